Background: an optimization exercise with open tools, aiming at small area and a short achievable clock period. Do not read the settings as production practice. RTL that was checked went through simulation tests only; none was proved equivalent to the original. Order is by start time. A run may have started before the one above it ended, and the first run may already hold edits. Not every run is shown, and edits may drop behaviour that the tests do not exercise. Only the layout flow was run in run 2; the RTL was not checked for function there. Power is estimated from default activity; no workload was simulated.

==> flow/design.v <==
`default_nettype none
package fetch_pkg;
   typedef logic [32-1:0] word_t;
   typedef logic [2-1:0] btb_idx_t;                   
   typedef logic [32-2-3:0] btb_tag_t;     
   typedef enum logic [1:0] {
      STRONG_TAKEN = 2'b00,
      WEAK_TAKEN   = 2'b01,
      WEAK_NOT     = 2'b10,
      STRONG_NOT   = 2'b11
   } pred_state_t;
   typedef struct packed {
      logic        valid;
      btb_tag_t    tag;
      word_t       target;     
      pred_state_t state;
   } btb_entry_t;
   typedef struct packed {
      logic  valid;       
      logic  cond;        
      logic  jump;        
      logic  taken;       
      logic  predicted;   
      word_t pc;          
      word_t target;      
   } resolve_t;
   typedef struct packed {
      word_t instr;
      word_t pc_plus_4;
      logic  predicted;
   } fetch_t;
   typedef struct packed {
      logic        write;
      btb_idx_t    idx;
      btb_tag_t    tag;
      word_t       target;
      pred_state_t state;
   } btb_update_t;
   function automatic logic [2-1:0] btb_idx_of(input word_t addr);
      btb_idx_of = addr[2+1:2];   
   endfunction
   function automatic logic [32-2-3:0] btb_tag_of(input word_t addr);
      btb_tag_of = addr[32-1:2+2];
   endfunction
endpackage
`default_nettype wire
`default_nettype none
module btb
(
   input  logic        CLK,
   input  logic        nRST,
   input  fetch_pkg::word_t       fetch_pc,
   input  fetch_pkg::word_t       resolve_pc,
   input  fetch_pkg::btb_update_t update,
   output fetch_pkg::btb_entry_t  lookup,
   output fetch_pkg::btb_entry_t  check
);
   localparam int ENTRY_W = 1 + (32 - 2 - 2) + 32 + 2;
   logic [ENTRY_W-1:0] entries [0:(1 << 2)-1];
   fetch_pkg::btb_idx_t fetch_idx;
   fetch_pkg::btb_idx_t resolve_idx;
   fetch_pkg::btb_entry_t wr_entry;
   assign fetch_idx   = fetch_pkg::btb_idx_of(fetch_pc);
   assign resolve_idx = fetch_pkg::btb_idx_of(resolve_pc);
   assign lookup = entries[fetch_idx];    
   assign check  = entries[resolve_idx];  
   assign wr_entry.valid  = 1'b1;
   assign wr_entry.tag    = update.tag;
   assign wr_entry.target = update.target;
   assign wr_entry.state  = update.state;
   for (genvar g = 0; g < (1 << 2); g++)
   begin : g_entry
      always_ff @(posedge CLK, negedge nRST)
      begin
         if (!nRST)
         begin
            entries[g] <= '0;  
         end
         else if (update.write && (update.idx == g))
         begin
            entries[g] <= wr_entry;  
         end
      end
   end
endmodule
`default_nettype wire
`default_nettype none
module redirect_control
(
   input  fetch_pkg::word_t       fetch_pc,
   input  fetch_pkg::btb_entry_t  lookup,
   input  fetch_pkg::btb_entry_t  check,
   input  fetch_pkg::resolve_t    resolve,
   input  logic        ihit,
   output logic        predict,
   output fetch_pkg::word_t       predict_target,
   output logic        redirect,
   output fetch_pkg::word_t       redirect_addr,
   output fetch_pkg::btb_update_t update
);
   fetch_pkg::btb_tag_t    res_tag;
   logic        lookup_hit;
   logic        check_hit;
   logic        false_taken;   
   logic        mispredict;
   fetch_pkg::pred_state_t next_state;
   assign lookup_hit     = lookup.valid && (lookup.tag == fetch_pkg::btb_tag_of(fetch_pc));
   assign predict        = lookup_hit && (lookup.state == fetch_pkg::STRONG_TAKEN || lookup.state == fetch_pkg::WEAK_TAKEN);
   assign predict_target = lookup.target;
   assign false_taken = resolve.cond && !resolve.taken && resolve.predicted;
   assign mispredict  = resolve.cond && (resolve.taken != resolve.predicted);
   assign redirect    = resolve.valid && (resolve.jump || mispredict);
   assign redirect_addr = (!resolve.jump && false_taken) ? resolve.pc + 32'd4
                                                         : resolve.target;
   always_comb
   begin
      next_state = check.state;
      if (resolve.taken)
      begin
         case (check.state)
            fetch_pkg::STRONG_NOT: next_state = fetch_pkg::WEAK_NOT;
            fetch_pkg::WEAK_NOT:   next_state = fetch_pkg::WEAK_TAKEN;
            default:    next_state = fetch_pkg::STRONG_TAKEN;
         endcase
      end
      else
      begin
         case (check.state)
            fetch_pkg::STRONG_TAKEN: next_state = fetch_pkg::WEAK_TAKEN;
            fetch_pkg::WEAK_TAKEN:   next_state = fetch_pkg::WEAK_NOT;
            default:      next_state = fetch_pkg::STRONG_NOT;
         endcase
      end
   end
   assign res_tag   = fetch_pkg::btb_tag_of(resolve.pc);
   assign check_hit = check.valid && (check.tag == res_tag);
   assign update.write  = resolve.valid && resolve.cond && !resolve.jump && ihit;
   assign update.idx    = fetch_pkg::btb_idx_of(resolve.pc);
   assign update.tag    = res_tag;
   assign update.target = check_hit ? check.target : resolve.target;  
   assign update.state  = check_hit ? next_state : fetch_pkg::STRONG_TAKEN;      
endmodule
`default_nettype wire
`default_nettype none
module program_counter
(
   input  logic  CLK,
   input  logic  nRST,
   input  logic  ihit,
   input  logic  predict,
   input  fetch_pkg::word_t predict_target,
   input  logic  redirect,
   input  fetch_pkg::word_t redirect_addr,
   output fetch_pkg::word_t pc,
   output fetch_pkg::word_t pc_plus_4
);
   fetch_pkg::word_t pc_next;
   logic  pc_en;
   assign pc_plus_4 = pc + 32'd4;
   assign pc_en     = ihit || redirect;  
   always_comb
   begin
      if (redirect)
         pc_next = redirect_addr;   
      else if (predict)
         pc_next = predict_target;
      else
         pc_next = pc_plus_4;
   end
   always_ff @(posedge CLK, negedge nRST)
   begin
      if (!nRST)
      begin
         pc <= 32'h0000_0000;
      end
      else if (pc_en)
      begin
         pc <= pc_next;
      end
   end
endmodule
`default_nettype wire
`default_nettype none
module fetch_latch
(
   input  logic   CLK,
   input  logic   nRST,
   input  logic   ihit,
   input  logic   flush,
   input  fetch_pkg::word_t  instr,
   input  fetch_pkg::word_t  pc_plus_4,
   input  logic   predict,
   output fetch_pkg::fetch_t fetch_out
);
   fetch_pkg::fetch_t fetch_in;
   assign fetch_in.instr     = instr;
   assign fetch_in.pc_plus_4 = pc_plus_4;
   assign fetch_in.predicted = predict;  
   always_ff @(posedge CLK, negedge nRST)
   begin
      if (!nRST)
      begin
         fetch_out <= '0;
      end
      else if (flush)
      begin
         fetch_out <= '0;         
      end
      else if (ihit)
      begin
         fetch_out <= fetch_in;
      end
   end
endmodule
`default_nettype wire
`default_nettype none
module fetch_predict
(
   input  logic        CLK,
   input  logic        nRST,
   input  logic        ihit,
   input  logic [31:0] imemload,
   input  logic        resolve_valid,
   input  logic        resolve_cond,
   input  logic        resolve_jump,
   input  logic        resolve_taken,
   input  logic        resolve_predicted,
   input  logic [31:0] resolve_pc,
   input  logic [31:0] resolve_target,
   output logic [31:0] imemaddr,
   output logic [31:0] fetch_instr,
   output logic [31:0] fetch_pc_plus_4,
   output logic        fetch_predicted,
   output logic        flush
);
   fetch_pkg::resolve_t    resolve;
   fetch_pkg::fetch_t      fetch_out;
   assign resolve.valid     = resolve_valid;
   assign resolve.cond      = resolve_cond;
   assign resolve.jump      = resolve_jump;
   assign resolve.taken     = resolve_taken;
   assign resolve.predicted = resolve_predicted;
   assign resolve.pc        = resolve_pc;
   assign resolve.target    = resolve_target;
   assign fetch_instr     = fetch_out.instr;
   assign fetch_pc_plus_4 = fetch_out.pc_plus_4;
   assign fetch_predicted = fetch_out.predicted;
   fetch_pkg::btb_entry_t  lookup;
   fetch_pkg::btb_entry_t  check;
   fetch_pkg::btb_update_t update;
   logic        predict;
   fetch_pkg::word_t       predict_target;
   logic        redirect;
   fetch_pkg::word_t       redirect_addr;
   fetch_pkg::word_t       pc_plus_4;
   assign flush = redirect;
   btb u_btb (
      .CLK        (CLK),
      .nRST       (nRST),
      .fetch_pc   (imemaddr),
      .resolve_pc (resolve.pc),
      .update     (update),
      .lookup     (lookup),
      .check      (check)
   );
   redirect_control u_redirect_control (
      .fetch_pc       (imemaddr),
      .lookup         (lookup),
      .check          (check),
      .resolve        (resolve),
      .ihit           (ihit),
      .predict        (predict),
      .predict_target (predict_target),
      .redirect       (redirect),
      .redirect_addr  (redirect_addr),
      .update         (update)
   );
   program_counter u_program_counter (
      .CLK            (CLK),
      .nRST           (nRST),
      .ihit           (ihit),
      .predict        (predict),
      .predict_target (predict_target),
      .redirect       (redirect),
      .redirect_addr  (redirect_addr),
      .pc             (imemaddr),
      .pc_plus_4      (pc_plus_4)
   );
   fetch_latch u_fetch_latch (
      .CLK       (CLK),
      .nRST      (nRST),
      .ihit      (ihit),
      .flush     (redirect),
      .instr     (imemload),
      .pc_plus_4 (pc_plus_4),
      .predict   (predict),
      .fetch_out (fetch_out)
   );
endmodule
`default_nettype wire
==> flow/run.sh <==
#!/bin/bash
# synth_recipe.tcl (not shown) runs the flow's synth.tcl, then flattens the netlist and writes it again
# the make line also repeats each setting of config.mk as NAME=value (left out here)
make -C /OpenROAD-flow-scripts/flow DESIGN_CONFIG=/design/flow/config.mk WORK_HOME=/design/flow/orfs CLKGATE_MAP_FILE= SYNTH_SCRIPT=/design/flow/synth_recipe.tcl finish
==> flow/config.mk <==
export PLATFORM = sky130hd
export DESIGN_NAME = fetch_predict
export DESIGN_NICKNAME = fetch_predict
export VERILOG_FILES = /design/flow/design.v
export SDC_FILE = /design/flow/constraint.sdc
export NUM_CORES = 4
export LEC_CHECK = 0
export CAP_MARGIN = 20
export CORE_MARGIN = 2
export CORE_UTILIZATION = 40
export SLEW_MARGIN = 20
==> flow/constraint.sdc <==
create_clock -name core_clock -period 4.3 [get_ports {CLK}]
set_input_delay 0.8600 -clock core_clock [delete_from_list [all_inputs] [get_ports {CLK}]]
set_output_delay 0.8600 -clock core_clock [all_outputs]
set_load 0.01 [all_outputs]
==> results of run 1 <==
## cells in the final DEF (no fill, tap or decap), types with 12 or more instances in the layout
master,count
buf_4,87
clkbuf_1,12
clkdlybuf4s50_1,199
mux2_2,161
nand3_1,45
a21oi_1,48
mux2i_1,82
buf_12,14
o21ai_0,128
inv_1,44
nand4_1,31
clkbuf_16,42
nor2_1,113
nand2_1,368
a31oi_1,18
a222oi_1,117
nor2b_1,15
o211ai_1,16
xnor2_1,68
dfrtp_1,349
clkbuf_8,14
a211oi_1,33
xor2_1,30
## critical path, cell delays in order (launching register included)
cell	delay [ps]
dfrtp_1	470
inv_1	140
ha_2	370
a222oi_1	190
a2111oi_2	630
a31oi_1	140
or4b_4	600
nor4_4	430
nand3_1	370
o21ai_1	450
buf_4	180
a221o_1	100
## stage by stage
step / utilization (%) / total power, mW / hold WS [ps] / area, um^2
after floorplan: - / 6.01 / 445 / 19300
after global placement: 46.7 / 7.34 / 458 / 22200
after detailed placement: 46.7 / 7.41 / 479 / 22200
after CTS: 49.6 / 11.0 / 157 / 23600
after global routing: 49.6 / 11.5 / 185 / 23600
final: 49.6 / 11.1 / 166 / 23600
## layout make-up
cell class              instances  area, um^2
fillers                      4403       24000
multi-input cells            1423        9620
flip-flops and latches        349        8730
repair buffers                301        2940
clock buffers                  68        1290
well taps                     615         769
inverters                      46         173
clock inverters                 7         109
diodes                          1        2.50
## final timing paths
check	to	slack, ps	depth (start not counted)
worst max-delay path	u_program_counter.pc[16]$_DFFE_PN0P_	120	11
worst min-delay path	u_btb.entries[2][49]$_DFFE_PN0P_	170	1
worst max register to register	u_program_counter.pc[16]$_DFFE_PN0P_	120	11
worst min register to register	u_btb.entries[2][0]$_DFFE_PN0P_	490	2
max in group asynchronous	u_fetch_latch.fetch_out[17]$_DFFE_PN0P_	2940	2
min in group core_clock	u_btb.entries[2][0]$_DFFE_PN0P_	490	2
## power by group through the flow
stage / combinational (mW) / clock, mW / sequential, mW
6_report: 3.00 / 3.62 / 4.43
3_3_place_gp: 2.90 / 0 / 4.44
4_1_cts: 2.96 / 3.67 / 4.41
5_1_grt: 3.21 / 3.80 / 4.50
2_1_floorplan: 1.68 / 0 / 4.33
3_5_place_dp: 2.95 / 0 / 4.46
## synthesized netlist by cell type, types with 31 or more instances
library cell	count
nand2_1	368
clkbuf_1	142
nand3_1	45
a21oi_1	48
mux2i_1	82
xnor2_1	68
inv_1	46
mux2_2	161
dfrtp_1	349
a222oi_1	117
nand4_1	31
nor2_1	113
o21ai_0	129
a211oi_1	33
## metal layers
layer | track usage (%) | vias up | share of wire (%)
met3 | 5.37 | 144 | 8.6
met5 | 0 | - | 0.017
met1 | 39.8 | 8493 | 42
li1 | - | 7594 | -
met4 | 11.2 | 2 | 3.9
met2 | 43.7 | 871 | 45
## logic make-up after synthesis
kind of cell | count (synthesis)
AOI/OAI and AO/OA | 436
xor gates and xnor gates | 98
adders and majority gates | 10
buffers and inverters | 232
DFF | 349
muxes | 243
and+or+nand+nor | 636
## sequential cells by signal, indices dropped and copies added (netlist names)
name	count
u_btb.entries	252
u_program_counter.pc	32
u_fetch_latch.fetch_out	65
## repair_timing
item / in CTS / in global routing
setup buffers: 0 / 1
endpoints found under the hold margin: 0 / 0
gates resized for setup: 0 / 1
endpoints found under the setup margin: 0 / 2
==> flow_metrics.tcl, run 1 <==
set metrics [dict create \
    r2r-start "u_program_counter.pc[2]$_DFFE_PN0P_" \
    dieWidth_um 223 \
    max_slew_margin_pct 43.1 \
    synth_comb_area_leader "compound AO/OA/AOI/OAI gates" \
    synth_edf_count 0 \
    cts_tree "done" \
    insertion_delay_ps 590 \
    synth-seq-cells 349 \
    netlist_instances 2004 \
    port_buffers 201 \
    startpoint "u_program_counter.pc[2]$_DFFE_PN0P_" \
    synth_area_um2 19300 \
    synth_top_cell_area_share_pct 45.3 \
    grt_pass1_vias 16600 \
    ant_nets 0 \
    finalHoldViolations 0 \
    grt_pass1_wl_um 108000 \
    power_frac_comb_pct 27.1 \
    path_class "flop to flop" \
    instances_no_fill 2810 \
    switchingPower_mw 3.70 \
    min_period_ps 4180 \
    grt.total_usage_pct 28.5 \
    ys_types 62 \
    clockBufferDepth 3 \
    p_clk_share_pct 32.7 \
    synthAdderAreaFrac_pct 0.637 \
    cts_buffers 42 \
    yosysTopAreaCell "dfrtp_1" \
    wirelength_um 71900 \
    seq_power_share_pct 40.1 \
    final_nets 2276 \
    std_cell_rows 80 \
    syn_area_per_cell_um2 9.61 \
    start_kind "flop" \
    place_congestion 0.919 \
    synth-seq-area-share_pct 45.3 \
    yosys.area_share.simple_pct 14.4 \
    powerDensity_nw_per_um2 468 \
    synth_compound_area_share_pct 16.6 \
    grt-ovfl-total 0 \
    cts_hold_buf 0 \
    dr.pass1.iters 12 \
    p_int_mw 7.35 \
    root_buffer "clkbuf_16" \
    antenna_found_initial 4 \
    max_freq_mhz 239 \
    ir_worst_vdd_mv 0.250 \
    rsz0062_at_grt "no" \
    start_util_pct 40.4 \
    dp_hpwl_um 49600 \
    boundaryPins 202 \
    place_ws_ps -29.8 \
    grt_max_degree 113 \
    drv_slew 0 \
    p_sw_share_pct 33.5 \
    cp-end-kind "flop" \
    path_max_fanout 8 \
    vias_per_cell 6.09 \
    wire_per_inst_um 25.6 \
    synthMuxAreaShare_pct 13.7 \
    clk_pin_slew_worst_paths_ps 60 \
    cp_data_arrival_time_ps 4690 \
    fin_skew_ps 29.3 \
    ctsHtreeMaxLevel 2 \
    die_h_um 223 \
    drt_iter0_markers 2599 \
    drive_gt1_share_pct 16.4 \
    synthesis.nets 2117 \
    tns_ps 0 \
    synthFlopType "dfrtp_1" \
    area_growth_pct 22.7 \
    worstMarginPinSlew_ps 853 \
    setup_ws_ps 116 \
    synth.area.top_cells "dfrtp_1 45%, mux2_2 9.4%, nand2_1 7.2%, a222oi_1 6.1%, mux2i_1 4.3%" \
    maxCapViolCount 0 \
    async_reset_ff_share_pct 100 \
    fin_crit_sh_pct 97.3 \
    clock-sinks 349 \
    synthXorXnorAreaFrac_pct 4.46 \
    setup_viol 0 \
    status "complete, no violations" \
    leakagePower_nw 10.2 \
    cp.required_ps 4800 \
    numPlacedInstances 2733 \
    core_area_um2 47600 \
    yosys_warnings 5 \
    dieArea_um2 49900 \
    drcViolationCount 0 \
    vias 17100 \
    hp-class "primary input to async pin" \
]
==> run 2, diff against run 1 <==
==> flow/design.v (replaced) <==
`default_nettype none
module fetch_predict
(
   input  logic        CLK,
   input  logic        nRST,
   input  logic        ihit,
   input  logic [31:0] imemload,
   input  logic        resolve_valid,
   input  logic        resolve_cond,
   input  logic        resolve_jump,
   input  logic        resolve_taken,
   input  logic        resolve_predicted,
   input  logic [31:0] resolve_pc,
   input  logic [31:0] resolve_target,
   output logic [31:0] imemaddr,
   output logic [31:0] fetch_instr,
   output logic [31:0] fetch_pc_plus_4,
   output logic        fetch_predicted,
   output logic        flush
);
   logic [3:0]  btb_valid;
   logic [27:0] btb_tag    [0:3];
   logic [31:0] btb_target [0:3];
   logic [1:0]  btb_state  [0:3];    
   logic [1:0]  fidx;
   logic        predict;
   logic [31:0] pc_plus_4;
   assign fidx      = imemaddr[3:2];
   assign predict   = btb_valid[fidx] && (btb_tag[fidx] == imemaddr[31:4]) && !btb_state[fidx][1];
   assign pc_plus_4 = imemaddr + 32'd4;
   logic        redirect;
   logic [31:0] redirect_addr;
   logic        fall_through;
   assign redirect     = resolve_valid && (resolve_jump || (resolve_cond && (resolve_taken != resolve_predicted)));
   assign fall_through = !resolve_jump && resolve_cond && !resolve_taken && resolve_predicted;
   assign redirect_addr = fall_through ? resolve_pc + 32'd4 : resolve_target;
   assign flush = redirect;
   logic [1:0]  ridx;
   logic        btb_write;
   logic        check_hit;
   logic [1:0]  cstate;
   logic [1:0]  step_state;
   assign ridx      = resolve_pc[3:2];
   assign btb_write = resolve_valid && resolve_cond && !resolve_jump && ihit;
   assign check_hit = btb_valid[ridx] && (btb_tag[ridx] == resolve_pc[31:4]);
   assign cstate    = btb_state[ridx];
   always_comb
   begin
      if (resolve_taken)
         step_state = (cstate == 2'b00) ? 2'b00 : cstate - 2'd1;
      else
         step_state = (cstate == 2'b11) ? 2'b11 : cstate + 2'd1;
   end
   for (genvar g = 0; g < 4; g++)
   begin : g_entry
      logic wr;
      assign wr = btb_write && (ridx == g);
      always_ff @(posedge CLK, negedge nRST)
      begin
         if (!nRST)
            btb_valid[g] <= 1'b0;
         else if (wr)
            btb_valid[g] <= 1'b1;
      end
      always_ff @(posedge CLK)
      begin
         if (wr)
         begin
            btb_tag[g]   <= resolve_pc[31:4];
            btb_state[g] <= check_hit ? step_state : 2'b00;
            if (!check_hit)
               btb_target[g] <= resolve_target;
         end
      end
   end
   always_ff @(posedge CLK, negedge nRST)
   begin
      if (!nRST)
         imemaddr <= 32'd0;
      else if (redirect)
         imemaddr <= redirect_addr;
      else if (ihit)
         imemaddr <= predict ? btb_target[fidx] : pc_plus_4;
   end
   always_ff @(posedge CLK, negedge nRST)
   begin
      if (!nRST)
      begin
         fetch_instr     <= 32'd0;
         fetch_pc_plus_4 <= 32'd0;
         fetch_predicted <= 1'b0;
      end
      else if (redirect)
      begin
         fetch_instr     <= 32'd0;
         fetch_pc_plus_4 <= 32'd0;
         fetch_predicted <= 1'b0;
      end
      else if (ihit)
      begin
         fetch_instr     <= imemload;
         fetch_pc_plus_4 <= pc_plus_4;
         fetch_predicted <= predict;
      end
   end
endmodule
`default_nettype wire
==> run 2 against run 1 <==
Compared with the run above:
- clock skew shrank 17 ps
- register-to-register slack gained 230 ps
- power shrank 15%
- cell count shrank 24%
- fmax grew 5.7%
- clock power shrank 6.9%
- sequential cell count is the same
- design area shrank 12%
- hold slack gained 310 ps
- still clean on timing, DRC and antenna
==> flow_metrics.tcl, run 2 <==
set metrics [dict create \
    syn_area_per_cell_um2 12.1 \
    ir_worst_vdd_mv 0.221 \
    drive_gt1_share_pct 9.97 \
    ys_types 57 \
    wl_met2_um 25000 \
    wl_met3_um 5500 \
    cts_buffers 39 \
    cts_setup_buffers 0 \
    grt_max_degree 87 \
    wirelength_um 56000 \
    synth_edf_count 248 \
    place_congestion 0.901 \
    vias_per_cell 6.17 \
    yosysTopAreaCell "edfxtp_1" \
    diodes 0 \
    antenna_found_initial 0 \
    fin_area_um2 20700 \
    crit_chain "inv_1 -> ha_2 -> a222oi_1 -> a211oi_1 -> a31oi_1 -> nand4_1 -> nor3_2 -> and3_1 -> buf_4 -> mux2i_1 -> o221ai_1" \
    cts_resized 0 \
    min_period_ps 3960 \
    insertion_delay_ps 550 \
    area_growth_pct 25.1 \
    start_util_pct 40.6 \
    cp_data_arrival_time_ps 4360 \
    wire_per_inst_um 26.1 \
    dr.pass1.iters 8 \
    drcViolationCount 0 \
    synth.area.top_cells "edfxtp_1 45%, dfrtp_1 15%, a222oi_1 5.3%, mux2i_1 4.2%, xnor2_1 3.4%" \
    boundaryPins 202 \
    cts_tree "done" \
    worstMarginPinSlew_ps 992 \
    mostFrequentLayoutCells "248 x edfxtp_1, 199 x clkdlybuf4s50_1, 104 x nor2_1, 101 x dfrtp_1, 96 x nand2_1" \
    grt-ovfl-total 0 \
    synthesis.nets 1485 \
    grt_pass1_wl_um 83300 \
    synth_commonest_cells "248 x edfxtp_1, 104 x nor2_1, 101 x dfrtp_1" \
    path_class "flop to flop" \
    placed_area_um2 19500 \
    port_buffers 201 \
    slowest_delay_ps 690 \
    tns_ps 0 \
    drv_slew 0 \
    dieArea_um2 43100 \
    clock-sinks 349 \
    leakagePower_nw 7.45 \
    fin_skew_ps 12.7 \
    clockBufferDepth 3 \
    synth-seq-area-share_pct 60.2 \
    fillCellCount 3565 \
    std_cell_rows 74 \
    synth_area_um2 16600 \
    synth-seq-cells 349 \
    netlist_instances 1372 \
    synth_top_cell_area_share_pct 44.9 \
    die_h_um 208 \
    ant_nets 0 \
    met1Wirelength_um 23500 \
    dp_hpwl_um 38700 \
    r2r_cells 11 \
    rsz0062_at_grt "no" \
    max_freq_mhz 253 \
    root_buffer "clkbuf_16" \
    cts_hold_buf 0 \
    yosysMostFrequentCell "edfxtp_1" \
    fin_util_pct 50.8 \
    fin_crit_sh_pct 92.0 \
    cp.required_ps 4700 \
    cpMaxStageDelayCell "a222oi_1" \
    setup_viol 0 \
    top_layer "met4" \
    largest_reg_flops 128 \
    ctsHtreeMaxLevel 2 \
    path_max_fanout 30 \
    dieWidth_um 208 \
    cp-end-kind "flop" \
    max_slew_margin_pct 33.9 \
    grt_pass1_vias 12900 \
    layout_commonest_cell "edfxtp_1" \
    status "complete, no violations" \
    async_reset_ff_share_pct 28.9 \
    powerDensity_nw_per_um2 451 \
    start_kind "flop" \
    yosys_warnings 4 \
    top_regs "btb_target x128, btb_tag x112" \
    regMostFlops "btb_target" \
    grt.total_usage_pct 25.5 \
    synthFlopType "edfxtp_1" \
    core_area_um2 40800 \
    final_nets 1700 \
    hp-class "primary input to async pin" \
    drt_iter0_markers 1998 \
    clk_pin_slew_worst_paths_ps 60 \
    vias 13200 \
    finalHoldViolations 0 \
    maxCapViolCount 0 \
]
[run 2: cell types whose count changed after synthesis, sizes merged, moves of 29 or more]
| cell | previous run | this run |
|---|---|---|
| a222oi | 117 | 88 |
| a31oi | 18 | 47 |
| clkbuf | 142 | 78 |
| dfrtp | 349 | 101 |
| edfxtp | 0 | 248 |
| mux2 | 161 | 1 |
| nand2 | 368 | 96 |
| o21ai | 129 | 48 |
[run 2: power by group]
group          switching, mW  internal [mW]
Clock                   1.36           2.01
Combinational           1.14          0.836
Sequential             0.230           3.77
Total                   2.73           6.62
[run 2: worst max-delay path, delay by kind of cell, from the launching register on]
family / cells / cell delay [ps]
flops: 1 / 530
fa+ha+maj: 1 / 450
simple gates: 3 / 840
compound gates: 4 / 1320
buf+inv: 2 / 410
mux: 1 / 230
[run 2: area by class of cell]
cell class | count | area (um^2) | area share, %
clock buffer | 49 | 1080 | 5.19
clock inverter | 20 | 204 | 0.984
inverter | 38 | 143 | 0.688
timing repair buffer | 280 | 2690 | 13.0
sequential | 349 | 9970 | 48.1
tap | 532 | 666 | 3.21
multi-input combinational | 879 | 5980 | 28.9
[run 2: stage by stage]
| stage | hold slack (ps) | setup WS [ps] | instances | total power, mW |
|---|---|---|---|---|
| final | 478 | 343 | 2147 | 9.35 |
| after global routing | 502 | 237 | 2147 | 9.67 |
| after CTS | 489 | 453 | 2147 | 9.37 |
| after detailed placement | 475 | 311 | 2078 | 6.01 |
| after global placement | 473 | 352 | 2078 | 5.99 |
| after floorplan | 452 | 629 | 1372 | 5.02 |
[run 2: layer usage]
metal | vias up | global-route usage, %
met5 | - | 0
met1 | 6514 | 35.7
met3 | 123 | 5.26
met4 | 0 | 9.43
met2 | 857 | 39.2
li1 | 5749 | -
[run 2: cell families (layout without fill, tap and decap cells)]
family / count (synthesis) / after routing / share of synthesized area (%)
simple gates: 363 / 363 / 10.7
flops: 349 / 349 / 60.2
compound gates: 340 / 340 / 15.1
buf+inv: 144 / 387 / 3.79
xor+xnor: 93 / 93 / 4.92
mux: 73 / 73 / 4.57
fa+ha+maj: 10 / 10 / 0.740
[run 2: final timing paths]
kind	start	slack, ps	endpoint
worst max-delay path	imemaddr[2]$_DFFE_PN0P_	340	imemaddr[20]$_DFFE_PN0P_
worst min-delay path	nRST	480	fetch_instr[28]$_DFFE_PN0P_
worst max register to register	imemaddr[2]$_DFFE_PN0P_	340	imemaddr[20]$_DFFE_PN0P_
worst min register to register	fetch_pc_plus_4[28]$_DFFE_PN0P_	480	fetch_pc_plus_4[28]$_DFFE_PN0P_
max in group asynchronous	nRST	2960	fetch_instr[16]$_DFFE_PN0P_
min in group core_clock	fetch_pc_plus_4[28]$_DFFE_PN0P_	480	fetch_pc_plus_4[28]$_DFFE_PN0P_
==> run 3, diff against run 2 <==
--- a/flow/design.v
+++ b/flow/design.v
@@ -26,6 +26,12 @@
    logic        predict;
    logic [31:0] pc_plus_4;
+   logic [3:0]  fhit;         
    assign fidx      = imemaddr[3:2];
-   assign predict   = btb_valid[fidx] && (btb_tag[fidx] == imemaddr[31:4]) && !btb_state[fidx][1];
+   for (genvar g = 0; g < 4; g++)
+   begin : g_fhit
+      assign fhit[g] = (fidx == g) && btb_valid[g] && !btb_state[g][1] &&
+                       (btb_tag[g] == imemaddr[31:4]);
+   end
+   assign predict   = |fhit;
    assign pc_plus_4 = imemaddr + 32'd4;
    logic        redirect;
@@ -43,5 +49,10 @@
    assign ridx      = resolve_pc[3:2];
    assign btb_write = resolve_valid && resolve_cond && !resolve_jump && ihit;
-   assign check_hit = btb_valid[ridx] && (btb_tag[ridx] == resolve_pc[31:4]);
+   logic [3:0]  chit;
+   for (genvar g = 0; g < 4; g++)
+   begin : g_chit
+      assign chit[g] = btb_valid[g] && (btb_tag[g] == resolve_pc[31:4]);
+   end
+   assign check_hit = chit[ridx];
    assign cstate    = btb_state[ridx];
    always_comb
@@ -68,6 +79,6 @@
          begin
             btb_tag[g]   <= resolve_pc[31:4];
-            btb_state[g] <= check_hit ? step_state : 2'b00;
-            if (!check_hit)
+            btb_state[g] <= chit[g] ? step_state : 2'b00;
+            if (!chit[g])
                btb_target[g] <= resolve_target;
          end
==> flow/flow/run.sh (new file) <==
#!/bin/bash
# Standard layout, with plain buf_2 cells as the port buffers instead of
# the delay buffers buffer_ports picks by default. Every port still gets
# its own buffer.
set -euo pipefail
export BUFFER_PORTS_ARGS="-buffer_cell sky130_fd_sc_hd__buf_2"
bash standard.sh > standard.log 2>&1
==> flow/standard.sh (new file) <==
#!/bin/bash
# synth_recipe.tcl (not shown) runs the flow's synth.tcl, then flattens the netlist and writes it again
# the make line also repeats each setting of config.mk as NAME=value (left out here)
make -C /OpenROAD-flow-scripts/flow DESIGN_CONFIG=/design/flow/config.mk WORK_HOME=/design/flow/orfs CLKGATE_MAP_FILE= SYNTH_SCRIPT=/design/flow/synth_recipe.tcl "${@:-finish}"
--- a/flow/config.mk
+++ b/flow/config.mk
@@ -8,4 +8,5 @@
 export CAP_MARGIN = 20
 export CORE_MARGIN = 2
-export CORE_UTILIZATION = 40
+export CORE_UTILIZATION = 62
+export SETUP_SLACK_MARGIN = 1.8
 export SLEW_MARGIN = 20
removed: flow/run.sh
==> run 3 against run 2 <==
Compared with the run above:
- synthesized cell count grew 5.2%
- register-to-register slack gained 1400 ps
- largest power group unchanged
- critical path depth shrank 3
- synthesized area grew 5.2%
- global-route usage grew 14 points
- combinational power shrank 14%
- sequential cell count is the same
- cell count shrank 4.3%
==> flow_metrics.tcl, run 3 <==
set metrics [dict create \
    dr.pass1.iters 8 \
    maxCapViolCount 0 \
    synthesis.nets 1556 \
    powerDensity_nw_per_um2 432 \
    vias 13700 \
    ys_types 65 \
    status "complete, no violations" \
    start_kind "flop" \
    path_class "flop to flop" \
    tns_ps 0 \
    max_slew_margin_pct 39.8 \
    cp_data_arrival_time_ps 3010 \
    final_nets 1763 \
    core_area_um2 27700 \
    synth_edf_count 248 \
    start_util_pct 62.9 \
    drcViolationCount 0 \
    boundaryPins 202 \
    ant_nets 0 \
    diodes 0 \
    seq_area_um2 10000 \
    layout_commonest_cell "edfxtp_1" \
    yosys_warnings 4 \
    synth_area_um2 17400 \
    drive_gt1_share_pct 27.4 \
    cts_buffers 37 \
    netlist_instances 1443 \
    fin_skew_ps 38.2 \
    grt.total_usage_pct 39.1 \
    finalHoldViolations 0 \
    area_growth_pct 20.1 \
    vias_per_cell 6.66 \
    clock-sinks 349 \
    cp.required_ps 4760 \
    insertion_delay_ps 550 \
    grt_pass1_wl_um 82900 \
    worstMarginPinSlew_ps 903 \
    wirelength_um 59500 \
    place_congestion 0.984 \
    port_buffers 201 \
    yosysTopAreaCell "edfxtp_1" \
    regMostFlops "btb_target" \
    fillCellCount 1849 \
    grt-ovfl-total 0 \
    largest_reg_flops 128 \
    synth_top_cell_area_share_pct 42.7 \
    ir_worst_vdd_mv 0.422 \
    path_max_fanout 8 \
    die_h_um 172 \
    hp-class "primary input to async pin" \
    cp-end-kind "flop" \
    yosysMostFrequentCell "edfxtp_1" \
    rsz0062_at_grt "yes" \
    drt_iter0_markers 2177 \
    drv_slew 0 \
    mostFrequentLayoutCells "248 x edfxtp_1, 195 x buf_2, 178 x xnor2_1, 128 x nor2_1, 81 x xor2_1" \
    dp_hpwl_um 38600 \
    synth-seq-cells 349 \
    fin_crit_sh_pct 59.3 \
    setup_viol 0 \
    synth.area.top_cells "edfxtp_1 43%, dfrtp_1 15%, xnor2_1 9.7%, xor2_1 4.2%, nor2_1 2.8%" \
    dieArea_um2 29500 \
    async_reset_ff_share_pct 28.9 \
    leakagePower_nw 7.86 \
    grt_max_degree 69 \
    ctsHtreeMaxLevel 2 \
    min_period_ps 2550 \
    synth_commonest_cells "248 x edfxtp_1, 193 x xnor2_1, 129 x nor2_1" \
    clk_pin_slew_worst_paths_ps 70 \
    syn_area_per_cell_um2 12.1 \
    top_regs "btb_target x128, btb_tag x112" \
    antenna_found_initial 1 \
    dieWidth_um 172 \
    cts_tree "done" \
    root_buffer "clkbuf_16" \
    synthFlopType "edfxtp_1" \
    cts_hold_buf 0 \
    multi_input_area_um2 7130 \
    wire_per_inst_um 29.0 \
    finalPower_mw 9.03 \
    max_freq_mhz 392 \
    std_cell_rows 61 \
    grt_pass1_vias 12600 \
    clockBufferDepth 3 \
    synth-seq-area-share_pct 57.2 \
]
## run 3: changes by cell type after synthesis, moves of 19 or more
cell | previous run | this run
nor2_1 | 104 | 129
a222oi_1 | 88 | 34
xor2_1 | 28 | 83
xnor2_1 | 65 | 193
nor3_1 | 7 | 32
a21oi_1 | 56 | 28
mux2i_1 | 70 | 39
inv_1 | 35 | 16
nand2_1 | 96 | 60
a31oi_1 | 47 | 3
nand4_1 | 28 | 52
## run 3: final timing paths
path                                          start                         endpoint  slack (ps)  cells after the start
min                                            nRST  fetch_pc_plus_4[29]$_DFFE_PN0P_         460                      1
max                        imemaddr[30]$_DFFE_PN0P_         imemaddr[30]$_DFFE_PN0P_        1750                      8
max in group asynchronous                      nRST         imemaddr[10]$_DFFE_PN0P_        2920                      2
min in group core_clock    btb_valid[1]$_DFFE_PN0P_         btb_valid[1]$_DFFE_PN0P_         510                      1
min reg2reg                btb_valid[1]$_DFFE_PN0P_         btb_valid[1]$_DFFE_PN0P_         510                      1
max reg2reg                imemaddr[30]$_DFFE_PN0P_         imemaddr[30]$_DFFE_PN0P_        1750                      8
## run 3: critical path: stages, from the launching register on
cell and delay, ps:
dfrtp_2 530, xnor2_2 220, nand4_1 280, nor4_4 420, a22o_4 250, clkbuf_16 190
o221ai_1 240, o211ai_1 190, a21o_1 130
## run 3: stage by stage
step	instance area, um^2	setup slack (ps)	instances	hold slack, ps	utilization, %
floorplan	17500	1680	1443	462	-
global placement	18500	1120	1930	491	66.9
detailed placement	18500	1110	1930	491	66.9
CTS	20200	1790	2007	484	72.8
global route	20900	1710	2054	531	75.5
finish	20900	1750	2054	459	75.5
## run 3: layout make-up
type | instances | share of cell area [%]
Clock inverter | 15 | 0.610
Tap cell | 378 | 2.26
Multi-Input combinational cell | 952 | 34.1
Clock buffer | 50 | 5.15
Inverter | 18 | 0.419
Timing Repair Buffer | 290 | 9.42
Timing Repair inverter | 2 | 0.0837
Sequential cell | 349 | 48.0
## run 3: cell families (layout without fill, tap and decap cells)
| group | Yosys count | after routing | synth area share, % |
|---|---|---|---|
| AOI/OAI and AO/OA | 222 | 222 | 9.53 |
| xor gates and xnor gates | 278 | 278 | 14.1 |
| adders and majority gates | 10 | 10 | 0.704 |
| buffers and inverters | 143 | 375 | 4.26 |
| DFF | 349 | 349 | 57.2 |
| muxes | 39 | 39 | 2.24 |
| and+or+nand+nor | 402 | 403 | 12.0 |
## run 3: power by group
group          total, mW  switching (mW)  internal, mW  leakage (nW)
Sequential          4.09           0.302          3.78          3.46
Combinational       1.71            1.01         0.700          3.80
Clock               3.24            1.36          1.88         0.598
## run 3: metal layers
layer / share of wire [%] / vias up / track usage [%] / wire length [um]
met5: 0 / - / 0 / 0
met3: 12 / 231 / 7.69 / 7080
met1: 36 / 6672 / 53.0 / 21700
li1: - / 5718 / - / -
met4: 6.2 / 0 / 18.4 / 3670
met2: 45 / 1067 / 61.0 / 27100
## run 3: what timing repair did
| item | in CTS | in global routing |
|---|---|---|
| setup endpoints to repair | 77 | 70 |
| pin swaps | 11 | 24 |
| setup buffers | 7 | 42 |
| resized for setup | 78 | 62 |
| cloned | 5 | 5 |
==> run 4, diff against run 3 <==
--- a/flow/design.v
+++ b/flow/design.v
@@ -34,11 +34,8 @@
    end
    assign predict   = |fhit;
-   assign pc_plus_4 = imemaddr + 32'd4;
    logic        redirect;
-   logic [31:0] redirect_addr;
    logic        fall_through;
    assign redirect     = resolve_valid && (resolve_jump || (resolve_cond && (resolve_taken != resolve_predicted)));
    assign fall_through = !resolve_jump && resolve_cond && !resolve_taken && resolve_predicted;
-   assign redirect_addr = fall_through ? resolve_pc + 32'd4 : resolve_target;
    assign flush = redirect;
    logic [1:0]  ridx;
@@ -85,13 +82,39 @@
       end
    end
+   logic [31:0] pc_carry;
+   logic [31:0] rpc_carry;
+   logic [31:0] pc_keep;      
+   logic [31:0] pc_flip;      
+   logic        take_seq;     
+   logic        take_fall;    
+   assign pc_carry[1:0]  = 2'b00;
+   assign rpc_carry[1:0] = 2'b00;
+   assign pc_carry[2]    = 1'b1;
+   assign rpc_carry[2]   = 1'b1;
+   for (genvar k = 3; k < 32; k++)
+   begin : g_carry
+      assign pc_carry[k]  = &imemaddr[k-1:2];
+      assign rpc_carry[k] = &resolve_pc[k-1:2];
+   end
+   assign take_seq  = !redirect && ihit && !predict;
+   assign take_fall = redirect && fall_through;
+   always_comb
+   begin
+      if (redirect)
+         pc_keep = fall_through ? resolve_pc : resolve_target;
+      else if (ihit && predict)
+         pc_keep = btb_target[fidx];
+      else
+         pc_keep = imemaddr;
+      pc_flip = ({32{take_seq}} & pc_carry) | ({32{take_fall}} & rpc_carry);
+   end
    always_ff @(posedge CLK, negedge nRST)
    begin
       if (!nRST)
          imemaddr <= 32'd0;
-      else if (redirect)
-         imemaddr <= redirect_addr;
-      else if (ihit)
-         imemaddr <= predict ? btb_target[fidx] : pc_plus_4;
+      else
+         imemaddr <= pc_keep ^ pc_flip;
    end
+   assign pc_plus_4 = imemaddr ^ pc_carry;
    always_ff @(posedge CLK, negedge nRST)
    begin
--- a/flow/config.mk
+++ b/flow/config.mk
@@ -9,4 +9,6 @@
 export CORE_MARGIN = 2
 export CORE_UTILIZATION = 62
+export CTS_CLUSTER_DIAMETER = 100
+export CTS_CLUSTER_SIZE = 30
 export SETUP_SLACK_MARGIN = 1.8
 export SLEW_MARGIN = 20
==> run 4 against run 3 <==
Compared with the run above:
- highest routed layer unchanged
- still clean on timing, DRC and antenna
- global-route usage down 2.8 points
- non-clock buffer count up 21
- critical path type unchanged
- setup slack got worse by 220 ps
- combinational power increased by 3%
- synthesized cell count decreased by 4.1%
==> flow_metrics.tcl, run 4 <==
set metrics [dict create \
    largest_reg_flops 128 \
    cts_buffers 15 \
    r2r_cells 9 \
    finalHoldViolations 0 \
    drive_gt1_share_pct 28.5 \
    rsz0062_at_grt "yes" \
    syn_area_per_cell_um2 12.3 \
    top_regs "btb_target x128, btb_tag x112" \
    drv_slew 0 \
    start_kind "flop" \
    insertion_delay_ps 530 \
    vias 12500 \
    synthesis.nets 1496 \
    cpMaxStageDelayCell "dfrtp_2" \
    synth_commonest_cells "248 x edfxtp_1, 192 x xor2_1, 103 x nand2_1" \
    synth_edf_count 248 \
    dp_hpwl_um 35500 \
    r2r-end "imemaddr[14]$_DFF_PN0_" \
    final_nets 1712 \
    grt_pass1_wl_um 76000 \
    async_reset_ff_share_pct 28.9 \
    root_buffer "clkbuf_16" \
    fin_crit_sh_pct 64.4 \
    regMostFlops "btb_target" \
    synth-seq-cells 349 \
    grt.total_usage_pct 36.3 \
    yosysMostFrequentCell "edfxtp_1" \
    cts_tree "done" \
    leakagePower_nw 7.74 \
    cp_data_arrival_time_ps 3190 \
    grt_pass1_vias 11600 \
    startpoint "imemaddr[19]$_DFF_PN0_" \
    maxCapViolCount 0 \
    vias_per_cell 6.41 \
    port_buffers 201 \
    slowest_delay_ps 530 \
    wirelength_um 53700 \
    yosysTopAreaCell "edfxtp_1" \
    synth_top_cell_area_share_pct 43.8 \
    ant_nets 0 \
    min_period_ps 2770 \
    yosys_warnings 4 \
    synthFlopType "edfxtp_1" \
    dieWidth_um 170 \
    path_max_fanout 7 \
    path_class "flop to flop" \
    boundaryPins 202 \
    hp-class "primary input to async pin" \
    layout_commonest_cell "edfxtp_1" \
    fin_skew_ps 26.6 \
    antenna_found_initial 0 \
    ys_types 66 \
    synth_area_um2 17000 \
    std_cell_rows 60 \
    setup_viol 0 \
    place_congestion 0.996 \
    r2r-start "imemaddr[19]$_DFF_PN0_" \
    cp.required_ps 4720 \
    regToRegSetupSlack_ps 1530 \
    clock-sinks 349 \
    drcViolationCount 0 \
    ir_worst_vdd_mv 0.514 \
    diodes 0 \
    start_util_pct 63.1 \
    cts_hold_buf 0 \
    tns_ps 0 \
    dr.pass1.iters 8 \
    holdWs_ps 406 \
    grt_max_degree 91 \
    max_slew_margin_pct 43.6 \
    crit_path_end "imemaddr[14]$_DFF_PN0_" \
    netlist_instances 1384 \
    synth-seq-area-share_pct 58.7 \
    crit_buf_inv 1 \
    area_growth_pct 16.4 \
    worstMarginPinSlew_ps 846 \
    drt_iter0_markers 1826 \
    status "complete, no violations" \
    crit_chain "xor2_1 -> nor4_2 -> nand4_1 -> o22ai_4 -> o21ai_4 -> buf_12 -> mux2_4 -> a2111oi_4 -> nor2_1" \
    clk_pin_slew_worst_paths_ps 110 \
    powerDensity_nw_per_um2 380 \
    path_depth 9 \
    cp-end-kind "flop" \
    dieArea_um2 28800 \
    max_freq_mhz 361 \
    grt-ovfl-total 0 \
    synth.area.top_cells "edfxtp_1 44%, dfrtp_1 15%, xor2_1 9.9%, xnor2_1 3.9%, mux2i_1 3.8%" \
    wire_per_inst_um 27.5 \
    core_area_um2 27000 \
    mostFrequentLayoutCells "248 x edfxtp_1, 194 x buf_2, 189 x xor2_1, 103 x nand2_1, 100 x nor2_1" \
    die_h_um 170 \
    path_delay_family "compound AO/OA/AOI/OAI gates" \
    ctsHtreeMaxLevel 1 \
    clockBufferDepth 3 \
]
[run 4: changes by cell type in the layout (fill, tap and decap cells not counted), sizes merged, moves of 25 or more]
cell and change:
clkbuf -30, xor2 +109, buf +25, mux2i +25
nand2 +43, nor2 -28, xnor2 -120
[run 4: cell families (layout without fill, tap and decap cells)]
logic type	count (synthesis)	in the layout	synth area share [%]
DFF	349	349	58.7
AOI/OAI and AO/OA	171	171	7.10
adders and majority gates	10	10	0.706
and+or+nand+nor	386	388	11.2
muxes	72	72	4.36
xor gates and xnor gates	267	267	13.8
buffers and inverters	129	352	4.17
[run 4: worst min path at each step]
| stage | from | end | slack, ps |
|---|---|---|---|
| finish | nRST | fetch_instr[13]$_DFFE_PN0P_ | 410 |
| global placement | fetch_instr[11]$_DFFE_PN0P_ | fetch_instr[11]$_DFFE_PN0P_ | 500 |
| global route | nRST | fetch_instr[11]$_DFFE_PN0P_ | 470 |
| detailed placement | fetch_instr[0]$_DFFE_PN0P_ | fetch_instr[0]$_DFFE_PN0P_ | 500 |
| floorplan | btb_valid[1]$_DFFE_PN0P_ | btb_valid[1]$_DFFE_PN0P_ | 460 |
| CTS | nRST | fetch_instr[11]$_DFFE_PN0P_ | 450 |
[run 4: area by class of cell]
| cell class | instances | area [um^2] |
|---|---|---|
| Clock buffer | 23 | 405 |
| Clock inverter | 3 | 23.8 |
| Fill cell | 1886 | 7170 |
| Inverter | 15 | 66.3 |
| Multi-Input combinational cell | 908 | 6830 |
| Sequential cell | 349 | 10000 |
| Tap cell | 341 | 427 |
| Timing Repair Buffer | 311 | 2010 |
[run 4: where the power goes]
| part | total [mW] | internal, mW | switching, mW | leakage (nW) |
|---|---|---|---|---|
| sequential | 4.05 | 3.78 | 0.268 | 3.44 |
| clock | 1.71 | 0.677 | 1.03 | 0.210 |
| combinational | 1.76 | 0.713 | 1.05 | 4.09 |
| total | 7.52 | 5.17 | 2.35 | 7.74 |
[run 4: repair_timing]
| item | CTS | global route |
|---|---|---|
| gates resized for setup | 76 | 56 |
| setup buffers | 42 | 36 |
| pin swaps | 18 | 28 |
| setup endpoints to repair | 142 | 86 |
| endpoints found under the hold margin | 0 | 0 |
| cloned | 1 | 2 |
[run 4: metal layers]
| metal | wire (um) | GRT usage, % |
|---|---|---|
| met1 | 21000 | 51.6 |
| met2 | 23500 | 54.6 |
| met3 | 6580 | 8.82 |
| met4 | 2690 | 13.7 |
| met5 | 0 | 0 |
[run 4: metrics by stage]
step                      power (mW)  setup WS (ps)  util (%)  std cells  instance area [um^2]
after floorplan                 4.94           1410         -       1384                 17100
after global placement          5.53           1100      67.3       1843                 18100
after detailed placement        5.55           1070      67.3       1843                 18100
after CTS                       7.36           1660      71.3       1912                 19200
after global routing            7.73           1500      73.4       1950                 19800
final                           7.52           1530      73.4       1950                 19800
==> run 5, diff against run 4 <==
--- a/flow/design.v
+++ b/flow/design.v
@@ -34,8 +34,11 @@
    end
    assign predict   = |fhit;
+   assign pc_plus_4 = imemaddr + 32'd4;
    logic        redirect;
+   logic [31:0] redirect_addr;
    logic        fall_through;
    assign redirect     = resolve_valid && (resolve_jump || (resolve_cond && (resolve_taken != resolve_predicted)));
    assign fall_through = !resolve_jump && resolve_cond && !resolve_taken && resolve_predicted;
+   assign redirect_addr = fall_through ? resolve_pc + 32'd4 : resolve_target;
    assign flush = redirect;
    logic [1:0]  ridx;
@@ -82,60 +85,44 @@
       end
    end
-   logic [31:0] pc_carry;
-   logic [31:0] rpc_carry;
-   logic [31:0] pc_keep;      
-   logic [31:0] pc_flip;      
-   logic        take_seq;     
-   logic        take_fall;    
-   assign pc_carry[1:0]  = 2'b00;
-   assign rpc_carry[1:0] = 2'b00;
-   assign pc_carry[2]    = 1'b1;
-   assign rpc_carry[2]   = 1'b1;
-   for (genvar k = 3; k < 32; k++)
-   begin : g_carry
-      assign pc_carry[k]  = &imemaddr[k-1:2];
-      assign rpc_carry[k] = &resolve_pc[k-1:2];
-   end
-   assign take_seq  = !redirect && ihit && !predict;
-   assign take_fall = redirect && fall_through;
-   always_comb
-   begin
-      if (redirect)
-         pc_keep = fall_through ? resolve_pc : resolve_target;
-      else if (ihit && predict)
-         pc_keep = btb_target[fidx];
-      else
-         pc_keep = imemaddr;
-      pc_flip = ({32{take_seq}} & pc_carry) | ({32{take_fall}} & rpc_carry);
-   end
    always_ff @(posedge CLK, negedge nRST)
    begin
       if (!nRST)
          imemaddr <= 32'd0;
-      else
-         imemaddr <= pc_keep ^ pc_flip;
+      else if (redirect)
+         imemaddr <= redirect_addr;
+      else if (ihit)
+         imemaddr <= predict ? btb_target[fidx] : pc_plus_4;
    end
-   assign pc_plus_4 = imemaddr ^ pc_carry;
+   logic        fetch_valid;
+   logic [31:0] fetch_instr_q;
+   logic [31:0] fetch_pc4_q;
    always_ff @(posedge CLK, negedge nRST)
    begin
       if (!nRST)
       begin
-         fetch_instr     <= 32'd0;
-         fetch_pc_plus_4 <= 32'd0;
+         fetch_valid     <= 1'b0;
          fetch_predicted <= 1'b0;
       end
       else if (redirect)
       begin
-         fetch_instr     <= 32'd0;
-         fetch_pc_plus_4 <= 32'd0;
+         fetch_valid     <= 1'b0;
          fetch_predicted <= 1'b0;
       end
       else if (ihit)
       begin
-         fetch_instr     <= imemload;
-         fetch_pc_plus_4 <= pc_plus_4;
+         fetch_valid     <= 1'b1;
          fetch_predicted <= predict;
       end
    end
+   always_ff @(posedge CLK)
+   begin
+      if (ihit)
+      begin
+         fetch_instr_q <= imemload;
+         fetch_pc4_q   <= pc_plus_4;
+      end
+   end
+   assign fetch_instr     = fetch_instr_q & {32{fetch_valid}};
+   assign fetch_pc_plus_4 = fetch_pc4_q   & {32{fetch_valid}};
 endmodule
 `default_nettype wire
--- a/flow/config.mk
+++ b/flow/config.mk
@@ -9,6 +9,4 @@
 export CORE_MARGIN = 2
 export CORE_UTILIZATION = 62
-export CTS_CLUSTER_DIAMETER = 100
-export CTS_CLUSTER_SIZE = 30
 export SETUP_SLACK_MARGIN = 1.8
 export SLEW_MARGIN = 20
==> run 5 against run 4 <==
Compared with the run above:
- wire length grew 3.8%
- die area increased by 1.7%
- cell count increased by 3.8%
- critical endpoint is now flush
==> flow_metrics.tcl, run 5 <==
set metrics [dict create \
    synth_top_cell_area_share_pct 54.2 \
    grt.total_usage_pct 37.5 \
    grt_pass1_wl_um 78900 \
    max_slew_margin_pct 44.0 \
    place_congestion 1.05 \
    synth_area_um2 17300 \
    fin_skew_ps 20.0 \
    dieWidth_um 171 \
    drv_slew 0 \
    finalHoldViolations 0 \
    start_util_pct 62.6 \
    start_kind "primary input" \
    synthFlopType "edfxtp_1" \
    use_met1_pct 53.1 \
    syn_area_per_cell_um2 12.4 \
    port_buffers 201 \
    slowest_delay_ps 170 \
    min_period_ps 2540 \
    maxCapViolCount 0 \
    hp-class "primary input to async pin" \
    area_growth_pct 20.4 \
    clock-sinks 350 \
    drt_iter0_markers 1744 \
    async_reset_ff_share_pct 10.9 \
    netlist_instances 1390 \
    path_class "primary input to primary output" \
    cp.required_ps 3440 \
    yosysMostFrequentCell "edfxtp_1" \
    fin_area_um2 20800 \
    grtUsageMet3_pct 7.63 \
    fillCellCount 1854 \
    cts_hold_buf 0 \
    placed_area_um2 18500 \
    cts_buffers 37 \
    tns_ps 0 \
    yosysTopAreaCell "edfxtp_1" \
    ant_nets 0 \
    clockBufferDepth 3 \
    root_buffer "clkbuf_16" \
    setup_viol 0 \
    final_nets 1733 \
    dieArea_um2 29200 \
    leakagePower_nw 7.70 \
    vias 13000 \
    powerDensity_nw_per_um2 436 \
    insertion_delay_ps 530 \
    synth-seq-cells 350 \
    layout_commonest_cell "edfxtp_1" \
    regMostFlops "btb_target" \
    worstMarginPinSlew_ps 840 \
    synth.area.top_cells "edfxtp_1 54%, xor2_1 10%, dfrtp_1 5.5%, xnor2_1 4.0%, and2_1 2.6%" \
    drive_gt1_share_pct 28.2 \
    status "complete, no violations" \
    wire_per_inst_um 27.5 \
    vias_per_cell 6.44 \
    cp-end-kind "primary output" \
    synth_commonest_cells "312 x edfxtp_1, 200 x xor2_1, 78 x xnor2_1" \
    boundaryPins 202 \
    cts_tree "done" \
    crit_chain "buf_8 -> xor2_2 -> a21oi_2 -> nand2b_4 -> clkinvlp_4 -> buf_6" \
    clk_pin_slew_worst_paths_ps 60 \
    die_h_um 171 \
    use_met2_pct 58.4 \
    grt_max_degree 54 \
    dr.pass1.iters 6 \
    diodes 0 \
    synth_edf_count 312 \
    synth-seq-area-share_pct 59.7 \
    ys_types 59 \
    synthesis.nets 1503 \
    mostFrequentLayoutCells "312 x edfxtp_1, 194 x xor2_1, 185 x buf_2, 89 x buf_4, 75 x xnor2_1" \
    grt-ovfl-total 0 \
    ir_worst_vdd_mv 0.322 \
    fin_crit_sh_pct 59.0 \
    yosys_warnings 4 \
    dp_hpwl_um 37400 \
    std_cell_rows 61 \
    instances_no_fill 2024 \
    core_area_um2 27600 \
    drcViolationCount 0 \
    max_freq_mhz 394 \
    numPlacedInstances 1882 \
    grt_most_used_layer "met2" \
    rsz0062_at_grt "yes" \
    largest_reg_flops 128 \
    path_max_fanout 3 \
    cpMaxStageDelayCell "xor2_2" \
    wirelength_um 55700 \
    cp_data_arrival_time_ps 1680 \
    antenna_found_initial 1 \
    top_regs "btb_target x128, btb_tag x112" \
    grt_pass1_vias 12000 \
    ctsHtreeMaxLevel 2 \
]
==> run 5: where the power goes <==
group	internal [mW]	total, mW	switching, mW	leakage, nW
registers	3.90	4.11	0.211	3.29
clock network	1.87	3.18	1.31	0.587
logic	0.692	1.79	1.10	3.83
==> run 5: critical path: cells and delay by family <==
family | cells | cell delay, ps
buffers and inverters | 3 | 370
xor gates and xnor gates | 1 | 170
and+or+nand+nor | 1 | 150
AOI/OAI and AO/OA | 1 | 130
==> run 5: cell type report <==
type | count | area [um^2] | share of cell area, %
multi-input combinational | 909 | 6740 | 32.4
tap | 378 | 473 | 2.27
timing repair buffer | 302 | 1950 | 9.38
clock inverter | 16 | 171 | 0.823
clock buffer | 49 | 1030 | 4.95
sequential | 350 | 10400 | 49.8
inverter | 20 | 82.6 | 0.397
==> run 5: through the flow <==
stage	hold slack, ps	utilization (%)	setup slack [ps]	power [mW]
global route	382	75.4	1730	9.33
CTS	504	73.4	1750	8.90
floorplan	441	-	1570	5.00
detailed placement	492	67.0	973	5.65
finish	357	75.4	1760	9.08
global placement	482	66.9	965	5.64
==> run 5: worst paths after layout <==
kind                                     startpoint                        to  slack [ps]  cells past startpoint
setup / recovery                      resolve_taken                     flush        1760                      6
setup reg to reg            imemaddr[4]$_DFFE_PN0P_  imemaddr[13]$_DFFE_PN0P_        1760                     10
min in group core_clock    btb_valid[0]$_DFFE_PN0P_  btb_valid[0]$_DFFE_PN0P_         510                      1
max in group asynchronous                      nRST  imemaddr[24]$_DFFE_PN0P_        3470                      1
hold reg to reg            btb_valid[0]$_DFFE_PN0P_  btb_valid[0]$_DFFE_PN0P_         510                      1
hold / removal                                 nRST  imemaddr[15]$_DFFE_PN0P_         360                      1
==> run 5: layer usage <==
metal	routed length [um]	vias up
met4	2230	2
li1	-	5617
met1	21700	6332
met3	6540	152
met2	25300	925
met5	12	-
==> run 5: logic make-up after synthesis <==
| kind of cell | Yosys count | synth area share [%] |
|---|---|---|
| simple gates | 418 | 13.3 |
| flops | 350 | 59.7 |
| xor+xnor | 278 | 14.1 |
| compound gates | 181 | 7.62 |
| buf+inv | 135 | 3.53 |
| mux | 18 | 1.06 |
| fa+ha+maj | 10 | 0.709 |
==> run 5: timing repair <==
action	CTS	global route
gates cloned	4	0
setup buffers	41	32
pin swaps	23	25
resized for setup	71	50
endpoints found under the setup margin	227	139
==> run 6, diff against run 5 <==
--- a/flow/design.v
+++ b/flow/design.v
@@ -94,35 +94,25 @@
          imemaddr <= predict ? btb_target[fidx] : pc_plus_4;
    end
-   logic        fetch_valid;
-   logic [31:0] fetch_instr_q;
-   logic [31:0] fetch_pc4_q;
    always_ff @(posedge CLK, negedge nRST)
    begin
       if (!nRST)
       begin
-         fetch_valid     <= 1'b0;
+         fetch_instr     <= 32'd0;
+         fetch_pc_plus_4 <= 32'd0;
          fetch_predicted <= 1'b0;
       end
       else if (redirect)
       begin
-         fetch_valid     <= 1'b0;
+         fetch_instr     <= 32'd0;
+         fetch_pc_plus_4 <= 32'd0;
          fetch_predicted <= 1'b0;
       end
       else if (ihit)
       begin
-         fetch_valid     <= 1'b1;
+         fetch_instr     <= imemload;
+         fetch_pc_plus_4 <= pc_plus_4;
          fetch_predicted <= predict;
       end
    end
-   always_ff @(posedge CLK)
-   begin
-      if (ihit)
-      begin
-         fetch_instr_q <= imemload;
-         fetch_pc4_q   <= pc_plus_4;
-      end
-   end
-   assign fetch_instr     = fetch_instr_q & {32{fetch_valid}};
-   assign fetch_pc_plus_4 = fetch_pc4_q   & {32{fetch_valid}};
 endmodule
 `default_nettype wire
--- a/flow/config.mk
+++ b/flow/config.mk
@@ -9,4 +9,4 @@
 export CORE_MARGIN = 2
 export CORE_UTILIZATION = 62
-export SETUP_SLACK_MARGIN = 1.8
+export SETUP_SLACK_MARGIN = 2.0
 export SLEW_MARGIN = 20
==> run 6 against run 5 <==
Compared with the run above:
- sequential share of layout area down 2.9 points
- die area up 0.76%
- register-to-register slack worse by 120 ps
- sequential power about the same
- hold slack worse by 90 ps
- core utilization up 1.9 points
- still clean
- cell count up 2.7%
==> flow_metrics.tcl, run 6 <==
set metrics [dict create \
    multi_input_area_um2 7350 \
    clockBufferDepth 3 \
    tns_ps 0 \
    insertion_delay_ps 530 \
    start_kind "flop" \
    drt_iter0_markers 2322 \
    yosysMostFrequentCell "edfxtp_1" \
    setup_viol 0 \
    antenna_found_initial 2 \
    port_buffers 201 \
    ctsHtreeMaxLevel 2 \
    max_freq_mhz 376 \
    synth-seq-cells 349 \
    cp_data_arrival_time_ps 3080 \
    maxCapViolCount 0 \
    top_regs "btb_target x128, btb_tag x112" \
    synth_commonest_cells "248 x edfxtp_1, 193 x xnor2_1, 129 x nor2_1" \
    r2r_cells 12 \
    leakagePower_nw 7.98 \
    ys_types 65 \
    drcViolationCount 0 \
    drv_slew 0 \
    async_reset_ff_share_pct 28.9 \
    die_h_um 172 \
    grt_pass1_vias 13200 \
    synth_area_um2 17400 \
    seq_area_um2 10000 \
    boundaryPins 202 \
    cts_buffers 37 \
    cp-end-kind "flop" \
    fin_util_pct 77.3 \
    std_cell_rows 61 \
    layout_commonest_cell "edfxtp_1" \
    finalPower_mw 9.15 \
    dieWidth_um 172 \
    worstMarginPinSlew_ps 822 \
    cp.required_ps 4720 \
    min_period_ps 2660 \
    area_growth_pct 22.8 \
    regMostFlops "btb_target" \
    wirelength_um 62100 \
    largest_reg_flops 128 \
    rsz0062_at_grt "yes" \
    ir_worst_vdd_mv 0.335 \
    fillCellCount 1764 \
    synthesis.nets 1556 \
    place_ws_ps 1160 \
    netlist_instances 1443 \
    synth_top_cell_area_share_pct 42.7 \
    vias 14100 \
    path_max_fanout 6 \
    synth.area.top_cells "edfxtp_1 43%, dfrtp_1 15%, xnor2_1 9.7%, xor2_1 4.2%, nor2_1 2.8%" \
    numPlacedInstances 1918 \
    fin_area_um2 21400 \
    start_util_pct 62.9 \
    cts_tree "done" \
    wire_per_inst_um 29.9 \
    clk_pin_slew_worst_paths_ps 60 \
    instances_no_fill 2079 \
    grt_pass1_wl_um 84500 \
    syn_area_per_cell_um2 12.1 \
    mostFrequentLayoutCells "248 x edfxtp_1, 191 x buf_2, 182 x xnor2_1, 128 x nor2_1, 83 x xor2_1" \
    core_area_um2 27700 \
    vias_per_cell 6.79 \
    max_slew_margin_pct 45.0 \
    powerDensity_nw_per_um2 427 \
    grt-ovfl-total 0 \
    cts_hold_buf 0 \
    dr.pass1.iters 10 \
    dieArea_um2 29500 \
    place_congestion 0.964 \
    synth_edf_count 248 \
    placed_area_um2 18500 \
    status "complete, no violations" \
    grt.total_usage_pct 40.4 \
    hp-class "primary input to async pin" \
    yosysTopAreaCell "edfxtp_1" \
    final_nets 1785 \
    grt_max_degree 72 \
    fin_crit_sh_pct 61.8 \
    yosys_warnings 4 \
    fin_skew_ps 27.4 \
    root_buffer "clkbuf_16" \
    finalHoldViolations 0 \
    holdWs_ps 267 \
    synthFlopType "edfxtp_1" \
    synth-seq-area-share_pct 57.2 \
    path_class "flop to flop" \
    drive_gt1_share_pct 29.6 \
    dp_hpwl_um 37000 \
    clock-sinks 349 \
    ant_nets 0 \
    setup_ws_ps 1640 \
]
-- run 6: cell types whose count changed after synthesis, moves of 16 or more --
cell,change
a211oi_1,+22
and2_1,-63
buf_2,-18
buf_6,+16
dfrtp_1,+63
edfxtp_1,-64
mux2i_1,+23
nor2_1,+58
nor4_1,-52
xnor2_1,+115
xor2_1,-117
-- run 6: cell families after synthesis --
| logic type | synth area share (%) |
|---|---|
| AND/OR/NAND/NOR | 12.0 |
| flip-flops | 57.2 |
| XOR/XNOR | 14.1 |
| AO/OA/AOI/OAI | 9.53 |
| buffers and inverters | 4.26 |
| multiplexers | 2.24 |
| adder cells (fa/ha/maj) | 0.704 |
-- run 6: layout make-up --
cell class | count | share of cell area [%]
diodes | 1 | 0.0117
clock buffers | 51 | 4.90
multi-input cells | 961 | 34.4
clock inverters | 16 | 0.877
inverters | 18 | 0.374
repair buffers | 304 | 10.3
flip-flops and latches | 349 | 46.9
well taps | 378 | 2.21
repair inverters | 1 | 0.0292
-- run 6: timing repair --
action | in CTS | in global routing
setup buffers | 38 | 35
gates cloned | 9 | 11
pin swaps | 50 | 47
endpoints found under the setup margin | 208 | 176
gates resized for setup | 126 | 69
endpoints found under the hold margin | 0 | 0
-- run 6: worst max-delay path: stages, from the launching register on --
cell,delay (ps)
dfrtp_4,570
buf_12,170
xnor2_2,120
nand4_1,120
nor4_4,80
buf_4,150
a22oi_2,210
buf_6,220
nand2_8,130
buf_12,170
clkbuf_16,160
a311o_1,260
a22o_1,180
-- run 6: worst paths after layout --
kind	start	slack, ps	to
setup / recovery	imemaddr[11]$_DFFE_PN0P_	1640	imemaddr[11]$_DFFE_PN0P_
max in group asynchronous	nRST	3060	fetch_instr[30]$_DFFE_PN0P_
setup reg to reg	imemaddr[11]$_DFFE_PN0P_	1640	imemaddr[11]$_DFFE_PN0P_
hold / removal	nRST	270	imemaddr[16]$_DFFE_PN0P_
min in group core_clock	fetch_instr[20]$_DFFE_PN0P_	510	fetch_instr[20]$_DFFE_PN0P_
hold reg to reg	fetch_instr[20]$_DFFE_PN0P_	510	fetch_instr[20]$_DFFE_PN0P_
-- run 6: layer usage --
| metal | vias up | global-route usage, % | share of wire, % |
|---|---|---|---|
| li1 | 5772 | - | - |
| met1 | 6803 | 54.0 | 35 |
| met2 | 1223 | 61.4 | 44 |
| met3 | 316 | 9.41 | 14 |
| met4 | 0 | 22.0 | 7.3 |
| met5 | - | 0 | 0 |
-- run 6: report_power, final --
group | switching, mW | total [mW] | internal [mW]
clock network | 1.31 | 3.26 | 1.95
registers | 0.312 | 4.10 | 3.78
logic | 1.08 | 1.79 | 0.718
total | 2.70 | 9.15 | 6.45
==> run 7, diff against run 6 <==
--- a/flow/design.v
+++ b/flow/design.v
@@ -94,25 +94,35 @@
          imemaddr <= predict ? btb_target[fidx] : pc_plus_4;
    end
+   logic        fetch_valid;
+   logic [31:0] fetch_instr_q;
+   logic [31:0] fetch_pc4_q;
    always_ff @(posedge CLK, negedge nRST)
    begin
       if (!nRST)
       begin
-         fetch_instr     <= 32'd0;
-         fetch_pc_plus_4 <= 32'd0;
+         fetch_valid     <= 1'b0;
          fetch_predicted <= 1'b0;
       end
       else if (redirect)
       begin
-         fetch_instr     <= 32'd0;
-         fetch_pc_plus_4 <= 32'd0;
+         fetch_valid     <= 1'b0;
          fetch_predicted <= 1'b0;
       end
       else if (ihit)
       begin
-         fetch_instr     <= imemload;
-         fetch_pc_plus_4 <= pc_plus_4;
+         fetch_valid     <= 1'b1;
          fetch_predicted <= predict;
       end
    end
+   always_ff @(posedge CLK)
+   begin
+      if (ihit)
+      begin
+         fetch_instr_q <= imemload;
+         fetch_pc4_q   <= pc_plus_4;
+      end
+   end
+   assign fetch_instr     = fetch_instr_q & {32{fetch_valid}};
+   assign fetch_pc_plus_4 = fetch_pc4_q   & {32{fetch_valid}};
 endmodule
 `default_nettype wire
--- a/flow/config.mk
+++ b/flow/config.mk
@@ -9,4 +9,6 @@
 export CORE_MARGIN = 2
 export CORE_UTILIZATION = 62
-export SETUP_SLACK_MARGIN = 2.0
+export CTS_CLUSTER_DIAMETER = 80
+export CTS_CLUSTER_SIZE = 24
+export SETUP_SLACK_MARGIN = 1.8
 export SLEW_MARGIN = 20
==> run 7 against run 6 <==
Compared with the run above:
- still clean
- via count is 9.3% lower
- cell count is 4.7% lower
- setup slack better by 120 ps
- core utilization is 4.6 points lower
- power is 14% lower
- sequential power hardly changed
- clock skew is 11 ps lower
- synthesized cell count is 3.7% lower
- register-to-register slack better by 120 ps
- sequential share of layout area is 4.7 points higher
- combinational power hardly changed
- first-iteration DRC count is 28% lower
==> flow_metrics.tcl, run 7 <==
set metrics [dict create \
    top_regs "btb_target x128, btb_tag x112" \
    dr.pass1.iters 6 \
    vias_per_cell 6.46 \
    fin_skew_ps 16.5 \
    drive_gt1_share_pct 26.2 \
    regMostFlops "btb_target" \
    cp.required_ps 3440 \
    placed_area_um2 18500 \
    netlist_instances 1390 \
    worstMarginPinSlew_ps 815 \
    dp_hpwl_um 37400 \
    core_area_um2 27600 \
    cts_buffers 19 \
    ant_nets 0 \
    grt.total_usage_pct 36.6 \
    cp_data_arrival_time_ps 1680 \
    yosys_warnings 4 \
    drt_iter0_markers 1673 \
    grt_pass1_wl_um 77200 \
    maxCapViolCount 0 \
    place_congestion 1.05 \
    holdWs_ps 339 \
    async_reset_ff_share_pct 10.9 \
    synth_area_um2 17300 \
    port_buffers 201 \
    grt-ovfl-total 0 \
    dieArea_um2 29200 \
    synth-seq-area-share_pct 59.7 \
    ctsHtreeMaxLevel 1 \
    wire_per_inst_um 27.9 \
    fin_util_pct 72.6 \
    switchingPower_mw 2.41 \
    rsz0062_at_grt "yes" \
    final_nets 1705 \
    synth_edf_count 312 \
    die_h_um 171 \
    dieWidth_um 171 \
    setup_ws_ps 1760 \
    path_max_fanout 3 \
    drcViolationCount 0 \
    synthFlopType "edfxtp_1" \
    powerDensity_nw_per_um2 392 \
    cts_tree "done" \
    status "complete, no violations" \
    cts_hold_buf 0 \
    wirelength_um 55200 \
    numPlacedInstances 1882 \
    synthesis.nets 1503 \
    mostFrequentLayoutCells "312 x edfxtp_1, 191 x xor2_1, 185 x buf_2, 82 x buf_4, 78 x xnor2_1" \
    cp-end-kind "primary output" \
    crit_buf_inv 3 \
    seq_power_share_pct 52.1 \
    cpMaxStageDelayCell "xor2_2" \
    hp-class "primary input to async pin" \
    syn_area_per_cell_um2 12.4 \
    wl_met3_um 6970 \
    instances_no_fill 1982 \
    synth.area.top_cells "edfxtp_1 54%, xor2_1 10%, dfrtp_1 5.5%, xnor2_1 4.0%, and2_1 2.6%" \
    synth_commonest_cells "312 x edfxtp_1, 200 x xor2_1, 78 x xnor2_1" \
    place_ws_ps 973 \
    tns_ps 0 \
    crit_chain "buf_8 -> xor2_2 -> a21oi_2 -> nand2b_4 -> clkinvlp_4 -> buf_6" \
    power_frac_comb_pct 22.4 \
    synth_top_cell_area_share_pct 54.2 \
    fillCellCount 1978 \
    yosysTopAreaCell "edfxtp_1" \
    grt_max_degree 54 \
    root_buffer "clkbuf_16" \
    start_kind "primary input" \
    top_layer "met4" \
    largest_reg_flops 128 \
    max_freq_mhz 394 \
    min_period_ps 2540 \
    ir_worst_vdd_mv 0.443 \
    p_int_mw 5.46 \
    ys_types 59 \
    drv_slew 0 \
    synth-seq-cells 350 \
    area_growth_pct 16.0 \
    fin_area_um2 20100 \
    slowest_delay_ps 170 \
    boundaryPins 202 \
    finalHoldViolations 0 \
    path_class "primary input to primary output" \
    layout_commonest_cell "edfxtp_1" \
    grt_pass1_vias 11700 \
    wl_met2_um 24900 \
    setup_viol 0 \
    p_sw_share_pct 30.6 \
    path_delay_family "buffers and inverters" \
    clk_pin_slew_worst_paths_ps 90 \
    vias 12800 \
    finalPower_mw 7.87 \
    start_util_pct 62.6 \
    leakagePower_nw 7.30 \
    clock-sinks 350 \
    antenna_found_initial 1 \
    clockBufferDepth 3 \
    p_clk_share_pct 25.5 \
    insertion_delay_ps 530 \
    std_cell_rows 61 \
    yosysMostFrequentCell "edfxtp_1" \
    met1Wirelength_um 21400 \
    diodes 0 \
    fin_crit_sh_pct 59.1 \
    max_slew_margin_pct 45.7 \
]
## run 7: cell types whose count changed in the layout (fill, tap and decap cells not counted), sizes merged, moves of 27 or more
cell / previous run / this run
nor4: 30 / 73
xor2: 83 / 200
clkbuf: 63 / 36
edfxtp: 248 / 312
xnor2: 195 / 78
and2: 20 / 77
nor2: 130 / 72
dfrtp: 101 / 38
## run 7: what timing repair did
action | CTS | global route
pin swaps | 22 | 24
endpoints found under the setup margin | 228 | 139
setup buffers | 36 | 25
resized for setup | 69 | 48
gates cloned | 5 | 1
## run 7: power groups by stage
stage,registers [mW],clock network [mW],logic [mW]
5_1_grt,4.11,2.13,1.85
2_1_floorplan,4.03,0,0.967
4_1_cts,4.11,2.02,1.58
3_3_place_gp,4.20,0,1.43
3_5_place_dp,4.21,0,1.44
6_report,4.10,2.01,1.76
## run 7: path summary, 6_finish.rpt
| check | startpoint | endpoint | slack [ps] | depth (start not counted) |
|---|---|---|---|---|
| setup / recovery | resolve_taken | flush | 1760 | 6 |
| hold / removal | nRST | imemaddr[7]$_DFFE_PN0P_ | 340 | 1 |
| setup reg to reg | imemaddr[6]$_DFFE_PN0P_ | imemaddr[24]$_DFFE_PN0P_ | 1760 | 7 |
| hold reg to reg | btb_valid[0]$_DFFE_PN0P_ | btb_valid[0]$_DFFE_PN0P_ | 520 | 1 |
| max in group asynchronous | nRST | imemaddr[9]$_DFFE_PN0P_ | 3490 | 1 |
| min in group core_clock | imemload[16] | fetch_instr_q[16]$_DFFE_PP_ | 510 | 1 |
## run 7: area by class of cell
cell class | instances | area, um^2 | share of cell area (%)
Timing Repair inverter | 1 | 5.00 | 0.0249
Sequential cell | 350 | 10400 | 51.7
Multi-Input combinational cell | 910 | 6760 | 33.7
Timing Repair Buffer | 290 | 1810 | 9.01
Tap cell | 378 | 473 | 2.36
Inverter | 20 | 82.6 | 0.412
Clock inverter | 5 | 66.3 | 0.330
Clock buffer | 28 | 509 | 2.54
## run 7: cell families after synthesis
group	share of synthesized area, %
XOR/XNOR	14.1
AND/OR/NAND/NOR	13.3
flip-flops	59.7
AO/OA/AOI/OAI	7.62
adder cells (fa/ha/maj)	0.709
multiplexers	1.06
buffers and inverters	3.53
## run 7: routing by layer
| layer | track usage [%] | vias up |
|---|---|---|
| met5 | 0 | - |
| met4 | 11.1 | 0 |
| met3 | 8.03 | 120 |
| met2 | 57.0 | 914 |
| met1 | 52.0 | 6217 |
| li1 | - | 5546 |
==> run 8, diff against run 7 <==
--- a/flow/config.mk
+++ b/flow/config.mk
@@ -11,4 +11,4 @@
 export CTS_CLUSTER_DIAMETER = 80
 export CTS_CLUSTER_SIZE = 24
-export SETUP_SLACK_MARGIN = 1.8
+export SETUP_SLACK_MARGIN = 1.6
 export SLEW_MARGIN = 20
==> run 8 against run 7 <==
Compared with the run above:
- largest cell class unchanged
- count of clock-buffer cells in the layout rose by 2
- synthesized area did not move
- critical endpoint is now imemaddr[24]$_DFFE_PN0P_
- die area did not move
- combinational power fell by about 20%
- critical path depth rose by 1
- sequential share of layout area rose by 2.2 points
- core utilization fell by 3.0 points
- power fell by 4.0%
- non-clock buffer count fell by 60
- clock skew barely moved
- design area fell by 4.2%
- largest power group unchanged
- still clean on timing, DRC and antenna
==> flow_metrics.tcl, run 8 <==
set metrics [dict create \
    leakagePower_nw 6.92 \
    ir_worst_vdd_mv 0.322 \
    grt_pass1_wl_um 72500 \
    worstMarginPinSlew_ps 932 \
    max_freq_mhz 374 \
    r2r_cells 7 \
    start_util_pct 62.6 \
    drv_slew 0 \
    cts_buffers 19 \
    ys_types 59 \
    grt_most_used_layer "met1" \
    top_regs "btb_target x128, btb_tag x112" \
    synth_area_um2 17300 \
    boundaryPins 202 \
    largest_reg_flops 128 \
    tns_ps 0 \
    ctsHtreeMaxLevel 1 \
    synth.area.top_cells "edfxtp_1 54%, xor2_1 10%, dfrtp_1 5.5%, xnor2_1 4.0%, and2_1 2.6%" \
    cp_data_arrival_time_ps 3080 \
    cpMaxStageDelayCell "dfrtp_1" \
    max_slew_margin_pct 37.8 \
    drive_gt1_share_pct 21.0 \
    grt_pass1_vias 11300 \
    syn_area_per_cell_um2 12.4 \
    fin_crit_sh_pct 62.1 \
    synth-seq-area-share_pct 59.7 \
    drt_iter0_markers 1661 \
    use_met2_pct 51.4 \
    vias_per_cell 6.48 \
    ant_nets 0 \
    crit_chain "xor2_1 -> nor4_1 -> nand4_1 -> o22ai_4 -> nor2_4 -> a32o_1 -> or3_1" \
    min_period_ps 2670 \
    core_area_um2 27600 \
    grtUsageMet3_pct 6.32 \
    port_buffers 201 \
    cp-end-kind "flop" \
    die_h_um 171 \
    powerDensity_nw_per_um2 393 \
    clock-sinks 350 \
    cp.required_ps 4710 \
    slowest_delay_ps 700 \
    use_met1_pct 51.4 \
    dr.pass1.iters 8 \
    insertion_delay_ps 520 \
    yosys_warnings 4 \
    hp-class "primary input to async pin" \
    diodes 0 \
    synthFlopType "edfxtp_1" \
    drcViolationCount 0 \
    fin_skew_ps 16.0 \
    finalHoldViolations 0 \
    regMostFlops "btb_target" \
    grt-ovfl-total 0 \
    layout_commonest_cell "edfxtp_1" \
    async_reset_ff_share_pct 10.9 \
    path_delay_family "simple AND/OR/NAND/NOR gates" \
    vias 12400 \
    dieWidth_um 171 \
    finalPower_mw 7.56 \
    grt.total_usage_pct 34.0 \
    wire_per_inst_um 26.2 \
    std_cell_rows 61 \
    final_nets 1641 \
    rsz0062_at_grt "yes" \
    yosysMostFrequentCell "edfxtp_1" \
    wirelength_um 50300 \
    synth-seq-cells 350 \
    clk_pin_slew_worst_paths_ps 100 \
    setup_viol 0 \
    synth_top_cell_area_share_pct 54.2 \
    status "complete, no violations" \
    dieArea_um2 29200 \
    dp_hpwl_um 35800 \
    area_growth_pct 11.2 \
    start_kind "flop" \
    synth_commonest_cells "312 x edfxtp_1, 200 x xor2_1, 78 x xnor2_1" \
    path_class "flop to flop" \
    yosysTopAreaCell "edfxtp_1" \
    path_depth 7 \
    synthesis.nets 1503 \
    synth_edf_count 312 \
    cts_tree "done" \
    path_max_fanout 14 \
    place_congestion 1.06 \
    crit_buf_inv 0 \
    maxCapViolCount 0 \
    netlist_instances 1390 \
    antenna_found_initial 0 \
    cts_hold_buf 0 \
    root_buffer "clkbuf_16" \
    mostFrequentLayoutCells "312 x edfxtp_1, 200 x xor2_1, 199 x buf_2, 77 x xnor2_1, 71 x nor4_1" \
    grt_max_degree 66 \
    clockBufferDepth 3 \
]
## run 8: timing repair
action                     4_1_cts  5_1_grt
gates cloned                     2        0
setup buffers                    3        5
hold endpoints to repair         0        0
pin swaps                        2        0
gates resized for setup         25       20
setup endpoints to repair       38       86
## run 8: cell families after synthesis
| kind of cell | Yosys count | share of synthesized area, % |
|---|---|---|
| xor gates and xnor gates | 278 | 14.1 |
| AOI/OAI and AO/OA | 181 | 7.62 |
| and+or+nand+nor | 418 | 13.3 |
| adders and majority gates | 10 | 0.709 |
| buffers and inverters | 135 | 3.53 |
| muxes | 18 | 1.06 |
| DFF | 350 | 59.7 |
## run 8: per-layer routing
layer / up-vias / routed length, um
li1: 5425 / -
met2: 845 / 22400
met1: 6073 / 21100
met3: 89 / 5620
met4: 0 / 1200
met5: - / 0
## run 8: metrics by stage
| stage | area [um^2] | hold slack [ps] | utilization, % | setup slack, ps | cells |
|---|---|---|---|---|---|
| floorplan | 17400 | 441 | - | 1570 | 1390 |
| global placement | 18400 | 500 | 66.8 | 1050 | 1875 |
| detailed placement | 18500 | 494 | 66.8 | 1050 | 1875 |
| CTS | 19100 | 498 | 69.2 | 1520 | 1913 |
| global route | 19200 | 379 | 69.6 | 1550 | 1918 |
| finish | 19200 | 343 | 69.6 | 1630 | 1918 |
## run 8: report_power, final
part | switching, mW | leakage, nW | internal [mW]
clock | 1.08 | 0.273 | 0.872
combinational | 0.886 | 3.36 | 0.526
sequential | 0.311 | 3.29 | 3.88
## run 8: final cells by class
cell class,instances,area (um^2)
repair buffers,230,1240
repair inverters,1,5.00
clock inverters,3,43.8
clock buffers,30,527
flip-flops and latches,350,10400
multi-input cells,906,6520
well taps,378,473
fillers,2030,8400
inverters,20,82.6
## run 8: worst paths after layout
check | from | endpoint | slack (ps)
worst min-delay path | nRST | fetch_predicted$_DFFE_PN0P_ | 340
worst max-delay path | imemaddr[22]$_DFFE_PN0P_ | imemaddr[24]$_DFFE_PN0P_ | 1630
min in group core_clock | imemload[8] | fetch_instr_q[8]$_DFFE_PP_ | 510
worst min register to register | btb_valid[2]$_DFFE_PN0P_ | btb_valid[2]$_DFFE_PN0P_ | 520
worst max register to register | imemaddr[22]$_DFFE_PN0P_ | imemaddr[24]$_DFFE_PN0P_ | 1630
max in group asynchronous | nRST | imemaddr[27]$_DFFE_PN0P_ | 3490
==> run 9, diff against run 8 <==
--- a/flow/design.v
+++ b/flow/design.v
@@ -35,4 +35,6 @@
    assign predict   = |fhit;
    assign pc_plus_4 = imemaddr + 32'd4;
+   logic [31:0] pc_step;
+   assign pc_step = imemaddr + {29'd0, ihit, 2'b00};
    logic        redirect;
    logic [31:0] redirect_addr;
@@ -91,6 +93,8 @@
       else if (redirect)
          imemaddr <= redirect_addr;
-      else if (ihit)
-         imemaddr <= predict ? btb_target[fidx] : pc_plus_4;
+      else if (predict && ihit)
+         imemaddr <= btb_target[fidx];
+      else
+         imemaddr <= pc_step;    
    end
    logic        fetch_valid;
--- a/flow/config.mk
+++ b/flow/config.mk
@@ -11,4 +11,4 @@
 export CTS_CLUSTER_DIAMETER = 80
 export CTS_CLUSTER_SIZE = 24
-export SETUP_SLACK_MARGIN = 1.6
+export SETUP_SLACK_MARGIN = 1.8
 export SLEW_MARGIN = 20
==> run 9 against run 8 <==
Compared with the run above:
- critical path depth is the same
- synthesized cell count shrank 3.2%
- largest power group unchanged
- count of clock-buffer cells in the layout is the same
- design area grew 2.2%
- clock skew grew 3.9 ps
- setup slack gained 130 ps
- global-route usage grew 1.3 points
- sequential share of layout area shrank 1.1 points
- sequential cell count is the same
- still clean
- wire length grew 4.9%
==> flow_metrics.tcl, run 9 <==
set metrics [dict create \
    status "complete, no violations" \
    p_sw_share_pct 31.1 \
    multi_input_area_um2 6510 \
    fin_util_pct 72.5 \
    fillCellCount 1935 \
    clockBufferDepth 3 \
    ys_types 53 \
    grt.total_usage_pct 35.3 \
    boundaryPins 202 \
    worstMarginPinSlew_ps 613 \
    r2r-start "imemaddr[20]$_DFF_PN0_" \
    antenna_found_initial 1 \
    yosysMostFrequentCell "edfxtp_1" \
    core_area_um2 27100 \
    synthFlopType "edfxtp_1" \
    startpoint "resolve_predicted" \
    cts_tree "done" \
    synth_edf_count 312 \
    root_buffer "clkbuf_16" \
    rsz0062_at_grt "yes" \
    synth-seq-cells 350 \
    dieArea_um2 29100 \
    cts_buffers 18 \
    r2r_cells 8 \
    drive_gt1_share_pct 24.8 \
    regMostFlops "btb_target" \
    dr.pass1.iters 9 \
    drcViolationCount 0 \
    path_max_fanout 2 \
    drv_slew 0 \
    synth_area_um2 17200 \
    dieWidth_um 170 \
    place_congestion 0.959 \
    max_slew_margin_pct 59.1 \
    grt_pass1_vias 11300 \
    area_growth_pct 14.4 \
    die_h_um 170 \
    p_int_mw 5.47 \
    fin_crit_sh_pct 59.1 \
    r2r-end "imemaddr[21]$_DFF_PN0_" \
    syn_area_per_cell_um2 12.8 \
    clk_pin_slew_worst_paths_ps 100 \
    hp-class "primary input to async pin" \
    vias_per_cell 6.36 \
    layout_commonest_cell "edfxtp_1" \
    grt-ovfl-total 0 \
    grt_pass1_wl_um 74100 \
    start_util_pct 63.4 \
    regToRegSetupSlack_ps 1770 \
    wire_per_inst_um 27.4 \
    finalHoldViolations 0 \
    port_buffers 201 \
    yosys_warnings 4 \
    setup_viol 0 \
    ctsHtreeMaxLevel 1 \
    crit_path_end "flush" \
    p_clk_share_pct 24.3 \
    leakagePower_nw 7.28 \
    yosysTopAreaCell "edfxtp_1" \
    seq_area_um2 10400 \
    cp.required_ps 3440 \
    cts_hold_buf 0 \
    insertion_delay_ps 540 \
    grt_max_degree 65 \
    cp_data_arrival_time_ps 1680 \
    seq_power_share_pct 52.5 \
    final_nets 1654 \
    clock-sinks 350 \
    cp-end-kind "primary output" \
    top_regs "btb_target x128, btb_tag x112" \
    synthesis.nets 1460 \
    dp_hpwl_um 35200 \
    synth.area.top_cells "edfxtp_1 55%, xor2_1 11%, dfrtp_1 5.5%, xnor2_1 4.8%, and2_1 2.7%" \
    wirelength_um 52800 \
    drt_iter0_markers 1871 \
    async_reset_ff_share_pct 10.9 \
    maxCapViolCount 0 \
    std_cell_rows 60 \
    ant_nets 0 \
    largest_reg_flops 128 \
    fin_skew_ps 19.9 \
    synth-seq-area-share_pct 60.0 \
    path_class "primary input to primary output" \
    switchingPower_mw 2.47 \
    ir_worst_vdd_mv 0.399 \
    diodes 0 \
    mostFrequentLayoutCells "312 x edfxtp_1, 206 x xor2_1, 195 x buf_2, 95 x xnor2_1" \
    start_kind "primary input" \
    max_freq_mhz 394 \
    tns_ps 0 \
    powerDensity_nw_per_um2 404 \
    min_period_ps 2540 \
    power_frac_comb_pct 23.2 \
    vias 12200 \
    finalPower_mw 7.94 \
    synth_top_cell_area_share_pct 54.5 \
    synth_commonest_cells "312 x edfxtp_1, 208 x xor2_1, 95 x xnor2_1" \
    netlist_instances 1345 \
]
run 9: worst max-delay path, stage by stage:
cell and delay (ps):
buf_8 100, xor2_2 170, a21oi_2 120, nand2b_4 150, inv_4 40, buf_12 120, buf_6 110
run 9: stage by stage:
stage | setup WS (ps) | area (um^2) | hold WS (ps) | cells
after CTS | 1770 | 19300 | 494 | 1892
after detailed placement | 1110 | 18500 | 479 | 1850
after global routing | 1730 | 19700 | 352 | 1923
final | 1760 | 19700 | 326 | 1923
after floorplan | 1800 | 17200 | 448 | 1345
after global placement | 1190 | 18500 | 478 | 1850
run 9: timing repair:
action,CTS,global route
cloned,2,5
pin swaps,8,16
gates resized for setup,53,23
setup buffers,8,26
endpoints found under the setup margin,47,100
run 9: per-layer routing:
metal  GRT usage, %  wire length [um]  share of wire (%)  vias to the layer above
met5              0                51              0.097                        -
met1           50.0             20200                 38                     5980
met3           6.78              6330                 12                      138
met4           12.8              2140                4.1                        2
li1               -                 -                  -                     5258
met2           54.9             24000                 46                      845
run 9: power by group through the flow:
stage,clock [mW],combinational [mW],sequential [mW]
2_1_floorplan,0,1.08,4.06
3_3_place_gp,0,1.61,4.24
3_5_place_dp,0,1.63,4.24
4_1_cts,1.94,1.71,4.17
5_1_grt,2.04,1.94,4.18
6_report,1.93,1.84,4.17
run 9: cell type report:
| type | instances | area share, % |
|---|---|---|
| well taps | 372 | 2.37 |
| repair inverters | 1 | 0.0382 |
| clock buffers | 30 | 2.73 |
| repair buffers | 275 | 8.75 |
| flip-flops and latches | 350 | 52.7 |
| inverters | 9 | 0.204 |
| clock inverters | 2 | 0.0509 |
| multi-input cells | 884 | 33.1 |
run 9: how the worst min path moves through the flow:
stage                                  endpoint  cells past startpoint
floorplan              fetch_pc4_q[0]$_DFFE_PP_                      0
global placement        fetch_valid$_DFFE_PN0P_                      2
detailed placement     btb_valid[2]$_DFFE_PN0P_                      1
finish                  imemaddr[1]$_DFFE_PN0P_                      1
global route            imemaddr[0]$_DFFE_PN0P_                      1
CTS                 fetch_instr_q[12]$_DFFE_PP_                      1
run 9: cells by family after synthesis:
family / count (synthesis) / share of synthesized area, %
AO/OA/AOI/OAI: 142 / 5.59
multiplexers: 34 / 1.99
adder cells (fa/ha/maj): 12 / 0.859
buffers and inverters: 113 / 3.25
XOR/XNOR: 303 / 15.4
AND/OR/NAND/NOR: 391 / 12.8
flip-flops: 350 / 60.0
==> run 10, diff against run 9 <==
--- a/flow/config.mk
+++ b/flow/config.mk
@@ -11,4 +11,4 @@
 export CTS_CLUSTER_DIAMETER = 80
 export CTS_CLUSTER_SIZE = 24
-export SETUP_SLACK_MARGIN = 1.8
+export SETUP_SLACK_MARGIN = 1.7
 export SLEW_MARGIN = 20
==> run 10 against run 9 <==
Compared with the run above:
- fmax fell by 1.3%
- synthesized cell count did not move
- core utilization fell by 0.63 points
- synthesized area did not move
- sequential power barely moved
- hold slack improved by 150 ps
- cell count fell by 0.73%
- still clean on timing, DRC and antenna
- via count fell by 2.5%
==> flow_metrics.tcl, run 10 <==
set metrics [dict create \
    fin_crit_sh_pct 59.9 \
    worstMarginPinSlew_ps 1030 \
    synthFlopType "edfxtp_1" \
    core_area_um2 27100 \
    std_cell_rows 60 \
    yosysTopAreaCell "edfxtp_1" \
    port_buffers 201 \
    r2r_cells 8 \
    cp-end-kind "flop" \
    r2r-end "imemaddr[30]$_DFF_PN0_" \
    grt_max_degree 74 \
    wirelength_um 51100 \
    rsz0062_at_grt "no" \
    netlist_instances 1345 \
    holdWs_ps 479 \
    grt-ovfl-total 0 \
    dieWidth_um 170 \
    start_kind "flop" \
    min_period_ps 2570 \
    dieArea_um2 29100 \
    mostFrequentLayoutCells "312 x edfxtp_1, 208 x xor2_1, 197 x buf_2, 92 x xnor2_1, 67 x and2_1" \
    largest_reg_flops 128 \
    status "complete, no violations" \
    final_nets 1640 \
    wire_per_inst_um 26.8 \
    hp-class "primary input to async pin" \
    ys_types 53 \
    regToRegSetupSlack_ps 1730 \
    insertion_delay_ps 540 \
    dr.pass1.iters 8 \
    synth_commonest_cells "312 x edfxtp_1, 208 x xor2_1, 95 x xnor2_1" \
    grt_pass1_wl_um 73200 \
    vias_per_cell 6.24 \
    grt.total_usage_pct 34.9 \
    path_max_fanout 10 \
    async_reset_ff_share_pct 10.9 \
    instances_no_fill 1909 \
    crit_path_end "imemaddr[30]$_DFF_PN0_" \
    die_h_um 170 \
    drive_gt1_share_pct 23.6 \
    diodes 0 \
    startpoint "imemaddr[26]$_DFF_PN0_" \
    synth.area.top_cells "edfxtp_1 55%, xor2_1 11%, dfrtp_1 5.5%, xnor2_1 4.8%, and2_1 2.7%" \
    grt_pass1_vias 11300 \
    path_class "flop to flop" \
    maxCapViolCount 0 \
    finalPower_mw 7.95 \
    r2r-start "imemaddr[26]$_DFF_PN0_" \
    synth_edf_count 312 \
    ant_nets 0 \
    setup_viol 0 \
    regMostFlops "btb_target" \
    antenna_found_initial 0 \
    cts_tree "done" \
    yosysMostFrequentCell "edfxtp_1" \
    cp.required_ps 4730 \
    cts_buffers 18 \
    yosys_warnings 4 \
    place_congestion 1.01 \
    max_slew_margin_pct 31.0 \
    top_regs "btb_target x128, btb_tag x112" \
    fin_util_pct 71.9 \
    synth_top_cell_area_share_pct 54.5 \
    synthesis.nets 1460 \
    cts_hold_buf 0 \
    vias 11900 \
    start_util_pct 63.4 \
    finalHoldViolations 0 \
    tns_ps 0 \
    ctsHtreeMaxLevel 1 \
    max_freq_mhz 388 \
    dp_hpwl_um 35400 \
    synth-seq-area-share_pct 60.0 \
    clockBufferDepth 3 \
    cp_data_arrival_time_ps 3000 \
    fin_skew_ps 20.4 \
    leakagePower_nw 7.22 \
    drt_iter0_markers 1596 \
    clk_pin_slew_worst_paths_ps 100 \
    ir_worst_vdd_mv 0.404 \
    drcViolationCount 0 \
    root_buffer "clkbuf_16" \
    numPlacedInstances 1850 \
    clock-sinks 350 \
    layout_commonest_cell "edfxtp_1" \
    area_growth_pct 13.4 \
    drv_slew 0 \
    powerDensity_nw_per_um2 408 \
    synth-seq-cells 350 \
    synth_area_um2 17200 \
    syn_area_per_cell_um2 12.8 \
    boundaryPins 202 \
]
[run 10: cell counts after synthesis]
No cell type changed its count.
[run 10: worst min path at each step]
stage / startpoint / to / slack (ps) / cells past startpoint
floorplan: imemaddr[0]$_DFFE_PN0P_ / fetch_pc4_q[0]$_DFFE_PP_ / 450 / 0
global placement: btb_valid[0]$_DFFE_PN0P_ / btb_valid[0]$_DFFE_PN0P_ / 500 / 1
detailed placement: btb_valid[0]$_DFFE_PN0P_ / btb_valid[0]$_DFFE_PN0P_ / 510 / 1
CTS: imemload[25] / fetch_instr_q[25]$_DFFE_PP_ / 500 / 1
global route: imemload[21] / fetch_instr_q[21]$_DFFE_PP_ / 490 / 1
finish: nRST / btb_valid[1]$_DFFE_PN0P_ / 480 / 1
[run 10: logic make-up (layout without fill, tap and decap cells)]
family	count (synthesis)	after routing	share of synthesized area [%]
XOR/XNOR	303	303	15.4
adder cells (fa/ha/maj)	12	12	0.859
AND/OR/NAND/NOR	391	391	12.8
multiplexers	34	34	1.99
flip-flops	350	350	60.0
buffers and inverters	113	304	3.25
AO/OA/AOI/OAI	142	143	5.59
[run 10: cell type report]
class / count / area (um^2)
clock buffers: 30 / 517
clock inverters: 2 / 60.1
fillers: 1914 / 7620
inverters: 9 / 40.0
multi-input cells: 883 / 6460
flip-flops and latches: 350 / 10400
well taps: 372 / 465
repair buffers: 262 / 1580
repair inverters: 1 / 7.51
[run 10: critical path, stage by stage, from the launching register on]
cell and delay [ps]:
dfrtp_2 580, xor2_1 230, nor4_1 450, nand4_1 250, o22ai_4 240, buf_4 180
o21ai_4 160, mux2i_1 200, a21o_1 190
[run 10: power by group]
| group | switching [mW] | leakage [nW] | internal (mW) |
|---|---|---|---|
| Sequential | 0.291 | 3.27 | 3.89 |
| Clock | 1.07 | 0.275 | 0.955 |
| Combinational | 1.08 | 3.67 | 0.668 |
| Total | 2.44 | 7.22 | 5.52 |
[run 10: through the flow]
| stage | area [um^2] | setup slack, ps |
|---|---|---|
| 3_5_place_dp | 18400 | 1110 |
| 3_3_place_gp | 18400 | 1110 |
| 4_1_cts | 19200 | 1690 |
| 5_1_grt | 19500 | 1690 |
| 6_report | 19500 | 1730 |
| 2_1_floorplan | 17200 | 1790 |
[run 10: repair_timing]
item	CTS	global route
cloned	3	0
setup buffers	8	16
gates resized for setup	39	26
pin swaps	3	8
setup endpoints to repair	35	165
[run 10: metal layers]
metal  GRT usage, %  vias up  routed length (um)
li1               -     5241                   -
met4           13.3        0                2270
met2           55.3      741               23400
met5              0        -                   0
met1           49.1     5801               20000
met3           5.55      129                5410
==> run 11, diff against run 10 <==
--- a/flow/design.v
+++ b/flow/design.v
@@ -25,5 +25,4 @@
    logic [1:0]  fidx;
    logic        predict;
-   logic [31:0] pc_plus_4;
    logic [3:0]  fhit;         
    assign fidx      = imemaddr[3:2];
@@ -34,5 +33,4 @@
    end
    assign predict   = |fhit;
-   assign pc_plus_4 = imemaddr + 32'd4;
    logic [31:0] pc_step;
    assign pc_step = imemaddr + {29'd0, ihit, 2'b00};
@@ -124,5 +122,5 @@
       begin
          fetch_instr_q <= imemload;
-         fetch_pc4_q   <= pc_plus_4;
+         fetch_pc4_q   <= pc_step;     
       end
    end
--- a/flow/config.mk
+++ b/flow/config.mk
@@ -11,4 +11,4 @@
 export CTS_CLUSTER_DIAMETER = 80
 export CTS_CLUSTER_SIZE = 24
-export SETUP_SLACK_MARGIN = 1.7
+export SETUP_SLACK_MARGIN = 1.8
 export SLEW_MARGIN = 20
==> run 11 against run 10 <==
Compared with the run above:
- sequential power is 1% lower
- register-to-register slack better by 30 ps
- setup slack gained 32 ps
- hold slack gained 10 ps
- cell count decreased by 8.5%
- sequential cell count did not move
- synthesized area shrank 1.9%
- die area is 1.8% lower
- power fell by 3.8%
- combinational power decreased by 14%
- global-route usage fell by 1.1 points
- via count is 7.9% lower
- highest routed layer unchanged
==> flow_metrics.tcl, run 11 <==
set metrics [dict create \
    p_clk_share_pct 26.3 \
    power_frac_comb_pct 19.7 \
    yosysMostFrequentCell "edfxtp_1" \
    area_growth_pct 13.6 \
    max_freq_mhz 393 \
    path_max_fanout 6 \
    wire_per_inst_um 27.7 \
    use_met2_pct 52.9 \
    synth_commonest_cells "312 x edfxtp_1, 147 x xor2_1, 128 x xnor2_1" \
    syn_area_per_cell_um2 14.1 \
    cp_data_arrival_time_ps 2990 \
    synthFlopType "edfxtp_1" \
    core_area_um2 26800 \
    dr.pass1.iters 5 \
    async_reset_ff_share_pct 10.9 \
    grtUsageMet3_pct 7.79 \
    synth-seq-cells 350 \
    maxCapViolCount 0 \
    fillCellCount 1896 \
    ant_nets 0 \
    antenna_found_initial 1 \
    ctsHtreeMaxLevel 1 \
    drt_iter0_markers 1388 \
    place_congestion 1.02 \
    ir_worst_vdd_mv 0.468 \
    p_int_mw 5.47 \
    cts_buffers 19 \
    insertion_delay_ps 540 \
    dp_hpwl_um 32500 \
    p_sw_share_pct 28.5 \
    grt-ovfl-total 0 \
    largest_reg_flops 128 \
    dieWidth_um 169 \
    powerDensity_nw_per_um2 399 \
    port_buffers 201 \
    seq_power_share_pct 54.0 \
    top_regs "btb_target x128, btb_tag x112" \
    leakagePower_nw 7.02 \
    cp.required_ps 4750 \
    worstMarginPinSlew_ps 1050 \
    grt.total_usage_pct 33.7 \
    rsz0062_at_grt "yes" \
    finalPower_mw 7.65 \
    synth_top_cell_area_share_pct 55.6 \
    std_cell_rows 60 \
    startpoint "imemaddr[14]$_DFF_PN0_" \
    use_met1_pct 47.4 \
    cts_hold_buf 0 \
    fin_skew_ps 34.2 \
    grt_pass1_vias 10600 \
    root_buffer "clkbuf_16" \
    synth-seq-area-share_pct 61.2 \
    fin_crit_sh_pct 59.1 \
    yosys_warnings 4 \
    r2r-end "imemaddr[4]$_DFF_PN0_" \
    regMostFlops "btb_target" \
    min-delay-start "imemaddr[1]$_DFFE_PN0P_" \
    netlist_instances 1194 \
    cts_tree "done" \
    die_h_um 169 \
    clk_pin_slew_worst_paths_ps 100 \
    synth.area.top_cells "edfxtp_1 56%, xor2_1 7.6%, xnor2_1 6.6%, dfrtp_1 5.6%, mux4_2 4.1%" \
    path_class "flop to flop" \
    regToRegSetupSlack_ps 1760 \
    drive_gt1_share_pct 28.6 \
    boundaryPins 202 \
    vias_per_cell 6.28 \
    synth_edf_count 312 \
    start_kind "flop" \
    finalHoldViolations 0 \
    r2r_cells 10 \
    dieArea_um2 28500 \
    hp-class "flop to flop" \
    yosysTopAreaCell "edfxtp_1" \
    vias 11000 \
    holdPathEnd "fetch_pc4_q[1]$_DFFE_PP_" \
    r2r-start "imemaddr[14]$_DFF_PN0_" \
    wirelength_um 48400 \
    layout_commonest_cell "edfxtp_1" \
    drcViolationCount 0 \
    synthesis.nets 1305 \
    synth_area_um2 16900 \
    grt_max_degree 69 \
    cp-end-kind "flop" \
    grt_pass1_wl_um 69500 \
    drv_slew 0 \
    final_nets 1503 \
    setup_viol 0 \
    worstHoldPathCells 0 \
    ys_types 48 \
    min_period_ps 2540 \
    clock-sinks 350 \
    mostFrequentLayoutCells "312 x edfxtp_1, 195 x buf_2, 146 x xor2_1, 127 x xnor2_1, 69 x and2_1" \
    start_util_pct 62.9 \
    tns_ps 0 \
    grt_most_used_layer "met2" \
    status "complete, no violations" \
    switchingPower_mw 2.18 \
    max_slew_margin_pct 30.2 \
    clockBufferDepth 3 \
]
run 11: cell types whose count changed in the layout (fill, tap and decap cells not counted), sizes merged, moves of 5 or more:
cell    previous run  this run
nand3             41        31
mux4               0        32
nor2              60        42
nor3              19        11
o21ai             38         8
a21oi             44        35
a211oi             9        21
xor2             208       150
or3                1         7
xnor2             95       128
a222oi            34         2
o211ai             5         0
nand2             63        27
run 11: routing by layer:
metal	wire [um]	vias to the layer above
li1	-	4729
met5	0	-
met2	22300	625
met1	19400	5513
met3	5160	102
met4	1650	0
run 11: layout make-up:
class,instances,area (um^2),area share [%]
clock inverter,4,63.8,0.333
sequential,350,10400,54.1
antenna,1,2.50,0.0131
timing repair buffer,269,1650,8.63
inverter,8,30.0,0.157
clock buffer,29,513,2.68
multi-input combinational,744,6110,31.9
tap,341,427,2.23
run 11: kinds of logic after synthesis:
kind of cell | count (synthesis) | share of synthesized area [%]
DFF | 350 | 61.2
and+or+nand+nor | 321 | 11.1
xor gates and xnor gates | 278 | 14.6
buffers and inverters | 102 | 3.66
AOI/OAI and AO/OA | 71 | 2.68
muxes | 64 | 6.20
adders and majority gates | 8 | 0.579
run 11: power by group through the flow:
stage | combinational [mW] | sequential [mW] | clock [mW]
floorplan | 1.00 | 4.04 | 0
global placement | 1.33 | 4.22 | 0
detailed placement | 1.33 | 4.23 | 0
CTS | 1.44 | 4.13 | 2.03
global route | 1.61 | 4.14 | 2.12
finish | 1.51 | 4.13 | 2.01
run 11: critical path: stages (launching register included):
cell and delay, ps:
dfrtp_2 510, xor2_2 190, nor4_2 310, nand4_1 200, nor4_4 360, o41ai_4 140
buf_4 210, buf_6 120, buf_12 140, mux2i_1 110, a21oi_1 170
run 11: worst max-delay path by stage:
stage | slack (ps) | to | depth (start not counted)
after floorplan | 1810 | btb_target[3][0]$_DFFE_PP_ | 4
after global placement | 1010 | btb_target[2][23]$_DFFE_PP_ | 5
after detailed placement | 1010 | btb_target[0][23]$_DFFE_PP_ | 5
after CTS | 1780 | imemaddr[24]$_DFF_PN0_ | 9
after global routing | 1730 | imemaddr[4]$_DFF_PN0_ | 10
final | 1760 | imemaddr[4]$_DFF_PN0_ | 10
run 11: through the flow:
stage	cell area [um^2]	setup WS [ps]	cells	util [%]	hold WS, ps
2_1_floorplan	16900	1810	1194	-	448
3_3_place_gp	17900	1010	1668	66.9	484
3_5_place_dp	17900	1010	1668	66.9	470
4_1_cts	18900	1780	1733	70.4	496
5_1_grt	19200	1730	1746	71.5	492
6_report	19200	1760	1746	71.5	489
run 11: timing repair:
item	in CTS	in global routing
pin swaps	11	17
gates resized for setup	46	31
cloned	4	1
setup buffers	28	11
endpoints found under the setup margin	324	112
==> run 12, diff against run 11 <==
--- a/flow/config.mk
+++ b/flow/config.mk
@@ -11,4 +11,4 @@
 export CTS_CLUSTER_DIAMETER = 80
 export CTS_CLUSTER_SIZE = 24
-export SETUP_SLACK_MARGIN = 1.8
+export SETUP_SLACK_MARGIN = 1.9
 export SLEW_MARGIN = 20
==> run 12 against run 11 <==
Compared with the run above:
- hold slack worse by 230 ps
- sequential share of layout area down 1.5 points
- fmax up 0.48%
- clock skew down 15 ps
- combinational power up 9%
- cell count up 0.40%
- setup slack better by 12 ps
- synthesized cell count unchanged
- sequential power about the same
- first-iteration DRC count down 2.1%
- critical endpoint is now imemaddr[22]$_DFF_PN0_
- highest routed layer unchanged
==> flow_metrics.tcl, run 12 <==
set metrics [dict create \
    drv_slew 0 \
    dieArea_um2 28500 \
    antenna_found_initial 0 \
    setup_ws_ps 1770 \
    p_clk_share_pct 24.8 \
    yosys_warnings 4 \
    power_frac_comb_pct 21.3 \
    place_ws_ps 974 \
    mostFrequentLayoutCells "312 x edfxtp_1, 154 x buf_2, 145 x xor2_1, 127 x xnor2_1, 57 x buf_4" \
    insertion_delay_ps 530 \
    switchingPower_mw 2.20 \
    cp-end-kind "flop" \
    cts_buffers 18 \
    regMostFlops "btb_target" \
    yosysMostFrequentCell "edfxtp_1" \
    worstMarginPinSlew_ps 873 \
    finalHoldViolations 0 \
    path_delay_family "simple AND/OR/NAND/NOR gates" \
    min_period_ps 2530 \
    fillCellCount 1803 \
    hp-class "primary input to async pin" \
    p_sw_share_pct 28.5 \
    path_depth 9 \
    maxCapViolCount 0 \
    vias 11000 \
    async_reset_ff_share_pct 10.9 \
    wire_per_inst_um 28.2 \
    synth_commonest_cells "312 x edfxtp_1, 147 x xor2_1, 128 x xnor2_1" \
    r2r-start "imemaddr[21]$_DFF_PN0_" \
    cpMaxStageDelayCell "dfrtp_2" \
    synthAdderAreaFrac_pct 0.579 \
    drt_iter0_markers 1359 \
    grt_pass1_wl_um 66900 \
    synth_compound_area_share_pct 2.68 \
    ctsHtreeMaxLevel 1 \
    boundaryPins 202 \
    slowest_delay_ps 520 \
    leakagePower_nw 7.22 \
    p_int_mw 5.52 \
    ant_nets 0 \
    rsz0062_at_grt "yes" \
    grt_max_degree 63 \
    synthFlopType "edfxtp_1" \
    clockBufferDepth 3 \
    path_class "flop to flop" \
    start_kind "flop" \
    fin_skew_ps 19.6 \
    cp_data_arrival_time_ps 2910 \
    largest_reg_flops 128 \
    grt-ovfl-total 0 \
    clk_pin_slew_worst_paths_ps 100 \
    synthXorXnorAreaFrac_pct 14.6 \
    synth.area.top_cells "edfxtp_1 56%, xor2_1 7.6%, xnor2_1 6.6%, dfrtp_1 5.6%, mux4_2 4.1%" \
    holdWs_ps 260 \
    dr.pass1.iters 5 \
    vias_per_cell 6.29 \
    cts_tree "done" \
    dieWidth_um 169 \
    synth_comb_area_leader "XOR/XNOR gates" \
    yosys.area_share.simple_pct 11.1 \
    netlist_instances 1194 \
    area_growth_pct 16.9 \
    die_h_um 169 \
    crit_chain "xor2_1 -> nor4_2 -> nand4_1 -> nor4_4 -> o41ai_4 -> buf_6 -> clkbuf_16 -> mux2i_1 -> a21oi_1" \
    synth_area_um2 16900 \
    synth-seq-cells 350 \
    root_buffer "clkbuf_16" \
    powerDensity_nw_per_um2 391 \
    dp_hpwl_um 32200 \
    core_area_um2 26800 \
    start_util_pct 62.9 \
    path_max_fanout 8 \
    syn_area_per_cell_um2 14.1 \
    ys_types 48 \
    setup_viol 0 \
    drcViolationCount 0 \
    synth_top_cell_area_share_pct 55.6 \
    place_congestion 1.01 \
    synth-seq-area-share_pct 61.2 \
    max_slew_margin_pct 41.8 \
    placed_area_um2 17900 \
    layout_commonest_cell "edfxtp_1" \
    diodes 0 \
    yosysTopAreaCell "edfxtp_1" \
    synthMuxAreaShare_pct 6.20 \
    synthesis.nets 1305 \
    fin_area_um2 19700 \
    ir_worst_vdd_mv 0.431 \
    startpoint "imemaddr[21]$_DFF_PN0_" \
    clock-sinks 350 \
    max_freq_mhz 395 \
    std_cell_rows 60 \
    top_regs "btb_target x128, btb_tag x112" \
    status "complete, no violations" \
    wirelength_um 49400 \
    grt_pass1_vias 10500 \
    cts_hold_buf 0 \
    synth_edf_count 312 \
    seq_power_share_pct 53.9 \
    fin_crit_sh_pct 58.8 \
    drive_gt1_share_pct 32.2 \
    tns_ps 0 \
    cp.required_ps 4680 \
    grt.total_usage_pct 32.2 \
    final_nets 1511 \
    port_buffers 201 \
    crit_buf_inv 2 \
    r2r_cells 9 \
]
==> run 12: area by class of cell <==
| type | instances | area (um^2) | share of cell area [%] |
|---|---|---|---|
| multi-input combinational | 747 | 6320 | 32.0 |
| timing repair buffer | 275 | 2050 | 10.4 |
| clock inverter | 1 | 8.76 | 0.0444 |
| tap | 341 | 427 | 2.16 |
| sequential | 350 | 10400 | 52.5 |
| clock buffer | 31 | 520 | 2.64 |
| inverter | 8 | 32.5 | 0.165 |
==> run 12: power groups by stage <==
stage	combinational [mW]	clock [mW]	sequential (mW)
finish	1.64	1.91	4.16
detailed placement	1.29	0	4.25
global route	1.73	2.02	4.17
global placement	1.29	0	4.24
CTS	1.42	1.91	4.15
floorplan	1.01	0	4.04
==> run 12: timing repair <==
action	4_1_cts	5_1_grt
setup buffers	25	20
endpoints found under the setup margin	210	178
cloned	1	15
pin swaps	16	17
resized for setup	63	117
==> run 12: per-layer routing <==
metal	GRT usage (%)	up-vias	part of all wire, %
met5	0	-	0
met4	9.93	0	3.4
met1	45.2	5529	39
met3	5.59	104	9.9
li1	-	4747	-
met2	52.1	648	47
==> run 12: path summary, 6_finish.rpt <==
check | to | slack [ps]
max | imemaddr[22]$_DFF_PN0_ | 1770
min | imemaddr[28]$_DFF_PN0_ | 260
max reg2reg | imemaddr[22]$_DFF_PN0_ | 1770
min reg2reg | fetch_pc4_q[0]$_DFFE_PP_ | 500
max in group asynchronous | imemaddr[2]$_DFF_PN0_ | 3250
min in group core_clock | fetch_instr_q[27]$_DFFE_PP_ | 500
==> run 12: logic make-up (layout without fill, tap and decap cells) <==
logic type,count (synthesis),after routing
XOR/XNOR,278,278
AO/OA/AOI/OAI,71,71
AND/OR/NAND/NOR,321,326
adder cells (fa/ha/maj),8,8
multiplexers,64,64
buffers and inverters,102,315
flip-flops,350,350
==> run 12: per-stage QoR <==
step	total power, mW	cells	util (%)
2_1_floorplan	5.05	1194	-
3_3_place_gp	5.53	1660	66.9
3_5_place_dp	5.54	1660	66.9
4_1_cts	7.48	1718	70.4
5_1_grt	7.92	1753	73.6
6_report	7.72	1753	73.6
==> run 13, diff against run 12 <==
--- a/flow/config.mk
+++ b/flow/config.mk
@@ -11,4 +11,4 @@
 export CTS_CLUSTER_DIAMETER = 80
 export CTS_CLUSTER_SIZE = 24
-export SETUP_SLACK_MARGIN = 1.9
+export SETUP_SLACK_MARGIN = 1.75
 export SLEW_MARGIN = 20
==> run 13 against run 12 <==
Compared with the run above:
- sequential share of layout area increased by 2.3 points
- synthesized area unchanged
- clock power about the same
- global-route usage decreased by 0.30 points
- first-iteration DRC count decreased by 2.4%
- register-to-register slack got worse by 50 ps
==> flow_metrics.tcl, run 13 <==
set metrics [dict create \
    status "complete, no violations" \
    numPlacedInstances 1659 \
    dieArea_um2 28500 \
    vias_per_cell 6.24 \
    drive_gt1_share_pct 27.0 \
    drt_iter0_markers 1327 \
    cts_buffers 18 \
    crit_buf_inv 2 \
    cp_data_arrival_time_ps 2990 \
    min_period_ps 2580 \
    startpoint "imemaddr[10]$_DFF_PN0_" \
    crit_chain "xor2_1 -> nor4_1 -> nand4_1 -> nor4_4 -> o41ai_4 -> buf_6 -> buf_12 -> mux2i_2 -> o22ai_1" \
    tns_ps 0 \
    fin_crit_sh_pct 59.9 \
    drcViolationCount 0 \
    ys_types 48 \
    fin_util_pct 70.5 \
    ctsHtreeMaxLevel 1 \
    yosysTopAreaCell "edfxtp_1" \
    ant_nets 0 \
    instances_no_fill 1725 \
    cts_tree "done" \
    start_util_pct 62.9 \
    synth_edf_count 312 \
    r2r-start "imemaddr[10]$_DFF_PN0_" \
    finalHoldViolations 0 \
    dr.pass1.iters 6 \
    start_kind "flop" \
    synth-seq-cells 350 \
    max_freq_mhz 388 \
    vias 10800 \
    layout_commonest_cell "edfxtp_1" \
    wl_met3_um 4410 \
    worstMarginPinSlew_ps 924 \
    seq_area_um2 10400 \
    setup_ws_ps 1720 \
    clock-sinks 350 \
    synthFlopType "edfxtp_1" \
    clockBufferDepth 3 \
    multi_input_area_um2 6070 \
    grt_max_degree 68 \
    cp.required_ps 4720 \
    top_layer "met5" \
    area_growth_pct 12.0 \
    wl_met2_um 21300 \
    top_regs "btb_target x128, btb_tag x112" \
    grt_pass1_vias 10400 \
    synth.area.top_cells "edfxtp_1 56%, xor2_1 7.6%, xnor2_1 6.6%, dfrtp_1 5.6%, mux4_2 4.1%" \
    rsz0062_at_grt "yes" \
    holdWs_ps 281 \
    cp-end-kind "flop" \
    path_max_fanout 11 \
    cpMaxStageDelayCell "dfrtp_2" \
    clk_pin_slew_worst_paths_ps 110 \
    met1Wirelength_um 19100 \
    mostFrequentLayoutCells "312 x edfxtp_1, 199 x buf_2, 146 x xor2_1, 128 x xnor2_1, 69 x and2_1" \
    wire_per_inst_um 26.7 \
    synth_area_um2 16900 \
    syn_area_per_cell_um2 14.1 \
    synth_top_cell_area_share_pct 55.6 \
    antenna_found_initial 2 \
    leakagePower_nw 6.85 \
    synth-seq-area-share_pct 61.2 \
    fin_area_um2 18900 \
    setup_viol 0 \
    fin_skew_ps 34.1 \
    powerDensity_nw_per_um2 398 \
    wirelength_um 46100 \
    die_h_um 169 \
    path_class "flop to flop" \
    dieWidth_um 169 \
    boundaryPins 202 \
    regMostFlops "btb_target" \
    slowest_delay_ps 520 \
    path_delay_family "simple AND/OR/NAND/NOR gates" \
    synthesis.nets 1305 \
    place_congestion 0.990 \
    max_slew_margin_pct 38.4 \
    ir_worst_vdd_mv 0.441 \
    yosys_warnings 4 \
    port_buffers 201 \
    synth_commonest_cells "312 x edfxtp_1, 147 x xor2_1, 128 x xnor2_1" \
    finalPower_mw 7.52 \
    dp_hpwl_um 31800 \
    yosysMostFrequentCell "edfxtp_1" \
    placed_area_um2 17900 \
    drv_slew 0 \
    std_cell_rows 60 \
    maxCapViolCount 0 \
    insertion_delay_ps 540 \
    final_nets 1482 \
    cts_hold_buf 0 \
    async_reset_ff_share_pct 10.9 \
    grt_pass1_wl_um 66700 \
    core_area_um2 26800 \
    largest_reg_flops 128 \
    grt-ovfl-total 0 \
    fillCellCount 1928 \
    root_buffer "clkbuf_16" \
    grt.total_usage_pct 31.9 \
    place_ws_ps 1200 \
    netlist_instances 1194 \
    hp-class "primary input to async pin" \
]
[run 13: kinds of logic after synthesis]
| group | share of synthesized area [%] |
|---|---|
| xor+xnor | 14.6 |
| buf+inv | 3.66 |
| flops | 61.2 |
| simple gates | 11.1 |
| compound gates | 2.68 |
| fa+ha+maj | 0.579 |
| mux | 6.20 |
[run 13: final cells by class]
type	count	share of cell area (%)
Antenna cell	1	0.0132
Inverter	8	0.159
Timing Repair Buffer	251	7.77
Multi-Input combinational cell	742	32.1
Sequential cell	350	54.8
Clock buffer	30	2.74
Clock inverter	2	0.0795
Tap cell	341	2.26
[run 13: path summary, 6_finish.rpt]
path	endpoint	cells past startpoint	slack, ps
worst min-delay path	btb_valid[1]$_DFFE_PN0P_	1	280
worst max register to register	imemaddr[26]$_DFF_PN0_	9	1720
worst min register to register	fetch_pc4_q[1]$_DFFE_PP_	0	500
worst max-delay path	imemaddr[26]$_DFF_PN0_	9	1720
min in group core_clock	fetch_pc4_q[1]$_DFFE_PP_	0	500
max in group asynchronous	imemaddr[5]$_DFF_PN0_	2	3220
[run 13: what timing repair did]
action,CTS,global route
gates resized for setup,44,22
setup endpoints to repair,92,68
setup buffers,4,28
pin swaps,3,8
gates cloned,0,1
[run 13: layer usage]
layer / vias up / track usage, %
met4: 2 / 8.62
met5: - / 0
met3: 95 / 4.89
li1: 4699 / -
met1: 5343 / 47.0
met2: 617 / 50.3
[run 13: report_power, final]
part	total, mW	switching, mW	internal, mW
clock network	1.90	1.06	0.838
logic	1.44	0.787	0.649
registers	4.18	0.286	3.89
total	7.52	2.14	5.38
==> run 14, diff against run 13 <==
--- a/flow/config.mk
+++ b/flow/config.mk
@@ -8,7 +8,7 @@
 export CAP_MARGIN = 20
 export CORE_MARGIN = 2
-export CORE_UTILIZATION = 62
+export CORE_UTILIZATION = 55
 export CTS_CLUSTER_DIAMETER = 80
 export CTS_CLUSTER_SIZE = 24
-export SETUP_SLACK_MARGIN = 1.75
+export SETUP_SLACK_MARGIN = 1.8
 export SLEW_MARGIN = 20
==> run 14 against run 13 <==
Compared with the run above:
- cell count rose by 2.6%
- hold slack improved by 110 ps
- via count fell by 1.4%
- non-clock buffer count fell by 14
- clock skew fell by 8.9 ps
- critical path depth fell by 3
- critical endpoint is now flush
- largest cell class unchanged
==> flow_metrics.tcl, run 14 <==
set metrics [dict create \
    wire_per_inst_um 26.7 \
    synthFlopType "edfxtp_1" \
    rsz0062_at_grt "yes" \
    boundaryPins 202 \
    yosys_warnings 4 \
    synth_commonest_cells "312 x edfxtp_1, 147 x xor2_1, 128 x xnor2_1" \
    placed_area_um2 18000 \
    fin_skew_ps 25.2 \
    insertion_delay_ps 540 \
    wirelength_um 47300 \
    grt_most_used_layer "met2" \
    path_class "primary input to primary output" \
    ctsHtreeMaxLevel 1 \
    largest_reg_flops 128 \
    multi_input_area_um2 6080 \
    holdWs_ps 386 \
    crit_buf_inv 3 \
    std_cell_rows 64 \
    syn_area_per_cell_um2 14.1 \
    ant_nets 0 \
    synthesis.nets 1305 \
    p_clk_share_pct 26.6 \
    switchingPower_mw 2.16 \
    cp_data_arrival_time_ps 1620 \
    grt_pass1_vias 10100 \
    r2r-start "imemaddr[19]$_DFF_PN0_" \
    path_delay_family "buffers and inverters" \
    netlist_instances 1194 \
    grt-ovfl-total 0 \
    port_buffers 201 \
    synth.area.top_cells "edfxtp_1 56%, xor2_1 7.6%, xnor2_1 6.6%, dfrtp_1 5.6%, mux4_2 4.1%" \
    dieArea_um2 32100 \
    fillCellCount 2436 \
    fin_area_um2 19000 \
    root_buffer "clkbuf_16" \
    hp-class "primary input to async pin" \
    dr.pass1.iters 5 \
    place_congestion 0.985 \
    cts_tree "done" \
    use_met1_pct 41.1 \
    maxCapViolCount 0 \
    drive_gt1_share_pct 26.2 \
    tns_ps 0 \
    synth_edf_count 312 \
    fin_crit_sh_pct 57.7 \
    ir_worst_vdd_mv 0.336 \
    drcViolationCount 0 \
    fin_util_pct 62.5 \
    worstMarginPinSlew_ps 860 \
    clk_pin_slew_worst_paths_ps 90 \
    power_frac_comb_pct 18.9 \
    regMostFlops "btb_target" \
    top_regs "btb_target x128, btb_tag x112" \
    synth_area_um2 16900 \
    core_area_um2 30300 \
    seq_power_share_pct 54.6 \
    use_met2_pct 47.6 \
    synth-seq-cells 350 \
    setup_viol 0 \
    vias 10600 \
    cts_buffers 19 \
    leakagePower_nw 6.89 \
    regToRegSetupSlack_ps 1830 \
    synth-seq-area-share_pct 61.2 \
    powerDensity_nw_per_um2 403 \
    grt_max_degree 64 \
    drt_iter0_markers 1142 \
    status "complete, no violations" \
    yosysMostFrequentCell "edfxtp_1" \
    grt_pass1_wl_um 67100 \
    max_freq_mhz 403 \
    yosysTopAreaCell "edfxtp_1" \
    finalHoldViolations 0 \
    clock-sinks 350 \
    seq_area_um2 10400 \
    ys_types 48 \
    r2r-end "imemaddr[4]$_DFF_PN0_" \
    async_reset_ff_share_pct 10.9 \
    clockBufferDepth 3 \
    mostFrequentLayoutCells "312 x edfxtp_1, 196 x buf_2, 147 x xor2_1, 128 x xnor2_1, 69 x and2_1" \
    grtUsageMet3_pct 4.13 \
    max_slew_margin_pct 42.6 \
    place_ws_ps 1050 \
    path_max_fanout 5 \
    cp-end-kind "primary output" \
    dp_hpwl_um 33200 \
    slowest_delay_ps 180 \
    layout_commonest_cell "edfxtp_1" \
    final_nets 1471 \
    p_int_mw 5.48 \
    grt.total_usage_pct 29.1 \
    cpMaxStageDelayCell "nand2b_4" \
    setup_ws_ps 1820 \
    cp.required_ps 3440 \
    vias_per_cell 5.99 \
    min_period_ps 2480 \
    synth_top_cell_area_share_pct 55.6 \
    area_growth_pct 12.6 \
    start_kind "primary input" \
    path_depth 6 \
    start_util_pct 55.6 \
    die_h_um 179 \
    drv_slew 0 \
    crit_chain "buf_12 -> xor2_1 -> a21oi_1 -> nand2b_4 -> inv_6 -> buf_6" \
    dieWidth_um 179 \
    p_sw_share_pct 28.3 \
    r2r_cells 8 \
    antenna_found_initial 2 \
    cts_hold_buf 0 \
]
==> run 14: changes by cell type in the layout (fill, tap and decap cells not counted), sizes merged, moves of 2 or more <==
cell,delta
and2,+2
buf,-15
bufbuf,+2
clkinv,+2
clkinvlp,-2
==> run 14: worst max-delay path by stage <==
stage / end / slack, ps / from
3_5_place_dp: btb_target[1][27]$_DFFE_PP_ / 1050 / resolve_pc[14]
2_1_floorplan: btb_target[3][0]$_DFFE_PP_ / 1810 / resolve_cond
6_report: flush / 1820 / resolve_taken
3_3_place_gp: imemaddr[22]$_DFF_PN0_ / 1070 / resolve_pc[2]
4_1_cts: imemaddr[14]$_DFF_PN0_ / 1780 / imemaddr[19]$_DFF_PN0_
5_1_grt: imemaddr[22]$_DFF_PN0_ / 1700 / ihit
==> run 14: worst register-to-register path, cell delays in order, from the launching register on <==
cell and delay (ps):
dfrtp_2 530, xor2_1 230, nor4_1 430, nand4_1 220, nor4_4 240, o41ai_4 150
buf_12 200, mux2i_1 240, a21oi_1 90
==> run 14: power groups by stage <==
stage / clock, mW / sequential, mW / combinational (mW)
2_1_floorplan: 0 / 4.04 / 1.00
3_3_place_gp: 0 / 4.23 / 1.32
3_5_place_dp: 0 / 4.24 / 1.32
4_1_cts: 2.07 / 4.15 / 1.44
5_1_grt: 2.17 / 4.18 / 1.56
6_report: 2.03 / 4.17 / 1.44
==> run 14: layout make-up <==
cell class	count	area share, %
sequential	350	54.5
multi-input combinational	744	32.0
timing repair buffer	237	7.50
clock buffer	30	2.78
tap	396	2.61
clock inverter	3	0.330
inverter	8	0.185
antenna	2	0.0264
==> run 14: kinds of logic after synthesis <==
group	share of synthesized area, %
flip-flops	61.2
AND/OR/NAND/NOR	11.1
XOR/XNOR	14.6
buffers and inverters	3.66
AO/OA/AOI/OAI	2.68
multiplexers	6.20
adder cells (fa/ha/maj)	0.579
==> run 14: repair_timing <==
item | in CTS | in global routing
setup buffers | 7 | 6
resized for setup | 34 | 36
setup endpoints to repair | 198 | 149
pin swaps | 4 | 6
cloned | 2 | 2
==> run 14: routing by layer <==
layer	routed length (um)	part of all wire, %
met1	19800	42
met2	22200	47
met3	3750	7.9
met4	1420	3.0
met5	0	0
==> run 14: per-stage QoR <==
stage,std cells,power [mW]
after global routing,1770,7.91
after CTS,1760,7.66
after floorplan,1194,5.05
after global placement,1718,5.55
after detailed placement,1718,5.56
final,1770,7.64
==> run 15, diff against run 14 <==
==> flow/flow/run.sh (replaced) <==
#!/bin/bash
# Standard layout, with two changes to how it is made:
#  - plain buf_2 cells as the port buffers instead of the delay buffers
#    buffer_ports picks by default (every port still gets its own buffer);
#  - the resizer may swap a cell for any other size of the same function,
#    not only ones with the same footprint (placement is legalised after
#    every repair step).
set -euo pipefail
export BUFFER_PORTS_ARGS="-buffer_cell sky130_fd_sc_hd__buf_2"
bash standard.sh MATCH_CELL_FOOTPRINT=0 finish > standard.log 2>&1
==> run 15 against run 14 <==
Compared with the run above:
- power about the same
- non-clock buffer count grew 1
- global-route usage about the same
- sequential share of layout area hardly changed
- die area unchanged
- clock power barely moved
- synthesized cell count is the same
- design area about the same
- sequential power barely moved
- count of clock-buffer cells in the layout unchanged
- fmax is essentially flat
- cell count barely moved
==> flow_metrics.tcl, run 15 <==
set metrics [dict create \
    status "complete, no violations" \
    mostFrequentLayoutCells "312 x edfxtp_1, 196 x buf_2, 147 x xor2_1, 128 x xnor2_1, 69 x and2_1" \
    powerDensity_nw_per_um2 402 \
    largest_reg_flops 128 \
    worstMarginPinSlew_ps 868 \
    hp-class "primary input to async pin" \
    grt_pass1_wl_um 67100 \
    port_buffers 201 \
    insertion_delay_ps 540 \
    r2r-start "imemaddr[11]$_DFF_PN0_" \
    std_cell_rows 64 \
    synth_edf_count 312 \
    fin_skew_ps 23.6 \
    cp-end-kind "primary output" \
    dieArea_um2 32100 \
    leakagePower_nw 6.90 \
    cts_hold_buf 0 \
    area_growth_pct 12.7 \
    root_buffer "clkbuf_16" \
    fin_crit_sh_pct 57.7 \
    vias_per_cell 5.96 \
    wl_met3_um 3630 \
    async_reset_ff_share_pct 10.9 \
    synth.area.top_cells "edfxtp_1 56%, xor2_1 7.6%, xnor2_1 6.6%, dfrtp_1 5.6%, mux4_2 4.1%" \
    yosysMostFrequentCell "edfxtp_1" \
    syn_area_per_cell_um2 14.1 \
    dieWidth_um 179 \
    ys_types 48 \
    drt_iter0_markers 1107 \
    ir_worst_vdd_mv 0.336 \
    ant_nets 0 \
    wl_met2_um 22300 \
    synthesis.nets 1305 \
    regMostFlops "btb_target" \
    synth_commonest_cells "312 x edfxtp_1, 147 x xor2_1, 128 x xnor2_1" \
    max_freq_mhz 403 \
    seq_area_um2 10400 \
    grt_max_degree 64 \
    boundaryPins 202 \
    yosys_warnings 4 \
    grt.total_usage_pct 29.1 \
    finalHoldViolations 0 \
    maxCapViolCount 0 \
    start_kind "primary input" \
    synth-seq-cells 350 \
    final_nets 1472 \
    multi_input_area_um2 6090 \
    cp_data_arrival_time_ps 1620 \
    rsz0062_at_grt "yes" \
    ctsHtreeMaxLevel 1 \
    synthFlopType "edfxtp_1" \
    netlist_instances 1194 \
    fin_util_pct 62.6 \
    synth_top_cell_area_share_pct 55.6 \
    met1Wirelength_um 20000 \
    grt_pass1_vias 10100 \
    path_class "primary input to primary output" \
    drv_slew 0 \
    max_slew_margin_pct 42.1 \
    wirelength_um 47200 \
    dr.pass1.iters 8 \
    layout_commonest_cell "edfxtp_1" \
    antenna_found_initial 2 \
    synth-seq-area-share_pct 61.2 \
    cts_buffers 19 \
    holdWs_ps 385 \
    cts_tree "done" \
    die_h_um 179 \
    clk_pin_slew_worst_paths_ps 90 \
    cp.required_ps 3440 \
    drcViolationCount 0 \
    top_regs "btb_target x128, btb_tag x112" \
    vias 10600 \
    clockBufferDepth 3 \
    start_util_pct 55.6 \
    regToRegSetupSlack_ps 1850 \
    synth_area_um2 16900 \
    top_layer "met4" \
    path_max_fanout 5 \
    core_area_um2 30300 \
    r2r-end "imemaddr[4]$_DFF_PN0_" \
    grt-ovfl-total 0 \
    drive_gt1_share_pct 26.4 \
    fillCellCount 2434 \
    setup_viol 0 \
    dp_hpwl_um 33200 \
    wire_per_inst_um 26.7 \
    min_period_ps 2480 \
    r2r_cells 8 \
    place_congestion 0.985 \
    yosysTopAreaCell "edfxtp_1" \
    clock-sinks 350 \
    tns_ps 0 \
]
## run 15: cell counts after synthesis
No cell type changed its count.
## run 15: where the power goes
group,switching (mW),internal [mW]
clock,1.10,0.925
sequential,0.272,3.89
combinational,0.789,0.660
## run 15: repair_timing
action,4_1_cts,5_1_grt
resized for setup,38,39
setup buffers,7,7
endpoints found under the setup margin,198,149
pin swaps,4,6
endpoints found under the hold margin,0,0
gates cloned,2,2
## run 15: logic make-up (layout without fill, tap and decap cells)
logic type      after synthesis  count (layout)  share of synthesized area [%]
mux                          64              64                           6.20
fa+ha+maj                     8               8                          0.579
simple gates                321             323                           11.1
buf+inv                     102             279                           3.66
compound gates               71              71                           2.68
flops                       350             350                           61.2
other cells                   0               2                              0
xor+xnor                    278             278                           14.6
## run 15: final cells by class
type,count,share of cell area [%]
Sequential cell,350,54.5
Multi-Input combinational cell,744,32.0
Timing Repair Buffer,238,7.52
Clock buffer,30,2.77
Tap cell,396,2.61
Clock inverter,3,0.329
Inverter,8,0.184
Antenna cell,2,0.0263
## run 15: through the flow
| step | setup slack, ps | total power, mW | area, um^2 | instances |
|---|---|---|---|---|
| global placement | 1070 | 5.55 | 18000 | 1718 |
| floorplan | 1810 | 5.05 | 16900 | 1194 |
| global route | 1700 | 7.91 | 19000 | 1771 |
| CTS | 1780 | 7.64 | 18800 | 1760 |
| finish | 1820 | 7.64 | 19000 | 1771 |
| detailed placement | 1050 | 5.56 | 18000 | 1718 |
## run 15: layer usage
layer	track usage (%)	vias up
met5	0	-
met4	8.13	0
met3	4.13	67
met2	47.5	477
met1	41.2	5335
li1	-	4675
## run 15: worst max-delay path by stage
stage | start | to | slack [ps] | cells after the start
after floorplan | resolve_cond | btb_target[3][0]$_DFFE_PP_ | 1810 | 4
after global placement | resolve_pc[2] | imemaddr[22]$_DFF_PN0_ | 1070 | 9
after detailed placement | resolve_pc[14] | btb_target[1][27]$_DFFE_PP_ | 1050 | 7
final | resolve_taken | flush | 1820 | 6
after global routing | ihit | imemaddr[22]$_DFF_PN0_ | 1700 | 11
after CTS | imemaddr[19]$_DFF_PN0_ | imemaddr[14]$_DFF_PN0_ | 1780 | 8
## run 15: critical path, cell delays in order
cell      delay (ps)
buf_12           120
xor2_1           130
a21oi_1          170
nand2b_4         180
inv_6             50
buf_6            110
==> run 16, diff against run 15 <==
==> flow/flow/run.sh (replaced) <==
#!/bin/bash
# Standard layout, with plain buf_2 cells as the port buffers instead of
# the delay buffers buffer_ports picks by default. Every port still gets
# its own buffer.
set -euo pipefail
export BUFFER_PORTS_ARGS="-buffer_cell sky130_fd_sc_hd__buf_2"
bash standard.sh > standard.log 2>&1
--- a/flow/config.mk
+++ b/flow/config.mk
@@ -8,5 +8,5 @@
 export CAP_MARGIN = 20
 export CORE_MARGIN = 2
-export CORE_UTILIZATION = 55
+export CORE_UTILIZATION = 48
 export CTS_CLUSTER_DIAMETER = 80
 export CTS_CLUSTER_SIZE = 24
==> run 16 against run 15 <==
Compared with the run above:
- still clean on timing, DRC and antenna
- count of clock-buffer cells in the layout decreased by 2
- design area increased by 2.8%
- die area increased by 14%
- power increased by 2.9%
- highest routed layer unchanged
==> flow_metrics.tcl, run 16 <==
set metrics [dict create \
    clk_pin_slew_worst_paths_ps 110 \
    drt_iter0_markers 1272 \
    cts_tree "done" \
    ctsHtreeMaxLevel 1 \
    dp_hpwl_um 35300 \
    maxCapViolCount 0 \
    async_reset_ff_share_pct 10.9 \
    r2r-end "imemaddr[17]$_DFF_PN0_" \
    dieArea_um2 36600 \
    synthAdderAreaFrac_pct 0.579 \
    wirelength_um 53300 \
    synth_top_cell_area_share_pct 55.6 \
    ir_worst_vdd_mv 0.288 \
    synth_area_um2 16900 \
    ant_nets 0 \
    cp_data_arrival_time_ps 3100 \
    regToRegSetupSlack_ps 1610 \
    boundaryPins 202 \
    setup_viol 0 \
    start_kind "flop" \
    numPlacedInstances 1781 \
    synthesis.nets 1305 \
    synth-seq-area-share_pct 61.2 \
    r2r-start "imemaddr[21]$_DFF_PN0_" \
    finalHoldViolations 0 \
    start_util_pct 48.8 \
    drive_gt1_share_pct 29.3 \
    dr.pass1.iters 5 \
    largest_reg_flops 128 \
    r2r_cells 11 \
    clock-sinks 350 \
    final_nets 1509 \
    area_growth_pct 15.9 \
    cp-end-kind "flop" \
    path_max_fanout 4 \
    fin_area_um2 19500 \
    core_area_um2 34500 \
    wire_per_inst_um 28.5 \
    layout_commonest_cell "edfxtp_1" \
    leakagePower_nw 7.09 \
    top_regs "btb_target x128, btb_tag x112" \
    dieWidth_um 191 \
    root_buffer "clkbuf_16" \
    fillCellCount 2909 \
    rsz0062_at_grt "yes" \
    fin_skew_ps 23.0 \
    crit_chain "buf_4 -> xor2_1 -> nor4_1 -> nand4_1 -> nor4_4 -> o41ai_4 -> buf_6 -> buf_12 -> buf_16 -> mux2i_2 -> a21oi_1" \
    finalPower_mw 7.86 \
    instances_no_fill 1867 \
    fin_crit_sh_pct 62.5 \
    yosysTopAreaCell "edfxtp_1" \
    grt_pass1_wl_um 74700 \
    std_cell_rows 68 \
    max_slew_margin_pct 43.8 \
    path_class "flop to flop" \
    synth_compound_area_share_pct 2.68 \
    synth-seq-cells 350 \
    netlist_instances 1194 \
    slowest_delay_ps 500 \
    syn_area_per_cell_um2 14.1 \
    antenna_found_initial 0 \
    synthFlopType "edfxtp_1" \
    port_buffers 201 \
    synth_commonest_cells "312 x edfxtp_1, 147 x xor2_1, 128 x xnor2_1" \
    synthXorXnorAreaFrac_pct 14.6 \
    synth_comb_area_leader "XOR/XNOR gates" \
    die_h_um 191 \
    drcViolationCount 0 \
    synthMuxAreaShare_pct 6.20 \
    grt-ovfl-total 0 \
    powerDensity_nw_per_um2 402 \
    min_period_ps 2690 \
    cpMaxStageDelayCell "dfrtp_2" \
    grt_max_degree 44 \
    regMostFlops "btb_target" \
    vias 11000 \
    cp.required_ps 4710 \
    drv_slew 0 \
    yosys.area_share.simple_pct 11.1 \
    vias_per_cell 5.87 \
    ys_types 48 \
    place_congestion 0.953 \
    holdWs_ps 256 \
    mostFrequentLayoutCells "312 x edfxtp_1, 194 x buf_2, 144 x xor2_1, 128 x xnor2_1, 69 x and2_1" \
    status "complete, no violations" \
    insertion_delay_ps 540 \
    hp-class "primary input to async pin" \
    synth.area.top_cells "edfxtp_1 56%, xor2_1 7.6%, xnor2_1 6.6%, dfrtp_1 5.6%, mux4_2 4.1%" \
    diodes 0 \
    grt.total_usage_pct 28.6 \
    worstMarginPinSlew_ps 841 \
    max_freq_mhz 372 \
    placed_area_um2 18100 \
    clockBufferDepth 3 \
    synth_edf_count 312 \
    cts_buffers 20 \
    yosys_warnings 4 \
    grt_pass1_vias 10600 \
    yosysMostFrequentCell "edfxtp_1" \
    tns_ps 0 \
]
run 16: cell counts after synthesis:
No cell type changed its count.
run 16: how the worst max path moves through the flow:
stage | startpoint | to | slack (ps)
2_1_floorplan | resolve_cond | btb_target[3][0]$_DFFE_PP_ | 1810
3_3_place_gp | resolve_pc[15] | imemaddr[23]$_DFF_PN0_ | 1090
3_5_place_dp | resolve_pc[15] | imemaddr[23]$_DFF_PN0_ | 1110
4_1_cts | imemaddr[10]$_DFF_PN0_ | imemaddr[12]$_DFF_PN0_ | 1700
5_1_grt | imemaddr[21]$_DFF_PN0_ | imemaddr[17]$_DFF_PN0_ | 1540
6_report | imemaddr[21]$_DFF_PN0_ | imemaddr[17]$_DFF_PN0_ | 1610
run 16: per-stage QoR:
stage | setup WS [ps] | utilization [%]
6_report | 1610 | 56.6
5_1_grt | 1540 | 56.6
4_1_cts | 1700 | 55.8
3_5_place_dp | 1110 | 52.3
3_3_place_gp | 1090 | 52.3
2_1_floorplan | 1810 | -
run 16: routing by layer:
metal | share of wire (%) | wire length [um] | vias to the layer above | track usage [%]
li1 | - | - | 4747 | -
met1 | 41 | 22000 | 5489 | 40.8
met2 | 46 | 24700 | 633 | 45.3
met3 | 9.1 | 4870 | 86 | 4.39
met4 | 3.3 | 1770 | 0 | 8.70
met5 | 0 | 0 | - | 0
run 16: power by group:
| part | switching (mW) | internal (mW) |
|---|---|---|
| sequential | 0.277 | 3.89 |
| clock | 1.17 | 0.936 |
| combinational | 0.884 | 0.700 |
run 16: cell families (layout without fill, tap and decap cells):
family / Yosys count / count (layout)
AOI/OAI and AO/OA: 71 / 71
xor gates and xnor gates: 278 / 278
adders and majority gates: 8 / 8
buffers and inverters: 102 / 317
DFF: 350 / 350
muxes: 64 / 64
and+or+nand+nor: 321 / 324
run 16: critical path, delay by kind of cell, from the launching register on:
kind | cells | cell delay, ps
and+or+nand+nor | 3 | 830
buffers and inverters | 4 | 650
DFF | 1 | 500
AOI/OAI and AO/OA | 2 | 220
xor gates and xnor gates | 1 | 180
muxes | 1 | 180
run 16: timing repair:
item | CTS | global route
resized for setup | 53 | 33
pin swaps | 20 | 12
cloned | 4 | 3
hold endpoints to repair | 0 | 0
endpoints found under the setup margin | 100 | 99
setup buffers | 32 | 11
hold buffers | 0 | 0
run 16: cell type report:
class | count | area (um^2) | share of cell area (%)
multi-input cells | 745 | 6190 | 31.7
flip-flops and latches | 350 | 10400 | 53.0
repair buffers | 273 | 1770 | 9.04
well taps | 455 | 569 | 2.91
clock buffers | 28 | 552 | 2.82
inverters | 8 | 30.0 | 0.154
clock inverters | 8 | 71.3 | 0.365
==> run 17, diff against run 16 <==
==> flow/flow/run.sh (replaced) <==
#!/bin/bash
# Standard layout, with two changes to how it is made:
#  - plain buf_2 cells as the port buffers instead of the delay buffers
#    buffer_ports picks by default (every port still gets its own buffer);
#  - the resizer may swap a cell for any other size of the same function,
#    not only ones with the same footprint (placement is legalised after
#    every repair step).
set -euo pipefail
export BUFFER_PORTS_ARGS="-buffer_cell sky130_fd_sc_hd__buf_2"
bash standard.sh MATCH_CELL_FOOTPRINT=0 finish > standard.log 2>&1
--- a/flow/config.mk
+++ b/flow/config.mk
@@ -8,7 +8,7 @@
 export CAP_MARGIN = 20
 export CORE_MARGIN = 2
-export CORE_UTILIZATION = 48
+export CORE_UTILIZATION = 55
 export CTS_CLUSTER_DIAMETER = 80
 export CTS_CLUSTER_SIZE = 24
-export SETUP_SLACK_MARGIN = 1.8
+export SETUP_SLACK_MARGIN = 1.9
 export SLEW_MARGIN = 20
==> run 17 against run 16 <==
Compared with the run above:
- die area is 12% lower
- fmax is 1.0% lower
- count of clock-buffer cells in the layout is 1 higher
- synthesized area stayed put
- wire length is 3.1% lower
- clock skew is 3.4 ps higher
- cell count is 3.4% lower
- sequential cell count stayed put
- critical path depth is 2 lower
- synthesized cell count stayed put
- global-route usage is 1.8 points higher
- critical path type unchanged
==> flow_metrics.tcl, run 17 <==
set metrics [dict create \
    largest_reg_flops 128 \
    grt_pass1_vias 10200 \
    use_met1_pct 43.8 \
    ir_worst_vdd_mv 0.370 \
    std_cell_rows 64 \
    dp_hpwl_um 34000 \
    finalHoldViolations 0 \
    port_buffers 201 \
    ant_nets 0 \
    leakagePower_nw 7.22 \
    drt_iter0_markers 1177 \
    synthFlopType "edfxtp_1" \
    grt_pass1_wl_um 69000 \
    mostFrequentLayoutCells "312 x edfxtp_1, 146 x xor2_1, 143 x buf_2, 128 x xnor2_1, 60 x and2_4" \
    start_kind "flop" \
    clockBufferDepth 3 \
    cpMaxStageDelayCell "dfrtp_2" \
    dr.pass1.iters 6 \
    cts_buffers 18 \
    fin_util_pct 65.6 \
    synthXorXnorAreaFrac_pct 14.6 \
    worstMarginPinSlew_ps 854 \
    setup_ws_ps 1580 \
    fin_crit_sh_pct 63.2 \
    placed_area_um2 18000 \
    synthesis.nets 1305 \
    dieArea_um2 32100 \
    grt.total_usage_pct 30.4 \
    synth-seq-area-share_pct 61.2 \
    synth_top_cell_area_share_pct 55.6 \
    status "complete, no violations" \
    wirelength_um 51600 \
    clk_pin_slew_worst_paths_ps 100 \
    place_ws_ps 1060 \
    synth.area.top_cells "edfxtp_1 56%, xor2_1 7.6%, xnor2_1 6.6%, dfrtp_1 5.6%, mux4_2 4.1%" \
    layout_commonest_cell "edfxtp_1" \
    syn_area_per_cell_um2 14.1 \
    yosys.area_share.simple_pct 11.1 \
    use_met2_pct 48.6 \
    grt_max_degree 64 \
    ys_types 48 \
    final_nets 1505 \
    drv_slew 0 \
    tns_ps 0 \
    path_class "flop to flop" \
    maxCapViolCount 0 \
    drcViolationCount 0 \
    synthAdderAreaFrac_pct 0.579 \
    top_regs "btb_target x128, btb_tag x112" \
    antenna_found_initial 1 \
    insertion_delay_ps 540 \
    grt_most_used_layer "met2" \
    drive_gt1_share_pct 33.5 \
    die_h_um 179 \
    slowest_delay_ps 530 \
    vias 10800 \
    fin_skew_ps 26.4 \
    yosysTopAreaCell "edfxtp_1" \
    boundaryPins 202 \
    setup_viol 0 \
    synth_edf_count 312 \
    vias_per_cell 6.01 \
    netlist_instances 1194 \
    wire_per_inst_um 28.6 \
    cp_data_arrival_time_ps 3110 \
    core_area_um2 30300 \
    regMostFlops "btb_target" \
    clock-sinks 350 \
    start_util_pct 55.6 \
    hp-class "primary input to async pin" \
    synthMuxAreaShare_pct 6.20 \
    yosysMostFrequentCell "edfxtp_1" \
    synth-seq-cells 350 \
    cts_tree "done" \
    path_max_fanout 8 \
    cp.required_ps 4700 \
    rsz0062_at_grt "yes" \
    cts_hold_buf 0 \
    grt-ovfl-total 0 \
    place_congestion 0.966 \
    max_slew_margin_pct 43.1 \
    dieWidth_um 179 \
    cp-end-kind "flop" \
    crit_chain "nand2_1 -> nor4_2 -> nand4_1 -> nor4_4 -> o41ai_4 -> buf_6 -> clkbuf_16 -> mux2i_1 -> a21oi_1" \
    synth_area_um2 16900 \
    yosys_warnings 4 \
    area_growth_pct 18.1 \
    synth_commonest_cells "312 x edfxtp_1, 147 x xor2_1, 128 x xnor2_1" \
    max_freq_mhz 368 \
    grtUsageMet3_pct 4.47 \
    root_buffer "clkbuf_16" \
    powerDensity_nw_per_um2 390 \
    synth_comb_area_leader "XOR/XNOR gates" \
    fin_area_um2 19900 \
    min_period_ps 2720 \
    async_reset_ff_share_pct 10.9 \
    ctsHtreeMaxLevel 1 \
    synth_compound_area_share_pct 2.68 \
    finalPower_mw 7.76 \
]
## run 17: cell counts after synthesis
Identical to the previous run, type by type.
## run 17: critical path, delay by kind of cell (launching register included)
family,cells,cell delay [ps]
mux,1,190
simple gates,4,1280
buf+inv,2,350
flops,1,530
compound gates,2,230
## run 17: cells by family after synthesis
logic type,after synthesis
AO/OA/AOI/OAI,71
XOR/XNOR,278
adder cells (fa/ha/maj),8
buffers and inverters,102
flip-flops,350
multiplexers,64
AND/OR/NAND/NOR,321
## run 17: cell type report
| class | instances | area, um^2 |
|---|---|---|
| fillers | 2296 | 10400 |
| flip-flops and latches | 350 | 10400 |
| multi-input cells | 748 | 6380 |
| repair buffers | 268 | 2120 |
| well taps | 396 | 495 |
| clock buffers | 29 | 492 |
| clock inverters | 3 | 30.0 |
| inverters | 8 | 30.0 |
| diodes | 1 | 2.50 |
## run 17: repair_timing
action                                  CTS  global route
gates resized for setup                 100           126
cloned                                    6            11
setup buffers                            25            15
endpoints found under the setup margin  332           226
pin swaps                                15            24
## run 17: metal layers
layer | up-vias | wire length, um
met2 | 517 | 24300
li1 | 4751 | -
met3 | 64 | 4170
met4 | 0 | 1390
met5 | - | 0
met1 | 5511 | 21700
## run 17: power breakdown
part / internal [mW] / switching [mW] / total [mW]
registers: 3.89 / 0.279 / 4.17
clock network: 0.808 / 1.09 / 1.90
logic: 0.816 / 0.874 / 1.69
total: 5.52 / 2.24 / 7.76
## run 17: final timing paths
path,depth (start not counted),startpoint,slack (ps),endpoint
setup / recovery,9,imemaddr[2]$_DFF_PN0_,1580,imemaddr[31]$_DFF_PN0_
max in group asynchronous,2,nRST,3130,imemaddr[5]$_DFF_PN0_
min in group core_clock,1,imemload[29],500,fetch_instr_q[29]$_DFFE_PP_
hold reg to reg,0,imemaddr[1]$_DFFE_PN0P_,520,fetch_pc4_q[1]$_DFFE_PP_
setup reg to reg,9,imemaddr[2]$_DFF_PN0_,1580,imemaddr[31]$_DFF_PN0_
hold / removal,1,nRST,420,imemaddr[30]$_DFF_PN0_
## run 17: metrics by stage
stage | std cells | hold WS, ps
finish | 1803 | 424
global route | 1803 | 458
CTS | 1776 | 449
detailed placement | 1713 | 475
global placement | 1713 | 461
floorplan | 1194 | 448
==> run 18, diff against run 17 <==
--- a/flow/config.mk
+++ b/flow/config.mk
@@ -8,7 +8,7 @@
 export CAP_MARGIN = 20
 export CORE_MARGIN = 2
-export CORE_UTILIZATION = 55
+export CORE_UTILIZATION = 58
 export CTS_CLUSTER_DIAMETER = 80
 export CTS_CLUSTER_SIZE = 24
-export SETUP_SLACK_MARGIN = 1.9
+export SETUP_SLACK_MARGIN = 1.8
 export SLEW_MARGIN = 20
==> run 18 against run 17 <==
Compared with the run above:
- sequential cell count stayed put
- wire length down 6.5%
- core utilization grew 0.27 points
- count of clock-buffer cells in the layout rose by 2
- non-clock buffer count down 29
- global-route usage is 1.1 points higher
- first-iteration DRC count is 4.2% lower
==> flow_metrics.tcl, run 18 <==
set metrics [dict create \
    synthFlopType "edfxtp_1" \
    port_buffers 201 \
    top_layer "met4" \
    grt_pass1_vias 10300 \
    r2r-start "imemaddr[7]$_DFF_PN0_" \
    synth_comb_area_leader "XOR/XNOR gates" \
    fin_crit_sh_pct 57.4 \
    place_congestion 0.998 \
    cp_data_arrival_time_ps 2720 \
    r2r_cells 7 \
    drive_gt1_share_pct 27.0 \
    start_util_pct 58.7 \
    synthMuxAreaShare_pct 6.20 \
    powerDensity_nw_per_um2 395 \
    mostFrequentLayoutCells "312 x edfxtp_1, 192 x buf_2, 147 x xor2_1, 128 x xnor2_1, 69 x and2_1" \
    synth_edf_count 312 \
    yosys.area_share.simple_pct 11.1 \
    dieWidth_um 175 \
    synth.area.top_cells "edfxtp_1 56%, xor2_1 7.6%, xnor2_1 6.6%, dfrtp_1 5.6%, mux4_2 4.1%" \
    yosysMostFrequentCell "edfxtp_1" \
    grt_pass1_wl_um 69500 \
    grt.total_usage_pct 31.5 \
    boundaryPins 202 \
    top_regs "btb_target x128, btb_tag x112" \
    vias_per_cell 6.04 \
    grt_max_degree 67 \
    met1Wirelength_um 20200 \
    finalHoldViolations 0 \
    leakagePower_nw 6.84 \
    netlist_instances 1194 \
    ctsHtreeMaxLevel 1 \
    min_period_ps 2470 \
    largest_reg_flops 128 \
    startpoint "resolve_pc[18]" \
    dp_hpwl_um 33300 \
    dieArea_um2 30500 \
    synthAdderAreaFrac_pct 0.579 \
    drcViolationCount 0 \
    drt_iter0_markers 1128 \
    wl_met2_um 22500 \
    drv_slew 0 \
    insertion_delay_ps 540 \
    regToRegSetupSlack_ps 1840 \
    root_buffer "clkbuf_16" \
    ir_worst_vdd_mv 0.450 \
    regMostFlops "btb_target" \
    ant_nets 0 \
    synthXorXnorAreaFrac_pct 14.6 \
    ys_types 48 \
    clk_pin_slew_worst_paths_ps 90 \
    max_slew_margin_pct 41.1 \
    wirelength_um 48300 \
    tns_ps 0 \
    wire_per_inst_um 27.4 \
    synth-seq-cells 350 \
    r2r-end "imemaddr[31]$_DFF_PN0_" \
    cts_buffers 18 \
    die_h_um 175 \
    fin_skew_ps 30.6 \
    max_freq_mhz 405 \
    synth_top_cell_area_share_pct 55.6 \
    clockBufferDepth 3 \
    placed_area_um2 17900 \
    hp-class "primary input to async pin" \
    yosysTopAreaCell "edfxtp_1" \
    cts_tree "done" \
    synth_compound_area_share_pct 2.68 \
    grt-ovfl-total 0 \
    std_cell_rows 62 \
    status "complete, no violations" \
    layout_commonest_cell "edfxtp_1" \
    core_area_um2 28700 \
    path_class "primary input to flop" \
    clock-sinks 350 \
    async_reset_ff_share_pct 10.9 \
    synthesis.nets 1305 \
    dr.pass1.iters 7 \
    area_growth_pct 12.2 \
    fin_area_um2 18900 \
    wl_met3_um 4220 \
    synth_commonest_cells "312 x edfxtp_1, 147 x xor2_1, 128 x xnor2_1" \
    syn_area_per_cell_um2 14.1 \
    worstMarginPinSlew_ps 883 \
    antenna_found_initial 2 \
    path_max_fanout 16 \
    rsz0062_at_grt "no" \
    maxCapViolCount 0 \
    cts_hold_buf 0 \
    synth_area_um2 16900 \
    synth-seq-area-share_pct 61.2 \
    setup_viol 0 \
    yosys_warnings 4 \
    cp-end-kind "flop" \
    fillCellCount 2180 \
    final_nets 1473 \
    fin_util_pct 65.9 \
    start_kind "primary input" \
    cp.required_ps 4550 \
    vias 10600 \
]
run 18: cell types whose count changed in the layout (fill, tap and decap cells not counted), sizes merged:
cell    delta
and2       -3
buf       -25
clkbuf     -2
clkinv     -2
diode      +1
run 18: metal layers:
layer / vias up / track usage (%)
met5: - / 0
met4: 0 / 8.16
met3: 82 / 5.75
met2: 536 / 49.4
met1: 5340 / 46.0
li1: 4681 / -
run 18: layout make-up:
cell class	count	area [um^2]	area share (%)
Sequential cell	350	10400	54.8
Multi-Input combinational cell	745	6140	32.5
Timing Repair Buffer	239	1360	7.20
Clock buffer	31	520	2.75
Tap cell	384	480	2.54
Inverter	8	32.5	0.172
Clock inverter	1	8.76	0.0463
Antenna cell	2	5.00	0.0265
run 18: repair_timing:
action | in CTS | in global routing
gates resized for setup | 40 | 43
gates cloned | 0 | 3
endpoints found under the setup margin | 119 | 139
endpoints found under the hold margin | 0 | 0
setup buffers | 12 | 7
pin swaps | 5 | 6
run 18: logic make-up (layout without fill, tap and decap cells):
group	Yosys count	in the layout
adders and majority gates	8	8
AOI/OAI and AO/OA	71	71
and+or+nand+nor	321	324
other	0	2
DFF	350	350
buffers and inverters	102	279
xor gates and xnor gates	278	278
muxes	64	64
run 18: through the flow:
stage	total power, mW	cells	worst slack, ps	hold WS, ps
3_5_place_dp	5.54	1704	1020	483
6_report	7.47	1760	1830	403
2_1_floorplan	5.05	1194	1810	448
5_1_grt	7.72	1759	1810	450
3_3_place_gp	5.53	1704	1050	469
4_1_cts	7.45	1748	1800	411
run 18: worst max path at each step:
stage,end,slack [ps],cells after the start
after global placement,imemaddr[31]$_DFF_PN0_,1050,9
after global routing,flush,1810,6
after CTS,btb_target[3][22]$_DFFE_PP_,1800,7
after floorplan,btb_target[3][0]$_DFFE_PP_,1810,4
final,btb_target[2][20]$_DFFE_PP_,1830,7
after detailed placement,imemaddr[27]$_DFF_PN0_,1020,8
run 18: power by group:
group / internal (mW) / switching, mW / leakage, nW
Sequential: 3.89 / 0.284 / 3.26
Combinational: 0.629 / 0.767 / 3.33
Clock: 0.839 / 1.06 / 0.253
Total: 5.36 / 2.11 / 6.84
run 18: worst max-delay path, stage by stage:
cell and delay [ps]:
buf_2 320, xor2_1 120, nor4_1 300, nand3_1 130
nor3_1 210, nand4_1 370, and2_4 380
==> run 19, diff against run 18 <==
==> flow/flow/run.sh (replaced) <==
#!/bin/bash
# Standard layout, with two changes to how it is made:
#  - plain buf_1 cells as the port buffers instead of the delay buffers
#    buffer_ports picks by default (every port still gets its own buffer);
#  - the resizer may swap a cell for any other size of the same function,
#    not only ones with the same footprint (placement is legalised after
#    every repair step).
set -euo pipefail
export BUFFER_PORTS_ARGS="-buffer_cell sky130_fd_sc_hd__buf_1"
bash standard.sh MATCH_CELL_FOOTPRINT=0 finish > standard.log 2>&1
--- a/flow/config.mk
+++ b/flow/config.mk
@@ -8,5 +8,5 @@
 export CAP_MARGIN = 20
 export CORE_MARGIN = 2
-export CORE_UTILIZATION = 58
+export CORE_UTILIZATION = 55
 export CTS_CLUSTER_DIAMETER = 80
 export CTS_CLUSTER_SIZE = 24
==> run 19 against run 18 <==
Compared with the run above:
- still clean
- critical path depth grew 2
- synthesized cell count is the same
- sequential share of layout area decreased by 0.93 points
- design area is 1.7% higher
- hold slack better by 57 ps
- count of clock-buffer cells in the layout is 3 lower
- largest cell class unchanged
==> flow_metrics.tcl, run 19 <==
set metrics [dict create \
    synth_area_um2 16900 \
    top_regs "btb_target x128, btb_tag x112" \
    grtUsageMet3_pct 3.20 \
    synth_edf_count 312 \
    synth.area.top_cells "edfxtp_1 56%, xor2_1 7.6%, xnor2_1 6.6%, dfrtp_1 5.6%, mux4_2 4.1%" \
    maxCapViolCount 0 \
    grt_most_used_layer "met2" \
    finalHoldViolations 0 \
    synthesis.nets 1305 \
    cp-end-kind "flop" \
    setup_viol 0 \
    synth-seq-cells 350 \
    start_util_pct 55.6 \
    final_nets 1508 \
    vias 10700 \
    grt.total_usage_pct 29.9 \
    max_slew_margin_pct 35.3 \
    synthFlopType "edfxtp_1" \
    cts_hold_buf 0 \
    regMostFlops "btb_target" \
    dieWidth_um 179 \
    fin_area_um2 19200 \
    netlist_instances 1194 \
    slowest_delay_ps 510 \
    yosysMostFrequentCell "edfxtp_1" \
    dieArea_um2 32100 \
    drive_gt1_share_pct 17.2 \
    place_congestion 0.964 \
    status "complete, no violations" \
    dr.pass1.iters 7 \
    yosysTopAreaCell "edfxtp_1" \
    ant_nets 0 \
    r2r-end "imemaddr[22]$_DFF_PN0_" \
    placed_area_um2 17800 \
    powerDensity_nw_per_um2 402 \
    syn_area_per_cell_um2 14.1 \
    clock-sinks 350 \
    use_met2_pct 47.0 \
    drv_slew 0 \
    cpMaxStageDelayCell "dfrtp_2" \
    synth_top_cell_area_share_pct 55.6 \
    dp_hpwl_um 33400 \
    max_freq_mhz 387 \
    largest_reg_flops 128 \
    async_reset_ff_share_pct 10.9 \
    fillCellCount 2377 \
    cp_data_arrival_time_ps 2970 \
    mostFrequentLayoutCells "312 x edfxtp_1, 183 x buf_1, 142 x xor2_1, 127 x xnor2_1, 68 x and2_1" \
    ir_worst_vdd_mv 0.334 \
    path_class "flop to flop" \
    cp.required_ps 4680 \
    path_delay_family "compound AO/OA/AOI/OAI gates" \
    r2r-start "imemaddr[22]$_DFF_PN0_" \
    regToRegSetupSlack_ps 1720 \
    hp-class "primary input to async pin" \
    wire_per_inst_um 27.0 \
    rsz0062_at_grt "yes" \
    grt-ovfl-total 0 \
    fin_crit_sh_pct 60.1 \
    leakagePower_nw 6.52 \
    place_ws_ps 907 \
    layout_commonest_cell "edfxtp_1" \
    core_area_um2 30300 \
    setup_ws_ps 1720 \
    clockBufferDepth 3 \
    crit_chain "xor2_1 -> nor4_2 -> nand4_1 -> nor4_4 -> o41ai_4 -> buf_4 -> buf_12 -> mux2i_2 -> a21oi_1" \
    grt_pass1_vias 10300 \
    worstMarginPinSlew_ps 970 \
    r2r_cells 9 \
    die_h_um 179 \
    root_buffer "clkbuf_16" \
    use_met1_pct 44.0 \
    cts_buffers 20 \
    grt_pass1_wl_um 68300 \
    fin_skew_ps 23.3 \
    yosys_warnings 4 \
    tns_ps 0 \
    area_growth_pct 14.0 \
    cts_tree "done" \
    crit_buf_inv 2 \
    path_max_fanout 8 \
    std_cell_rows 64 \
    min_period_ps 2580 \
    antenna_found_initial 2 \
    synth-seq-area-share_pct 61.2 \
    ys_types 48 \
    drt_iter0_markers 1099 \
    clk_pin_slew_worst_paths_ps 90 \
    insertion_delay_ps 540 \
    start_kind "flop" \
    drcViolationCount 0 \
    synth_commonest_cells "312 x edfxtp_1, 147 x xor2_1, 128 x xnor2_1" \
    boundaryPins 202 \
    grt_max_degree 67 \
    port_buffers 201 \
    vias_per_cell 5.94 \
    wirelength_um 48800 \
    ctsHtreeMaxLevel 1 \
]
## run 19: cell types whose count changed in the layout (fill, tap and decap cells not counted), sizes merged
cell and change:
buf +20, clkbuf +10, clkinv +3, inv +3, diode -1
## run 19: cell type report
| cell class | instances | area (um^2) | area share (%) |
|---|---|---|---|
| diodes | 1 | 2.50 | 0.0130 |
| clock buffers | 28 | 552 | 2.87 |
| clock inverters | 7 | 70.1 | 0.364 |
| inverters | 8 | 32.5 | 0.169 |
| multi-input cells | 745 | 6270 | 32.6 |
| flip-flops and latches | 350 | 10400 | 53.9 |
| well taps | 396 | 495 | 2.58 |
| repair buffers | 272 | 1450 | 7.54 |
## run 19: repair_timing
| action | in CTS | in global routing |
|---|---|---|
| cloned | 3 | 4 |
| pin swaps | 14 | 29 |
| setup buffers | 20 | 10 |
| gates resized for setup | 85 | 40 |
| endpoints found under the setup margin | 229 | 133 |
## run 19: how the worst max path moves through the flow
| stage | end | cells past startpoint | start |
|---|---|---|---|
| 6_report | imemaddr[22]$_DFF_PN0_ | 9 | imemaddr[22]$_DFF_PN0_ |
| 5_1_grt | imemaddr[21]$_DFF_PN0_ | 10 | imemaddr[5]$_DFF_PN0_ |
| 4_1_cts | imemaddr[15]$_DFF_PN0_ | 10 | imemaddr[12]$_DFF_PN0_ |
| 3_5_place_dp | imemaddr[24]$_DFF_PN0_ | 8 | resolve_pc[4] |
| 3_3_place_gp | imemaddr[22]$_DFF_PN0_ | 8 | resolve_pc[4] |
| 2_1_floorplan | btb_target[3][0]$_DFFE_PP_ | 4 | resolve_cond |
## run 19: kinds of logic after synthesis
family | synth area share, %
compound gates | 2.68
xor+xnor | 14.6
fa+ha+maj | 0.579
buf+inv | 3.66
flops | 61.2
mux | 6.20
simple gates | 11.1
## run 19: worst register-to-register path, stage by stage (launching register included)
cell	delay [ps]
dfrtp_2	510
xor2_1	380
nor4_2	110
nand4_1	200
nor4_4	80
o41ai_4	450
buf_4	230
buf_12	180
mux2i_2	220
a21oi_1	80
## run 19: per-layer routing
layer	up-vias	part of all wire [%]
met4	2	3.7
met2	508	45
met3	88	7.8
met1	5393	43
li1	4745	-
met5	-	0.027
## run 19: per-stage QoR
stage / hold WS [ps] / util, % / std cells / total power [mW]
after floorplan: 448 / - / 1194 / 5.05
after global placement: 467 / 58.7 / 1734 / 5.53
after detailed placement: 475 / 58.7 / 1734 / 5.53
after CTS: 463 / 62.4 / 1792 / 7.70
after global routing: 470 / 63.4 / 1807 / 8.01
final: 460 / 63.4 / 1807 / 7.74
## run 19: power breakdown
group	total, mW	switching (mW)	leakage, nW	internal (mW)
clock	2.09	1.16	0.303	0.937
sequential	4.16	0.263	3.26	3.89
combinational	1.49	0.841	2.96	0.648
total	7.74	2.26	6.52	5.48
==> run 20, diff against run 19 <==
==> flow/flow/run.sh (replaced) <==
#!/bin/bash
# Standard layout, with two changes to how it is made:
#  - plain buf_2 cells as the port buffers instead of the delay buffers
#    buffer_ports picks by default (every port still gets its own buffer);
#  - the resizer may swap a cell for any other size of the same function,
#    not only ones with the same footprint (placement is legalised after
#    every repair step).
set -euo pipefail
export BUFFER_PORTS_ARGS="-buffer_cell sky130_fd_sc_hd__buf_2"
bash standard.sh MATCH_CELL_FOOTPRINT=0 finish > standard.log 2>&1
--- a/flow/config.mk
+++ b/flow/config.mk
@@ -13,2 +13,3 @@
 export SETUP_SLACK_MARGIN = 1.8
 export SLEW_MARGIN = 20
+export TNS_END_PERCENT = 50
==> run 20 against run 19 <==
Compared with the run above:
- clock power shrank 5%
- still clean on timing, DRC and antenna
- design area shrank 1.5%
- clock skew shrank 3.5 ps
- fmax grew 3.5%
- sequential power is essentially flat
- global-route usage shrank 1.3 points
- critical endpoint is now imemaddr[20]$_DFF_PN0_
==> flow_metrics.tcl, run 20 <==
set metrics [dict create \
    numPlacedInstances 1718 \
    placed_area_um2 18000 \
    port_buffers 201 \
    synthFlopType "edfxtp_1" \
    instances_no_fill 1774 \
    core_area_um2 30300 \
    layout_commonest_cell "edfxtp_1" \
    path_max_fanout 33 \
    path_class "flop to flop" \
    ys_types 48 \
    synth-seq-area-share_pct 61.2 \
    clk_pin_slew_worst_paths_ps 100 \
    seq_power_share_pct 55.1 \
    dieWidth_um 179 \
    boundaryPins 202 \
    dp_hpwl_um 32200 \
    yosys_warnings 4 \
    async_reset_ff_share_pct 10.9 \
    cp-end-kind "flop" \
    synth_commonest_cells "312 x edfxtp_1, 147 x xor2_1, 128 x xnor2_1" \
    maxCapViolCount 0 \
    ctsHtreeMaxLevel 1 \
    synth_comb_area_leader "XOR/XNOR gates" \
    holdWs_ps 462 \
    cts_buffers 18 \
    dr.pass1.iters 5 \
    clock-sinks 350 \
    grt.total_usage_pct 28.6 \
    area_growth_pct 12.4 \
    vias 10400 \
    power_frac_comb_pct 18.9 \
    antenna_found_initial 0 \
    grt_pass1_wl_um 65800 \
    insertion_delay_ps 530 \
    finalHoldViolations 0 \
    fin_skew_ps 19.8 \
    max_freq_mhz 400 \
    fin_crit_sh_pct 58.1 \
    wirelength_um 46000 \
    synth_compound_area_share_pct 2.68 \
    p_int_mw 5.46 \
    fin_area_um2 18900 \
    synthXorXnorAreaFrac_pct 14.6 \
    hp-class "primary input to async pin" \
    synthMuxAreaShare_pct 6.20 \
    vias_per_cell 5.88 \
    synth_area_um2 16900 \
    synthesis.nets 1305 \
    grt_pass1_vias 10000 \
    synth-seq-cells 350 \
    place_congestion 0.978 \
    root_buffer "clkbuf_16" \
    start_kind "flop" \
    synth_top_cell_area_share_pct 55.6 \
    tns_ps 0 \
    min_period_ps 2500 \
    drive_gt1_share_pct 26.9 \
    mostFrequentLayoutCells "312 x edfxtp_1, 199 x buf_2, 147 x xor2_1, 128 x xnor2_1, 69 x and2_1" \
    syn_area_per_cell_um2 14.1 \
    setup_viol 0 \
    yosysMostFrequentCell "edfxtp_1" \
    cts_hold_buf 0 \
    cp.required_ps 4670 \
    largest_reg_flops 128 \
    p_clk_share_pct 26.1 \
    synth_edf_count 312 \
    synth.area.top_cells "edfxtp_1 56%, xor2_1 7.6%, xnor2_1 6.6%, dfrtp_1 5.6%, mux4_2 4.1%" \
    cts_tree "done" \
    yosysTopAreaCell "edfxtp_1" \
    fin_util_pct 62.4 \
    max_slew_margin_pct 37.6 \
    diodes 0 \
    switchingPower_mw 2.14 \
    std_cell_rows 64 \
    grt_max_degree 62 \
    powerDensity_nw_per_um2 401 \
    yosys.area_share.simple_pct 11.1 \
    wire_per_inst_um 25.9 \
    synthAdderAreaFrac_pct 0.579 \
    start_util_pct 55.6 \
    worstMarginPinSlew_ps 935 \
    status "complete, no violations" \
    ant_nets 0 \
    rsz0062_at_grt "yes" \
    die_h_um 179 \
    regMostFlops "btb_target" \
    leakagePower_nw 6.87 \
    netlist_instances 1194 \
    clockBufferDepth 3 \
    drcViolationCount 0 \
    top_regs "btb_target x128, btb_tag x112" \
    p_sw_share_pct 28.2 \
    drv_slew 0 \
    final_nets 1477 \
    ir_worst_vdd_mv 0.371 \
    fillCellCount 2382 \
    dieArea_um2 32100 \
    grt-ovfl-total 0 \
    drt_iter0_markers 1084 \
    cp_data_arrival_time_ps 2870 \
]
## run 20: final cells by class
class	instances	area, um^2	area share (%)
Inverter	8	30.0	0.158
Multi-Input combinational cell	742	6070	32.1
Timing Repair Buffer	246	1420	7.48
Tap cell	396	495	2.62
Clock inverter	2	35.0	0.185
Clock buffer	30	527	2.78
Sequential cell	350	10400	54.7
## run 20: metal layers
metal / wire [um] / vias to the layer above / share of wire (%) / track usage (%)
met5: 0 / - / 0 / 0
met2: 21700 / 462 / 47 / 46.7
met1: 19500 / 5211 / 42 / 40.4
li1: - / 4686 / - / -
met3: 3390 / 75 / 7.4 / 3.24
met4: 1460 / 0 / 3.2 / 9.21
## run 20: path summary, 6_finish.rpt
check	start	to	slack [ps]	depth (start not counted)
setup reg to reg	imemaddr[19]$_DFF_PN0_	imemaddr[20]$_DFF_PN0_	1800	8
hold reg to reg	imemaddr[1]$_DFFE_PN0P_	fetch_pc4_q[1]$_DFFE_PP_	490	0
min in group core_clock	imemaddr[1]$_DFFE_PN0P_	fetch_pc4_q[1]$_DFFE_PP_	490	0
hold / removal	nRST	imemaddr[22]$_DFF_PN0_	460	1
max in group asynchronous	nRST	imemaddr[12]$_DFF_PN0_	3090	2
setup / recovery	imemaddr[19]$_DFF_PN0_	imemaddr[20]$_DFF_PN0_	1800	8
## run 20: power groups by stage
stage / combinational, mW / clock, mW / sequential, mW
after CTS: 1.38 / 2.01 / 4.19
final: 1.43 / 1.98 / 4.18
after detailed placement: 1.29 / 0 / 4.28
after global placement: 1.28 / 0 / 4.28
after global routing: 1.54 / 2.12 / 4.19
after floorplan: 1.00 / 0 / 4.04
## run 20: logic make-up (layout without fill, tap and decap cells)
family          after synthesis  count (layout)
flops                       350             350
simple gates                321             321
xor+xnor                    278             278
buf+inv                     102             286
compound gates               71              71
mux                          64              64
fa+ha+maj                     8               8
## run 20: critical path: stages, from the launching register on
cell and delay [ps]:
dfrtp_2 530, xor2_1 240, nor4_1 350, nand4_1 220, nor4_4 330, o41ai_4 130
buf_12 230, mux2i_1 210, a21oi_1 90
## run 20: through the flow
step                      power [mW]  setup WS [ps]
final                           7.59           1800
after global routing            7.86           1740
after CTS                       7.59           1740
after detailed placement        5.57           1140
after global placement          5.56           1160
after floorplan                 5.05           1780
## run 20: what timing repair did
item | in CTS | in global routing
setup buffers | 16 | 8
gates resized for setup | 44 | 22
pin swaps | 3 | 5
setup endpoints to repair | 132 | 146
==> run 21, diff against run 20 <==
--- a/flow/config.mk
+++ b/flow/config.mk
@@ -11,5 +11,5 @@
 export CTS_CLUSTER_DIAMETER = 80
 export CTS_CLUSTER_SIZE = 24
+export GPL_TIMING_DRIVEN = 0
 export SETUP_SLACK_MARGIN = 1.8
 export SLEW_MARGIN = 20
-export TNS_END_PERCENT = 50
==> run 21 against run 20 <==
Compared with the run above:
- power grew 2.5%
- still clean on timing, DRC and antenna
- die area is the same
- via count grew 6.0%
- critical path depth shrank 1
- global-route usage grew 2.4 points
- sequential cell count is the same
- first-iteration DRC count grew 9.9%
- clock power grew 5%
- sequential power shrank 5.0%
==> flow_metrics.tcl, run 21 <==
set metrics [dict create \
    status "complete, no violations" \
    std_cell_rows 64 \
    setup_viol 0 \
    syn_area_per_cell_um2 14.1 \
    r2r-start "imemaddr[6]$_DFF_PN0_" \
    seq_area_um2 10300 \
    crit_chain "buf_8 -> xor2_1 -> a21oi_1 -> nand2b_4 -> inv_4 -> buf_8 -> buf_6" \
    drv_slew 0 \
    wire_per_inst_um 26.8 \
    p_sw_share_pct 28.8 \
    grt_max_degree 57 \
    root_buffer "clkbuf_16" \
    dieWidth_um 179 \
    synth_commonest_cells "312 x edfxtp_1, 147 x xor2_1, 128 x xnor2_1" \
    synthFlopType "edfxtp_1" \
    port_buffers 201 \
    p_int_mw 5.55 \
    switchingPower_mw 2.24 \
    seq_power_share_pct 51.0 \
    clockBufferDepth 3 \
    ctsHtreeMaxLevel 1 \
    grt.total_usage_pct 31.1 \
    ys_types 48 \
    clk_pin_slew_worst_paths_ps 100 \
    wirelength_um 50000 \
    fin_crit_sh_pct 59.5 \
    mostFrequentLayoutCells "312 x edfxtp_1, 210 x buf_2, 144 x xor2_1, 128 x xnor2_1, 69 x and2_1" \
    cts_buffers 19 \
    synth_top_cell_area_share_pct 55.6 \
    numPlacedInstances 1792 \
    die_h_um 179 \
    min_period_ps 2560 \
    synth.area.top_cells "edfxtp_1 56%, xor2_1 7.6%, xnor2_1 6.6%, dfrtp_1 5.6%, mux4_2 4.1%" \
    max_slew_margin_pct 50.3 \
    synth_area_um2 16900 \
    p_clk_share_pct 26.5 \
    synthesis.nets 1305 \
    setup_ws_ps 1740 \
    area_growth_pct 17.2 \
    finalPower_mw 7.79 \
    ir_worst_vdd_mv 0.491 \
    worstMarginPinSlew_ps 746 \
    synth_edf_count 312 \
    leakagePower_nw 7.28 \
    rsz0062_at_grt "yes" \
    vias_per_cell 5.94 \
    holdWs_ps 319 \
    slowest_delay_ps 160 \
    regToRegSetupSlack_ps 1750 \
    tns_ps 0 \
    yosysTopAreaCell "edfxtp_1" \
    grt_pass1_vias 10600 \
    path_class "primary input to primary output" \
    cts_hold_buf 0 \
    fillCellCount 2371 \
    top_regs "btb_target x128, btb_tag x112" \
    dr.pass1.iters 6 \
    drcViolationCount 0 \
    maxCapViolCount 0 \
    cp_common_cell "buf_8" \
    multi_input_area_um2 6280 \
    async_reset_ff_share_pct 10.9 \
    yosysMostFrequentCell "edfxtp_1" \
    r2r_cells 10 \
    regMostFlops "btb_target" \
    synth-seq-area-share_pct 61.2 \
    layout_commonest_cell "edfxtp_1" \
    antenna_found_initial 2 \
    instances_no_fill 1862 \
    synth-seq-cells 350 \
    drt_iter0_markers 1191 \
    ant_nets 0 \
    largest_reg_flops 128 \
    fin_skew_ps 31.0 \
    r2r-end "imemaddr[11]$_DFF_PN0_" \
    cp-end-kind "primary output" \
    place_congestion 0.997 \
    dp_hpwl_um 35500 \
    boundaryPins 202 \
    vias 11100 \
    power_frac_comb_pct 22.5 \
    clock-sinks 350 \
    powerDensity_nw_per_um2 394 \
    max_freq_mhz 391 \
    grt_pass1_wl_um 70900 \
    netlist_instances 1194 \
    insertion_delay_ps 550 \
    final_nets 1561 \
    finalHoldViolations 0 \
    drive_gt1_share_pct 29.3 \
    startpoint "resolve_predicted" \
    start_kind "primary input" \
    cp.required_ps 3440 \
    dieArea_um2 32100 \
    cts_tree "done" \
    yosys_warnings 4 \
    path_max_fanout 3 \
    hp-class "primary input to async pin" \
    cpMaxStageDelayCell "nand2b_4" \
    place_ws_ps 786 \
    cp_data_arrival_time_ps 1700 \
    grt-ovfl-total 0 \
    core_area_um2 30300 \
    start_util_pct 55.6 \
]
[run 21: cell count changes in the layout (fill, tap and decap cells not counted), sizes merged]
cell    delta
and2       +6
buf       +32
inv        +4
clkbuf    +44
clkinv     -1
diode      +3
[run 21: worst max path at each step]
stage | end | depth (start not counted)
floorplan | btb_target[3][0]$_DFFE_PP_ | 4
global placement | imemaddr[24]$_DFF_PN0_ | 10
detailed placement | imemaddr[24]$_DFF_PN0_ | 10
CTS | flush | 7
global route | imemaddr[17]$_DFF_PN0_ | 10
finish | flush | 7
[run 21: timing repair]
action                     in CTS  in global routing
hold endpoints to repair        0                  0
setup buffers                  19                  5
gates cloned                    8                  1
pin swaps                      41                 19
setup endpoints to repair     224                184
resized for setup              97                 49
[run 21: logic make-up after synthesis]
family | count (synthesis) | synth area share, %
buffers and inverters | 102 | 3.66
adders and majority gates | 8 | 0.579
muxes | 64 | 6.20
AOI/OAI and AO/OA | 71 | 2.68
DFF | 350 | 61.2
xor gates and xnor gates | 278 | 14.6
and+or+nand+nor | 321 | 11.1
[run 21: critical path: cells and delay by family]
kind,cells,cell delay (ps)
AO/OA/AOI/OAI,1,140
XOR/XNOR,1,150
buffers and inverters,4,380
AND/OR/NAND/NOR,1,160
[run 21: per-stage QoR]
stage,area (um^2),utilization [%]
2_1_floorplan,16900,-
3_3_place_gp,18400,60.6
3_5_place_dp,18400,60.7
4_1_cts,19500,64.4
5_1_grt,19800,65.1
6_report,19800,65.1
[run 21: cell type report]
class                      count  share of cell area, %
sequential                   350                   52.2
buffer                        94                   3.51
timing repair buffer         229                   6.78
multi-input combinational    748                   31.8
antenna                        3                 0.0380
inverter                       8                  0.165
tap                          396                   2.51
clock buffer                  29                   2.65
clock inverter                 5                  0.355
[run 21: power by group through the flow]
| stage | combinational (mW) | sequential (mW) | clock [mW] |
|---|---|---|---|
| floorplan | 1.00 | 4.04 | 0 |
| detailed placement | 1.63 | 4.04 | 0 |
| global placement | 1.62 | 4.04 | 0 |
| global route | 1.86 | 3.98 | 2.19 |
| CTS | 1.70 | 3.97 | 2.09 |
| finish | 1.75 | 3.97 | 2.07 |
[run 21: layer usage]
layer | vias up | track usage (%) | share of wire [%]
met4 | 0 | 7.06 | 2.2
met3 | 59 | 4.41 | 8.6
li1 | 4874 | - | -
met1 | 5567 | 44.7 | 42
met2 | 562 | 50.6 | 47
met5 | - | 0 | 0
==> run 22, diff against run 21 <==
--- a/flow/config.mk
+++ b/flow/config.mk
@@ -11,5 +11,5 @@
 export CTS_CLUSTER_DIAMETER = 80
 export CTS_CLUSTER_SIZE = 24
-export GPL_TIMING_DRIVEN = 0
+export PLACE_DENSITY = 0.7
 export SETUP_SLACK_MARGIN = 1.8
 export SLEW_MARGIN = 20
==> run 22 against run 21 <==
Compared with the run above:
- still clean on timing, DRC and antenna
- wire length fell by 0.96%
- non-clock buffer count shrank 60
- synthesized cell count did not move
- die area unchanged
- cell count down 3.7%
- clock power down 8%
- sequential power increased by 4%
- sequential cell count did not move
- critical endpoint is now imemaddr[8]$_DFF_PN0_
- largest cell class unchanged
- largest power group unchanged
==> flow_metrics.tcl, run 22 <==
set metrics [dict create \
    status "complete, no violations" \
    dp_hpwl_um 33000 \
    worstMarginPinSlew_ps 746 \
    seq_area_um2 10400 \
    wire_per_inst_um 27.6 \
    drv_slew 0 \
    mostFrequentLayoutCells "312 x edfxtp_1, 196 x buf_2, 143 x xor2_1, 128 x xnor2_1, 69 x and2_1" \
    antenna_found_initial 1 \
    hp-class "primary input to async pin" \
    max_freq_mhz 383 \
    rsz0062_at_grt "yes" \
    path_class "flop to flop" \
    startpoint "imemaddr[11]$_DFF_PN0_" \
    grt_pass1_vias 10500 \
    insertion_delay_ps 540 \
    r2r-end "imemaddr[8]$_DFF_PN0_" \
    numPlacedInstances 1720 \
    root_buffer "clkbuf_16" \
    synthFlopType "edfxtp_1" \
    std_cell_rows 64 \
    p_sw_share_pct 28.8 \
    cts_hold_buf 0 \
    synthAdderAreaFrac_pct 0.579 \
    instances_no_fill 1793 \
    regToRegSetupSlack_ps 1690 \
    fillCellCount 2323 \
    tns_ps 0 \
    yosys.area_share.simple_pct 11.1 \
    ctsHtreeMaxLevel 1 \
    top_regs "btb_target x128, btb_tag x112" \
    ir_worst_vdd_mv 0.234 \
    synthXorXnorAreaFrac_pct 14.6 \
    seq_power_share_pct 54.9 \
    crit_path_end "imemaddr[8]$_DFF_PN0_" \
    cp.required_ps 4690 \
    drt_iter0_markers 1566 \
    synthesis.nets 1305 \
    yosys_warnings 4 \
    path_max_fanout 8 \
    synth_comb_area_leader "XOR/XNOR gates" \
    grt.total_usage_pct 30.6 \
    multi_input_area_um2 6150 \
    cp-end-kind "flop" \
    async_reset_ff_share_pct 10.9 \
    final_nets 1497 \
    power_frac_comb_pct 19.9 \
    place_ws_ps 1170 \
    grt_max_degree 59 \
    grt-ovfl-total 0 \
    grt_pass1_wl_um 70100 \
    r2r-start "imemaddr[11]$_DFF_PN0_" \
    holdWs_ps 428 \
    port_buffers 201 \
    crit_chain "buf_4 -> xor2_1 -> nor4_1 -> nand4_1 -> nor4_4 -> o41ai_4 -> buf_6 -> clkbuf_16 -> mux2i_2 -> a21oi_1" \
    diodes 0 \
    synth_commonest_cells "312 x edfxtp_1, 147 x xor2_1, 128 x xnor2_1" \
    fin_skew_ps 29.6 \
    synthMuxAreaShare_pct 6.20 \
    dr.pass1.iters 6 \
    clockBufferDepth 3 \
    drcViolationCount 0 \
    synth_area_um2 16900 \
    switchingPower_mw 2.17 \
    dieWidth_um 179 \
    synth_top_cell_area_share_pct 55.6 \
    cp_data_arrival_time_ps 3010 \
    clock-sinks 350 \
    wirelength_um 49500 \
    synth-seq-cells 350 \
    setup_viol 0 \
    cpMaxStageDelayCell "dfrtp_2" \
    boundaryPins 202 \
    die_h_um 179 \
    start_util_pct 55.6 \
    slowest_delay_ps 510 \
    p_clk_share_pct 25.2 \
    cts_buffers 18 \
    regMostFlops "btb_target" \
    yosysMostFrequentCell "edfxtp_1" \
    place_congestion 1.00 \
    clk_pin_slew_worst_paths_ps 100 \
    ys_types 48 \
    setup_ws_ps 1690 \
    layout_commonest_cell "edfxtp_1" \
    cts_tree "done" \
    core_area_um2 30300 \
    fin_area_um2 19200 \
    p_int_mw 5.38 \
    fin_crit_sh_pct 60.8 \
    leakagePower_nw 6.98 \
    drive_gt1_share_pct 28.0 \
    synth_compound_area_share_pct 2.68 \
    vias_per_cell 6.14 \
    vias 11000 \
    ant_nets 0 \
    yosysTopAreaCell "edfxtp_1" \
    min_period_ps 2610 \
    placed_area_um2 18000 \
    largest_reg_flops 128 \
    max_slew_margin_pct 50.3 \
    synth-seq-area-share_pct 61.2 \
    r2r_cells 10 \
    syn_area_per_cell_um2 14.1 \
    synth.area.top_cells "edfxtp_1 56%, xor2_1 7.6%, xnor2_1 6.6%, dfrtp_1 5.6%, mux4_2 4.1%" \
    maxCapViolCount 0 \
    synth_edf_count 312 \
    netlist_instances 1194 \
    start_kind "flop" \
    area_growth_pct 13.6 \
    finalHoldViolations 0 \
    powerDensity_nw_per_um2 394 \
    dieArea_um2 32100 \
]
==> run 22: changes by cell type in the layout (fill, tap and decap cells not counted), moves of 4 or more <==
cell,before,now
nor4_1,22,27
nor4_2,18,12
clkbuf_4,5,0
dfrtp_4,0,4
clkbuf_2,15,0
clkbuf_1,28,9
buf_2,210,196
buf_4,39,49
buf_6,21,11
dfrtp_2,0,19
dfrtp_1,38,15
and2_4,13,7
==> run 22: per-layer routing <==
layer / track usage (%) / part of all wire, % / vias up / wire length (um)
li1: - / - / 4714 / -
met1: 43.6 / 40 / 5438 / 19600
met2: 48.5 / 46 / 748 / 22600
met3: 5.43 / 11 / 114 / 5410
met4: 9.34 / 3.8 / 2 / 1890
met5: 0 / 0.026 / - / 13
==> run 22: stage by stage <==
| step | utilization, % | total power, mW |
|---|---|---|
| final | 63.1 | 7.55 |
| after global routing | 63.1 | 7.78 |
| after CTS | 62.5 | 7.51 |
| after detailed placement | 59.2 | 5.57 |
| after global placement | 59.2 | 5.56 |
| after floorplan | - | 5.05 |
==> run 22: worst min path at each step <==
stage               cells after the start                        to  slack, ps                     from
finish                                  2  btb_valid[2]$_DFFE_PN0P_        430                     nRST
global route                            2    imemaddr[27]$_DFF_PN0_        470                     nRST
CTS                                     2  btb_valid[1]$_DFFE_PN0P_        440                     nRST
detailed placement                      0  fetch_pc4_q[1]$_DFFE_PP_        480  imemaddr[1]$_DFFE_PN0P_
global placement                        0  fetch_pc4_q[1]$_DFFE_PP_        470  imemaddr[1]$_DFFE_PN0P_
floorplan                               0  fetch_pc4_q[0]$_DFFE_PP_        450  imemaddr[0]$_DFFE_PN0P_
==> run 22: power by group through the flow <==
stage                     Clock [mW]  Sequential, mW  Combinational, mW
after CTS                       1.91            4.14               1.46
final                           1.90            4.14               1.51
after floorplan                    0            4.04               1.00
after detailed placement           0            4.24               1.33
after global routing            2.03            4.15               1.60
after global placement             0            4.24               1.33
==> run 22: layout make-up <==
type / count / area share (%)
Sequential cell: 350 / 54.1
Multi-Input combinational cell: 745 / 32.1
Timing Repair Buffer: 263 / 8.38
Clock buffer: 28 / 2.66
Tap cell: 396 / 2.59
Inverter: 8 / 0.157
Clock inverter: 3 / 0.0784
==> run 22: what timing repair did <==
item | 4_1_cts | 5_1_grt
setup endpoints to repair | 203 | 130
gates cloned | 7 | 0
resized for setup | 63 | 16
pin swaps | 32 | 18
hold endpoints to repair | 0 | 0
setup buffers | 22 | 13
==> run 22: cell families (layout without fill, tap and decap cells) <==
| family | after synthesis | in the layout |
|---|---|---|
| fa+ha+maj | 8 | 8 |
| buf+inv | 102 | 302 |
| xor+xnor | 278 | 278 |
| compound gates | 71 | 71 |
| simple gates | 321 | 324 |
| mux | 64 | 64 |
| flops | 350 | 350 |
==> run 22: critical path: cells and delay by family (launching register included) <==
kind	cells	cell delay, ps
simple gates	3	870
buf+inv	3	550
flops	1	510
compound gates	2	220
mux	1	170
xor+xnor	1	150
==> run 23, diff against run 22 <==
--- a/flow/design.v
+++ b/flow/design.v
@@ -36,10 +36,12 @@
    assign pc_step = imemaddr + {29'd0, ihit, 2'b00};
    logic        redirect;
-   logic [31:0] redirect_addr;
    logic        fall_through;
    assign redirect     = resolve_valid && (resolve_jump || (resolve_cond && (resolve_taken != resolve_predicted)));
    assign fall_through = !resolve_jump && resolve_cond && !resolve_taken && resolve_predicted;
-   assign redirect_addr = fall_through ? resolve_pc + 32'd4 : resolve_target;
    assign flush = redirect;
+   logic        to_target;
+   logic        to_fall;
+   assign to_target = resolve_valid && (resolve_jump || (resolve_cond && resolve_taken && !resolve_predicted));
+   assign to_fall   = resolve_valid && fall_through;
    logic [1:0]  ridx;
    logic        btb_write;
@@ -89,6 +91,8 @@
       if (!nRST)
          imemaddr <= 32'd0;
-      else if (redirect)
-         imemaddr <= redirect_addr;
+      else if (to_target)
+         imemaddr <= resolve_target;
+      else if (to_fall)
+         imemaddr <= resolve_pc + 32'd4;
       else if (predict && ihit)
          imemaddr <= btb_target[fidx];
--- a/flow/config.mk
+++ b/flow/config.mk
@@ -11,5 +11,4 @@
 export CTS_CLUSTER_DIAMETER = 80
 export CTS_CLUSTER_SIZE = 24
-export PLACE_DENSITY = 0.7
 export SETUP_SLACK_MARGIN = 1.8
 export SLEW_MARGIN = 20
==> run 23 against run 22 <==
Compared with the run above:
- wire length increased by 0.27%
- synthesized area shrank 1.7%
- hold slack worse by 11 ps
- count of clock-buffer cells in the layout is 2 higher
- sequential share of layout area down 0.26 points
- die area decreased by 1.6%
- combinational power hardly changed
- core utilization rose by 1.9 points
- via count down 3.5%
- sequential cell count is the same
- cell count decreased by 2.3%
- clock skew down 12 ps
- largest cell class unchanged
- largest power group unchanged
==> flow_metrics.tcl, run 23 <==
set metrics [dict create \
    status "complete, no violations" \
    cp_data_arrival_time_ps 1800 \
    ir_worst_vdd_mv 0.329 \
    drt_iter0_markers 1321 \
    ctsHtreeMaxLevel 1 \
    start_kind "primary input" \
    clockBufferDepth 3 \
    std_cell_rows 63 \
    cpMaxStageDelayCell "bufinv_8" \
    setup_viol 0 \
    dp_hpwl_um 32400 \
    yosysMostFrequentCell "edfxtp_1" \
    antenna_found_initial 2 \
    cp-end-kind "primary output" \
    hp-class "primary input to async pin" \
    final_nets 1460 \
    synth.area.top_cells "edfxtp_1 56%, xor2_1 7.6%, xnor2_1 7.1%, dfrtp_1 5.7%, mux4_2 4.3%" \
    drv_slew 0 \
    grt_pass1_wl_um 70000 \
    yosys_warnings 4 \
    fin_skew_ps 17.1 \
    grt_pass1_vias 10000 \
    finalPower_mw 7.63 \
    insertion_delay_ps 530 \
    path_class "primary input to primary output" \
    mostFrequentLayoutCells "312 x edfxtp_1, 196 x buf_2, 137 x xor2_1, 132 x xnor2_1, 66 x and2_1" \
    finalHoldViolations 0 \
    yosysTopAreaCell "edfxtp_1" \
    slowest_delay_ps 210 \
    drive_gt1_share_pct 30.6 \
    root_buffer "clkbuf_16" \
    worstMarginPinSlew_ps 949 \
    die_h_um 178 \
    synth_top_cell_area_share_pct 56.5 \
    path_max_fanout 4 \
    port_buffers 201 \
    crit_chain "buf_8 -> and3b_2 -> o21a_1 -> nor2_2 -> bufinv_8 -> buf_6" \
    top_regs "btb_target x128, btb_tag x112" \
    layout_commonest_cell "edfxtp_1" \
    synth_area_um2 16600 \
    grt.total_usage_pct 31.1 \
    holdWs_ps 416 \
    place_congestion 0.921 \
    dieWidth_um 178 \
    fin_util_pct 65.0 \
    synth_edf_count 312 \
    ant_nets 0 \
    cts_tree "done" \
    area_growth_pct 16.2 \
    syn_area_per_cell_um2 14.6 \
    min_period_ps 2660 \
    grt-ovfl-total 0 \
    leakagePower_nw 7.04 \
    wirelength_um 49600 \
    clk_pin_slew_worst_paths_ps 100 \
    fin_area_um2 19300 \
    clock-sinks 350 \
    maxCapViolCount 0 \
    cts_hold_buf 0 \
    synthFlopType "edfxtp_1" \
    powerDensity_nw_per_um2 396 \
    netlist_instances 1139 \
    synth-seq-area-share_pct 62.2 \
    cts_buffers 18 \
    vias 10600 \
    start_util_pct 56.0 \
    synth_commonest_cells "312 x edfxtp_1, 143 x xor2_1, 134 x xnor2_1" \
    vias_per_cell 6.07 \
    cp.required_ps 3440 \
    place_ws_ps 1170 \
    drcViolationCount 0 \
    max_freq_mhz 376 \
    placed_area_um2 17800 \
    max_slew_margin_pct 36.7 \
    ys_types 50 \
    numPlacedInstances 1669 \
    core_area_um2 29600 \
    synth-seq-cells 350 \
    wire_per_inst_um 28.3 \
    largest_reg_flops 128 \
    synthesis.nets 1250 \
    async_reset_ff_share_pct 10.9 \
    rsz0062_at_grt "yes" \
    instances_no_fill 1752 \
    fin_crit_sh_pct 61.9 \
    boundaryPins 202 \
    fillCellCount 2266 \
    dieArea_um2 31600 \
    setup_ws_ps 1640 \
    grt_max_degree 67 \
    tns_ps 0 \
    regMostFlops "btb_target" \
    dr.pass1.iters 5 \
]
run 23: cell types whose count changed after synthesis, sizes merged, moves of 6 or more:
cell and delta:
nor2 -17, o22ai +18, or3 -7, a211oi -20
xnor2 +6, a22oi +11, a21oi -15, o21ai +7
run 23: power by group:
group          internal (mW)  switching, mW
clock                  0.911           1.07
combinational          0.674          0.821
sequential              3.88          0.262
run 23: logic make-up after synthesis:
logic type,after synthesis,synth area share [%]
xor+xnor,279,14.8
compound gates,74,2.83
buf+inv,90,3.33
simple gates,276,10.0
flops,350,62.2
fa+ha+maj,8,0.588
mux,62,6.16
run 23: layer usage:
| layer | vias to the layer above | part of all wire, % | wire, um | GRT usage [%] |
|---|---|---|---|---|
| li1 | 4578 | - | - | - |
| met1 | 5423 | 43 | 21300 | 46.9 |
| met2 | 574 | 46 | 22900 | 49.3 |
| met3 | 57 | 9.0 | 4450 | 3.41 |
| met4 | 0 | 1.8 | 915 | 6.80 |
| met5 | - | 0 | 0 | 0 |
run 23: path summary, 6_finish.rpt:
check                                        startpoint                  endpoint  slack (ps)  depth (start not counted)
worst min-delay path                               nRST  btb_valid[2]$_DFFE_PN0P_         420                          2
max in group asynchronous                          nRST    imemaddr[24]$_DFF_PN0_        3340                          2
worst max-delay path                      resolve_taken                     flush        1640                          6
worst min register to register  imemaddr[0]$_DFFE_PN0P_  fetch_pc4_q[0]$_DFFE_PP_         480                          0
min in group core_clock         imemaddr[0]$_DFFE_PN0P_  fetch_pc4_q[0]$_DFFE_PP_         480                          0
worst max register to register    imemaddr[8]$_DFF_PN0_     imemaddr[9]$_DFF_PN0_        1740                          9
run 23: layout make-up:
class,count,area (um^2),area share [%]
Sequential cell,350,10400,53.8
Clock buffer,30,527,2.73
Clock inverter,2,35.0,0.182
Inverter,5,32.5,0.169
Tap cell,390,488,2.53
Multi-Input combinational cell,700,6010,31.2
Antenna cell,1,2.50,0.0130
Timing Repair Buffer,274,1810,9.37
run 23: worst max-delay path: cells and delay by family:
kind,cells,cell delay (ps)
AO/OA/AOI/OAI,1,200
buffers and inverters,3,430
AND/OR/NAND/NOR,2,310
run 23: repair_timing:
action,CTS,global route
endpoints found under the setup margin,114,42
pin swaps,24,23
gates resized for setup,75,19
setup buffers,34,12
gates cloned,2,2

-- static timing again, ports no longer ideal --
The results above use ideal ports. As a check the final layouts listed here were re-extracted and re-timed, cells and wires unchanged.
Step 1 assumes that a clkbuf_16 drives the clock port and a buf_2 every other input.
Step 2 adds t to the input delays and takes it off the output delays; t is the mean of the earliest and latest rising clock arrival at the registers after step 1. Input paths then give back, and output paths get back, about the clock's delay inside the block.
Slacks: no drivers / after step 1 / after step 2; pairs: no drivers / after step 1.
run	shift t [ns]	setup WS [ns]	worst setup path at the end
run 1	0.633	0.116 / 0.116 / -0.142	input to register
run 2	0.595	0.343 / 0.343 / 0.190	input to register
run 3	0.587	1.752 / 1.752 / 1.247	input to register
run 4	0.571	1.530 / 1.530 / 1.087	input to register
run 5	0.573	1.762 / 1.724 / 1.202	input to register
run 6	0.574	1.641 / 1.641 / 1.316	input to register
run 7	0.579	1.759 / 1.721 / 1.225	input to register
run 8	0.564	1.628 / 1.628 / 1.170	input to register
run 9	0.582	1.760 / 1.713 / 1.283	input to register
run 10	0.579	1.726 / 1.726 / 1.291	input to register
run 11	0.570	1.757 / 1.757 / 1.266	input to register
run 12	0.575	1.770 / 1.767 / 1.356	input to register
run 13	0.571	1.723 / 1.714 / 1.253	input to register
run 14	0.580	1.821 / 1.773 / 1.282	input to register
run 15	0.578	1.818 / 1.771 / 1.303	input to register
run 16	0.587	1.611 / 1.611 / 1.199	input to register
run 17	0.581	1.583 / 1.583 / 1.207	input to register
run 18	0.577	1.833 / 1.809 / 1.276	input to register
run 19	0.585	1.716 / 1.716 / 1.242	input to register
run 20	0.575	1.802 / 1.786 / 1.291	input to register
run 21	0.587	1.743 / 1.701 / 1.265	input to register
run 22	0.579	1.686 / 1.686 / 1.249	input to register
run 23	0.572	1.639 / 1.601 / 1.279	input to register
With both steps, setup timing fails in run 1, where it was met with ideal ports. The setup slack of run 5, which loses most, moves by -0.038 ns with the drivers and by -0.560 ns with both steps.
